This is an optimization exercise on Yosys and OpenROAD, whose aim is a short achievable clock period and few clock cycles, not a production implementation. Where RTL was checked, it was by simulation tests only, not by an equivalence proof against the original. Runs are listed by start time; runs that overlapped did not see each other's results, and the first one shown may already differ from the original design. Some runs may be left out. An edit can pass the tests and still lose a function that they never use. For runs 2 to 4, only the layout was checked, not whether the RTL still works. No activity file was given, so power comes from the tool's default toggle rates.

<file path="flow/config.mk">
export PLATFORM = sky130hd
export DESIGN_NAME = mips_pipeline
export DESIGN_NICKNAME = mips_pipeline
export VERILOG_FILES = /design/flow/design.v
export SDC_FILE = /design/flow/constraint.sdc
export NUM_CORES = 4
export LEC_CHECK = 0
export CAP_MARGIN = 20
export CORE_MARGIN = 2
export CORE_UTILIZATION = 40
export SLEW_MARGIN = 20
</file>
<file path="flow/constraint.sdc">
create_clock -name core_clock -period 8.0 [get_ports {clk}]
set_input_delay 1.6000 -clock core_clock [delete_from_list [all_inputs] [get_ports {clk}]]
set_output_delay 1.6000 -clock core_clock [all_outputs]
set_load 0.01 [all_outputs]
</file>
<file path="flow/run.sh">
#!/bin/bash
# synth_recipe.tcl (not shown) runs the flow's synth.tcl, then flattens the netlist and writes it again
# the make line also repeats each setting of config.mk as NAME=value (left out here)
make -C /OpenROAD-flow-scripts/flow DESIGN_CONFIG=/design/flow/config.mk WORK_HOME=/design/flow/orfs CLKGATE_MAP_FILE= SYNTH_SCRIPT=/design/flow/synth_recipe.tcl finish
</file>
<file path="flow/design.v">
`timescale 1ns/1ps
`default_nettype none
package mips_pkg;
  typedef logic [31:0] word_t;
  typedef logic [4:0]  reg_addr_t;
  typedef enum logic [5:0] {
    op_rtype = 6'h00,
    op_j     = 6'h02,
    op_beq   = 6'h04,
    op_addi  = 6'h08,
    op_lw    = 6'h23,
    op_sw    = 6'h2b
  } opcode_e;
  typedef enum logic [5:0] {
    fn_add = 6'h20,
    fn_sub = 6'h22,
    fn_and = 6'h24,
    fn_or  = 6'h25,
    fn_slt = 6'h2a
  } funct_e;
  typedef enum logic [2:0] {
    alu_add,
    alu_sub,
    alu_and,
    alu_or,
    alu_slt
  } alu_op_e;
  typedef enum logic [1:0] {
    fwd_rf,    
    fwd_mem,   
    fwd_wb     
  } fwd_sel_e;
  typedef struct packed {
    logic      valid;
    alu_op_e   alu_op;
    logic      use_imm;
    logic      reg_write;
    logic      is_load;
    logic      is_store;
    logic      is_branch;
    logic      is_jump;
    word_t     rs_val;
    word_t     rt_val;
    reg_addr_t rs;
    reg_addr_t rt;
    reg_addr_t dest;
    word_t     imm;
    word_t     jump_target;
    word_t     pc4;
  } id_ex_t;
  typedef struct packed {
    logic      valid;
    logic      reg_write;
    logic      is_load;
    logic      is_store;
    reg_addr_t dest;
    word_t     alu_result;
    word_t     store_data;   
  } ex_mem_t;
endpackage
`default_nettype wire
`timescale 1ns/1ps
`default_nettype none
module fetch_stage #(
  parameter logic [31:0] RESET_PC = 32'h0
) (
  input  logic  clk,
  input  logic  rst_n,
  input  logic  stall,
  input  logic  freeze,
  input  logic  redirect,
  input  mips_pkg::word_t redirect_pc,
  input  mips_pkg::word_t instr,
  output mips_pkg::word_t pc,
  output mips_pkg::word_t if_id_instr,
  output mips_pkg::word_t if_id_pc4,
  output logic  if_id_valid
);
  logic hold;
  assign hold = stall || freeze;
  always_ff @(posedge clk or negedge rst_n) begin
    if (!rst_n) begin
      pc          <= RESET_PC;
      if_id_valid <= 1'b0;
    end else if (redirect) begin
      pc          <= redirect_pc;
      if_id_valid <= 1'b0;   
    end else if (!hold) begin
      pc          <= pc + 32'd4;
      if_id_valid <= 1'b1;
    end
  end
  always_ff @(posedge clk) begin
    if (!hold && !redirect) begin
      if_id_instr <= instr;
      if_id_pc4   <= pc + 32'd4;
    end
  end
endmodule
`default_nettype wire
`timescale 1ns/1ps
`default_nettype none
module decode_stage (
  input  logic      clk,
  input  logic      rst_n,
  input  mips_pkg::word_t     if_id_instr,
  input  mips_pkg::word_t     if_id_pc4,
  input  logic      if_id_valid,
  input  logic      freeze,
  input  logic      redirect,
  input  logic      rf_we,
  input  mips_pkg::reg_addr_t rf_addr,
  input  mips_pkg::word_t     rf_data,
  input  logic      stall,
  output mips_pkg::reg_addr_t hz_id_rs,
  output mips_pkg::reg_addr_t hz_id_rt,
  output mips_pkg::id_ex_t    id_ex
);
  mips_pkg::word_t     regs [32];
  mips_pkg::opcode_e   opcode;
  mips_pkg::funct_e    funct;
  mips_pkg::reg_addr_t rs;
  mips_pkg::reg_addr_t rt;
  mips_pkg::reg_addr_t rd;
  mips_pkg::word_t     rs_val;
  mips_pkg::word_t     rt_val;
  mips_pkg::id_ex_t    nxt;
  assign opcode = mips_pkg::opcode_e'(if_id_instr[31:26]);
  assign funct  = mips_pkg::funct_e'(if_id_instr[5:0]);
  assign rs     = if_id_instr[25:21];
  assign rt     = if_id_instr[20:16];
  assign rd     = if_id_instr[15:11];
  assign rs_val = (rs == '0) ? '0 : (rf_we && rf_addr == rs) ? rf_data : regs[rs];
  assign rt_val = (rt == '0) ? '0 : (rf_we && rf_addr == rt) ? rf_data : regs[rt];
  assign hz_id_rs = if_id_valid ? rs : '0;
  assign hz_id_rt = if_id_valid ? rt : '0;
  always_ff @(posedge clk) begin
    if (rf_we && rf_addr != '0) begin
      regs[rf_addr] <= rf_data;
    end
  end
  always_comb begin
    nxt             = '0;
    nxt.valid       = if_id_valid;
    nxt.alu_op      = mips_pkg::alu_add;
    nxt.rs_val      = rs_val;
    nxt.rt_val      = rt_val;
    nxt.rs          = rs;
    nxt.rt          = rt;
    nxt.dest        = rt;   
    nxt.imm         = {{16{if_id_instr[15]}}, if_id_instr[15:0]};
    nxt.jump_target = {if_id_pc4[31:28], if_id_instr[25:0], 2'b00};
    nxt.pc4         = if_id_pc4;
    case (opcode)
      mips_pkg::op_rtype: begin
        nxt.dest      = rd;
        nxt.reg_write = 1'b1;
        case (funct)
          mips_pkg::fn_add:  nxt.alu_op = mips_pkg::alu_add;
          mips_pkg::fn_sub:  nxt.alu_op = mips_pkg::alu_sub;
          mips_pkg::fn_and:  nxt.alu_op = mips_pkg::alu_and;
          mips_pkg::fn_or:   nxt.alu_op = mips_pkg::alu_or;
          mips_pkg::fn_slt:  nxt.alu_op = mips_pkg::alu_slt;
          default: nxt.reg_write = 1'b0;   
        endcase
      end
      mips_pkg::op_addi: begin
        nxt.use_imm   = 1'b1;
        nxt.reg_write = 1'b1;
      end
      mips_pkg::op_lw: begin
        nxt.use_imm   = 1'b1;
        nxt.reg_write = 1'b1;
        nxt.is_load   = 1'b1;
      end
      mips_pkg::op_sw: begin
        nxt.use_imm  = 1'b1;
        nxt.is_store = 1'b1;
      end
      mips_pkg::op_beq:  nxt.is_branch = 1'b1;
      mips_pkg::op_j:    nxt.is_jump = 1'b1;
      default: ;
    endcase
  end
  always_ff @(posedge clk or negedge rst_n) begin
    if (!rst_n) begin
      id_ex <= '0;
    end else if (!freeze) begin
      id_ex <= (stall || redirect) ? '0 : nxt;   
    end
  end
endmodule
`default_nettype wire
`timescale 1ns/1ps
`default_nettype none
module hazard_unit (
  input  mips_pkg::reg_addr_t id_rs,
  input  mips_pkg::reg_addr_t id_rt,
  input  mips_pkg::reg_addr_t ex_rs,
  input  mips_pkg::reg_addr_t ex_rt,
  input  logic      ex_is_load,
  input  mips_pkg::reg_addr_t ex_dest,
  input  mips_pkg::reg_addr_t mem_dest,
  input  logic      mem_we,
  input  mips_pkg::reg_addr_t wb_dest,
  input  logic      wb_we,
  output logic      stall,
  output mips_pkg::fwd_sel_e  fwd_a,
  output mips_pkg::fwd_sel_e  fwd_b
);
  assign stall = ex_is_load && ex_dest != '0 &&
                    (ex_dest == id_rs || ex_dest == id_rt);
  always_comb begin
    fwd_a = mips_pkg::fwd_rf;
    if (ex_rs != '0 && mem_we && mem_dest == ex_rs) begin
      fwd_a = mips_pkg::fwd_mem;
    end else if (ex_rs != '0 && wb_we && wb_dest == ex_rs) begin
      fwd_a = mips_pkg::fwd_wb;
    end
  end
  always_comb begin
    fwd_b = mips_pkg::fwd_rf;
    if (ex_rt != '0 && mem_we && mem_dest == ex_rt) begin
      fwd_b = mips_pkg::fwd_mem;
    end else if (ex_rt != '0 && wb_we && wb_dest == ex_rt) begin
      fwd_b = mips_pkg::fwd_wb;
    end
  end
endmodule
`default_nettype wire
`timescale 1ns/1ps
`default_nettype none
module execute_stage (
  input  logic      clk,
  input  logic      rst_n,
  input  mips_pkg::id_ex_t    id_ex,
  input  logic      freeze,
  input  mips_pkg::word_t     mem_result,
  input  mips_pkg::fwd_sel_e  fwd_a,
  input  mips_pkg::fwd_sel_e  fwd_b,
  input  mips_pkg::word_t     wb_data,
  output mips_pkg::reg_addr_t hz_ex_rs,
  output mips_pkg::reg_addr_t hz_ex_rt,
  output logic      hz_ex_is_load,
  output mips_pkg::reg_addr_t hz_ex_dest,
  output logic      redirect,
  output mips_pkg::word_t     redirect_pc,
  output mips_pkg::ex_mem_t   ex_mem
);
  mips_pkg::word_t op_a;
  mips_pkg::word_t op_b;
  mips_pkg::word_t alu_b;
  mips_pkg::word_t alu_y;
  mips_pkg::word_t br_target;
  logic  taken;
  assign hz_ex_rs      = id_ex.rs;
  assign hz_ex_rt      = id_ex.rt;
  assign hz_ex_is_load = id_ex.valid && id_ex.is_load;
  assign hz_ex_dest    = id_ex.dest;
  always_comb begin
    case (fwd_a)
      mips_pkg::fwd_mem: op_a = mem_result;
      mips_pkg::fwd_wb:  op_a = wb_data;
      default: op_a = id_ex.rs_val;
    endcase
    case (fwd_b)
      mips_pkg::fwd_mem: op_b = mem_result;
      mips_pkg::fwd_wb:  op_b = wb_data;
      default: op_b = id_ex.rt_val;
    endcase
  end
  assign alu_b = id_ex.use_imm ? id_ex.imm : op_b;
  always_comb begin
    case (id_ex.alu_op)
      mips_pkg::alu_sub: alu_y = op_a - alu_b;
      mips_pkg::alu_and: alu_y = op_a & alu_b;
      mips_pkg::alu_or:  alu_y = op_a | alu_b;
      mips_pkg::alu_slt: alu_y = {31'd0, $signed(op_a) < $signed(alu_b)};
      default: alu_y = op_a + alu_b;
    endcase
  end
  assign taken = id_ex.valid && (id_ex.is_jump || (id_ex.is_branch && op_a == op_b));
  assign br_target   = id_ex.pc4 + {id_ex.imm[29:0], 2'b00};
  assign redirect    = taken && !freeze;   
  assign redirect_pc = id_ex.is_jump ? id_ex.jump_target : br_target;
  always_ff @(posedge clk or negedge rst_n) begin
    if (!rst_n) begin
      ex_mem <= '0;
    end else if (!freeze) begin
      ex_mem.valid      <= id_ex.valid;
      ex_mem.reg_write  <= id_ex.reg_write;
      ex_mem.is_load    <= id_ex.is_load;
      ex_mem.is_store   <= id_ex.is_store;
      ex_mem.dest       <= id_ex.dest;
      ex_mem.alu_result <= alu_y;
      ex_mem.store_data <= op_b;
    end
  end
endmodule
`default_nettype wire
`timescale 1ns/1ps
`default_nettype none
module mem_wb_stage (
  input  logic      clk,
  input  logic      rst_n,
  input  mips_pkg::ex_mem_t   ex_mem,
  input  logic      ack,
  input  mips_pkg::word_t     dat_r,
  output logic      cyc,
  output logic      stb,
  output logic      we,
  output mips_pkg::word_t     adr,
  output mips_pkg::word_t     dat_w,
  output logic      freeze,
  output logic      rf_we,
  output mips_pkg::reg_addr_t rf_addr,
  output mips_pkg::word_t     rf_data,
  output mips_pkg::word_t     mem_result,
  output mips_pkg::reg_addr_t hz_mem_dest,
  output logic      hz_mem_we,
  output mips_pkg::reg_addr_t hz_wb_dest,
  output logic      hz_wb_we,
  output mips_pkg::word_t     hz_wb_data
);
  typedef enum logic {st_idle, st_bus} bus_state_e;
  bus_state_e state;
  logic       mem_op;
  logic       bus_active;
  logic       wb_we;
  logic       wb_fresh;   
  mips_pkg::reg_addr_t  wb_dest;
  mips_pkg::word_t      wb_data;
  assign mem_op     = ex_mem.valid && (ex_mem.is_load || ex_mem.is_store);
  assign bus_active = (state == st_bus);
  assign cyc   = bus_active;
  assign stb   = bus_active;
  assign we    = bus_active && ex_mem.is_store;
  assign adr   = ex_mem.alu_result;
  assign dat_w = ex_mem.store_data;
  assign freeze     = mem_op && !(bus_active && ack);
  assign mem_result = ex_mem.alu_result;
  always_ff @(posedge clk or negedge rst_n) begin
    if (!rst_n) begin
      state <= st_idle;
    end else begin
      case (state)
        st_idle: if (mem_op) state <= st_bus;
        st_bus:  if (ack) state <= st_idle;
        default: state <= st_idle;
      endcase
    end
  end
  always_ff @(posedge clk or negedge rst_n) begin
    if (!rst_n) begin
      wb_we    <= 1'b0;
      wb_fresh <= 1'b0;
    end else begin
      wb_fresh <= !freeze && ex_mem.valid && ex_mem.reg_write && ex_mem.dest != '0;
      if (!freeze) begin
        wb_we <= ex_mem.valid && ex_mem.reg_write && ex_mem.dest != '0;   
      end
    end
  end
  always_ff @(posedge clk) begin
    if (!freeze) begin
      wb_dest <= ex_mem.dest;
      wb_data <= ex_mem.is_load ? dat_r : ex_mem.alu_result;
    end
  end
  assign rf_we   = wb_fresh;
  assign rf_addr = wb_dest;
  assign rf_data = wb_data;
  assign hz_mem_dest = ex_mem.dest;
  assign hz_mem_we   = ex_mem.valid && ex_mem.reg_write;
  assign hz_wb_dest  = wb_dest;
  assign hz_wb_we    = wb_we;
  assign hz_wb_data  = wb_data;
endmodule
`default_nettype wire
`timescale 1ns/1ps
`default_nettype none
module mips_pipeline #(
  parameter logic [31:0] RESET_PC = 32'h0
) (
  input  logic      clk,
  input  logic      rst_n,
  input  mips_pkg::word_t     imem_data,
  input  logic      ack,
  input  mips_pkg::word_t     dat_r,
  output mips_pkg::word_t     imem_addr,
  output logic      cyc,
  output logic      stb,
  output logic      we,
  output mips_pkg::word_t     adr,
  output mips_pkg::word_t     dat_w,
  output logic      retire_valid,
  output mips_pkg::reg_addr_t retire_reg,
  output mips_pkg::word_t     retire_data
);
  mips_pkg::word_t   if_id_instr;
  mips_pkg::word_t   if_id_pc4;
  logic    if_id_valid;
  mips_pkg::id_ex_t  id_ex;
  mips_pkg::ex_mem_t ex_mem;
  logic    redirect;
  mips_pkg::word_t   redirect_pc;
  logic    freeze;
  mips_pkg::word_t   mem_result;
  mips_pkg::reg_addr_t hz_id_rs;
  mips_pkg::reg_addr_t hz_id_rt;
  mips_pkg::reg_addr_t hz_ex_rs;
  mips_pkg::reg_addr_t hz_ex_rt;
  logic      hz_ex_is_load;
  mips_pkg::reg_addr_t hz_ex_dest;
  mips_pkg::reg_addr_t hz_mem_dest;
  logic      hz_mem_we;
  mips_pkg::reg_addr_t hz_wb_dest;
  logic      hz_wb_we;
  mips_pkg::word_t     hz_wb_data;
  logic      hz_stall;
  mips_pkg::fwd_sel_e  hz_fwd_a;
  mips_pkg::fwd_sel_e  hz_fwd_b;
  fetch_stage #(.RESET_PC(RESET_PC)) u_fetch (
    .clk(clk), .rst_n(rst_n), .stall(hz_stall), .freeze(freeze),
    .redirect(redirect), .redirect_pc(redirect_pc), .instr(imem_data),
    .pc(imem_addr), .if_id_instr(if_id_instr), .if_id_pc4(if_id_pc4),
    .if_id_valid(if_id_valid)
  );
  decode_stage u_decode (
    .clk(clk), .rst_n(rst_n), .if_id_instr(if_id_instr), .if_id_pc4(if_id_pc4),
    .if_id_valid(if_id_valid), .freeze(freeze), .redirect(redirect),
    .rf_we(retire_valid), .rf_addr(retire_reg), .rf_data(retire_data),
    .stall(hz_stall), .hz_id_rs(hz_id_rs), .hz_id_rt(hz_id_rt), .id_ex(id_ex)
  );
  hazard_unit u_hazard (
    .id_rs(hz_id_rs), .id_rt(hz_id_rt), .ex_rs(hz_ex_rs), .ex_rt(hz_ex_rt),
    .ex_is_load(hz_ex_is_load), .ex_dest(hz_ex_dest), .mem_dest(hz_mem_dest),
    .mem_we(hz_mem_we), .wb_dest(hz_wb_dest), .wb_we(hz_wb_we),
    .stall(hz_stall), .fwd_a(hz_fwd_a), .fwd_b(hz_fwd_b)
  );
  execute_stage u_execute (
    .clk(clk), .rst_n(rst_n), .id_ex(id_ex), .freeze(freeze), .mem_result(mem_result),
    .fwd_a(hz_fwd_a), .fwd_b(hz_fwd_b), .wb_data(hz_wb_data),
    .hz_ex_rs(hz_ex_rs), .hz_ex_rt(hz_ex_rt), .hz_ex_is_load(hz_ex_is_load),
    .hz_ex_dest(hz_ex_dest), .redirect(redirect), .redirect_pc(redirect_pc), .ex_mem(ex_mem)
  );
  mem_wb_stage u_mem_wb (
    .clk(clk), .rst_n(rst_n), .ex_mem(ex_mem), .ack(ack), .dat_r(dat_r),
    .cyc(cyc), .stb(stb), .we(we), .adr(adr), .dat_w(dat_w), .freeze(freeze),
    .rf_we(retire_valid), .rf_addr(retire_reg), .rf_data(retire_data),
    .mem_result(mem_result), .hz_mem_dest(hz_mem_dest),
    .hz_mem_we(hz_mem_we), .hz_wb_dest(hz_wb_dest), .hz_wb_we(hz_wb_we), .hz_wb_data(hz_wb_data)
  );
endmodule
`default_nettype wire
</file>
==> summary.txt, run 1 <==
status=finished clean; Compound-Gate Fraction of Synth Area=7.95%; Final Cell Area=80600 µm²; fillcell total=approximately 15000; share of layout cells above drive strength 1=22.9%; Setup TNS Final=0 ps; Total Routed Length=220000 µm; Max H-tree Level=4; drt initial violations=5269; DR pass1 iterations=6; Worst Max-Slew Pin Slew=1150 ps; RR Startpoint=u_mem_wb.wb_dest[4]; routed wire length on met2=106000 µm; root buf cell=clkbuf_16; Seq/Total Area, Yosys=56.5%; placed instance area=about 76000 µm²; CTS tree=built; Synth Register Bits=1381; DR WL/cell=a little over 30 µm; synth warn=5; gr usage total=24.1%; Residual DRC=0; antenna violation net count after detailed routing=0; most common cell after layout, fill and taps aside=edfxtp_1; power per cell area=438 nW/µm²; largest family of logic cells by synthesized area=multiplexers; final setup violation count=0; pre-CTS setup slack=1330 ps; Nets=4929; final critical-path setup slack=around 1200 ps; Area growth syn-to-layout=13.5%; antenna violations before repair=5; Ports=roughly 200; Max Clk Rate=0.147 GHz; via count=approximately 44000; VDD IR max=0.413 mV; Final Max Slew Viols=0; die area=181000 µm²; CTS sink count=1381; RSZ-0062 raised after global routing=false; mux cell area share after synthesis=23.3%; Post-CTS Setup Bufs=0; RD Place Congestion=0.912; WS Path Type=reg -> reg; Post-synth EDFFs=1125; adder-cell share of the synthesized area=2.30%; Async S/R FF share, synth=17.8%; met3 WL post-DR=17200 µm; DIE HEIGHT=approximately 430 µm; Worst-path clk slew=60 ps; MaxCap Viol Count=0; crit share post-route=85.1%; Overflow after GRT=0; final hold vios=0; minimum clock period after layout=6810 ps; # rows=around 150; Setup crit end=u_execute.ex_mem[61]; Power Total=35300 µW; CP required=approximately 8600 ps; M1 wire length=88800 µm; core area=176000 µm²; dpl hpwl=between 100000 and 150000 µm; # resized after CTS=0; largest net degree at the start of global routing=165; worst r2r dst=u_execute.ex_mem[61]; Simple-Gate Fraction of Synth Area=4.77%; Rel. slew slack=a little under a quarter; reg2reg path depth=19; crit end category=register; first-pass GRT wire length=316000 µm; Post-CTS Hold Fix Bufs=0; synth unique cells=80; Avg Cell Area, Syn=15.4 µm²; critical path arrival=7410 ps; XOR/XNOR Fraction of Synth Area=2.03%; starting density of the core=around two fifths; die span in x=between 400 and 500 µm; CTS Buffer Depth=3; Clk Latency, worst-skew pair=810 ps; Synth Flop Type=edfxtp_1; Netlist Area Pre-Place=71100 µm²; LEAKAGE=~0.028 µW; CP max FO=24; clock skew=56.0 ps; vias in the first global route=~43000; HP Class=reg -> reg; DR vias/cell=6.17; cell count after synthesis=4608; Top Layer Used=met4; commonest cells after routing, fill and taps aside=edfxtp_1 (1125), mux4_2 (641), nand2_1 (326); Worst Setup SP=u_mem_wb.wb_dest[4]; Worst Setup Start Kind=register; Buffers on Ports=203; slack of the worst reg-to-reg path=1190 ps; Inserted Clock Buffers=154
-- kinds of logic (layout without fill, tap and decap cells) --
family / count (synthesis) / count (layout)
xor+xnor: 165 / 165
compound gates: 810 / 810
mux: 843 / 843
flops: 1381 / 1381
simple gates: 764 / 764
buf+inv: 515 / 731
other cells: 1 / 36
fa+ha+maj: 129 / 129
-- stage by stage --
step	hold WS, ps	utilization (%)	cells
2_1_floorplan	432	-	4639
3_3_place_gp	441	43.0	6916
3_5_place_dp	446	43.0	6917
4_1_cts	461	45.7	7195
5_1_grt	472	45.7	7195
6_report	457	45.7	7199
-- synth_stat cells (54+ instances only) --
cell type | n | share of area, %
a21oi_1 | 168 | 1.2
nand2_1 | 326 | 1.7
a22o_1 | 133 | 1.6
mux4_2 | 641 | 20
buf_1 | 81 | 0.43
clkbuf_1 | 219 | 1.2
nor2_1 | 221 | 1.2
buf_4 | 69 | 0.73
o21ai_0 | 155 | 1.1
mux2_2 | 54 | 0.86
mux2i_1 | 132 | 1.9
edfxtp_1 | 1125 | 48
ha_1 | 126 | 2.2
xnor2_1 | 112 | 1.4
inv_1 | 120 | 0.63
dfrtp_1 | 246 | 8.7
-- registers in the layout, summed over array words and instances, names as in the netlist, named ones only --
register and count:
u_execute.ex_mem 73, u_mem_wb.wb_we 1, u_fetch.if_id_pc4 32, u_mem_wb.wb_fresh 1, u_mem_wb.wb_data 32, u_mem_wb.wb_dest 5, u_mem_wb.state 1, u_fetch.if_id_valid 1
u_decode.id_ex 137, u_fetch.pc 32, u_fetch.if_id_instr 32, u_decode.regs 1024
-- how the worst min path moves through the flow --
stage / start / endpoint / slack [ps] / cells past startpoint
2_1_floorplan: u_fetch.if_id_pc4[3] / u_decode.id_ex[3] / 430 / 2
3_3_place_gp: u_fetch.if_id_pc4[3] / u_decode.id_ex[3] / 440 / 2
3_5_place_dp: u_fetch.if_id_pc4[3] / u_decode.id_ex[3] / 450 / 2
4_1_cts: u_fetch.if_id_pc4[7] / u_decode.id_ex[7] / 460 / 1
5_1_grt: u_fetch.if_id_pc4[10] / u_decode.id_ex[10] / 470 / 1
6_report: u_fetch.if_id_pc4[3] / u_decode.id_ex[3] / 460 / 2
-- metal layers --
metal / track usage, % / vias up
met2: 38.9 / 2119
met4: 8.56 / 0
met1: 33.2 / 23300
met5: 0 / -
li1: - / 18700
met3: 3.84 / 360
-- power breakdown --
| group | switching [µW] | internal (µW) | total (µW) |
|---|---|---|---|
| Sequential | 1680 | 9800 | 11500 |
| Clock | 2970 | 3910 | 6880 |
| Combinational | 9490 | 7460 | 16900 |
-- final cells by class --
| cell class | instances | area [µm²] | area share, % |
|---|---|---|---|
| antenna | 4 | 10.0 | 0.0124 |
| clock buffer | 194 | 4050 | 5.03 |
| clock inverter | 84 | 831 | 1.03 |
| inverter | 120 | 453 | 0.562 |
| multi-input combinational | 2743 | 29100 | 36.1 |
| sequential | 1381 | 40200 | 49.8 |
| tap | 2340 | 2930 | 3.63 |
| timing repair buffer | 333 | 3110 | 3.86 |
-- worst max-delay path: stages, from the launching register on --
cell      delay (ps)
edfxtp_1         940
xnor2_1          200
nand4_1          170
nor3_4           550
buf_4            530
mux2i_1          450
a21oi_1          170
mux2_2           320
ha_1             230
or4_1            470
a21oi_1          160
nor3_1           140
a311o_1          470
a31o_2           300
a21o_1           210
a21oi_1          270
o21ai_0          250
a221o_1          390
a221oi_1         280
a21oi_1          110
Testbench counts, summed over its fixed seeds: cycles 25,268.
==> run 2, diff against run 1 <==
==> flow/design.v (replaced) <==
`timescale 1ns/1ps
`default_nettype none
package mips_pkg;
  typedef logic [31:0] word_t;
  typedef logic [4:0]  reg_addr_t;
  typedef enum logic [5:0] {
    op_rtype = 6'h00,
    op_j     = 6'h02,
    op_beq   = 6'h04,
    op_addi  = 6'h08,
    op_lw    = 6'h23,
    op_sw    = 6'h2b
  } opcode_e;
  typedef enum logic [5:0] {
    fn_add = 6'h20,
    fn_sub = 6'h22,
    fn_and = 6'h24,
    fn_or  = 6'h25,
    fn_slt = 6'h2a
  } funct_e;
  typedef enum logic [2:0] {
    alu_add,
    alu_sub,
    alu_and,
    alu_or,
    alu_slt
  } alu_op_e;
  typedef enum logic [1:0] {
    fwd_rf,    
    fwd_mem,   
    fwd_wb     
  } fwd_sel_e;
  typedef struct packed {
    logic      valid;
    alu_op_e   alu_op;
    logic      use_imm;
    logic      reg_write;
    logic      is_load;
    logic      is_store;
    logic      is_branch;
    logic      is_jump;
    word_t     rs_val;
    word_t     rt_val;
    reg_addr_t rs;
    reg_addr_t rt;
    reg_addr_t dest;
    word_t     imm;
    word_t     jump_target;
    word_t     pc4;
  } id_ex_t;
  typedef struct packed {
    logic      valid;
    logic      reg_write;
    logic      is_load;
    logic      is_store;
    reg_addr_t dest;
    word_t     alu_result;
    word_t     store_data;   
  } ex_mem_t;
endpackage
`default_nettype wire
`timescale 1ns/1ps
`default_nettype none
module mips_pipeline #(
  parameter logic [31:0] RESET_PC = 32'h0
) (
  input  logic        clk,
  input  logic        rst_n,
  input  logic [31:0] imem_data,
  input  logic        ack,
  input  logic [31:0] dat_r,
  output logic [31:0] imem_addr,
  output logic        cyc,
  output logic        stb,
  output logic        we,
  output logic [31:0] adr,
  output logic [31:0] dat_w,
  output logic        retire_valid,
  output logic [4:0]  retire_reg,
  output logic [31:0] retire_data
);
  logic [31:0] pc;
  logic        d_valid;
  logic [31:0] d_instr;
  logic [31:0] d_pc4;
  logic        e_valid;
  logic        e_wr;         
  logic        e_load;
  logic        e_store;
  logic        e_branch;     
  logic        e_pred;       
  logic        e_sub;        
  logic        e_slt;
  logic        e_and;
  logic        e_or;
  logic        e_use_imm;
  logic [1:0]  e_fwd_a;      
  logic [1:0]  e_fwd_b;
  logic [4:0]  e_dest;
  logic [31:0] e_rs_val;
  logic [31:0] e_rt_val;
  logic [31:0] e_imm;
  logic [31:0] e_fix_pc;     
  logic        m_mem;        
  logic        m_wr;
  logic        m_load;
  logic        m_store;
  logic [4:0]  m_dest;
  logic [31:0] m_res;
  logic [31:0] m_sdata;
  logic        w_valid;
  logic [4:0]  w_dest;
  logic [31:0] w_data;
  logic [31:0] regs [32];
  logic freeze;
  assign cyc    = m_mem;
  assign stb    = m_mem;
  assign we     = m_store;
  assign adr    = m_res;
  assign dat_w  = m_sdata;
  assign freeze = m_mem && !ack;
  logic [5:0]  d_op;
  logic [5:0]  d_fn;
  logic [4:0]  d_rs;
  logic [4:0]  d_rt;
  logic [4:0]  d_rd;
  logic [31:0] d_simm;
  logic [31:0] d_btarget;
  logic        d_is_r;
  logic        d_alu_r;
  logic        d_addi;
  logic        d_lw;
  logic        d_sw;
  logic        d_beq;
  logic        d_wr;
  logic [4:0]  d_dest;
  logic        d_pred;
  logic        d_check;
  logic [31:0] d_rs_val;
  logic [31:0] d_rt_val;
  logic        stall;
  logic        hold;
  logic        ex_redirect;
  logic        id_redirect;
  assign d_op   = d_instr[31:26];
  assign d_fn   = d_instr[5:0];
  assign d_rs   = d_instr[25:21];
  assign d_rt   = d_instr[20:16];
  assign d_rd   = d_instr[15:11];
  assign d_simm = {{16{d_instr[15]}}, d_instr[15:0]};
  assign d_btarget = d_pc4 + {d_simm[29:0], 2'b00};
  assign d_is_r  = d_op == 6'h00;
  assign d_alu_r = d_is_r && (d_fn == 6'h20 || d_fn == 6'h22 || d_fn == 6'h24 ||
                              d_fn == 6'h25 || d_fn == 6'h2a);
  assign d_addi  = d_op == 6'h08;
  assign d_lw    = d_op == 6'h23;
  assign d_sw    = d_op == 6'h2b;
  assign d_beq   = d_op == 6'h04 && d_instr[15:0] != 16'h0;
  assign d_dest  = d_is_r ? d_rd : d_rt;
  assign d_wr    = (d_alu_r || d_addi || d_lw) && d_dest != 5'd0;
  assign d_pred  = d_beq && (d_instr[15] || d_rs == d_rt);
  assign d_check = d_beq && d_rs != d_rt;
  assign d_rs_val = (d_rs == 5'd0) ? 32'd0 :
                    (w_valid && w_dest == d_rs) ? w_data : regs[d_rs];
  assign d_rt_val = (d_rt == 5'd0) ? 32'd0 :
                    (w_valid && w_dest == d_rt) ? w_data : regs[d_rt];
  assign stall = d_valid && e_valid && e_load && e_wr &&
                 (e_dest == d_rs || e_dest == d_rt);
  assign hold  = freeze || stall;
  assign id_redirect = d_valid && d_pred && !hold;
  logic [31:0] op_a;
  logic [31:0] op_b;
  logic [31:0] alu_b;
  logic [31:0] sum;
  logic        lt;
  logic [31:0] alu_y;
  logic        eq;
  always_comb begin
    case (e_fwd_a)
      2'd1:    op_a = m_res;
      2'd2:    op_a = w_data;
      default: op_a = e_rs_val;
    endcase
    case (e_fwd_b)
      2'd1:    op_b = m_res;
      2'd2:    op_b = w_data;
      default: op_b = e_rt_val;
    endcase
  end
  assign alu_b = e_use_imm ? e_imm : op_b;
  assign sum   = op_a + (e_sub ? ~alu_b : alu_b) + {31'd0, e_sub};
  assign lt    = (op_a[31] != alu_b[31]) ? op_a[31] : sum[31];
  always_comb begin
    if (e_and)      alu_y = op_a & alu_b;
    else if (e_or)  alu_y = op_a | alu_b;
    else if (e_slt) alu_y = {31'd0, lt};
    else            alu_y = sum;
  end
  assign eq = op_a == op_b;
  assign ex_redirect = e_valid && e_branch && (eq != e_pred) && !freeze;
  logic [31:0] pc4;
  logic        if_jump;
  assign pc4       = pc + 32'd4;
  assign imem_addr = pc;
  assign if_jump   = imem_data[31:26] == 6'h02;
  always_ff @(posedge clk or negedge rst_n) begin
    if (!rst_n) begin
      pc      <= RESET_PC;
      d_valid <= 1'b0;
    end else if (ex_redirect) begin
      pc      <= e_fix_pc;
      d_valid <= 1'b0;
    end else if (!hold) begin
      if (id_redirect) begin
        pc      <= d_btarget;
        d_valid <= 1'b0;
      end else if (if_jump) begin
        pc      <= {pc4[31:28], imem_data[25:0], 2'b00};
        d_valid <= 1'b0;
      end else begin
        pc      <= pc4;
        d_valid <= 1'b1;
      end
    end
  end
  always_ff @(posedge clk) begin
    if (!hold) begin
      d_instr <= imem_data;
      d_pc4   <= pc4;
    end
  end
  logic d_go;
  assign d_go = d_valid && !stall && !ex_redirect;
  always_ff @(posedge clk or negedge rst_n) begin
    if (!rst_n) begin
      e_valid  <= 1'b0;
      e_wr     <= 1'b0;
      e_load   <= 1'b0;
      e_store  <= 1'b0;
      e_branch <= 1'b0;
    end else if (!freeze) begin
      e_valid  <= d_go;
      e_wr     <= d_go && d_wr;
      e_load   <= d_go && d_lw;
      e_store  <= d_go && d_sw;
      e_branch <= d_go && d_check;
    end
  end
  always_ff @(posedge clk) begin
    if (!freeze) begin
      e_pred    <= d_pred;
      e_sub     <= d_is_r && (d_fn == 6'h22 || d_fn == 6'h2a);
      e_slt     <= d_is_r && d_fn == 6'h2a;
      e_and     <= d_is_r && d_fn == 6'h24;
      e_or      <= d_is_r && d_fn == 6'h25;
      e_use_imm <= !d_is_r;
      e_dest    <= d_dest;
      e_rs_val  <= d_rs_val;
      e_rt_val  <= d_rt_val;
      e_imm     <= d_simm;
      e_fix_pc  <= d_pred ? d_pc4 : d_btarget;
      e_fwd_a   <= (d_rs != 5'd0 && e_valid && e_wr && e_dest == d_rs) ? 2'd1 :
                   (d_rs != 5'd0 && m_wr && m_dest == d_rs) ? 2'd2 : 2'd0;
      e_fwd_b   <= (d_rt != 5'd0 && e_valid && e_wr && e_dest == d_rt) ? 2'd1 :
                   (d_rt != 5'd0 && m_wr && m_dest == d_rt) ? 2'd2 : 2'd0;
    end
  end
  always_ff @(posedge clk or negedge rst_n) begin
    if (!rst_n) begin
      m_mem   <= 1'b0;
      m_wr    <= 1'b0;
      m_load  <= 1'b0;
      m_store <= 1'b0;
    end else if (!freeze) begin
      m_mem   <= e_valid && (e_load || e_store);
      m_wr    <= e_valid && e_wr;
      m_load  <= e_valid && e_load;
      m_store <= e_valid && e_store;
    end
  end
  always_ff @(posedge clk) begin
    if (!freeze) begin
      m_dest  <= e_dest;
      m_res   <= alu_y;
      m_sdata <= op_b;
    end
  end
  always_ff @(posedge clk or negedge rst_n) begin
    if (!rst_n) begin
      w_valid <= 1'b0;
    end else begin
      w_valid <= !freeze && m_wr;
    end
  end
  always_ff @(posedge clk) begin
    if (!freeze) begin
      w_dest <= m_dest;
      w_data <= m_load ? dat_r : m_res;
    end
  end
  always_ff @(posedge clk) begin
    if (w_valid) begin
      regs[w_dest] <= w_data;
    end
  end
  assign retire_valid = w_valid;
  assign retire_reg   = w_dest;
  assign retire_data  = w_data;
endmodule
`default_nettype wire
--- a/flow/config.mk
+++ b/flow/config.mk
@@ -5,7 +5,9 @@
 export SDC_FILE = /design/flow/constraint.sdc
 export NUM_CORES = 4
 export LEC_CHECK = 0
+export ABC_CLOCK_PERIOD_IN_PS = 3000
 export CAP_MARGIN = 20
 export CORE_MARGIN = 2
 export CORE_UTILIZATION = 40
+export SETUP_SLACK_MARGIN = 4.5
 export SLEW_MARGIN = 20
==> summary.txt, run 2 <==
CTS tree=built; synth warn=1; commonest cells after routing, fill and taps aside=edfxtp_1 (1321), mux4_2 (462), mux2i_1 (224); reg2reg path depth=20; DIE HEIGHT=414 µm; Worst Setup SP=e_fwd_b[1]; crit share post-route=54.3%; Final Max Slew Viols=0; Setup TNS Final=0 ps; antenna violations before repair=2; critical path arrival=4990 ps; Clk Latency, worst-skew pair=810 ps; Worst Max-Slew Pin Slew=1120 ps; VDD IR max=approximately 0.23 mV; Commonest cells post-synth=edfxtp_1 (1321), mux4_2 (462), mux2i_1 (226); drt initial violations=around 5800; Yosys top cell area share=58.9%; Residual DRC=0; Nets=4717; CTS sink count=1364; final setup violation count=0; top post-synthesis cells by area=edfxtp_1 (59%), mux4_2 (15%), mux2i_1 (3.4%); first-pass GRT wire length=323000 µm; Rel. slew slack=between 20% and 30%; Async S/R FF share, synth=3.15%; Total Routed Length=231000 µm; crit end category=register; Buffers on Ports=between 200 and 250; final critical-path setup slack=3660 ps; worst hold margin=between 400 and 500 ps; power per cell area=284 nW/µm²; minimum clock period after layout=4340 ps; DR vias/cell=6.39; Max H-tree Level=4; root buf cell=clkbuf_16; Netlist Area Pre-Place=approximately 67000 µm²; MaxCap Viol Count=0; via count=44200; CP Cell Sequence=inv_1 -> ha_4 -> buf_12 -> a221o_1 -> o21ai_4 -> nor2_1 -> a21oi_2 -> xnor2_1 -> ha_1 -> buf_4 -> nand2_1 -> o31a_1 -> or3_4 -> o22ai_4 -> o31ai_4 -> a21oi_2 -> a221oi_2 -> xnor2_1 -> nand4b_1 -> a31oi_1; Crit path depth=20; Area growth syn-to-layout=19.1%; Overflow after GRT=0; final core utilization=48.0%; crit-path leading delay family=compound AO/OA/AOI/OAI gates; Largest Register=regs; core area=167000 µm²; antenna violation net count after detailed routing=0; Max Clk Rate=around 0.23 GHz; Inserted Clock Buffers=150; Worst-path clk slew=60 ps; clock skew=about 25 ps; final hold vios=0; top-count cell post-synth=edfxtp_1; RSZ-0062 raised after global routing=true; DR pass1 iterations=6; Ports=slightly above 200; Synth Flop Type=edfxtp_1; WS Path Type=reg -> reg; CTS Buffer Depth=3; die area=172000 µm²; top cell type by total area after synthesis=edfxtp_1; most common cell after layout, fill and taps aside=edfxtp_1; LEAKAGE=about 0.027 µW; Worst Path Buf+Inv=3; dpl hpwl=131000 µm; Seq/Total Area, Yosys=60.5%; largest net degree at the start of global routing=about 190; Post-synth EDFFs=1321; Critical-path top delay cell=edfxtp_1; RR Startpoint=e_fwd_b[1]; HP Class=reg -> reg; gr usage total=a little over a quarter; CP required=around 8600 ps; number of flip-flops in the largest register=1024; Setup crit end=m_res[0]; Avg Cell Area, Syn=15.9 µm²; die span in x=414 µm; worst r2r dst=m_res[0]; Synth Register Bits=about 1400; pre-CTS setup slack=2780 ps; slowest stage delay, CP=approximately 400 ps; synth unique cells=79; starting density of the core=40.3%; cell count after synthesis=4242; status=finished clean; CP max FO=15; Worst Setup Start Kind=register; # rows=150; slack of the worst reg-to-reg path=between 3000 and 4000 ps; vias in the first global route=43400; DR WL/cell=33.4 µm; share of layout cells above drive strength 1=approximately 29%; RD Place Congestion=0.930
run 2: logic make-up after synthesis:
group | after synthesis | share of synthesized area (%)
adder cells (fa/ha/maj) | 68 | 1.29
AND/OR/NAND/NOR | 618 | 4.40
flip-flops | 1364 | 60.5
multiplexers | 816 | 20.9
XOR/XNOR | 178 | 2.31
buffers and inverters | 384 | 2.33
AO/OA/AOI/OAI | 814 | 8.23
run 2: worst min path at each step:
stage          slack (ps)          from     end  cells past startpoint
2_1_floorplan         420  e_fix_pc[23]  pc[23]                      2
3_3_place_gp          430   e_fix_pc[2]   pc[2]                      1
3_5_place_dp          430  e_fix_pc[16]  pc[16]                      1
4_1_cts               450  e_fix_pc[28]  pc[28]                      2
5_1_grt               460  e_fix_pc[27]  pc[27]                      1
6_report              450   e_fix_pc[2]   pc[2]                      1
run 2: worst register-to-register path, delay by kind of cell (launching register included):
kind,cells,cell delay [ps]
simple gates,4,690
compound gates,9,1830
xor+xnor,2,300
fa+ha+maj,2,570
flops,1,410
buf+inv,3,390
run 2: layer usage:
layer	up-vias	wire length, µm	part of all wire [%]	GRT usage, %
li1	18100	-	-	-
met1	23100	89600	39	35.1
met2	2477	109000	47	42.0
met3	466	22000	9.5	5.44
met4	2	10500	4.5	10.9
met5	-	10	0.0043	0
run 2: timing repair:
item / in CTS / in global routing
setup endpoints to repair: 279 / 190
resized for setup: 350 / 104
hold buffers: 0 / 0
pin swaps: 44 / 35
setup buffers: 101 / 37
gates cloned: 17 / 5
run 2: per-stage QoR:
step,cells,area [µm²],total power [µW]
3_5_place_dp,6474,72600,15400
5_1_grt,6908,80200,23500
2_1_floorplan,4242,67600,12900
6_report,6911,80200,22800
3_3_place_gp,6468,72500,15400
4_1_cts,6865,79500,22600
run 2: cell type report:
type	instances	area, µm²
timing repair buffer	498	5470
sequential	1364	40800
multi-input combinational	2496	26200
fill	14000	87000
clock buffer	188	4030
antenna	4	10.0
inverter	72	298
clock inverter	85	698
tap	2204	2760
run 2: report_power, final:
| group | internal, µW | switching [µW] |
|---|---|---|
| clock network | 3870 | 2910 |
| logic | 2450 | 3710 |
| registers | 9330 | 505 |
==> run 3, diff against run 2 <==
--- a/flow/design.v
+++ b/flow/design.v
@@ -90,16 +90,17 @@
   logic        e_branch;     
   logic        e_pred;       
   logic        e_sub;        
-  logic        e_slt;
-  logic        e_and;
-  logic        e_or;
-  logic        e_use_imm;
-  logic [1:0]  e_fwd_a;      
-  logic [1:0]  e_fwd_b;
+  logic        e_r_sum;      
+  logic        e_r_and;
+  logic        e_r_or;
+  logic        e_r_slt;
+  logic        e_a_r, e_a_m, e_a_w;                   
+  logic        e_b_r, e_b_mp, e_b_mn, e_b_wp, e_b_wn;  
+  logic        e_s_r, e_s_m, e_s_w;                   
+  logic [31:0] e_b_val;      
   logic [4:0]  e_dest;
   logic [31:0] e_rs_val;
   logic [31:0] e_rt_val;
-  logic [31:0] e_imm;
   logic [31:0] e_fix_pc;     
   logic        m_mem;        
   logic        m_wr;
@@ -107,10 +108,12 @@
   logic        m_store;
   logic [4:0]  m_dest;
   logic [31:0] m_res;
+  logic [31:0] m_res_n;
   logic [31:0] m_sdata;
   logic        w_valid;
   logic [4:0]  w_dest;
   logic [31:0] w_data;
+  logic [31:0] w_data_n;
   logic [31:0] regs [32];
   logic freeze;
   assign cyc    = m_mem;
@@ -141,7 +144,6 @@
   logic        stall;
   logic        hold;
   logic        ex_redirect;
-  logic        id_redirect;
   assign d_op   = d_instr[31:26];
   assign d_fn   = d_instr[5:0];
   assign d_rs   = d_instr[25:21];
@@ -167,42 +169,36 @@
   assign stall = d_valid && e_valid && e_load && e_wr &&
                  (e_dest == d_rs || e_dest == d_rt);
   assign hold  = freeze || stall;
-  assign id_redirect = d_valid && d_pred && !hold;
   logic [31:0] op_a;
-  logic [31:0] op_b;
-  logic [31:0] alu_b;
+  logic [31:0] op_b;      
+  logic [31:0] st_b;      
   logic [31:0] sum;
   logic        lt;
   logic [31:0] alu_y;
   logic        eq;
-  always_comb begin
-    case (e_fwd_a)
-      2'd1:    op_a = m_res;
-      2'd2:    op_a = w_data;
-      default: op_a = e_rs_val;
-    endcase
-    case (e_fwd_b)
-      2'd1:    op_b = m_res;
-      2'd2:    op_b = w_data;
-      default: op_b = e_rt_val;
-    endcase
-  end
-  assign alu_b = e_use_imm ? e_imm : op_b;
-  assign sum   = op_a + (e_sub ? ~alu_b : alu_b) + {31'd0, e_sub};
-  assign lt    = (op_a[31] != alu_b[31]) ? op_a[31] : sum[31];
-  always_comb begin
-    if (e_and)      alu_y = op_a & alu_b;
-    else if (e_or)  alu_y = op_a | alu_b;
-    else if (e_slt) alu_y = {31'd0, lt};
-    else            alu_y = sum;
-  end
+  assign op_a = ({32{e_a_r}} & e_rs_val) | ({32{e_a_m}} & m_res) | ({32{e_a_w}} & w_data);
+  assign op_b = ({32{e_b_r}}  & e_b_val) |
+                ({32{e_b_mp}} & m_res)   | ({32{e_b_mn}} & m_res_n) |
+                ({32{e_b_wp}} & w_data)  | ({32{e_b_wn}} & w_data_n);
+  assign st_b = ({32{e_s_r}} & e_rt_val) | ({32{e_s_m}} & m_res) | ({32{e_s_w}} & w_data);
+  ks_add32 u_add (.a(op_a), .b(op_b), .cin(e_sub), .s(sum));
+  assign lt = (op_a[31] == op_b[31]) ? op_a[31] : sum[31];
+  assign alu_y = ({32{e_r_sum}} & sum) |
+                 ({32{e_r_and}} & (op_a & op_b)) |
+                 ({32{e_r_or}}  & (op_a | op_b)) |
+                 {31'd0, e_r_slt & lt};
   assign eq = op_a == op_b;
   assign ex_redirect = e_valid && e_branch && (eq != e_pred) && !freeze;
   logic [31:0] pc4;
   logic        if_jump;
+  logic        if_pred;
+  logic [31:0] if_btarget;
   assign pc4       = pc + 32'd4;
   assign imem_addr = pc;
   assign if_jump   = imem_data[31:26] == 6'h02;
+  assign if_pred   = imem_data[31:26] == 6'h04 && imem_data[15:0] != 16'h0 &&
+                     (imem_data[15] || imem_data[25:21] == imem_data[20:16]);
+  assign if_btarget = pc4 + {{14{imem_data[15]}}, imem_data[15:0], 2'b00};
   always_ff @(posedge clk or negedge rst_n) begin
     if (!rst_n) begin
       pc      <= RESET_PC;
@@ -211,15 +207,13 @@
       pc      <= e_fix_pc;
       d_valid <= 1'b0;
     end else if (!hold) begin
-      if (id_redirect) begin
-        pc      <= d_btarget;
-        d_valid <= 1'b0;
-      end else if (if_jump) begin
-        pc      <= {pc4[31:28], imem_data[25:0], 2'b00};
-        d_valid <= 1'b0;
+      d_valid <= !if_jump;
+      if (if_jump) begin
+        pc <= {pc4[31:28], imem_data[25:0], 2'b00};
+      end else if (if_pred) begin
+        pc <= if_btarget;
       end else begin
-        pc      <= pc4;
-        d_valid <= 1'b1;
+        pc <= pc4;
       end
     end
   end
@@ -246,23 +240,39 @@
       e_branch <= d_go && d_check;
     end
   end
+  logic d_sub;
+  logic d_use_imm;
+  logic fa_m, fa_w, fb_m, fb_w;
+  assign d_sub     = d_is_r && (d_fn == 6'h22 || d_fn == 6'h2a);
+  assign d_use_imm = !d_is_r && !d_beq;
+  assign fa_m = d_rs != 5'd0 && e_valid && e_wr && e_dest == d_rs;
+  assign fa_w = d_rs != 5'd0 && m_wr && m_dest == d_rs && !fa_m;
+  assign fb_m = d_rt != 5'd0 && e_valid && e_wr && e_dest == d_rt;
+  assign fb_w = d_rt != 5'd0 && m_wr && m_dest == d_rt && !fb_m;
   always_ff @(posedge clk) begin
     if (!freeze) begin
       e_pred    <= d_pred;
-      e_sub     <= d_is_r && (d_fn == 6'h22 || d_fn == 6'h2a);
-      e_slt     <= d_is_r && d_fn == 6'h2a;
-      e_and     <= d_is_r && d_fn == 6'h24;
-      e_or      <= d_is_r && d_fn == 6'h25;
-      e_use_imm <= !d_is_r;
+      e_sub     <= d_sub;
+      e_r_sum   <= !(d_is_r && (d_fn == 6'h24 || d_fn == 6'h25 || d_fn == 6'h2a));
+      e_r_and   <= d_is_r && d_fn == 6'h24;
+      e_r_or    <= d_is_r && d_fn == 6'h25;
+      e_r_slt   <= d_is_r && d_fn == 6'h2a;
       e_dest    <= d_dest;
       e_rs_val  <= d_rs_val;
       e_rt_val  <= d_rt_val;
-      e_imm     <= d_simm;
+      e_b_val   <= (d_use_imm ? d_simm : d_rt_val) ^ {32{d_sub}};
       e_fix_pc  <= d_pred ? d_pc4 : d_btarget;
-      e_fwd_a   <= (d_rs != 5'd0 && e_valid && e_wr && e_dest == d_rs) ? 2'd1 :
-                   (d_rs != 5'd0 && m_wr && m_dest == d_rs) ? 2'd2 : 2'd0;
-      e_fwd_b   <= (d_rt != 5'd0 && e_valid && e_wr && e_dest == d_rt) ? 2'd1 :
-                   (d_rt != 5'd0 && m_wr && m_dest == d_rt) ? 2'd2 : 2'd0;
+      e_a_r     <= !fa_m && !fa_w;
+      e_a_m     <= fa_m;
+      e_a_w     <= fa_w;
+      e_b_r     <= d_use_imm || (!fb_m && !fb_w);
+      e_b_mp    <= !d_use_imm && fb_m && !d_sub;
+      e_b_mn    <= !d_use_imm && fb_m && d_sub;
+      e_b_wp    <= !d_use_imm && fb_w && !d_sub;
+      e_b_wn    <= !d_use_imm && fb_w && d_sub;
+      e_s_r     <= !fb_m && !fb_w;
+      e_s_m     <= fb_m;
+      e_s_w     <= fb_w;
     end
   end
   always_ff @(posedge clk or negedge rst_n) begin
@@ -282,7 +292,8 @@
     if (!freeze) begin
       m_dest  <= e_dest;
       m_res   <= alu_y;
-      m_sdata <= op_b;
+      m_res_n <= ~alu_y;
+      m_sdata <= st_b;
     end
   end
   always_ff @(posedge clk or negedge rst_n) begin
@@ -295,7 +306,8 @@
   always_ff @(posedge clk) begin
     if (!freeze) begin
       w_dest <= m_dest;
-      w_data <= m_load ? dat_r : m_res;
+      w_data   <= m_load ? dat_r : m_res;
+      w_data_n <= m_load ? ~dat_r : m_res_n;
     end
   end
   always_ff @(posedge clk) begin
@@ -308,3 +320,30 @@
   assign retire_data  = w_data;
 endmodule
 `default_nettype wire
+module ks_add32 (
+  input  logic [31:0] a,
+  input  logic [31:0] b,
+  input  logic        cin,
+  output logic [31:0] s
+);
+  logic [31:0] g [6];
+  logic [31:0] p [6];
+  always_comb begin
+    g[0] = a & b;
+    p[0] = a ^ b;
+    g[0][0] = (a[0] & b[0]) | ((a[0] ^ b[0]) & cin);
+    for (int l = 1; l < 6; l++) begin
+      for (int i = 0; i < 32; i++) begin
+        if (i >= (1 << (l - 1))) begin
+          g[l][i] = g[l-1][i] | (p[l-1][i] & g[l-1][i - (1 << (l - 1))]);
+          p[l][i] = p[l-1][i] & p[l-1][i - (1 << (l - 1))];
+        end else begin
+          g[l][i] = g[l-1][i];
+          p[l][i] = p[l-1][i];
+        end
+      end
+    end
+    s[0] = p[0][0] ^ cin;
+    for (int i = 1; i < 32; i++) s[i] = p[0][i] ^ g[5][i-1];
+  end
+endmodule
--- a/flow/config.mk
+++ b/flow/config.mk
@@ -5,9 +5,9 @@
 export SDC_FILE = /design/flow/constraint.sdc
 export NUM_CORES = 4
 export LEC_CHECK = 0
-export ABC_CLOCK_PERIOD_IN_PS = 3000
+export ABC_CLOCK_PERIOD_IN_PS = 2500
 export CAP_MARGIN = 20
 export CORE_MARGIN = 2
 export CORE_UTILIZATION = 40
-export SETUP_SLACK_MARGIN = 4.5
+export SETUP_SLACK_MARGIN = 5
 export SLEW_MARGIN = 20
==> summary.txt, run 3 <==
Final Max Slew Viols=0; root buf cell=clkbuf_16; Post-CTS Hold Fix Bufs=0; first-pass GRT wire length=355000 µm; Async S/R FF share, synth=2.95%; gr usage total=26.9%; Setup TNS Final=0 ps; largest net degree at the start of global routing=170; Overflow after GRT=0; power per cell area=302 nW/µm²; DR pass1 iterations=9; Clk Latency, worst-skew pair=840 ps; Inserted Clock Buffers=158; Yosys top cell area share=58.4%; status=finished clean; dpl hpwl=139000 µm; RR Startpoint=e_a_r; DR WL/cell=about 34 µm; Worst Setup SP=e_a_r; drt initial violations=8050; Seq/Total Area, Yosys=60.0%; Max H-tree Level=4; WS Path Type=reg -> reg; minimum clock period after layout=around 4500 ps; critical path arrival=5070 ps; number of flip-flops in the largest register=1024; CTS sink count=1456; Netlist Area Pre-Place=72400 µm²; share of layout cells above drive strength 1=about two fifths; DIE HEIGHT=roughly 430 µm; die area=184000 µm²; Commonest cells post-synth=edfxtp_1 (1408), mux4_2 (620), nand2_1 (285); fillcell total=approximately 14000; LEAKAGE=about 0.033 µW; Worst Max-Slew Pin Slew=973 ps; RSZ-0062 raised after global routing=true; # rows=about 160; top post-synthesis cells by area=edfxtp_1 (58%), mux4_2 (19%), ha_1 (2.1%); Synth Register Bits=~1500; Residual DRC=0; starting density of the core=40.2%; CTS tree=built; final setup violation count=0; Avg Cell Area, Syn=between 15 and 20 µm²; CP required=8580 ps; commonest cells after routing, fill and taps aside=edfxtp_1 (1408), mux4_2 (620), buf_4 (393); crit end category=register; Post-synth EDFFs=1408; core area=~180000 µm²; HP Start=d_pc4[1]; Worst Setup Start Kind=register; Rel. slew slack=between 30% and 40%; final core utilization=51.3%; antenna violation net count after detailed routing=0; die span in x=around 430 µm; synth unique cells=88; HP Class=reg -> reg; RD Place Congestion=0.889; via count=50100; most common cell after layout, fill and taps aside=edfxtp_1; Area growth syn-to-layout=27.7%; CTS Buffer Depth=3; Max Clk Rate=0.223 GHz; Synth Flop Type=edfxtp_1; clock skew=around 32 ps; MaxCap Viol Count=0; DR vias/cell=6.51; cell count after synthesis=4439; Buffers on Ports=approximately 200; antenna violations before repair=13; Worst-path clk slew=about 60 ps; CP max FO=8; vias in the first global route=47300; VDD IR max=0.260 mV; crit share post-route=56.0%; Ports=204; Total Routed Length=260000 µm; synth warn=4; top cell type by total area after synthesis=edfxtp_1; Nets=between 5000 and 6000; final hold vios=0; top-count cell post-synth=edfxtp_1; Largest Register=regs
[run 3: cell type report]
type,count,area [µm²],share of cell area [%]
repair buffers,892,10600,11.5
flip-flops and latches,1456,43500,47.0
well taps,2370,2970,3.21
inverters,150,616,0.666
multi-input cells,2529,29600,32.0
clock inverters,106,1020,1.10
diodes,4,10.0,0.0108
repair inverters,1,16.3,0.0176
clock buffers,187,4150,4.49
[run 3: report_power, final]
group | switching [µW] | internal [µW] | leakage, µW
clock | 3220 | 4140 | 0.00253
combinational | 5250 | 4580 | 0.0162
sequential | 608 | 10100 | 0.0138
total | 9080 | 18900 | 0.0325
[run 3: what timing repair did]
action,4_1_cts,5_1_grt
gates resized for setup,1131,253
setup buffers,366,115
cloned,66,23
pin swaps,100,133
endpoints found under the hold margin,0,0
setup endpoints to repair,1029,428
[run 3: per-stage QoR]
step	setup slack (ps)	cell area [µm²]	total power [µW]	std cells	hold WS (ps)
6_report	3520	92500	27900	7695	432
5_1_grt	3420	92500	28800	7694	431
4_1_cts	3670	89800	27100	7553	427
3_5_place_dp	2900	77900	17300	6828	406
3_3_place_gp	2890	77900	17200	6828	404
2_1_floorplan	3780	73000	14500	4439	400
[run 3: per-layer routing]
layer,part of all wire [%],GRT usage [%],wire length [µm]
met4,3.6,8.49,9250
met2,44,40.1,116000
met1,39,38.5,100000
met3,13,7.15,34800
met5,0.010,0,27
[run 3: worst paths after layout]
check | cells past startpoint | slack (ps) | to
setup / recovery | 16 | 3520 | m_res[31]
hold / removal | 0 | 430 | e_fix_pc[1]
setup reg to reg | 16 | 3520 | m_res[31]
hold reg to reg | 0 | 430 | e_fix_pc[1]
max in group asynchronous | 2 | 6580 | pc[28]
min in group asynchronous | 2 | 880 | m_mem
[run 3: cell families (layout without fill, tap and decap cells)]
logic type	count (synthesis)	in the layout	synth area share, %
muxes	758	758	21.3
adders and majority gates	128	128	2.26
other	0	4	0
and+or+nand+nor	789	790	5.07
AOI/OAI and AO/OA	690	690	6.88
DFF	1456	1456	60.0
buffers and inverters	455	1336	2.54
xor gates and xnor gates	163	163	1.97
[run 3: worst max-delay path, cell delays in order, from the launching register on]
cell	delay [ps]
edfxtp_1	530
buf_12	220
a222oi_1	470
inv_1	150
fa_2	380
a21o_1	190
a21oi_2	200
o21ai_2	110
a41o_4	340
a21oi_4	170
nor2_2	60
o2111a_2	280
nor3_4	200
o21bai_2	100
fa_2	420
a221oi_2	350
inv_1	70
==> run 4, diff against run 3 <==
--- a/flow/design.v
+++ b/flow/design.v
@@ -102,26 +102,29 @@
   logic [31:0] e_rs_val;
   logic [31:0] e_rt_val;
   logic [31:0] e_fix_pc;     
-  logic        m_mem;        
+  logic        b_pend;       
+  logic        b_we;
+  logic [31:0] b_adr;
+  logic [31:0] b_dat;
   logic        m_wr;
   logic        m_load;
-  logic        m_store;
   logic [4:0]  m_dest;
   logic [31:0] m_res;
   logic [31:0] m_res_n;
-  logic [31:0] m_sdata;
   logic        w_valid;
   logic [4:0]  w_dest;
   logic [31:0] w_data;
   logic [31:0] w_data_n;
   logic [31:0] regs [32];
   logic freeze;
-  assign cyc    = m_mem;
-  assign stb    = m_mem;
-  assign we     = m_store;
-  assign adr    = m_res;
-  assign dat_w  = m_sdata;
-  assign freeze = m_mem && !ack;
+  logic e_mem;
+  assign e_mem  = e_valid && (e_load || e_store);
+  assign cyc    = b_pend;
+  assign stb    = b_pend;
+  assign we     = b_we;
+  assign adr    = b_adr;
+  assign dat_w  = b_dat;
+  assign freeze = b_pend && !ack && (m_load || e_mem);
   logic [5:0]  d_op;
   logic [5:0]  d_fn;
   logic [4:0]  d_rs;
@@ -142,7 +145,6 @@
   logic [31:0] d_rs_val;
   logic [31:0] d_rt_val;
   logic        stall;
-  logic        hold;
   logic        ex_redirect;
   assign d_op   = d_instr[31:26];
   assign d_fn   = d_instr[5:0];
@@ -168,7 +170,6 @@
                     (w_valid && w_dest == d_rt) ? w_data : regs[d_rt];
   assign stall = d_valid && e_valid && e_load && e_wr &&
                  (e_dest == d_rs || e_dest == d_rt);
-  assign hold  = freeze || stall;
   logic [31:0] op_a;
   logic [31:0] op_b;      
   logic [31:0] st_b;      
@@ -188,7 +189,7 @@
                  ({32{e_r_or}}  & (op_a | op_b)) |
                  {31'd0, e_r_slt & lt};
   assign eq = op_a == op_b;
-  assign ex_redirect = e_valid && e_branch && (eq != e_pred) && !freeze;
+  assign ex_redirect = e_valid && e_branch && (eq != e_pred);
   logic [31:0] pc4;
   logic        if_jump;
   logic        if_pred;
@@ -199,28 +200,41 @@
   assign if_pred   = imem_data[31:26] == 6'h04 && imem_data[15:0] != 16'h0 &&
                      (imem_data[15] || imem_data[25:21] == imem_data[20:16]);
   assign if_btarget = pc4 + {{14{imem_data[15]}}, imem_data[15:0], 2'b00};
-  always_ff @(posedge clk or negedge rst_n) begin
-    if (!rst_n) begin
-      pc      <= RESET_PC;
-      d_valid <= 1'b0;
-    end else if (ex_redirect) begin
-      pc      <= e_fix_pc;
-      d_valid <= 1'b0;
-    end else if (!hold) begin
-      d_valid <= !if_jump;
+  logic [31:0] pc_nf;
+  logic        d_valid_nf;
+  always_comb begin
+    if (ex_redirect) begin
+      pc_nf      = e_fix_pc;
+      d_valid_nf = 1'b0;
+    end else if (stall) begin
+      pc_nf      = pc;
+      d_valid_nf = d_valid;
+    end else begin
+      d_valid_nf = !if_jump;
       if (if_jump) begin
-        pc <= {pc4[31:28], imem_data[25:0], 2'b00};
+        pc_nf = {pc4[31:28], imem_data[25:0], 2'b00};
       end else if (if_pred) begin
-        pc <= if_btarget;
+        pc_nf = if_btarget;
       end else begin
-        pc <= pc4;
+        pc_nf = pc4;
       end
     end
   end
+  always_ff @(posedge clk or negedge rst_n) begin
+    if (!rst_n) begin
+      pc      <= RESET_PC;
+      d_valid <= 1'b0;
+    end else if (!freeze) begin
+      pc      <= pc_nf;
+      d_valid <= d_valid_nf;
+    end
+  end
   always_ff @(posedge clk) begin
-    if (!hold) begin
-      d_instr <= imem_data;
-      d_pc4   <= pc4;
+    if (!freeze) begin
+      if (!stall) begin
+        d_instr <= imem_data;
+        d_pc4   <= pc4;
+      end
     end
   end
   logic d_go;
@@ -277,15 +291,19 @@
   end
   always_ff @(posedge clk or negedge rst_n) begin
     if (!rst_n) begin
-      m_mem   <= 1'b0;
       m_wr    <= 1'b0;
       m_load  <= 1'b0;
-      m_store <= 1'b0;
-    end else if (!freeze) begin
-      m_mem   <= e_valid && (e_load || e_store);
-      m_wr    <= e_valid && e_wr;
-      m_load  <= e_valid && e_load;
-      m_store <= e_valid && e_store;
+      b_pend  <= 1'b0;
+    end else begin
+      if (!freeze) begin
+        m_wr    <= e_valid && e_wr;
+        m_load  <= e_valid && e_load;
+      end
+      if (!freeze && e_mem) begin
+        b_pend <= 1'b1;
+      end else if (ack) begin
+        b_pend <= 1'b0;
+      end
     end
   end
   always_ff @(posedge clk) begin
@@ -293,7 +311,11 @@
       m_dest  <= e_dest;
       m_res   <= alu_y;
       m_res_n <= ~alu_y;
-      m_sdata <= st_b;
+    end
+    if (!freeze && e_mem) begin
+      b_we  <= e_store;
+      b_adr <= alu_y;
+      b_dat <= st_b;
     end
   end
   always_ff @(posedge clk or negedge rst_n) begin
==> summary.txt, run 4 <==
status=finished clean; Clk Latency, worst-skew pair=790 ps; slowest stage delay, CP=500 ps; Netlist Area Pre-Place=about 73000 µm²; commonest cells after routing, fill and taps aside=edfxtp_1 (1441), mux4_2 (623), buf_4 (333); Synth Register Bits=around 1500; Placed Cells=~6900; final setup violation count=0; share of layout cells above drive strength 1=37.4%; Post-synth EDFFs=roughly 1400; Area growth syn-to-layout=25.7%; RR Startpoint=e_a_r; LEAKAGE=0.0321 µW; Final Cell Area=between 90000 and 100000 µm²; top cell type by total area after synthesis=edfxtp_1; # rows=about 160; DR pass1 iterations=10; Overflow after GRT=0; top-count cell post-synth=edfxtp_1; synth warn=4; Worst Max-Slew Pin Slew=1020 ps; most common cell after layout, fill and taps aside=edfxtp_1; dpl hpwl=134000 µm; first-pass GRT wire length=358000 µm; top post-synthesis cells by area=edfxtp_1 (59%), mux4_2 (19%), ha_1 (2.1%); antenna violation net count after detailed routing=0; Power Total=between 20000 and 30000 µW; Rel. slew slack=32.2%; Ports=a little over 200; Commonest cells post-synth=edfxtp_1 (1441), mux4_2 (623), nand2_1 (266); Largest Register=regs; drt initial violations=a little over 7000; via count=48900; HP Start=d_pc4[0]; final hold vios=0; CP max FO=6; core area=approximately 180000 µm²; WS Path Type=reg -> reg; reg2reg path depth=16; Worst Hold End=e_fix_pc[0]; Worst Setup Start Kind=register; power per cell area=272 nW/µm²; crit share post-route=58.6%; crit-path leading delay family=compound AO/OA/AOI/OAI gates; Synth Flop Type=edfxtp_1; crit end category=register; Nets=5313; DIE HEIGHT=between 400 and 500 µm; Avg Cell Area, Syn=16.5 µm²; Max Clk Rate=0.213 GHz; minimum clock period after layout=4690 ps; die span in x=432 µm; Seq/Total Area, Yosys=roughly 60%; Final Max Slew Viols=0; placed instance area=78900 µm²; CTS tree=built; synth unique cells=78; Post-CTS Hold Fix Bufs=0; vias in the first global route=approximately 48000; Inserted Clock Buffers=between 150 and 200; worst hold margin=422 ps; Setup TNS Final=0 ps; gr usage total=a little over a quarter; Buffers on Ports=203; MaxCap Viol Count=0; HP Class=reg -> reg; antenna violations before repair=2; Max H-tree Level=4; slack of the worst reg-to-reg path=3310 ps; VDD IR max=0.237 mV; Worst-path clk slew=around 60 ps; Critical-path top delay cell=o211ai_1; critical path arrival=5220 ps; Residual DRC=0; CTS sink count=between 1000 and 1500; CP Cell Sequence=buf_4 -> clkbuf_16 -> buf_4 -> a222oi_1 -> inv_1 -> ha_2 -> and3_2 -> nand4_1 -> o211ai_1 -> a22oi_2 -> a41oi_2 -> nand4_1 -> nand2_2 -> fa_2 -> a221oi_2 -> inv_1; number of flip-flops in the largest register=1024; Async S/R FF share, synth=2.82%; clock skew=56.5 ps; die area=187000 µm²; Total Routed Length=between 200000 and 300000 µm; CTS Buffer Depth=3; CP required=8530 ps; Finished Layout Cells=~7600; largest net degree at the start of global routing=just over 90; worst r2r dst=m_res[31]; DR vias/cell=around 6.4; Worst Path Buf+Inv=5; Yosys top cell area share=approximately three fifths; RSZ-0062 raised after global routing=true; cell count after synthesis=4454; DR WL/cell=34.0 µm; root buf cell=clkbuf_16; starting density of the core=approximately two fifths; Hold Path Stages=0; RD Place Congestion=0.868
## run 4: how the worst max path moves through the flow
stage / startpoint / to / cells past startpoint
floorplan: ack / pc[22] / 7
global placement: ack / d_pc4[4] / 7
detailed placement: ack / d_pc4[2] / 7
CTS: e_a_r / m_res[31] / 16
global route: e_a_r / m_res[31] / 16
finish: e_a_r / m_res[31] / 16
## run 4: report_power, final
| part | switching [µW] | internal, µW | total [µW] |
|---|---|---|---|
| combinational | 3760 | 3330 | 7090 |
| sequential | 507 | 10000 | 10500 |
| clock | 3170 | 4290 | 7460 |
## run 4: layout make-up
cell class | instances | area (µm²)
repair buffers | 801 | 9730
flip-flops and latches | 1488 | 44500
clock inverters | 79 | 897
inverters | 159 | 639
multi-input cells | 2504 | 29100
diodes | 6 | 15.0
clock buffers | 207 | 4330
repair inverters | 2 | 23.8
fillers | 14800 | 90500
well taps | 2385 | 2980
## run 4: cells by family (layout without fill, tap and decap cells)
logic type / count (synthesis) / in the layout / share of synthesized area [%]
compound gates: 681 / 681 / 6.59
fa+ha+maj: 128 / 128 / 2.23
xor+xnor: 169 / 169 / 2.02
other cells: 0 / 6 / 0
flops: 1488 / 1488 / 60.6
buf+inv: 464 / 1248 / 2.51
mux: 773 / 773 / 21.3
simple gates: 751 / 753 / 4.80
## run 4: per-stage QoR
stage          utilization, %  setup WS (ps)
2_1_floorplan               -           3640
5_1_grt                  50.4           3240
4_1_cts                  49.4           3570
3_5_place_dp             43.2           2850
6_report                 50.4           3310
3_3_place_gp             43.2           2910
## run 4: worst reg2reg max path: stages, from the launching register on
cell and delay [ps]:
edfxtp_1 450, buf_4 190, clkbuf_16 160, buf_4 150, a222oi_1 390, inv_1 120, ha_2 470, and3_2 300
nand4_1 260, o211ai_1 500, a22oi_2 180, a41oi_2 210, nand4_1 150, nand2_2 100, fa_2 430, a221oi_2 320
inv_1 90
## run 4: repair_timing
action	in CTS	in global routing
setup endpoints to repair	843	287
cloned	75	11
setup buffers	295	84
gates resized for setup	1040	199
pin swaps	78	95
## run 4: routing by layer
layer	wire length (µm)	vias to the layer above	global-route usage [%]
met2	121000	3098	42.6
li1	-	19700	-
met5	0	-	0
met3	26200	629	5.39
met4	18200	0	15.7
met1	94100	25400	35.3
==> run 5, diff against run 4 <==
==> flow/design.v (replaced) <==
`timescale 1ns/1ps
`default_nettype none
package mips_pkg;
  typedef logic [31:0] word_t;
  typedef logic [4:0]  reg_addr_t;
  typedef enum logic [5:0] {
    op_rtype = 6'h00,
    op_j     = 6'h02,
    op_beq   = 6'h04,
    op_addi  = 6'h08,
    op_lw    = 6'h23,
    op_sw    = 6'h2b
  } opcode_e;
  typedef enum logic [5:0] {
    fn_add = 6'h20,
    fn_sub = 6'h22,
    fn_and = 6'h24,
    fn_or  = 6'h25,
    fn_slt = 6'h2a
  } funct_e;
  typedef enum logic [2:0] {
    alu_add,
    alu_sub,
    alu_and,
    alu_or,
    alu_slt
  } alu_op_e;
  typedef enum logic [1:0] {
    fwd_rf,    
    fwd_mem,   
    fwd_wb     
  } fwd_sel_e;
  typedef struct packed {
    logic      valid;
    alu_op_e   alu_op;
    logic      use_imm;
    logic      reg_write;
    logic      is_load;
    logic      is_store;
    logic      is_branch;
    logic      is_jump;
    word_t     rs_val;
    word_t     rt_val;
    reg_addr_t rs;
    reg_addr_t rt;
    reg_addr_t dest;
    word_t     imm;
    word_t     jump_target;
    word_t     pc4;
  } id_ex_t;
  typedef struct packed {
    logic      valid;
    logic      reg_write;
    logic      is_load;
    logic      is_store;
    reg_addr_t dest;
    word_t     alu_result;
    word_t     store_data;   
  } ex_mem_t;
endpackage
`default_nettype wire
`timescale 1ns/1ps
`default_nettype none
module ks_add #(
  parameter int W = 32,
  parameter int L = 5        
) (
  input  logic [W-1:0] a,
  input  logic [W-1:0] b,
  input  logic         cin,
  output logic [W-1:0] s,
  output logic         cout
);
  logic [W-1:0] g [L+1];
  logic [W-1:0] p [L+1];
  always_comb begin
    g[0] = a & b;
    p[0] = a ^ b;
    g[0][0] = (a[0] & b[0]) | ((a[0] ^ b[0]) & cin);
    for (int l = 1; l <= L; l++) begin
      for (int i = 0; i < W; i++) begin
        if (i >= (1 << (l - 1))) begin
          g[l][i] = g[l-1][i] | (p[l-1][i] & g[l-1][i - (1 << (l - 1))]);
          p[l][i] = p[l-1][i] & p[l-1][i - (1 << (l - 1))];
        end else begin
          g[l][i] = g[l-1][i];
          p[l][i] = p[l-1][i];
        end
      end
    end
    s[0] = p[0][0] ^ cin;
    for (int i = 1; i < W; i++) s[i] = p[0][i] ^ g[L][i-1];
    cout = g[L][W-1];
  end
endmodule
`default_nettype wire
`timescale 1ns/1ps
`default_nettype none
module mips_pipeline #(
  parameter logic [31:0] RESET_PC = 32'h0
) (
  input  logic        clk,
  input  logic        rst_n,
  input  logic [31:0] imem_data,
  input  logic        ack,
  input  logic [31:0] dat_r,
  output logic [31:0] imem_addr,
  output logic        cyc,
  output logic        stb,
  output logic        we,
  output logic [31:0] adr,
  output logic [31:0] dat_w,
  output logic        retire_valid,
  output logic [4:0]  retire_reg,
  output logic [31:0] retire_data
);
  logic [31:0] pc;
  logic        d_valid;
  logic [31:0] d_instr;
  logic [31:0] d_pc4;
  logic [31:0] d_ra;         
  logic [31:0] d_rb;         
  logic        e_valid;
  logic        e_wr;         
  logic        e_load;
  logic        e_store;
  logic        e_branch;     
  logic        e_pred;       
  logic        e_sub;        
  logic        e_r_sum;      
  logic        e_r_and;
  logic        e_r_or;
  logic        e_r_slt;
  logic [4:0]  e_dest;
  logic [31:0] e_a;          
  logic [31:0] e_b;          
  logic [31:0] e_st;         
  logic [31:0] e_fix_pc;     
  logic        m_wr;
  logic        m_load;
  logic [4:0]  m_dest;
  logic [31:0] m_res;
  logic        b_pend;       
  logic        b_we;
  logic [31:0] b_adr;
  logic [31:0] b_dat;
  logic        w_valid;
  logic [4:0]  w_dest;
  logic [31:0] w_data;
  logic [31:0] regs [32];
  logic freeze;
  logic e_mem;
  assign e_mem  = e_valid && (e_load || e_store);
  assign cyc    = b_pend;
  assign stb    = b_pend;
  assign we     = b_we;
  assign adr    = b_adr;
  assign dat_w  = b_dat;
  assign freeze = b_pend && !ack && (m_load || e_mem);
  logic [31:0] sum;
  logic        lt;
  logic [31:0] alu_y;
  logic        ex_redirect;
  ks_add #(.W(32), .L(5)) u_add (.a(e_a), .b(e_b), .cin(e_sub), .s(sum), .cout());
  assign lt = (e_a[31] == e_b[31]) ? e_a[31] : sum[31];
  assign alu_y = ({32{e_r_sum}} & sum) |
                 ({32{e_r_and}} & (e_a & e_b)) |
                 ({32{e_r_or}}  & (e_a | e_b)) |
                 {31'd0, e_r_slt & lt};
  assign ex_redirect = e_valid && e_branch && ((e_a == e_st) != e_pred);
  logic [5:0]  d_op;
  logic [5:0]  d_fn;
  logic [4:0]  d_rs;
  logic [4:0]  d_rt;
  logic [4:0]  d_rd;
  logic [31:0] d_simm;
  logic [31:0] d_btarget;
  logic [31:0] d_fix_pc;
  logic        d_is_r;
  logic        d_alu_r;
  logic        d_addi;
  logic        d_lw;
  logic        d_sw;
  logic        d_beq;
  logic        d_wr;
  logic        d_sub;
  logic        d_use_imm;
  logic [4:0]  d_dest;
  logic        d_pred;
  logic        d_check;
  logic        stall;
  assign d_op   = d_instr[31:26];
  assign d_fn   = d_instr[5:0];
  assign d_rs   = d_instr[25:21];
  assign d_rt   = d_instr[20:16];
  assign d_rd   = d_instr[15:11];
  assign d_simm = {{16{d_instr[15]}}, d_instr[15:0]};
  assign d_btarget = d_pc4 + {d_simm[29:0], 2'b00};
  assign d_is_r  = d_op == 6'h00;
  assign d_alu_r = d_is_r && (d_fn == 6'h20 || d_fn == 6'h22 || d_fn == 6'h24 ||
                              d_fn == 6'h25 || d_fn == 6'h2a);
  assign d_addi  = d_op == 6'h08;
  assign d_lw    = d_op == 6'h23;
  assign d_sw    = d_op == 6'h2b;
  assign d_beq   = d_op == 6'h04 && d_instr[15:0] != 16'h0;
  assign d_dest  = d_is_r ? d_rd : d_rt;
  assign d_wr    = (d_alu_r || d_addi || d_lw) && d_dest != 5'd0;
  assign d_sub   = d_is_r && (d_fn == 6'h22 || d_fn == 6'h2a);
  assign d_use_imm = !d_is_r && !d_beq;
  assign d_pred  = d_beq && (d_instr[15:7] == 9'h000 || d_instr[15:7] == 9'h1ff) &&
                   (d_instr[15] || d_rs == d_rt);
  assign d_check = d_beq && !(d_pred && d_rs == d_rt);
  assign d_fix_pc = d_pred ? d_pc4 : d_btarget;
  logic        sa_e, sa_m, sa_l, sa_w, sb_e, sb_m, sb_l, sb_w;
  logic        fa_e, fa_m, fa_l, fb_e, fb_m, fb_l;
  logic [31:0] v_a;          
  logic [31:0] v_b;
  logic [31:0] c_a;          
  logic [31:0] c_b;
  assign fa_e = sa_e;
  assign fa_m = sa_m;
  assign fa_l = sa_l;
  assign fb_e = sb_e;
  assign fb_m = sb_m;
  assign fb_l = sb_l;
  assign c_a  = sa_m ? m_res : sa_w ? w_data : d_ra;
  assign c_b  = sb_m ? m_res : sb_w ? w_data : d_rb;
  assign v_a  = sa_l ? dat_r : c_a;
  assign v_b  = sb_l ? dat_r : c_b;
  assign stall = d_valid && e_load && (sa_e || sb_e);
  logic [31:0] d_k;
  logic [31:0] cf_need;
  logic [31:0] cf_make;
  logic        eq_sum;
  logic        eq_and;
  logic        eq_or;
  logic        d_eq;
  logic        d_res;        
  logic        id_redirect;
  assign d_k     = fa_e ? c_b : c_a;
  assign cf_need = e_a ^ e_b ^ d_k;
  assign cf_make = (e_a & e_b) | ((e_a ^ e_b) & cf_need);
  assign eq_sum  = (cf_need[0] == e_sub) && (cf_make[30:0] == cf_need[31:1]);
  assign eq_and  = (e_a & e_b) == d_k;
  assign eq_or   = (e_a | e_b) == d_k;
  assign d_eq    = (d_rs == d_rt) ||
                   ((fa_e || fb_e) ? (e_r_and ? eq_and : e_r_or ? eq_or : eq_sum) : (c_a == c_b));
  assign d_res = d_check && !((fa_e || fb_e) && e_r_slt) && !fa_l && !fb_l;
  assign id_redirect = d_valid && d_res && (d_eq != d_pred);
  logic [31:0] pc4;
  logic        if_jump;
  logic        if_pred;
  logic [31:0] if_btarget;
  assign pc4       = pc + 32'd4;
  assign imem_addr = pc;
  assign if_jump   = imem_data[31:26] == 6'h02;
  logic        if_short;
  logic [7:0]  if_lo;
  logic [22:0] if_hi_p;
  logic [22:0] if_hi_m;
  logic        if_sel_p;
  logic        if_sel_m;
  logic        if_sel_0;
  assign if_short  = imem_data[15:7] == 9'h000 || imem_data[15:7] == 9'h1ff;
  assign if_pred   = imem_data[31:26] == 6'h04 && imem_data[15:0] != 16'h0 && if_short &&
                     (imem_data[15] || imem_data[25:21] == imem_data[20:16]);
  ks_add #(.W(7), .L(3)) u_if_add (.a(pc4[8:2]), .b(imem_data[6:0]), .cin(1'b0),
                                   .s(if_lo[6:0]), .cout(if_lo[7]));
  assign if_hi_p  = pc4[31:9] + 23'd1;
  assign if_hi_m  = pc4[31:9] - 23'd1;
  assign if_sel_p = !imem_data[15] && if_lo[7];
  assign if_sel_m = imem_data[15] && !if_lo[7];
  assign if_sel_0 = !(if_sel_p || if_sel_m);
  assign if_btarget = {({23{if_sel_p}} & if_hi_p) | ({23{if_sel_m}} & if_hi_m) |
                       ({23{if_sel_0}} & pc4[31:9]), if_lo[6:0], 2'b00};
  logic [31:0] pc_nf;
  logic [31:0] pc_early;
  logic [31:0] pc_if;
  logic        use_if;
  logic        d_valid_nf;
  always_comb begin
    if (ex_redirect)      pc_early = e_fix_pc;
    else if (stall)       pc_early = pc;
    else                  pc_early = d_fix_pc;    
    use_if = !ex_redirect && !stall && !id_redirect;
    if (if_jump)          pc_if = {pc4[31:28], imem_data[25:0], 2'b00};
    else if (if_pred)     pc_if = if_btarget;
    else                  pc_if = pc4;
    pc_nf = use_if ? pc_if : pc_early;
    if (ex_redirect || (!stall && id_redirect)) d_valid_nf = 1'b0;
    else if (stall)                             d_valid_nf = d_valid;
    else                                        d_valid_nf = !if_jump;
  end
  always_ff @(posedge clk or negedge rst_n) begin
    if (!rst_n) begin
      pc      <= RESET_PC;
      d_valid <= 1'b0;
    end else if (!freeze) begin
      pc      <= pc_nf;
      d_valid <= d_valid_nf;
    end
  end
  logic [4:0]  f_rs;
  logic [4:0]  f_rt;
  logic [31:0] f_ra;
  logic [31:0] f_rb;
  assign f_rs = imem_data[25:21];
  assign f_rt = imem_data[20:16];
  assign f_ra = (f_rs == 5'd0) ? 32'd0 :
                (w_valid && w_dest == f_rs) ? w_data : regs[f_rs];
  assign f_rb = (f_rt == 5'd0) ? 32'd0 :
                (w_valid && w_dest == f_rt) ? w_data : regs[f_rt];
  logic n_ae, n_am, n_aw, n_be, n_bm, n_bw;
  assign n_ae = f_rs != 5'd0 && d_valid && d_wr && d_dest == f_rs;
  assign n_am = f_rs != 5'd0 && e_valid && e_wr && e_dest == f_rs && !n_ae;
  assign n_aw = f_rs != 5'd0 && m_wr && m_dest == f_rs && !n_ae && !n_am;
  assign n_be = f_rt != 5'd0 && d_valid && d_wr && d_dest == f_rt;
  assign n_bm = f_rt != 5'd0 && e_valid && e_wr && e_dest == f_rt && !n_be;
  assign n_bw = f_rt != 5'd0 && m_wr && m_dest == f_rt && !n_be && !n_bm;
  always_ff @(posedge clk) begin
    if (!freeze && !stall) begin
      d_instr <= imem_data;
      d_pc4   <= pc4;
      d_ra    <= f_ra;
      d_rb    <= f_rb;
      sa_e    <= n_ae;
      sa_m    <= n_am;
      sa_l    <= n_am && e_load;
      sa_w    <= n_aw;
      sb_e    <= n_be;
      sb_m    <= n_bm;
      sb_l    <= n_bm && e_load;
      sb_w    <= n_bw;
    end else begin
      if (w_valid && w_dest == d_rs) d_ra <= w_data;
      if (w_valid && w_dest == d_rt) d_rb <= w_data;
      if (!freeze) begin
        sa_e <= 1'b0;
        sa_m <= sa_e;
        sa_l <= sa_e && e_load;
        sa_w <= sa_m && !sa_e;
        sb_e <= 1'b0;
        sb_m <= sb_e;
        sb_l <= sb_e && e_load;
        sb_w <= sb_m && !sb_e;
      end
    end
  end
  logic d_go;
  assign d_go = d_valid && !stall && !ex_redirect;
  always_ff @(posedge clk or negedge rst_n) begin
    if (!rst_n) begin
      e_valid  <= 1'b0;
      e_wr     <= 1'b0;
      e_load   <= 1'b0;
      e_store  <= 1'b0;
      e_branch <= 1'b0;
    end else if (!freeze) begin
      e_valid  <= d_go;
      e_wr     <= d_go && d_wr;
      e_load   <= d_go && d_lw;
      e_store  <= d_go && d_sw;
      e_branch <= d_go && d_check && !d_res;
    end
  end
  logic [31:0] alu_x;
  assign alu_x = alu_y ^ {32{d_sub}};
  always_ff @(posedge clk) begin
    if (!freeze) begin
      e_pred   <= d_pred;
      e_sub    <= d_sub;
      e_r_sum  <= !(d_is_r && (d_fn == 6'h24 || d_fn == 6'h25 || d_fn == 6'h2a));
      e_r_and  <= d_is_r && d_fn == 6'h24;
      e_r_or   <= d_is_r && d_fn == 6'h25;
      e_r_slt  <= d_is_r && d_fn == 6'h2a;
      e_dest   <= d_dest;
      e_fix_pc <= d_fix_pc;
      e_a      <= fa_e ? alu_y : v_a;
      e_b      <= (!d_use_imm && fb_e) ? alu_x :
                  (d_use_imm ? d_simm : v_b) ^ {32{d_sub}};
      e_st     <= fb_e ? alu_y : v_b;
    end
  end
  always_ff @(posedge clk or negedge rst_n) begin
    if (!rst_n) begin
      m_wr   <= 1'b0;
      m_load <= 1'b0;
      b_pend <= 1'b0;
    end else begin
      if (!freeze) begin
        m_wr   <= e_valid && e_wr;
        m_load <= e_valid && e_load;
      end
      if (!freeze && e_mem) begin
        b_pend <= 1'b1;
      end else if (ack) begin
        b_pend <= 1'b0;
      end
    end
  end
  always_ff @(posedge clk) begin
    if (!freeze) begin
      m_dest <= e_dest;
      m_res  <= alu_y;
    end
    if (!freeze && e_mem) begin
      b_we  <= e_store;
      b_adr <= alu_y;
      b_dat <= e_st;
    end
  end
  always_ff @(posedge clk or negedge rst_n) begin
    if (!rst_n) begin
      w_valid <= 1'b0;
    end else begin
      w_valid <= !freeze && m_wr;
    end
  end
  always_ff @(posedge clk) begin
    if (!freeze) begin
      w_dest <= m_dest;
      w_data <= m_load ? dat_r : m_res;
    end
  end
  always_ff @(posedge clk) begin
    if (w_valid) begin
      regs[w_dest] <= w_data;
    end
  end
  assign retire_valid = w_valid;
  assign retire_reg   = w_dest;
  assign retire_data  = w_data;
endmodule
`default_nettype wire
==> summary.txt, run 5 <==
status=finished clean; Overflow after GRT=0; CTS tree=built; Worst-path clk slew=around 60 ps; Inserted Clock Buffers=160; CTS sink count=1480; drt initial violations=7661; clock skew=30.5 ps; top post-synthesis cells by area=edfxtp_1 (56%), mux4_2 (18%), mux2i_1 (3.0%); via count=53900; antenna violations before repair=18; synth unique cells=80; crit end category=register; # rows=161; largest net degree at the start of global routing=85; Nets=roughly 6000; first-pass GRT wire length=404000 µm; die span in x=444 µm; minimum clock period after layout=4440 ps; top-count cell post-synth=edfxtp_1; slowest stage delay, CP=440 ps; Worst Path Buf+Inv=6; antenna violation net count after detailed routing=0; WS Path Type=reg -> reg; HP Class=reg -> reg; Max Clk Rate=approximately 0.23 GHz; core area=192000 µm²; vias in the first global route=51400; DR pass1 iterations=6; RD Place Congestion=0.965; crit share post-route=between 50% and 60%; gr usage total=29.0%; Ports=204; final core utilization=52.2%; CTS Buffer Depth=3; Gate power share=31.4%; Critical-path top delay cell=edfxtp_1; top cell type by total area after synthesis=edfxtp_1; Post-synth EDFFs=about 1400; Area growth syn-to-layout=30.0%; Rel. slew slack=26.6%; sw frac=31.4%; share of layout cells above drive strength 1=41.3%; VDD IR max=0.272 mV; P_sw=8030 µW; most used cell, CP=buf_12; Netlist Area Pre-Place=77300 µm²; clock power share=between 20% and 30%; Worst Setup Start Kind=register; Worst Max-Slew Pin Slew=1090 ps; Commonest cells post-synth=edfxtp_1 (1438), mux4_2 (615), nand2_1 (279); Int Pwr=17500 µW; Setup TNS Final=0 ps; final hold vios=0; dpl hpwl=162000 µm; DIE HEIGHT=444 µm; Async S/R FF share, synth=2.84%; starting density of the core=40.2%; cell count after synthesis=between 4000 and 5000; root buf cell=clkbuf_16; Synth Flop Type=edfxtp_1; CP required=8740 ps; critical path arrival=approximately 5200 ps; CP Cell Sequence=buf_12 -> buf_12 -> mux2_4 -> mux2i_4 -> mux2i_4 -> inv_1 -> fa_1 -> xor2_1 -> nand4_1 -> nor4_4 -> nand4_1 -> nor2_4 -> nor3_4 -> a31o_1 -> buf_4 -> a31oi_4 -> buf_12 -> buf_12 -> o211ai_1 -> o211ai_1; Total Routed Length=295000 µm; DR vias/cell=6.37; die area=197000 µm²; LEAKAGE=0.0346 µW; Final Max Slew Viols=0; Yosys top cell area share=55.8%; Seq/Total Area, Yosys=57.2%; Max H-tree Level=4; most common cell after layout, fill and taps aside=edfxtp_1; power per cell area=254 nW/µm²; MaxCap Viol Count=0; Avg Cell Area, Syn=15.5 µm²; CP max FO=7; crit-path leading delay family=simple AND/OR/NAND/NOR gates; Buffers on Ports=203; DR WL/cell=34.9 µm; Synth Register Bits=1480; commonest cells after routing, fill and taps aside=edfxtp_1 (1438), mux4_2 (615), buf_4 (384); Largest Register=regs; Flop pwr share=about two fifths; number of flip-flops in the largest register=1024; Post-CTS Hold Fix Bufs=0; RSZ-0062 raised after global routing=true; synth warn=7; Clk Latency, worst-skew pair=840 ps; Residual DRC=0; final setup violation count=0
[run 5: cell count changes after synthesis, moves of 18 or more]
cell | previous run | this run
a222oi_1 | 78 | 3
xnor2_1 | 113 | 197
mux2_2 | 60 | 105
a22oi_1 | 39 | 15
buf_1 | 39 | 75
buf_2 | 51 | 16
o21ai_0 | 96 | 209
fa_1 | 5 | 35
o211ai_1 | 12 | 31
xor2_1 | 56 | 138
ha_1 | 123 | 105
a221o_1 | 27 | 2
mux2i_1 | 90 | 228
nor3_1 | 33 | 55
[run 5: final timing paths]
check,start,to,slack (ps),depth (start not counted)
max,sb_w,pc[9],3560,20
min,e_st[27],b_dat[27],470,0
max reg2reg,sb_w,pc[9],3560,20
min reg2reg,e_st[27],b_dat[27],470,0
max in group asynchronous,rst_n,pc[26],6720,1
min in group asynchronous,rst_n,pc[9],800,1
[run 5: repair_timing]
item | CTS | global route
pin swaps | 151 | 157
resized for setup | 1413 | 391
setup buffers | 340 | 186
cloned | 87 | 23
endpoints found under the setup margin | 814 | 397
[run 5: metrics by stage]
step | cells | hold WS (ps) | total power [µW] | setup slack (ps) | cell area [µm²]
after CTS | 8234 | 472 | 24800 | 3600 | 96900
after floorplan | 4984 | 426 | 13200 | 2440 | 78900
after detailed placement | 7514 | 458 | 15300 | 2220 | 83300
after global routing | 8450 | 486 | 26300 | 3540 | 100000
final | 8454 | 472 | 25600 | 3560 | 101000
after global placement | 7512 | 444 | 15300 | 2230 | 83300
[run 5: logic make-up (layout without fill, tap and decap cells)]
logic type | count (synthesis) | in the layout | share of synthesized area (%)
adders and majority gates | 140 | 140 | 2.61
other | 0 | 11 | 0
xor gates and xnor gates | 335 | 335 | 3.79
muxes | 950 | 950 | 22.4
and+or+nand+nor | 849 | 855 | 5.26
DFF | 1480 | 1480 | 57.2
buffers and inverters | 496 | 1421 | 2.53
AOI/OAI and AO/OA | 734 | 736 | 6.18
[run 5: power groups by stage]
| stage | clock network [µW] | logic [µW] | registers, µW |
|---|---|---|---|
| 4_1_cts | 7390 | 7210 | 10200 |
| 6_report | 7320 | 8020 | 10200 |
| 3_3_place_gp | 0 | 4890 | 10400 |
| 5_1_grt | 7690 | 8390 | 10300 |
| 2_1_floorplan | 0 | 2680 | 10600 |
| 3_5_place_dp | 0 | 4950 | 10400 |
[run 5: final cells by class]
| type | instances | area [µm²] |
|---|---|---|
| inverters | 174 | 747 |
| flip-flops and latches | 1480 | 44300 |
| fillers | 15400 | 91900 |
| repair inverters | 3 | 30.0 |
| multi-input cells | 3016 | 35300 |
| repair buffers | 951 | 11900 |
| diodes | 11 | 27.5 |
| well taps | 2526 | 3160 |
| clock buffers | 217 | 4300 |
| clock inverters | 76 | 812 |
[run 5: metal layers]
| metal | track usage, % | part of all wire (%) | up-vias |
|---|---|---|---|
| met4 | 12.6 | 5.1 | 6 |
| met3 | 6.00 | 10 | 621 |
| met2 | 45.8 | 47 | 3381 |
| met5 | 0 | 0.011 | - |
| li1 | - | - | 21700 |
| met1 | 39.0 | 38 | 28200 |
Testbench counts for the RTL of run 5, summed over its fixed seeds: cycles 18,381.
==> run 6, diff against run 5 <==
==> flow/flow/run.sh (new file) <==
#!/bin/bash
# Standard synthesis, then the standard layout with cell sizing free to
# change a cell's footprint (the platform default keeps it), so that port
# buffers and other cells can be resized to faster ones.
set -euo pipefail
bash standard.sh synth > synth.log 2>&1
bash standard.sh MATCH_CELL_FOOTPRINT=0 finish > layout.log 2>&1
==> flow/standard.sh (new file) <==
#!/bin/bash
# synth_recipe.tcl (not shown) runs the flow's synth.tcl, then flattens the netlist and writes it again
# the make line also repeats each setting of config.mk as NAME=value (left out here)
make -C /OpenROAD-flow-scripts/flow DESIGN_CONFIG=/design/flow/config.mk WORK_HOME=/design/flow/orfs CLKGATE_MAP_FILE= SYNTH_SCRIPT=/design/flow/synth_recipe.tcl "${@:-finish}"
removed: flow/run.sh
==> summary.txt, run 6 <==
CP Cell Sequence=buf_6 -> clkbuf_16 -> buf_8 -> mux2_4 -> mux2i_4 -> mux2_2 -> xnor2_1 -> nand4_1 -> or4_4 -> or4_4 -> a31o_4 -> a31o_4 -> and2_4 -> buf_12 -> a221oi_2; Synth Flop Type=edfxtp_1; GRT busiest layer=met2; Rel. slew slack=about a third; Final Max Slew Viols=0; Setup TNS Final=0 ps; Overflow after GRT=0; Seq/Total Area, Yosys=57.2%; minimum clock period after layout=4560 ps; most common cell after layout, fill and taps aside=edfxtp_1; largest net degree at the start of global routing=69; HP Start=d_pc4[0]; mux cell area share after synthesis=22.4%; DR WL/cell=34.4 µm; Placed Cells=7519; Max H-tree Level=4; Worst Max-Slew Pin Slew=1020 ps; top post-synthesis cells by area=edfxtp_1 (56%), mux4_2 (18%), mux2i_1 (3.0%); Hold Path Stages=0; DIE HEIGHT=444 µm; largest family of logic cells by synthesized area=multiplexers; Commonest cells post-synth=edfxtp_1 (1438), mux4_2 (615), nand2_1 (279); Worst-path clk slew=~60 ps; CP required=8740 ps; commonest cells after routing, fill and taps aside=edfxtp_1 (1438), mux4_2 (615), buf_4 (368); HP Class=reg -> reg; Post-CTS Hold Fix Bufs=0; Largest Register=regs; die area=197000 µm²; Ports=204; VDD IR max=0.249 mV; gr usage total=28.1%; Synth Register Bits=1480; power per cell area=252 nW/µm²; cell count after synthesis=between 4000 and 5000; Critical-path top delay cell=or4_4; Async S/R FF share, synth=approximately 2.8%; root buf cell=clkbuf_16; dpl hpwl=160000 µm; die span in x=between 400 and 500 µm; CP max FO=8; clock skew=55.6 ps; GRT met1 Usage=38.5%; Avg Cell Area, Syn=15.5 µm²; CTS tree=built; RR Startpoint=sa_w; crit end category=register; WS Path Type=reg -> reg; Worst Hold End=e_fix_pc[0]; vias in the first global route=50700; CTS Buffer Depth=3; status=finished clean; Nets=just under 6000; number of flip-flops in the largest register=1024; Netlist Area Pre-Place=a little under 80000 µm²; Worst Setup Start Kind=register; crit share post-route=a little under three fifths; adder-cell share of the synthesized area=2.61%; Total Routed Length=288000 µm; Yosys top cell area share=between 50% and 60%; Max Clk Rate=approximately 0.22 GHz; # rows=161; worst r2r dst=pc[10]; Clk Latency, worst-skew pair=850 ps; LEAKAGE=0.0338 µW; antenna violations before repair=13; drt initial violations=7260; routing usage on met3=5.40%; Post-synth EDFFs=1438; slack of the worst reg-to-reg path=3440 ps; starting density of the core=40.2%; RD Place Congestion=just under 1; Residual DRC=0; antenna violation net count after detailed routing=0; DR vias/cell=about 6.4; CTS sink count=1480; critical path arrival=5300 ps; first-pass GRT wire length=392000 µm; synth warn=7; MaxCap Viol Count=0; reg2reg path depth=15; synth unique cells=80; via count=53200; Buffers on Ports=203; Inserted Clock Buffers=161; top-count cell post-synth=edfxtp_1; DR pass1 iterations=7; slowest stage delay, CP=580 ps; core area=around 190000 µm²; Simple-Gate Fraction of Synth Area=5.26%; Finished Layout Cells=8374; Area growth syn-to-layout=27.8%; final setup violation count=0; share of layout cells above drive strength 1=about two fifths; top cell type by total area after synthesis=edfxtp_1; XOR/XNOR Fraction of Synth Area=3.79%; RSZ-0062 raised after global routing=true; final hold vios=0; M2 GR Usage=approximately 44%; Compound-Gate Fraction of Synth Area=6.18%
[run 6: logic make-up after synthesis]
family	after synthesis
mux	950
compound gates	734
buf+inv	496
flops	1480
fa+ha+maj	140
xor+xnor	335
simple gates	849
[run 6: worst max path at each step]
| stage | from | endpoint | slack [ps] | cells after the start |
|---|---|---|---|---|
| after global routing | sa_w | pc[10] | 3360 | 15 |
| after floorplan | ack | e_a[0] | 2460 | 4 |
| after global placement | sb_m | pc[24] | 2340 | 15 |
| final | sa_w | pc[10] | 3440 | 15 |
| after CTS | sa_w | pc[10] | 3590 | 17 |
| after detailed placement | sb_m | pc[24] | 2340 | 15 |
[run 6: final cells by class]
type | instances | area (µm²)
antenna | 12 | 30.0
clock buffer | 199 | 4230
clock inverter | 96 | 948
fill | 15400 | 93500
inverter | 174 | 719
multi-input combinational | 3017 | 35400
sequential | 1480 | 44300
tap | 2526 | 3160
timing repair buffer | 869 | 10100
timing repair inverter | 1 | 8.76
[run 6: layer usage]
layer / vias up / routed length [µm]
met4: 2 / 14100
met1: 28000 / 111000
met5: - / 13
met2: 3136 / 135000
met3: 548 / 28100
li1: 21500 / -
[run 6: report_power, final]
group	switching, µW	total, µW	internal [µW]
logic	4100	7290	3190
clock network	3320	7400	4070
registers	469	10200	9720
[run 6: worst max-delay path: cells and delay by family (launching register included)]
| kind | cells | cell delay [ps] |
|---|---|---|
| xor+xnor | 1 | 240 |
| simple gates | 4 | 1510 |
| buf+inv | 4 | 660 |
| flops | 1 | 470 |
| compound gates | 3 | 780 |
| mux | 3 | 800 |
[run 6: timing repair]
action / 4_1_cts / 5_1_grt
resized for setup: 1009 / 384
setup buffers: 262 / 184
cloned: 72 / 30
pin swaps: 128 / 162
endpoints found under the hold margin: 0 / 0
setup endpoints to repair: 767 / 422
[run 6: stage by stage]
step                power, µW  setup WS (ps)  hold WS, ps  utilization (%)  cell area [µm²]
floorplan               13200           2460          426                -            78900
global placement        15200           2340          439             43.3            83300
detailed placement      15300           2340          440             43.3            83300
CTS                     24200           3590          455             49.5            95300
global route            25600           3360          460             51.4            98800
finish                  24900           3440          458             51.4            98900
==> run 7, diff against run 6 <==
--- a/flow/design.v
+++ b/flow/design.v
@@ -93,6 +93,73 @@
     cout = g[L][W-1];
   end
 endmodule
+module alu_fwd (
+  input  logic [31:0] a,         
+  input  logic [31:0] b,
+  input  logic        sub,
+  input  logic        r_sum,
+  input  logic        r_and,
+  input  logic        r_or,
+  input  logic        r_slt,
+  input  logic        fa_e,      
+  input  logic        fb_e,      
+  input  logic        use_imm,   
+  input  logic        d_sub,     
+  input  logic [31:0] v_a,
+  input  logic [31:0] v_b,
+  input  logic [31:0] simm,
+  output logic [31:0] y,
+  output logic [31:0] a_nx,
+  output logic [31:0] b_nx,
+  output logic [31:0] st_nx
+);
+  logic [31:0] sum;
+  logic        lt;
+  ks_add #(.W(32), .L(5)) u_add (.a(a), .b(b), .cin(1'b0), .s(sum), .cout());
+  assign lt = (a[31] == b[31]) ? !a[31] : !sum[31];
+  assign y  = ({32{r_sum}} & (sum ^ {32{sub}})) | ({32{r_and}} & (a & b)) |
+              ({32{r_or}} & (a | b)) | {31'd0, r_slt & lt};
+  assign a_nx  = (fa_e ? y : v_a) ^ {32{d_sub}};
+  assign b_nx  = (!use_imm && fb_e) ? y : (use_imm ? simm : v_b);
+  assign st_nx = fb_e ? y : v_b;
+endmodule
+module id_cmp (
+  input  logic [31:0] a,
+  input  logic [31:0] b,
+  input  logic        sub,
+  input  logic        r_and,
+  input  logic        r_or,
+  input  logic [31:0] k,
+  input  logic        use_ex,
+  input  logic        same,
+  input  logic [31:0] c_a,
+  input  logic [31:0] c_b,
+  output logic        eq
+);
+  logic [31:0] g;
+  logic [31:0] o;
+  logic [31:0] q;
+  logic [31:0] cx;
+  logic [31:0] cy;
+  logic [31:0] need;
+  logic [31:0] make;
+  logic        eq_sum;
+  logic        eq_and;
+  logic        eq_or;
+  assign g    = a & b;
+  assign o    = a | b;
+  assign q    = a ^ b ^ {32{sub}};
+  assign cx   = sub ? o : g;
+  assign cy   = sub ? g : o;
+  assign need = q ^ k;                        
+  always_comb begin
+    for (int i = 0; i < 32; i++) make[i] = k[i] ? cx[i] : cy[i];    
+  end
+  assign eq_sum = !need[0] && (make[30:0] == need[31:1]);
+  assign eq_and = g == k;
+  assign eq_or  = o == k;
+  assign eq     = same || (use_ex ? (r_and ? eq_and : r_or ? eq_or : eq_sum) : (c_a == c_b));
+endmodule
 `default_nettype wire
 `timescale 1ns/1ps
 `default_nettype none
@@ -157,16 +224,17 @@
   assign adr    = b_adr;
   assign dat_w  = b_dat;
   assign freeze = b_pend && !ack && (m_load || e_mem);
-  logic [31:0] sum;
-  logic        lt;
   logic [31:0] alu_y;
   logic        ex_redirect;
-  ks_add #(.W(32), .L(5)) u_add (.a(e_a), .b(e_b), .cin(e_sub), .s(sum), .cout());
-  assign lt = (e_a[31] == e_b[31]) ? e_a[31] : sum[31];
-  assign alu_y = ({32{e_r_sum}} & sum) |
-                 ({32{e_r_and}} & (e_a & e_b)) |
-                 ({32{e_r_or}}  & (e_a | e_b)) |
-                 {31'd0, e_r_slt & lt};
+  logic [31:0] e_a_nx;
+  logic [31:0] e_b_nx;
+  logic [31:0] e_st_nx;
+  alu_fwd u_alu (
+    .a(e_a), .b(e_b), .sub(e_sub), .r_sum(e_r_sum), .r_and(e_r_and), .r_or(e_r_or),
+    .r_slt(e_r_slt), .fa_e(fa_e), .fb_e(fb_e), .use_imm(d_use_imm), .d_sub(d_sub),
+    .v_a(v_a), .v_b(v_b), .simm(d_simm), .y(alu_y), .a_nx(e_a_nx), .b_nx(e_b_nx),
+    .st_nx(e_st_nx)
+  );
   assign ex_redirect = e_valid && e_branch && ((e_a == e_st) != e_pred);
   logic [5:0]  d_op;
   logic [5:0]  d_fn;
@@ -223,28 +291,26 @@
   assign fb_e = sb_e;
   assign fb_m = sb_m;
   assign fb_l = sb_l;
-  assign c_a  = sa_m ? m_res : sa_w ? w_data : d_ra;
-  assign c_b  = sb_m ? m_res : sb_w ? w_data : d_rb;
+  assign c_a  = ({32{sa_m}} & m_res) | ({32{sa_w}} & w_data) | ({32{!sa_m && !sa_w}} & d_ra);
+  assign c_b  = ({32{sb_m}} & m_res) | ({32{sb_w}} & w_data) | ({32{!sb_m && !sb_w}} & d_rb);
   assign v_a  = sa_l ? dat_r : c_a;
   assign v_b  = sb_l ? dat_r : c_b;
   assign stall = d_valid && e_load && (sa_e || sb_e);
   logic [31:0] d_k;
-  logic [31:0] cf_need;
-  logic [31:0] cf_make;
-  logic        eq_sum;
-  logic        eq_and;
-  logic        eq_or;
   logic        d_eq;
   logic        d_res;        
   logic        id_redirect;
-  assign d_k     = fa_e ? c_b : c_a;
-  assign cf_need = e_a ^ e_b ^ d_k;
-  assign cf_make = (e_a & e_b) | ((e_a ^ e_b) & cf_need);
-  assign eq_sum  = (cf_need[0] == e_sub) && (cf_make[30:0] == cf_need[31:1]);
-  assign eq_and  = (e_a & e_b) == d_k;
-  assign eq_or   = (e_a | e_b) == d_k;
-  assign d_eq    = (d_rs == d_rt) ||
-                   ((fa_e || fb_e) ? (e_r_and ? eq_and : e_r_or ? eq_or : eq_sum) : (c_a == c_b));
+  logic k_m, k_w, k_ra, k_rb;
+  assign k_m  = fa_e ? sb_m : sa_m;
+  assign k_w  = fa_e ? sb_w : sa_w;
+  assign k_ra = !fa_e && !sa_m && !sa_w;
+  assign k_rb = fa_e && !sb_m && !sb_w;
+  assign d_k  = ({32{k_m}} & m_res) | ({32{k_w}} & w_data) | ({32{k_ra}} & d_ra) |
+                ({32{k_rb}} & d_rb);
+  id_cmp u_cmp (
+    .a(e_a), .b(e_b), .sub(e_sub), .r_and(e_r_and), .r_or(e_r_or), .k(d_k),
+    .use_ex(fa_e || fb_e), .same(d_rs == d_rt), .c_a(c_a), .c_b(c_b), .eq(d_eq)
+  );
   assign d_res = d_check && !((fa_e || fb_e) && e_r_slt) && !fa_l && !fb_l;
   assign id_redirect = d_valid && d_res && (d_eq != d_pred);
   logic [31:0] pc4;
@@ -274,22 +340,22 @@
   assign if_btarget = {({23{if_sel_p}} & if_hi_p) | ({23{if_sel_m}} & if_hi_m) |
                        ({23{if_sel_0}} & pc4[31:9]), if_lo[6:0], 2'b00};
   logic [31:0] pc_nf;
-  logic [31:0] pc_early;
+  logic [31:0] pc_other;
   logic [31:0] pc_if;
-  logic        use_if;
+  logic        sel_id;
   logic        d_valid_nf;
   always_comb begin
-    if (ex_redirect)      pc_early = e_fix_pc;
-    else if (stall)       pc_early = pc;
-    else                  pc_early = d_fix_pc;    
-    use_if = !ex_redirect && !stall && !id_redirect;
     if (if_jump)          pc_if = {pc4[31:28], imem_data[25:0], 2'b00};
     else if (if_pred)     pc_if = if_btarget;
     else                  pc_if = pc4;
-    pc_nf = use_if ? pc_if : pc_early;
-    if (ex_redirect || (!stall && id_redirect)) d_valid_nf = 1'b0;
-    else if (stall)                             d_valid_nf = d_valid;
-    else                                        d_valid_nf = !if_jump;
+    if (ex_redirect)      pc_other = e_fix_pc;
+    else if (stall)       pc_other = pc;
+    else                  pc_other = pc_if;
+    sel_id = id_redirect && !ex_redirect && !stall;
+    pc_nf  = sel_id ? d_fix_pc : pc_other;
+    if (ex_redirect || sel_id) d_valid_nf = 1'b0;
+    else if (stall)            d_valid_nf = d_valid;
+    else                       d_valid_nf = !if_jump;
   end
   always_ff @(posedge clk or negedge rst_n) begin
     if (!rst_n) begin
@@ -363,8 +429,6 @@
       e_branch <= d_go && d_check && !d_res;
     end
   end
-  logic [31:0] alu_x;
-  assign alu_x = alu_y ^ {32{d_sub}};
   always_ff @(posedge clk) begin
     if (!freeze) begin
       e_pred   <= d_pred;
@@ -375,10 +439,9 @@
       e_r_slt  <= d_is_r && d_fn == 6'h2a;
       e_dest   <= d_dest;
       e_fix_pc <= d_fix_pc;
-      e_a      <= fa_e ? alu_y : v_a;
-      e_b      <= (!d_use_imm && fb_e) ? alu_x :
-                  (d_use_imm ? d_simm : v_b) ^ {32{d_sub}};
-      e_st     <= fb_e ? alu_y : v_b;
+      e_a      <= e_a_nx;
+      e_b      <= e_b_nx;
+      e_st     <= e_st_nx;
     end
   end
   always_ff @(posedge clk or negedge rst_n) begin
==> flow/run.sh (new file) <==
#!/bin/bash
# synth_recipe.tcl (not shown) runs the flow's synth.tcl, then flattens the netlist and writes it again
# the make line also repeats each setting of config.mk as NAME=value (left out here)
make -C /OpenROAD-flow-scripts/flow DESIGN_CONFIG=/design/flow/config.mk WORK_HOME=/design/flow/orfs CLKGATE_MAP_FILE= SYNTH_SCRIPT=/design/flow/synth_recipe.tcl finish
removed: flow/flow/run.sh
removed: flow/standard.sh
==> summary.txt, run 7 <==
status=finished clean; Max Clk Rate=between 0.2 and 0.25 GHz; largest family of logic cells by synthesized area=multiplexers; cell count after synthesis=5310; number of flip-flops in the largest register=1024; drt initial violations=about 7700; synth unique cells=96; CTS sink count=1480; XOR/XNOR Fraction of Synth Area=~4.5%; Placed Cells=7900; Setup TNS Final=0 ps; gr usage total=29.0%; adder-cell share of the synthesized area=roughly 1.7%; Critical-path top delay cell=edfxtp_1; Hold Path Stages=0; Clk Latency, worst-skew pair=870 ps; starting density of the core=40.4%; Worst Path Buf+Inv=5; Nets=6230; share of layout cells above drive strength 1=38.7%; clock skew=roughly 47 ps; die span in x=448 µm; top post-synthesis cells by area=edfxtp_1 (55%), mux4_2 (18%), xnor2_1 (2.9%); MaxCap Viol Count=0; Max H-tree Level=4; crit end category=register; routing usage on met3=5.17%; root buf cell=clkbuf_16; DR WL/cell=35.2 µm; via count=~57000; HP Start=d_pc4[1]; final hold vios=0; Buffers on Ports=203; RR Startpoint=sb_w; RSZ-0062 raised after global routing=true; Ports=about 200; Flop pwr share=38.6%; Largest Register=regs; Synth Register Bits=1480; Async S/R FF share, synth=about 2.8%; Worst Max-Slew Pin Slew=1080 ps; CTS Buffer Depth=3; Yosys top cell area share=54.8%; placed instance area=84600 µm²; final setup violation count=0; M2 GR Usage=46.2%; GRT busiest layer=met2; CP max FO=13; # rows=162; Gate power share=between 30 and 40%; Simple-Gate Fraction of Synth Area=under 10%; Worst-path clk slew=60 ps; commonest cells after routing, fill and taps aside=edfxtp_1 (1438), mux4_2 (619), buf_4 (398); mux cell area share after synthesis=between 20% and 30%; HP Class=reg -> reg; Finished Layout Cells=between 8000 and 9000; synth warn=8; critical path arrival=5360 ps; CTS tree=built; DIE HEIGHT=448 µm; CP required=8760 ps; antenna violation net count after detailed routing=0; minimum clock period after layout=4600 ps; Seq/Total Area, Yosys=56.1%; WS Path Type=reg -> reg; GRT met1 Usage=39.2%; top cell type by total area after synthesis=edfxtp_1; clock power share=28.5%; reg2reg path depth=17; Avg Cell Area, Syn=14.9 µm²; Commonest cells post-synth=edfxtp_1 (1438), mux4_2 (619), nand2_1 (310); Residual DRC=0; antenna violations before repair=17; worst r2r dst=pc[25]; CP Cell Sequence=buf_6 -> clkbuf_16 -> a22o_1 -> a21oi_1 -> mux2i_4 -> buf_4 -> xnor2_1 -> nor4_1 -> nand4_1 -> nor4_1 -> nor3_2 -> o21ai_4 -> mux2i_4 -> buf_12 -> buf_16 -> or4_1 -> nand3_1; first-pass GRT wire length=411000 µm; die area=201000 µm²; Rel. slew slack=27.7%; crit share post-route=57.5%; Final Max Slew Viols=0; Total Routed Length=about 310000 µm; Inserted Clock Buffers=about 160; DR pass1 iterations=6; RD Place Congestion=0.977; crit-path leading delay family=simple AND/OR/NAND/NOR gates; largest net degree at the start of global routing=95; power per cell area=263 nW/µm²; Netlist Area Pre-Place=78900 µm²; Worst Hold End=e_fix_pc[1]; most common cell after layout, fill and taps aside=edfxtp_1; Synth Flop Type=edfxtp_1; top-count cell post-synth=edfxtp_1; sw frac=about a third; P_sw=8570 µW; Post-CTS Hold Fix Bufs=0; fillcell total=approximately 16000; Final Cell Area=102000 µm²; DR vias/cell=6.41; Compound-Gate Fraction of Synth Area=under 10%; LEAKAGE=around 0.035 µW; Post-synth EDFFs=between 1000 and 1500; slowest stage delay, CP=520 ps; slack of the worst reg-to-reg path=3400 ps; Area growth syn-to-layout=28.9%; core area=195000 µm²; Overflow after GRT=0; vias in the first global route=approximately 53000; VDD IR max=0.272 mV; dpl hpwl=approximately 170000 µm; Worst Setup Start Kind=register; Int Pwr=18200 µW
## run 7: power by group through the flow
stage / Clock [µW] / Combinational (µW) / Sequential, µW
6_report: 7630 / 8810 / 10300
5_1_grt: 7990 / 9150 / 10300
4_1_cts: 7700 / 7790 / 10300
3_5_place_dp: 0 / 5390 / 10500
3_3_place_gp: 0 / 5350 / 10500
2_1_floorplan: 0 / 2860 / 10700
## run 7: cells by family after synthesis
logic type	Yosys count
xor gates and xnor gates	401
adders and majority gates	108
AOI/OAI and AO/OA	873
DFF	1480
buffers and inverters	550
and+or+nand+nor	1020
muxes	878
## run 7: cell type report
type	count	area, µm²	share of cell area [%]
diodes	7	17.5	0.0172
clock buffers	205	4260	4.19
clock inverters	94	1130	1.11
inverters	178	721	0.709
multi-input cells	3286	36700	36.1
flip-flops and latches	1480	44300	43.5
well taps	2624	3280	3.23
repair buffers	943	11200	11.1
repair inverters	2	23.8	0.0234
## run 7: routing by layer
layer / routed length [µm] / share of wire [%]
met5: 49 / 0.016
met4: 18000 / 5.8
met3: 30200 / 9.8
met2: 145000 / 47
met1: 116000 / 38
## run 7: metrics by stage
step	util, %	setup WS (ps)	hold slack [ps]	total power [µW]
after floorplan	-	2360	417	13600
after global placement	43.3	1940	431	15800
after detailed placement	43.3	1950	431	15800
after CTS	49.6	3520	443	25800
after global routing	52.0	3350	449	27500
final	52.0	3400	440	26700
## run 7: worst max path at each step
stage	startpoint	endpoint	slack [ps]	cells after the start
after CTS	sa_m	pc[12]	3520	15
final	sb_w	pc[25]	3400	17
after floorplan	ack	e_a[0]	2360	4
after global routing	sb_w	pc[25]	3350	17
after global placement	sb_m	pc[30]	1940	14
after detailed placement	sb_m	pc[30]	1950	14
## run 7: timing repair
action / CTS / global route
hold endpoints to repair: 0 / 0
setup buffers: 318 / 186
cloned: 54 / 55
gates resized for setup: 1328 / 408
pin swaps: 121 / 148
setup endpoints to repair: 985 / 731
Testbench counts for the RTL of run 7, summed over its fixed seeds: cycles 18,381.
==> run 8, diff against run 7 <==
--- a/flow/design.v
+++ b/flow/design.v
@@ -328,7 +328,7 @@
   logic        if_sel_m;
   logic        if_sel_0;
   assign if_short  = imem_data[15:7] == 9'h000 || imem_data[15:7] == 9'h1ff;
-  assign if_pred   = imem_data[31:26] == 6'h04 && imem_data[15:0] != 16'h0 && if_short &&
+  assign if_pred   = imem_data[31:26] == 6'h04 && if_short &&
                      (imem_data[15] || imem_data[25:21] == imem_data[20:16]);
   ks_add #(.W(7), .L(3)) u_if_add (.a(pc4[8:2]), .b(imem_data[6:0]), .cin(1'b0),
                                    .s(if_lo[6:0]), .cout(if_lo[7]));
@@ -340,22 +340,22 @@
   assign if_btarget = {({23{if_sel_p}} & if_hi_p) | ({23{if_sel_m}} & if_hi_m) |
                        ({23{if_sel_0}} & pc4[31:9]), if_lo[6:0], 2'b00};
   logic [31:0] pc_nf;
-  logic [31:0] pc_other;
-  logic [31:0] pc_if;
-  logic        sel_id;
+  logic        s_ex, s_st, s_id, s_if, s_pr, s_j, s_4;
   logic        d_valid_nf;
   always_comb begin
-    if (if_jump)          pc_if = {pc4[31:28], imem_data[25:0], 2'b00};
-    else if (if_pred)     pc_if = if_btarget;
-    else                  pc_if = pc4;
-    if (ex_redirect)      pc_other = e_fix_pc;
-    else if (stall)       pc_other = pc;
-    else                  pc_other = pc_if;
-    sel_id = id_redirect && !ex_redirect && !stall;
-    pc_nf  = sel_id ? d_fix_pc : pc_other;
-    if (ex_redirect || sel_id) d_valid_nf = 1'b0;
-    else if (stall)            d_valid_nf = d_valid;
-    else                       d_valid_nf = !if_jump;
+    s_ex = ex_redirect;
+    s_st = !ex_redirect && stall;
+    s_id = !ex_redirect && !stall && id_redirect;
+    s_if = !ex_redirect && !stall && !id_redirect;
+    s_pr = s_if && if_pred;
+    s_j  = s_if && if_jump;
+    s_4  = s_if && !if_pred && !if_jump;
+    pc_nf = ({32{s_ex}} & e_fix_pc) | ({32{s_st}} & pc) | ({32{s_id}} & d_fix_pc) |
+            ({32{s_pr}} & if_btarget) | ({32{s_j}} & {pc4[31:28], imem_data[25:0], 2'b00}) |
+            ({32{s_4}} & pc4);
+    if (s_ex || s_id) d_valid_nf = 1'b0;
+    else if (s_st)    d_valid_nf = d_valid;
+    else              d_valid_nf = !if_jump;
   end
   always_ff @(posedge clk or negedge rst_n) begin
     if (!rst_n) begin
==> flow/flow/run.sh (new file) <==
#!/bin/bash
# The standard synthesis, then the standard layout with the clock delay
# buffers (clkdlybuf4s*) added to the platform's don't-use cells, so that
# port buffers and repairs use plain buffers. Each step logs to its own file.
set -euo pipefail
bash standard.sh synth > synth.log 2>&1
DONT_USE="sky130_fd_sc_hd__probe_p_8 sky130_fd_sc_hd__probec_p_8 sky130_fd_sc_hd__lpflow_bleeder_1 sky130_fd_sc_hd__lpflow_clkbufkapwr_1 sky130_fd_sc_hd__lpflow_clkbufkapwr_16 sky130_fd_sc_hd__lpflow_clkbufkapwr_2 sky130_fd_sc_hd__lpflow_clkbufkapwr_4 sky130_fd_sc_hd__lpflow_clkbufkapwr_8 sky130_fd_sc_hd__lpflow_clkinvkapwr_1 sky130_fd_sc_hd__lpflow_clkinvkapwr_16 sky130_fd_sc_hd__lpflow_clkinvkapwr_2 sky130_fd_sc_hd__lpflow_clkinvkapwr_4 sky130_fd_sc_hd__lpflow_clkinvkapwr_8 sky130_fd_sc_hd__lpflow_decapkapwr_12 sky130_fd_sc_hd__lpflow_decapkapwr_3 sky130_fd_sc_hd__lpflow_decapkapwr_4 sky130_fd_sc_hd__lpflow_decapkapwr_6 sky130_fd_sc_hd__lpflow_decapkapwr_8 sky130_fd_sc_hd__lpflow_inputiso0n_1 sky130_fd_sc_hd__lpflow_inputiso0p_1 sky130_fd_sc_hd__lpflow_inputiso1n_1 sky130_fd_sc_hd__lpflow_inputiso1p_1 sky130_fd_sc_hd__lpflow_inputisolatch_1 sky130_fd_sc_hd__lpflow_isobufsrc_1 sky130_fd_sc_hd__lpflow_isobufsrc_16 sky130_fd_sc_hd__lpflow_isobufsrc_2 sky130_fd_sc_hd__lpflow_isobufsrc_4 sky130_fd_sc_hd__lpflow_isobufsrc_8 sky130_fd_sc_hd__lpflow_isobufsrckapwr_16 sky130_fd_sc_hd__lpflow_lsbuf_lh_hl_isowell_tap_1 sky130_fd_sc_hd__lpflow_lsbuf_lh_hl_isowell_tap_2 sky130_fd_sc_hd__lpflow_lsbuf_lh_hl_isowell_tap_4 sky130_fd_sc_hd__lpflow_lsbuf_lh_isowell_4 sky130_fd_sc_hd__lpflow_lsbuf_lh_isowell_tap_1 sky130_fd_sc_hd__lpflow_lsbuf_lh_isowell_tap_2 sky130_fd_sc_hd__lpflow_lsbuf_lh_isowell_tap_4"
DONT_USE="$DONT_USE sky130_fd_sc_hd__clkdlybuf4s15_1 sky130_fd_sc_hd__clkdlybuf4s15_2 sky130_fd_sc_hd__clkdlybuf4s18_1 sky130_fd_sc_hd__clkdlybuf4s18_2 sky130_fd_sc_hd__clkdlybuf4s25_1 sky130_fd_sc_hd__clkdlybuf4s25_2 sky130_fd_sc_hd__clkdlybuf4s50_1 sky130_fd_sc_hd__clkdlybuf4s50_2"
bash standard.sh "DONT_USE_CELLS=$DONT_USE" finish > layout.log 2>&1
==> flow/standard.sh (new file) <==
#!/bin/bash
# synth_recipe.tcl (not shown) runs the flow's synth.tcl, then flattens the netlist and writes it again
# the make line also repeats each setting of config.mk as NAME=value (left out here)
make -C /OpenROAD-flow-scripts/flow DESIGN_CONFIG=/design/flow/config.mk WORK_HOME=/design/flow/orfs CLKGATE_MAP_FILE= SYNTH_SCRIPT=/design/flow/synth_recipe.tcl "${@:-finish}"
removed: flow/run.sh
==> summary.txt, run 8 <==
die span in x=454 µm; Post-synth EDFFs=1438; drt initial violations=9277; RSZ-0062 raised after global routing=true; Setup TNS Final=0 ps; Flop pwr share=40.0%; Worst Max-Slew Pin Slew=1250 ps; gr usage total=30.9%; Area growth syn-to-layout=27.3%; Netlist Area Pre-Place=80900 µm²; crit share post-route=61.3%; share of layout cells above drive strength 1=between 30% and 40%; final hold vios=0; Gate power share=between 30% and 40%; number of flip-flops in the largest register=1024; DR pass1 iterations=8; sw frac=33.5%; DR WL/cell=35.6 µm; final setup violation count=0; critical path arrival=~5600 ps; HP Class=reg -> reg; Int Pwr=between 15000 and 20000 µW; Post-CTS Hold Fix Bufs=0; CTS Buffer Depth=3; synth unique cells=111; Power Total=roughly 26000 µW; LEAKAGE=approximately 0.035 µW; Synth Register Bits=1480; DR vias/cell=6.49; Worst Setup SP=sa_m; Buffers on Ports=203; # rows=165; CTS tree=built; clock skew=37.2 ps; Residual DRC=0; via count=60900; Final Max Slew Viols=0; HP Start=e_st[31]; CP required=8690 ps; Clk Latency, worst-skew pair=850 ps; P_sw=8720 µW; Ports=a little over 200; antenna violation net count after detailed routing=0; crit end category=register; VDD IR max=roughly 0.25 mV; Worst Setup Start Kind=register; status=finished clean; power per cell area=253 nW/µm²; Max Clk Rate=slightly above 0.2 GHz; Inserted Clock Buffers=161; Synth Flop Type=edfxtp_1; Overflow after GRT=0; WS Path Type=reg -> reg; worst hold margin=467 ps; synth warn=8; top post-synthesis cells by area=edfxtp_1 (53%), mux4_2 (17%), xnor2_1 (2.6%); clock power share=28.5%; core area=201000 µm²; CTS sink count=~1500; starting density of the core=40.1%; first-pass GRT wire length=446000 µm; minimum clock period after layout=slightly below 5000 ps; cell count after synthesis=approximately 5600; top cell type by total area after synthesis=edfxtp_1; Total Routed Length=334000 µm; CP max FO=21; vias in the first global route=roughly 57000; DIE HEIGHT=around 450 µm; root buf cell=clkbuf_16; Nets=6731; Worst-path clk slew=70 ps; commonest cells after routing, fill and taps aside=edfxtp_1 (1438), mux4_2 (626), buf_1 (465); top-count cell post-synth=edfxtp_1; final critical-path setup slack=between 3000 and 4000 ps; Seq/Total Area, Yosys=a little over half; Largest Register=regs; MaxCap Viol Count=0; Async S/R FF share, synth=2.84%; largest net degree at the start of global routing=between 80 and 90; Max H-tree Level=4; dpl hpwl=just over 200000 µm; Rel. slew slack=approximately 17%; Yosys top cell area share=between 50% and 60%; antenna violations before repair=31; die area=206000 µm²; pre-CTS setup slack=1590 ps; RR Startpoint=sa_m; most common cell after layout, fill and taps aside=edfxtp_1; RD Place Congestion=0.993; Commonest cells post-synth=edfxtp_1 (1438), mux4_2 (626), nand2_1 (351); Avg Cell Area, Syn=14.4 µm²
-- run 8: worst paths after layout --
kind	to	slack, ps	depth (start not counted)
worst min-delay path	b_dat[31]	470	0
max in group asynchronous	m_load	6100	2
worst max-delay path	pc[24]	3090	19
min in group asynchronous	pc[5]	800	1
worst min register to register	b_dat[31]	470	0
worst max register to register	pc[24]	3090	19
-- run 8: per-stage QoR --
| stage | cells | util, % | instance area, µm² |
|---|---|---|---|
| floorplan | 5599 | - | 82500 |
| global placement | 8254 | 42.3 | 85100 |
| detailed placement | 8255 | 42.3 | 85200 |
| CTS | 9091 | 49.0 | 98700 |
| global route | 9376 | 51.1 | 103000 |
| finish | 9381 | 51.1 | 103000 |
-- run 8: cell type report --
| class | instances | area, µm² |
|---|---|---|
| repair buffers | 1182 | 10600 |
| fillers | 16700 | 98500 |
| clock buffers | 197 | 4260 |
| well taps | 2672 | 3340 |
| repair inverters | 2 | 13.8 |
| inverters | 182 | 752 |
| clock inverters | 95 | 913 |
| multi-input cells | 3547 | 38800 |
| diodes | 24 | 60.1 |
| flip-flops and latches | 1480 | 44300 |
-- run 8: cells by family (layout without fill, tap and decap cells) --
kind of cell	after synthesis	in the layout	synth area share (%)
flip-flops	1480	1480	54.7
AND/OR/NAND/NOR	1249	1254	8.01
AO/OA/AOI/OAI	971	972	8.45
multiplexers	846	846	20.3
buffers and inverters	578	1658	2.91
XOR/XNOR	367	367	3.97
adder cells (fa/ha/maj)	108	108	1.70
other	0	24	0
-- run 8: critical path: stages (launching register included) --
cell,delay [ps]
edfxtp_1,420
buf_1,150
buf_1,130
buf_6,170
or3b_4,440
nand3_1,130
nand2_1,180
a211o_1,390
a32oi_1,280
o211ai_1,130
or4_1,600
nor4_4,320
buf_6,180
a31oi_4,140
xnor2_2,180
and3_4,240
buf_12,160
buf_6,120
a221oi_2,250
a31oi_1,120
-- run 8: power by group through the flow --
stage	combinational, µW	sequential, µW	clock [µW]
5_1_grt	8520	10500	7810
4_1_cts	7160	10400	7500
3_3_place_gp	5420	10700	0
6_report	8200	10400	7430
2_1_floorplan	3120	10700	0
3_5_place_dp	5460	10700	0
-- run 8: what timing repair did --
action	CTS	global route
pin swaps	194	150
setup endpoints to repair	1269	697
gates resized for setup	1076	545
setup buffers	488	224
gates cloned	56	42
-- run 8: metal layers --
layer / vias to the layer above / wire length [µm] / GRT usage (%)
li1: 24600 / - / -
met3: 826 / 35000 / 5.47
met2: 4159 / 152000 / 47.8
met4: 4 / 20700 / 16.0
met5: - / 27 / 0
met1: 31300 / 126000 / 41.8
Testbench counts for the RTL of run 8, summed over its fixed seeds: cycles 18,381.
==> run 9, diff against run 8 <==
--- a/flow/design.v
+++ b/flow/design.v
@@ -280,6 +280,7 @@
   assign d_check = d_beq && !(d_pred && d_rs == d_rt);
   assign d_fix_pc = d_pred ? d_pc4 : d_btarget;
   logic        sa_e, sa_m, sa_l, sa_w, sb_e, sb_m, sb_l, sb_w;
+  logic        k_m, k_w, k_ra, k_rb;    
   logic        fa_e, fa_m, fa_l, fb_e, fb_m, fb_l;
   logic [31:0] v_a;          
   logic [31:0] v_b;
@@ -300,18 +301,13 @@
   logic        d_eq;
   logic        d_res;        
   logic        id_redirect;
-  logic k_m, k_w, k_ra, k_rb;
-  assign k_m  = fa_e ? sb_m : sa_m;
-  assign k_w  = fa_e ? sb_w : sa_w;
-  assign k_ra = !fa_e && !sa_m && !sa_w;
-  assign k_rb = fa_e && !sb_m && !sb_w;
   assign d_k  = ({32{k_m}} & m_res) | ({32{k_w}} & w_data) | ({32{k_ra}} & d_ra) |
                 ({32{k_rb}} & d_rb);
   id_cmp u_cmp (
     .a(e_a), .b(e_b), .sub(e_sub), .r_and(e_r_and), .r_or(e_r_or), .k(d_k),
     .use_ex(fa_e || fb_e), .same(d_rs == d_rt), .c_a(c_a), .c_b(c_b), .eq(d_eq)
   );
-  assign d_res = d_check && !((fa_e || fb_e) && e_r_slt) && !fa_l && !fb_l;
+  assign d_res = 1'b0;
   assign id_redirect = d_valid && d_res && (d_eq != d_pred);
   logic [31:0] pc4;
   logic        if_jump;
@@ -340,22 +336,22 @@
   assign if_btarget = {({23{if_sel_p}} & if_hi_p) | ({23{if_sel_m}} & if_hi_m) |
                        ({23{if_sel_0}} & pc4[31:9]), if_lo[6:0], 2'b00};
   logic [31:0] pc_nf;
-  logic        s_ex, s_st, s_id, s_if, s_pr, s_j, s_4;
+  logic [31:0] pc_other;
+  logic        s_ex, s_st, s_pr, s_j, s_4, sel_id;
   logic        d_valid_nf;
   always_comb begin
     s_ex = ex_redirect;
     s_st = !ex_redirect && stall;
-    s_id = !ex_redirect && !stall && id_redirect;
-    s_if = !ex_redirect && !stall && !id_redirect;
-    s_pr = s_if && if_pred;
-    s_j  = s_if && if_jump;
-    s_4  = s_if && !if_pred && !if_jump;
-    pc_nf = ({32{s_ex}} & e_fix_pc) | ({32{s_st}} & pc) | ({32{s_id}} & d_fix_pc) |
-            ({32{s_pr}} & if_btarget) | ({32{s_j}} & {pc4[31:28], imem_data[25:0], 2'b00}) |
-            ({32{s_4}} & pc4);
-    if (s_ex || s_id) d_valid_nf = 1'b0;
-    else if (s_st)    d_valid_nf = d_valid;
-    else              d_valid_nf = !if_jump;
+    s_pr = !ex_redirect && !stall && if_pred;
+    s_j  = !ex_redirect && !stall && if_jump;
+    s_4  = !ex_redirect && !stall && !if_pred && !if_jump;
+    pc_other = ({32{s_ex}} & e_fix_pc) | ({32{s_st}} & pc) | ({32{s_pr}} & if_btarget) |
+               ({32{s_j}} & {pc4[31:28], imem_data[25:0], 2'b00}) | ({32{s_4}} & pc4);
+    sel_id = id_redirect && !ex_redirect && !stall;
+    pc_nf  = sel_id ? d_fix_pc : pc_other;
+    if (s_ex || sel_id) d_valid_nf = 1'b0;
+    else if (s_st)      d_valid_nf = d_valid;
+    else                d_valid_nf = !if_jump;
   end
   always_ff @(posedge clk or negedge rst_n) begin
     if (!rst_n) begin
@@ -397,6 +393,10 @@
       sb_m    <= n_bm;
       sb_l    <= n_bm && e_load;
       sb_w    <= n_bw;
+      k_m     <= n_ae ? n_bm : n_am;
+      k_w     <= n_ae ? n_bw : n_aw;
+      k_ra    <= !n_ae && !n_am && !n_aw;
+      k_rb    <= n_ae && !n_bm && !n_bw;
     end else begin
       if (w_valid && w_dest == d_rs) d_ra <= w_data;
       if (w_valid && w_dest == d_rt) d_rb <= w_data;
@@ -409,6 +409,10 @@
         sb_m <= sb_e;
         sb_l <= sb_e && e_load;
         sb_w <= sb_m && !sb_e;
+        k_m  <= sa_e;
+        k_w  <= sa_m && !sa_e;
+        k_ra <= !sa_e && !sa_m;
+        k_rb <= 1'b0;
       end
     end
   end
==> summary.txt, run 9 <==
minimum clock period after layout=3580 ps; status=finished clean; largest net degree at the start of global routing=around 160; Power Total=about 24000 µW; Rel. slew slack=23.7%; Int Pwr=between 15000 and 20000 µW; number of flip-flops in the largest register=1024; WS Path Type=reg -> reg; synth warn=8; Flop pwr share=43.1%; Area growth syn-to-layout=24.8%; Avg Cell Area, Syn=16.2 µm²; Setup TNS Final=0 ps; CTS Buffer Depth=3; via count=roughly 52000; core area=around 190000 µm²; MaxCap Viol Count=0; HP Start=d_pc4[0]; crit share post-route=44.7%; top post-synthesis cells by area=edfxtp_1 (58%), mux4_2 (19%), ha_1 (1.8%); starting density of the core=40.3%; Yosys top cell area share=57.8%; Final Cell Area=93200 µm²; pre-CTS setup slack=around 2500 ps; Buffers on Ports=just over 200; Worst Max-Slew Pin Slew=around 1100 ps; most common cell after layout, fill and taps aside=edfxtp_1; P_sw=7280 µW; GRT met1 Usage=37.7%; final setup violation count=0; commonest cells after routing, fill and taps aside=edfxtp_1 (1438), mux4_2 (627), buf_1 (413); Synth Register Bits=1480; Inserted Clock Buffers=154; synth unique cells=110; clock power share=~30%; routing usage on met3=6.79%; Nets=5708; sw frac=30.7%; CP max FO=3; dpl hpwl=approximately 150000 µm; Post-CTS Hold Fix Bufs=0; Post-synth EDFFs=approximately 1400; Placed Cells=7122; cell count after synthesis=around 4600; Final Max Slew Viols=0; DIE HEIGHT=436 µm; slowest stage delay, CP=about 430 ps; final hold vios=0; Clk Latency, worst-skew pair=roughly 840 ps; Max H-tree Level=4; CP Cell Sequence=ha_4 -> buf_1 -> buf_6 -> a21o_1 -> a21o_1 -> a2111oi_4 -> buf_1 -> buf_1 -> or3_4 -> a21boi_2 -> o21a_1 -> or3_4 -> a31o_4 -> a21o_1 -> mux2_4; LEAKAGE=0.0317 µW; Gate power share=27.1%; Largest Register=regs; power per cell area=254 nW/µm²; Max Clk Rate=0.279 GHz; drt initial violations=slightly below 8000; root buf cell=clkbuf_16; Worst Setup Start Kind=register; placed instance area=78900 µm²; DR vias/cell=6.37; DR WL/cell=around 33 µm; CP required=8580 ps; Synth Flop Type=edfxtp_1; clock skew=33.7 ps; CTS sink count=1480; die area=190000 µm²; Seq/Total Area, Yosys=59.2%; Overflow after GRT=0; die span in x=approximately 440 µm; Commonest cells post-synth=edfxtp_1 (1438), mux4_2 (627), nand2_1 (258); antenna violations before repair=29; Residual DRC=0; RR Startpoint=e_a[0]; Async S/R FF share, synth=2.84%; vias in the first global route=48900; Worst-path clk slew=60 ps; Worst Setup SP=e_a[0]; # rows=between 150 and 200; GRT busiest layer=met2; RD Place Congestion=0.905; antenna violation net count after detailed routing=0; crit end category=register; M2 GR Usage=41.6%; Finished Layout Cells=a little over 8000; final critical-path setup slack=4420 ps; share of layout cells above drive strength 1=35.8%; gr usage total=between 20% and 30%; Netlist Area Pre-Place=74700 µm²; slack of the worst reg-to-reg path=4420 ps; CTS tree=built; RSZ-0062 raised after global routing=true; HP Class=reg -> reg; Critical-path top delay cell=edfxtp_1; critical path arrival=roughly 4200 ps; top cell type by total area after synthesis=edfxtp_1; VDD IR max=about 0.16 mV; Ports=204; top-count cell post-synth=edfxtp_1; Total Routed Length=roughly 270000 µm; DR pass1 iterations=6; first-pass GRT wire length=372000 µm
-- run 9: cell count changes after synthesis, sizes merged, moves of 37 or more --
cell,delta
xnor2,-92
nor2,-133
inv,-37
nand2,-92
a21oi,-77
nand3,-45
buf,-58
mux2i,-40
a22oi,-44
-- run 9: per-layer routing --
metal  share of wire [%]  vias up
met4                 5.4       16
li1                    -    20800
met3                  12      722
met5               0.038        -
met2                  45     3618
met1                  38    26800
-- run 9: metrics by stage --
stage / utilization [%] / hold slack [ps]
5_1_grt: 50.3 / 436
4_1_cts: 48.9 / 433
3_3_place_gp: 42.5 / 404
6_report: 50.3 / 426
3_5_place_dp: 42.5 / 421
2_1_floorplan: - / 400
-- run 9: timing repair --
item / CTS / global route
gates cloned: 46 / 17
endpoints found under the setup margin: 1249 / 547
setup buffers: 512 / 157
endpoints found under the hold margin: 0 / 0
resized for setup: 809 / 341
pin swaps: 201 / 132
-- run 9: path summary, 6_finish.rpt --
| path | endpoint | cells past startpoint |
|---|---|---|
| worst max-delay path | e_b[13] | 15 |
| worst min-delay path | e_fix_pc[0] | 0 |
| worst max register to register | e_b[13] | 15 |
| worst min register to register | e_fix_pc[0] | 0 |
| max in group asynchronous | m_load | 2 |
| min in group asynchronous | pc[4] | 1 |
-- run 9: critical path: cells and delay by family (launching register included) --
kind / cells / cell delay (ps)
AOI/OAI and AO/OA: 7 / 1440
and+or+nand+nor: 2 / 510
buffers and inverters: 4 / 460
DFF: 1 / 430
muxes: 1 / 250
adders and majority gates: 1 / 210
-- run 9: cell families (layout without fill, tap and decap cells) --
logic type / Yosys count / after routing / share of synthesized area, %
flip-flops: 1480 / 1480 / 59.2
AND/OR/NAND/NOR: 777 / 778 / 5.43
multiplexers: 774 / 774 / 20.9
AO/OA/AOI/OAI: 771 / 771 / 7.07
buffers and inverters: 466 / 1495 / 2.45
XOR/XNOR: 250 / 250 / 3.07
adder cells (fa/ha/maj): 108 / 108 / 1.84
other: 0 / 13 / 0
-- run 9: power groups by stage --
stage / clock network (µW) / logic, µW / registers, µW
after floorplan: 0 / 2300 / 10500
after global placement: 0 / 3780 / 10500
after detailed placement: 0 / 3840 / 10500
after CTS: 7130 / 5690 / 10200
after global routing: 7420 / 6730 / 10200
final: 7070 / 6410 / 10200
-- run 9: final cells by class --
type                    instances  area (µm²)
diodes                         13        32.5
clock buffers                 185        4010
clock inverters                94         812
fillers                     15300       92200
inverters                     144         588
multi-input cells            2681       31700
flip-flops and latches       1480       44300
well taps                    2480        3100
repair buffers               1069        8700
repair inverters                3        18.8
Testbench counts for the RTL of run 9, summed over its fixed seeds: cycles 18,860.
==> run 10, diff against run 9 <==
--- a/flow/design.v
+++ b/flow/design.v
@@ -123,43 +123,6 @@
   assign b_nx  = (!use_imm && fb_e) ? y : (use_imm ? simm : v_b);
   assign st_nx = fb_e ? y : v_b;
 endmodule
-module id_cmp (
-  input  logic [31:0] a,
-  input  logic [31:0] b,
-  input  logic        sub,
-  input  logic        r_and,
-  input  logic        r_or,
-  input  logic [31:0] k,
-  input  logic        use_ex,
-  input  logic        same,
-  input  logic [31:0] c_a,
-  input  logic [31:0] c_b,
-  output logic        eq
-);
-  logic [31:0] g;
-  logic [31:0] o;
-  logic [31:0] q;
-  logic [31:0] cx;
-  logic [31:0] cy;
-  logic [31:0] need;
-  logic [31:0] make;
-  logic        eq_sum;
-  logic        eq_and;
-  logic        eq_or;
-  assign g    = a & b;
-  assign o    = a | b;
-  assign q    = a ^ b ^ {32{sub}};
-  assign cx   = sub ? o : g;
-  assign cy   = sub ? g : o;
-  assign need = q ^ k;                        
-  always_comb begin
-    for (int i = 0; i < 32; i++) make[i] = k[i] ? cx[i] : cy[i];    
-  end
-  assign eq_sum = !need[0] && (make[30:0] == need[31:1]);
-  assign eq_and = g == k;
-  assign eq_or  = o == k;
-  assign eq     = same || (use_ex ? (r_and ? eq_and : r_or ? eq_or : eq_sum) : (c_a == c_b));
-endmodule
 `default_nettype wire
 `timescale 1ns/1ps
 `default_nettype none
@@ -280,7 +243,6 @@
   assign d_check = d_beq && !(d_pred && d_rs == d_rt);
   assign d_fix_pc = d_pred ? d_pc4 : d_btarget;
   logic        sa_e, sa_m, sa_l, sa_w, sb_e, sb_m, sb_l, sb_w;
-  logic        k_m, k_w, k_ra, k_rb;    
   logic        fa_e, fa_m, fa_l, fb_e, fb_m, fb_l;
   logic [31:0] v_a;          
   logic [31:0] v_b;
@@ -297,17 +259,30 @@
   assign v_a  = sa_l ? dat_r : c_a;
   assign v_b  = sb_l ? dat_r : c_b;
   assign stall = d_valid && e_load && (sa_e || sb_e);
-  logic [31:0] d_k;
+  logic [31:0] x_p;
+  logic [31:0] x_g;
+  logic [31:0] x_o;
+  logic        z_sum;
+  logic        z_and;
+  logic        z_or;
+  logic        ex_zero;
+  logic        case_z;
+  logic        case_r;
   logic        d_eq;
   logic        d_res;        
   logic        id_redirect;
-  assign d_k  = ({32{k_m}} & m_res) | ({32{k_w}} & w_data) | ({32{k_ra}} & d_ra) |
-                ({32{k_rb}} & d_rb);
-  id_cmp u_cmp (
-    .a(e_a), .b(e_b), .sub(e_sub), .r_and(e_r_and), .r_or(e_r_or), .k(d_k),
-    .use_ex(fa_e || fb_e), .same(d_rs == d_rt), .c_a(c_a), .c_b(c_b), .eq(d_eq)
-  );
-  assign d_res = 1'b0;
+  assign x_p   = e_a ^ e_b;
+  assign x_g   = e_a & e_b;
+  assign x_o   = e_a | e_b;
+  assign z_sum = !(x_p[0] ^ e_sub) &&
+                 ((e_sub ? x_g[30:0] : x_o[30:0]) == (x_p[31:1] ^ {31{e_sub}}));
+  assign z_and = x_g == 32'd0;
+  assign z_or  = x_o == 32'd0;
+  assign ex_zero = e_r_and ? z_and : e_r_or ? z_or : z_sum;
+  assign case_z = ((d_rt == 5'd0 && fa_e) || (d_rs == 5'd0 && fb_e)) && !e_r_slt;
+  assign case_r = !fa_e && !fb_e && !sa_m && !sa_w && !sb_m && !sb_w;
+  assign d_res  = d_check && (case_z || case_r);
+  assign d_eq   = (d_rs == d_rt) || (case_z ? ex_zero : (d_ra == d_rb));
   assign id_redirect = d_valid && d_res && (d_eq != d_pred);
   logic [31:0] pc4;
   logic        if_jump;
@@ -393,10 +368,6 @@
       sb_m    <= n_bm;
       sb_l    <= n_bm && e_load;
       sb_w    <= n_bw;
-      k_m     <= n_ae ? n_bm : n_am;
-      k_w     <= n_ae ? n_bw : n_aw;
-      k_ra    <= !n_ae && !n_am && !n_aw;
-      k_rb    <= n_ae && !n_bm && !n_bw;
     end else begin
       if (w_valid && w_dest == d_rs) d_ra <= w_data;
       if (w_valid && w_dest == d_rt) d_rb <= w_data;
@@ -409,10 +380,6 @@
         sb_m <= sb_e;
         sb_l <= sb_e && e_load;
         sb_w <= sb_m && !sb_e;
-        k_m  <= sa_e;
-        k_w  <= sa_m && !sa_e;
-        k_ra <= !sa_e && !sa_m;
-        k_rb <= 1'b0;
       end
     end
   end
==> summary.txt, run 10 <==
Post-synth EDFFs=1438; sw frac=31.4%; Hold Path Stages=0; RD Place Congestion=0.951; Flop pwr share=41.4%; top post-synthesis cells by area=edfxtp_1 (56%), mux4_2 (19%), xnor2_1 (2.0%); VDD IR max=0.202 mV; crit share post-route=between 40 and 50%; Worst Setup Start Kind=register; critical path arrival=4500 ps; commonest cells after routing, fill and taps aside=edfxtp_1 (1438), mux4_2 (630), buf_1 (438); die span in x=441 µm; die area=between 150000 and 200000 µm²; cell count after synthesis=~4900; via count=55200; Overflow after GRT=0; Synth Flop Type=edfxtp_1; drt initial violations=7712; Buffers on Ports=203; share of layout cells above drive strength 1=~36%; crit-path leading delay family=buffers and inverters; Worst-path clk slew=60 ps; Ports=204; first-pass GRT wire length=around 400000 µm; Netlist Area Pre-Place=76500 µm²; starting density of the core=40.3%; Synth Register Bits=1480; slowest stage delay, CP=~400 ps; top cell type by total area after synthesis=edfxtp_1; CTS Buffer Depth=3; synth unique cells=106; P_sw=7780 µW; fillcell total=15500; Worst Setup SP=d_pc4[2]; # rows=160; Yosys top cell area share=56.5%; Residual DRC=0; DR pass1 iterations=6; final core utilization=51.2%; DR vias/cell=6.47; placed instance area=between 80000 and 90000 µm²; Largest Register=regs; Nets=between 6000 and 7000; Avg Cell Area, Syn=15.6 µm²; CTS tree=built; LEAKAGE=0.0329 µW; Int Pwr=17000 µW; Final Max Slew Viols=0; Worst Path Buf+Inv=30; Critical-path top delay cell=edfxtp_1; largest net degree at the start of global routing=157; Worst Max-Slew Pin Slew=roughly 1200 ps; slack of the worst reg-to-reg path=4200 ps; antenna violation net count after detailed routing=0; DIE HEIGHT=441 µm; HP Class=reg -> reg; CP max FO=2; worst r2r dst=pc[2]; Seq/Total Area, Yosys=57.8%; Setup TNS Final=0 ps; CTS sink count=1480; Worst Hold End=e_fix_pc[1]; Post-CTS Hold Fix Bufs=0; vias in the first global route=~52000; CP required=8700 ps; dpl hpwl=164000 µm; WS Path Type=reg -> reg; Async S/R FF share, synth=2.84%; status=finished clean; final hold vios=0; power per cell area=~260 nW/µm²; Total Routed Length=296000 µm; minimum clock period after layout=~3800 ps; MaxCap Viol Count=0; crit end category=register; clock power share=approximately 30%; final setup violation count=0; Commonest cells post-synth=edfxtp_1 (1438), mux4_2 (630), nand2_1 (303); clock skew=between 40 and 50 ps; Max Clk Rate=between 0.2 and 0.3 GHz; most used cell, CP=buf_1; RR Startpoint=d_pc4[2]; reg2reg path depth=33; most common cell after layout, fill and taps aside=edfxtp_1; number of flip-flops in the largest register=1024; antenna violations before repair=23; Area growth syn-to-layout=27.1%; gr usage total=29.3%; root buf cell=clkbuf_16; Rel. slew slack=~23%; core area=190000 µm²; Final Cell Area=97200 µm²; HP Start=d_pc4[1]; top-count cell post-synth=edfxtp_1; Inserted Clock Buffers=160; Max H-tree Level=4; Gate power share=28.4%; DR WL/cell=34.6 µm; synth warn=7; RSZ-0062 raised after global routing=true; Clk Latency, worst-skew pair=840 ps
-- run 10: worst reg2reg max path, delay by kind of cell (launching register included) --
kind	cells	cell delay [ps]
buffers and inverters	30	2840
flip-flops	1	400
multiplexers	1	270
AND/OR/NAND/NOR	1	80
AO/OA/AOI/OAI	1	60
-- run 10: worst max path at each step --
stage,end,slack [ps],depth (start not counted)
2_1_floorplan,e_a[0],2260,5
3_3_place_gp,d_rb[27],2450,7
3_5_place_dp,d_rb[27],2440,7
4_1_cts,pc[16],4420,16
5_1_grt,pc[2],4000,33
6_report,pc[2],4200,33
-- run 10: metal layers --
metal | share of wire, % | global-route usage, % | vias to the layer above
met5 | 0.053 | 0 | -
met4 | 6.1 | 13.5 | 24
met3 | 11 | 6.75 | 845
met2 | 46 | 46.5 | 3909
met1 | 36 | 38.5 | 28500
li1 | - | - | 22000
-- run 10: through the flow --
| step | setup slack, ps | instances | hold WS [ps] | power, µW |
|---|---|---|---|---|
| 2_1_floorplan | 2260 | 4914 | 426 | 13200 |
| 3_3_place_gp | 2450 | 7404 | 446 | 14900 |
| 3_5_place_dp | 2440 | 7408 | 448 | 15000 |
| 4_1_cts | 4420 | 8290 | 465 | 24200 |
| 5_1_grt | 4000 | 8529 | 480 | 25600 |
| 6_report | 4200 | 8534 | 458 | 24800 |
-- run 10: cell type report --
| class | instances | area (µm²) | area share, % |
|---|---|---|---|
| Antenna cell | 10 | 25.0 | 0.0257 |
| Clock buffer | 199 | 4230 | 4.35 |
| Clock inverter | 86 | 995 | 1.02 |
| Inverter | 145 | 583 | 0.600 |
| Multi-Input combinational cell | 2939 | 34000 | 34.9 |
| Sequential cell | 1480 | 44300 | 45.5 |
| Tap cell | 2511 | 3140 | 3.23 |
| Timing Repair Buffer | 1163 | 10000 | 10.3 |
| Timing Repair inverter | 1 | 5.00 | 0.00515 |
-- run 10: cells by family (layout without fill, tap and decap cells) --
family | count (synthesis) | after routing | share of synthesized area, %
flops | 1480 | 1480 | 57.8
compound gates | 791 | 794 | 7.08
fa+ha+maj | 108 | 108 | 1.80
mux | 810 | 810 | 21.0
simple gates | 920 | 926 | 6.17
other cells | 0 | 10 | 0
xor+xnor | 301 | 301 | 3.52
buf+inv | 504 | 1594 | 2.58
-- run 10: power groups by stage --
stage               combinational (µW)  clock, µW  sequential, µW
floorplan                         2560          0           10600
detailed placement                4340          0           10600
global placement                  4310          0           10600
global route                      7380       7860           10300
CTS                               6360       7560           10300
finish                            7060       7490           10300
-- run 10: what timing repair did --
item | CTS | global route
setup buffers | 538 | 206
setup endpoints to repair | 1272 | 492
endpoints found under the hold margin | 0 | 0
gates cloned | 59 | 28
gates resized for setup | 965 | 404
pin swaps | 226 | 162
Testbench counts for the RTL of run 10, summed over its fixed seeds: cycles 18,384.
==> run 11, diff against run 10 <==
--- a/flow/design.v
+++ b/flow/design.v
@@ -238,7 +238,7 @@
   assign d_wr    = (d_alu_r || d_addi || d_lw) && d_dest != 5'd0;
   assign d_sub   = d_is_r && (d_fn == 6'h22 || d_fn == 6'h2a);
   assign d_use_imm = !d_is_r && !d_beq;
-  assign d_pred  = d_beq && (d_instr[15:7] == 9'h000 || d_instr[15:7] == 9'h1ff) &&
+  assign d_pred  = d_beq && (d_instr[15:5] == 11'h000 || d_instr[15:5] == 11'h7ff) &&
                    (d_instr[15] || d_rs == d_rt);
   assign d_check = d_beq && !(d_pred && d_rs == d_rt);
   assign d_fix_pc = d_pred ? d_pc4 : d_btarget;
@@ -292,24 +292,24 @@
   assign imem_addr = pc;
   assign if_jump   = imem_data[31:26] == 6'h02;
   logic        if_short;
-  logic [7:0]  if_lo;
-  logic [22:0] if_hi_p;
-  logic [22:0] if_hi_m;
+  logic [5:0]  if_lo;
+  logic [24:0] if_hi_p;
+  logic [24:0] if_hi_m;
   logic        if_sel_p;
   logic        if_sel_m;
   logic        if_sel_0;
-  assign if_short  = imem_data[15:7] == 9'h000 || imem_data[15:7] == 9'h1ff;
+  assign if_short  = imem_data[15:5] == 11'h000 || imem_data[15:5] == 11'h7ff;
   assign if_pred   = imem_data[31:26] == 6'h04 && if_short &&
                      (imem_data[15] || imem_data[25:21] == imem_data[20:16]);
-  ks_add #(.W(7), .L(3)) u_if_add (.a(pc4[8:2]), .b(imem_data[6:0]), .cin(1'b0),
-                                   .s(if_lo[6:0]), .cout(if_lo[7]));
-  assign if_hi_p  = pc4[31:9] + 23'd1;
-  assign if_hi_m  = pc4[31:9] - 23'd1;
-  assign if_sel_p = !imem_data[15] && if_lo[7];
-  assign if_sel_m = imem_data[15] && !if_lo[7];
+  ks_add #(.W(5), .L(3)) u_if_add (.a(pc4[6:2]), .b(imem_data[4:0]), .cin(1'b0),
+                                   .s(if_lo[4:0]), .cout(if_lo[5]));
+  assign if_hi_p  = pc4[31:7] + 25'd1;
+  assign if_hi_m  = pc4[31:7] - 25'd1;
+  assign if_sel_p = !imem_data[15] && if_lo[5];
+  assign if_sel_m = imem_data[15] && !if_lo[5];
   assign if_sel_0 = !(if_sel_p || if_sel_m);
-  assign if_btarget = {({23{if_sel_p}} & if_hi_p) | ({23{if_sel_m}} & if_hi_m) |
-                       ({23{if_sel_0}} & pc4[31:9]), if_lo[6:0], 2'b00};
+  assign if_btarget = {({25{if_sel_p}} & if_hi_p) | ({25{if_sel_m}} & if_hi_m) |
+                       ({25{if_sel_0}} & pc4[31:7]), if_lo[4:0], 2'b00};
   logic [31:0] pc_nf;
   logic [31:0] pc_other;
   logic        s_ex, s_st, s_pr, s_j, s_4, sel_id;
==> summary.txt, run 11 <==
status=finished clean; core area=188000 µm²; most used cell, CP=buf_1; drt initial violations=7663; Yosys top cell area share=56.8%; synth unique cells=92; die area=193000 µm²; Netlist Area Pre-Place=76000 µm²; cell count after synthesis=4894; final setup violation count=0; # rows=159; Total Routed Length=289000 µm; Area growth syn-to-layout=26.6%; WS Path Type=reg -> reg; clock skew=38.4 ps; CP required=slightly below 9000 ps; CTS tree=built; LEAKAGE=approximately 0.032 µW; Largest Register=regs; first-pass GRT wire length=394000 µm; MaxCap Viol Count=0; minimum clock period after layout=3830 ps; VDD IR max=roughly 0.24 mV; RSZ-0062 raised after global routing=true; Clk Latency, worst-skew pair=830 ps; root buf cell=clkbuf_16; top-count cell post-synth=edfxtp_1; Nets=5978; Rel. slew slack=27.1%; Seq/Total Area, Yosys=~58%; Crit path depth=32; HP Start=e_wr; Overflow after GRT=0; via count=roughly 54000; Max H-tree Level=4; slowest stage delay, CP=between 300 and 400 ps; Max Clk Rate=0.261 GHz; crit-path leading delay family=buffers and inverters; Ports=204; slack of the worst reg-to-reg path=4170 ps; DR WL/cell=34.3 µm; RD Place Congestion=between 0.9 and 1; vias in the first global route=51400; DR vias/cell=6.44; commonest cells after routing, fill and taps aside=edfxtp_1 (1438), mux4_2 (623), buf_1 (422); Worst Setup SP=d_pc4[2]; share of layout cells above drive strength 1=37.5%; gr usage total=approximately 29%; die span in x=440 µm; final core utilization=51.1%; synth warn=7; number of flip-flops in the largest register=1024; antenna violation net count after detailed routing=0; Inserted Clock Buffers=155; antenna violations before repair=23; Post-synth EDFFs=around 1400; Avg Cell Area, Syn=around 16 µm²; CTS Buffer Depth=3; HP Class=reg -> reg; Commonest cells post-synth=edfxtp_1 (1438), mux4_2 (623), nand2_1 (315); CP max FO=2; largest net degree at the start of global routing=96; DIE HEIGHT=approximately 440 µm; top post-synthesis cells by area=edfxtp_1 (57%), mux4_2 (18%), xnor2_1 (2.0%); crit end category=register; RR Startpoint=d_pc4[2]; Synth Register Bits=1480; crit share post-route=47.8%; top cell type by total area after synthesis=edfxtp_1; DR pass1 iterations=8; Setup crit end=pc[2]; worst r2r dst=pc[2]; final hold vios=0; Synth Flop Type=edfxtp_1; Worst-path clk slew=approximately 60 ps; Critical-path top delay cell=edfxtp_1; critical path arrival=about 4500 ps; Buffers on Ports=approximately 200; starting density of the core=40.4%; reg2reg path depth=32; Residual DRC=0; most common cell after layout, fill and taps aside=edfxtp_1; dpl hpwl=approximately 160000 µm; Worst Max-Slew Pin Slew=around 1100 ps; Setup TNS Final=0 ps; CTS sink count=1480; Worst Path Buf+Inv=29; Final Max Slew Viols=0; power per cell area=258 nW/µm²; Async S/R FF share, synth=2.84%; Worst Setup Start Kind=register
-- run 11: changes by cell type after synthesis, moves of 8 or more --
| cell | change |
|---|---|
| nor4_1 | +15 |
| nand2_1 | +12 |
| buf_2 | -15 |
| clkbuf_1 | +21 |
| nand4_1 | -8 |
| a221oi_1 | +8 |
| o21ai_0 | -12 |
| a21oi_1 | +37 |
| xor2_1 | +13 |
| a211oi_1 | +20 |
| nand3_1 | -22 |
| buf_1 | -11 |
| mux2i_1 | +8 |
-- run 11: layout make-up --
class                      count  area, µm²
timing repair buffer        1096       9070
clock inverter               100       1080
timing repair inverter         6       36.3
clock buffer                 182       4060
inverter                     149        616
multi-input combinational   2916      33900
antenna                        7       17.5
fill                       15400      92000
tap                         2495       3120
sequential                  1480      44300
-- run 11: power breakdown --
group          internal (µW)  leakage, µW  switching (µW)
Clock                   4240      0.00252            3230
Combinational           2830       0.0158            4180
Sequential              9870       0.0140             456
Total                  16900       0.0324            7870
-- run 11: worst min-delay path by stage --
stage / cells past startpoint / to / slack [ps]
5_1_grt: 2 / e_wr / 500
3_3_place_gp: 0 / e_fix_pc[0] / 450
6_report: 2 / e_wr / 470
4_1_cts: 0 / e_fix_pc[1] / 460
3_5_place_dp: 0 / e_fix_pc[1] / 440
2_1_floorplan: 0 / e_fix_pc[0] / 420
-- run 11: routing by layer --
layer | track usage, % | vias to the layer above | part of all wire (%)
li1 | - | 21700 | -
met1 | 37.8 | 28000 | 37
met2 | 45.2 | 3788 | 46
met3 | 6.29 | 849 | 11
met4 | 14.6 | 14 | 6.2
met5 | 0 | - | 0.028
-- run 11: kinds of logic after synthesis --
logic type	count (synthesis)	synth area share [%]
fa+ha+maj	107	1.79
flops	1480	58.2
compound gates	792	6.94
mux	807	21.0
buf+inv	503	2.56
simple gates	893	5.85
xor+xnor	312	3.66
-- run 11: timing repair --
action,CTS,global route
setup buffers,478,203
hold buffers,0,0
resized for setup,835,507
pin swaps,205,203
setup endpoints to repair,1253,331
gates cloned,52,31
endpoints found under the hold margin,0,0
-- run 11: tightest hold or removal path: cells and delay by family (launching register included) --
family | cells | cell delay, ps
simple gates | 2 | 100
flops | 1 | 340
-- run 11: metrics by stage --
step | setup WS, ps | instances | area [µm²] | hold slack, ps | power [µW]
after floorplan | 2300 | 4894 | 77700 | 421 | 13300
after global placement | 2680 | 7376 | 80100 | 453 | 15100
after detailed placement | 2650 | 7377 | 80100 | 444 | 15100
after CTS | 4370 | 8189 | 92400 | 458 | 24000
after global routing | 4090 | 8430 | 96200 | 503 | 25500
final | 4170 | 8431 | 96200 | 471 | 24800
Testbench counts for the RTL of run 11, summed over its fixed seeds: cycles 18,384.
==> run 12, diff against run 11 <==
--- a/flow/design.v
+++ b/flow/design.v
@@ -238,7 +238,7 @@
   assign d_wr    = (d_alu_r || d_addi || d_lw) && d_dest != 5'd0;
   assign d_sub   = d_is_r && (d_fn == 6'h22 || d_fn == 6'h2a);
   assign d_use_imm = !d_is_r && !d_beq;
-  assign d_pred  = d_beq && (d_instr[15:5] == 11'h000 || d_instr[15:5] == 11'h7ff) &&
+  assign d_pred  = d_beq && (d_instr[15:7] == 9'h000 || d_instr[15:7] == 9'h1ff) &&
                    (d_instr[15] || d_rs == d_rt);
   assign d_check = d_beq && !(d_pred && d_rs == d_rt);
   assign d_fix_pc = d_pred ? d_pc4 : d_btarget;
@@ -292,24 +292,24 @@
   assign imem_addr = pc;
   assign if_jump   = imem_data[31:26] == 6'h02;
   logic        if_short;
-  logic [5:0]  if_lo;
-  logic [24:0] if_hi_p;
-  logic [24:0] if_hi_m;
+  logic [7:0]  if_lo;
+  logic [22:0] if_hi_p;
+  logic [22:0] if_hi_m;
   logic        if_sel_p;
   logic        if_sel_m;
   logic        if_sel_0;
-  assign if_short  = imem_data[15:5] == 11'h000 || imem_data[15:5] == 11'h7ff;
+  assign if_short  = imem_data[15:7] == 9'h000 || imem_data[15:7] == 9'h1ff;
   assign if_pred   = imem_data[31:26] == 6'h04 && if_short &&
                      (imem_data[15] || imem_data[25:21] == imem_data[20:16]);
-  ks_add #(.W(5), .L(3)) u_if_add (.a(pc4[6:2]), .b(imem_data[4:0]), .cin(1'b0),
-                                   .s(if_lo[4:0]), .cout(if_lo[5]));
-  assign if_hi_p  = pc4[31:7] + 25'd1;
-  assign if_hi_m  = pc4[31:7] - 25'd1;
-  assign if_sel_p = !imem_data[15] && if_lo[5];
-  assign if_sel_m = imem_data[15] && !if_lo[5];
+  ks_add #(.W(7), .L(3)) u_if_add (.a(pc4[8:2]), .b(imem_data[6:0]), .cin(1'b0),
+                                   .s(if_lo[6:0]), .cout(if_lo[7]));
+  assign if_hi_p  = pc4[31:9] + 23'd1;
+  assign if_hi_m  = pc4[31:9] - 23'd1;
+  assign if_sel_p = !imem_data[15] && if_lo[7];
+  assign if_sel_m = imem_data[15] && !if_lo[7];
   assign if_sel_0 = !(if_sel_p || if_sel_m);
-  assign if_btarget = {({25{if_sel_p}} & if_hi_p) | ({25{if_sel_m}} & if_hi_m) |
-                       ({25{if_sel_0}} & pc4[31:7]), if_lo[4:0], 2'b00};
+  assign if_btarget = {({23{if_sel_p}} & if_hi_p) | ({23{if_sel_m}} & if_hi_m) |
+                       ({23{if_sel_0}} & pc4[31:9]), if_lo[6:0], 2'b00};
   logic [31:0] pc_nf;
   logic [31:0] pc_other;
   logic        s_ex, s_st, s_pr, s_j, s_4, sel_id;
--- a/flow/flow/run.sh
+++ b/flow/flow/run.sh
@@ -6,4 +6,6 @@
 bash standard.sh synth > synth.log 2>&1
 DONT_USE="sky130_fd_sc_hd__probe_p_8 sky130_fd_sc_hd__probec_p_8 sky130_fd_sc_hd__lpflow_bleeder_1 sky130_fd_sc_hd__lpflow_clkbufkapwr_1 sky130_fd_sc_hd__lpflow_clkbufkapwr_16 sky130_fd_sc_hd__lpflow_clkbufkapwr_2 sky130_fd_sc_hd__lpflow_clkbufkapwr_4 sky130_fd_sc_hd__lpflow_clkbufkapwr_8 sky130_fd_sc_hd__lpflow_clkinvkapwr_1 sky130_fd_sc_hd__lpflow_clkinvkapwr_16 sky130_fd_sc_hd__lpflow_clkinvkapwr_2 sky130_fd_sc_hd__lpflow_clkinvkapwr_4 sky130_fd_sc_hd__lpflow_clkinvkapwr_8 sky130_fd_sc_hd__lpflow_decapkapwr_12 sky130_fd_sc_hd__lpflow_decapkapwr_3 sky130_fd_sc_hd__lpflow_decapkapwr_4 sky130_fd_sc_hd__lpflow_decapkapwr_6 sky130_fd_sc_hd__lpflow_decapkapwr_8 sky130_fd_sc_hd__lpflow_inputiso0n_1 sky130_fd_sc_hd__lpflow_inputiso0p_1 sky130_fd_sc_hd__lpflow_inputiso1n_1 sky130_fd_sc_hd__lpflow_inputiso1p_1 sky130_fd_sc_hd__lpflow_inputisolatch_1 sky130_fd_sc_hd__lpflow_isobufsrc_1 sky130_fd_sc_hd__lpflow_isobufsrc_16 sky130_fd_sc_hd__lpflow_isobufsrc_2 sky130_fd_sc_hd__lpflow_isobufsrc_4 sky130_fd_sc_hd__lpflow_isobufsrc_8 sky130_fd_sc_hd__lpflow_isobufsrckapwr_16 sky130_fd_sc_hd__lpflow_lsbuf_lh_hl_isowell_tap_1 sky130_fd_sc_hd__lpflow_lsbuf_lh_hl_isowell_tap_2 sky130_fd_sc_hd__lpflow_lsbuf_lh_hl_isowell_tap_4 sky130_fd_sc_hd__lpflow_lsbuf_lh_isowell_4 sky130_fd_sc_hd__lpflow_lsbuf_lh_isowell_tap_1 sky130_fd_sc_hd__lpflow_lsbuf_lh_isowell_tap_2 sky130_fd_sc_hd__lpflow_lsbuf_lh_isowell_tap_4"
 DONT_USE="$DONT_USE sky130_fd_sc_hd__clkdlybuf4s15_1 sky130_fd_sc_hd__clkdlybuf4s15_2 sky130_fd_sc_hd__clkdlybuf4s18_1 sky130_fd_sc_hd__clkdlybuf4s18_2 sky130_fd_sc_hd__clkdlybuf4s25_1 sky130_fd_sc_hd__clkdlybuf4s25_2 sky130_fd_sc_hd__clkdlybuf4s50_1 sky130_fd_sc_hd__clkdlybuf4s50_2"
-bash standard.sh "DONT_USE_CELLS=$DONT_USE" finish > layout.log 2>&1
+# Setup repair without its buffer move, which left long chains of small
+# buffers on some paths; sizing, swapping and load splitting remain.
+bash standard.sh "DONT_USE_CELLS=$DONT_USE" SETUP_MOVE_SEQUENCE=unbuffer,sizeup,swap,split finish > layout.log 2>&1
==> summary.txt, run 12 <==
Setup TNS Final=0 ps; Worst Setup Start Kind=register; most common cell after layout, fill and taps aside=edfxtp_1; first-pass GRT wire length=around 400000 µm; antenna violations before repair=21; dpl hpwl=164000 µm; Buffers on Ports=203; RR Startpoint=e_a[7]; power per cell area=259 nW/µm²; Area growth syn-to-layout=20.9%; CP required=8710 ps; Commonest cells post-synth=edfxtp_1 (1438), mux4_2 (630), nand2_1 (303); Final Max Slew Viols=0; Overflow after GRT=0; fillcell total=about 16000; top-count cell post-synth=edfxtp_1; Residual DRC=0; Inserted Clock Buffers=160; Seq/Total Area, Yosys=57.8%; Register Area=about 44000 µm²; RSZ-0062 raised after global routing=true; die area=195000 µm²; Synth Flop Type=edfxtp_1; status=finished clean; HP Start=d_pc4[1]; antenna violation net count after detailed routing=0; gr usage total=29.6%; DR pass1 iterations=7; CTS sink count=1480; final setup violation count=0; crit end category=register; WS Path Type=reg -> reg; CP max FO=9; CTS tree=built; Post-synth EDFFs=between 1000 and 1500; Worst-path clk slew=60 ps; critical path arrival=approximately 4800 ps; largest net degree at the start of global routing=157; Largest Register=regs; Netlist Area Pre-Place=76500 µm²; Async S/R FF share, synth=2.84%; clock skew=33.4 ps; share of layout cells above drive strength 1=34.7%; multi-input logic area=33600 µm²; RD Place Congestion=0.951; MaxCap Viol Count=0; Hold Path Stages=0; Rel. slew slack=around 22%; HP Class=reg -> reg; DR vias/cell=6.66; core area=approximately 190000 µm²; root buf cell=clkbuf_16; Clk Latency, worst-skew pair=roughly 830 ps; starting density of the core=40.3%; Max H-tree Level=4; DIE HEIGHT=441 µm; # rows=160; CTS Buffer Depth=3; die span in x=~440 µm; LEAKAGE=0.0306 µW; Avg Cell Area, Syn=approximately 16 µm²; reg2reg path depth=11; final hold vios=0; Synth Register Bits=approximately 1500; number of flip-flops in the largest register=1024; drt initial violations=7960; vias in the first global route=50200; Worst Max-Slew Pin Slew=1160 ps; Max Clk Rate=0.247 GHz; synth warn=7; DR WL/cell=37.4 µm; crit share post-route=50.6%; commonest cells after routing, fill and taps aside=edfxtp_1 (1438), mux4_2 (630), nand2_1 (286); Worst Setup SP=e_a[7]; Total Routed Length=296000 µm; Yosys top cell area share=around 56%; Nets=5450; final core utilization=48.7%; VDD IR max=0.212 mV; cell count after synthesis=between 4000 and 5000; Ports=~200; synth unique cells=~110; via count=52700; minimum clock period after layout=4050 ps; top cell type by total area after synthesis=edfxtp_1; top post-synthesis cells by area=edfxtp_1 (56%), mux4_2 (19%), xnor2_1 (2.0%)
## run 12: critical path, stage by stage (launching register included)
cell and delay [ps]:
edfxtp_1 420, inv_1 100, ha_4 390, o22ai_1 160, or3_4 360, o31ai_4 320, nand4_1 210, nor4_4 440
or3_4 270, nand4_1 550, or3_1 580, o211a_1 120
## run 12: final timing paths
kind	end	slack, ps
setup / recovery	pc[29]	3950
hold / removal	e_fix_pc[1]	460
max in group asynchronous	m_load	5650
min in group asynchronous	pc[10]	940
hold reg to reg	e_fix_pc[1]	460
setup reg to reg	pc[29]	3950
## run 12: layer usage
layer / vias to the layer above / GRT usage (%) / share of wire (%)
li1: 20700 / - / -
met5: - / 0 / 0.021
met1: 27500 / 39.4 / 37
met4: 10 / 14.6 / 5.7
met2: 3754 / 45.8 / 46
met3: 718 / 6.87 / 12
## run 12: where the power goes
group / internal [µW] / total (µW) / switching, µW
combinational: 2240 / 5900 / 3660
sequential: 9820 / 10500 / 704
clock: 4290 / 7500 / 3210
total: 16400 / 23900 / 7570
## run 12: logic make-up (layout without fill, tap and decap cells)
| logic type | Yosys count | after routing | synth area share, % |
|---|---|---|---|
| flip-flops | 1480 | 1480 | 57.8 |
| AND/OR/NAND/NOR | 920 | 920 | 6.17 |
| other | 0 | 11 | 0 |
| adder cells (fa/ha/maj) | 108 | 108 | 1.80 |
| XOR/XNOR | 301 | 301 | 3.52 |
| multiplexers | 810 | 810 | 21.0 |
| AO/OA/AOI/OAI | 791 | 791 | 7.08 |
| buffers and inverters | 504 | 988 | 2.58 |
## run 12: stage by stage
step                instance area [µm²]  setup WS [ps]  power [µW]  std cells  hold slack [ps]
detailed placement                80400           2440       15000       7408              448
floorplan                         77800           2260       13200       4914              426
global route                      92500           3950       24600       7913              481
finish                            92500           3950       23900       7920              457
CTS                               90900           4120       23600       7884              465
global placement                  80300           2450       14900       7404              446
## run 12: area by class of cell
class | count | area share (%)
antenna | 11 | 0.0298
clock buffer | 199 | 4.58
clock inverter | 86 | 1.08
inverter | 145 | 0.630
multi-input combinational | 2930 | 36.3
sequential | 1480 | 47.9
tap | 2511 | 3.40
timing repair buffer | 558 | 6.07
## run 12: timing repair
action | CTS | global route
hold buffers | 0 | 0
setup endpoints to repair | 1272 | 656
pin swaps | 217 | 151
gates cloned | 0 | 0
setup buffers | 191 | 25
resized for setup | 1035 | 364
Testbench counts for the RTL of run 12, summed over its fixed seeds: cycles 18,384.
==> run 13, diff against run 12 <==
==> flow/design.v: back to that of run 9 <==
==> summary.txt, run 13 <==
status=finished clean; power per cell area=252 nW/µm²; number of flip-flops in the largest register=1024; Commonest cells post-synth=edfxtp_1 (1438), mux4_2 (627), nand2_1 (258); top-count cell post-synth=edfxtp_1; Avg Cell Area, Syn=16.2 µm²; antenna violations before repair=25; final setup violation count=0; dpl hpwl=149000 µm; Nets=5203; crit-path leading delay family=compound AO/OA/AOI/OAI gates; DR vias/cell=about 6.7; Clk Latency, worst-skew pair=830 ps; Worst Path Buf+Inv=0; Synth Register Bits=1480; CP required=8560 ps; DR WL/cell=~38 µm; crit end category=register; Final Max Slew Viols=0; Rel. slew slack=23.1%; # rows=roughly 160; Setup TNS Final=0 ps; cell count after synthesis=4626; Yosys top cell area share=57.8%; critical path arrival=roughly 4300 ps; commonest cells after routing, fill and taps aside=edfxtp_1 (1438), mux4_2 (627), nand2_1 (242); placed instance area=78900 µm²; first-pass GRT wire length=~380000 µm; slowest stage delay, CP=460 ps; Worst-path clk slew=60 ps; CTS Buffer Depth=3; Critical-path top delay cell=edfxtp_1; RD Place Congestion=just over 0.9; Seq/Total Area, Yosys=approximately three fifths; core area=185000 µm²; HP Class=reg -> reg; clock skew=roughly 33 ps; Total Routed Length=289000 µm; Residual DRC=0; Register Area=44300 µm²; Netlist Area Pre-Place=74700 µm²; Async S/R FF share, synth=2.84%; synth warn=8; minimum clock period after layout=~3800 ps; Buffers on Ports=slightly above 200; LEAKAGE=~0.03 µW; Ports=204; Synth Flop Type=edfxtp_1; antenna violation net count after detailed routing=0; final hold vios=0; top post-synthesis cells by area=edfxtp_1 (58%), mux4_2 (19%), ha_1 (1.8%); CTS tree=built; gr usage total=28.8%; top cell type by total area after synthesis=edfxtp_1; RSZ-0062 raised after global routing=true; largest net degree at the start of global routing=158; crit share post-route=46.9%; die span in x=around 440 µm; die area=between 150000 and 200000 µm²; via count=between 50000 and 60000; Worst Max-Slew Pin Slew=1150 ps; Largest Register=regs; share of layout cells above drive strength 1=35.2%; drt initial violations=8429; Max Clk Rate=between 0.2 and 0.3 GHz; MaxCap Viol Count=0; WS Path Type=reg -> reg; Worst Setup Start Kind=register; multi-input logic area=roughly 32000 µm²; starting density of the core=approximately 40%; root buf cell=clkbuf_16; Overflow after GRT=0; CTS sink count=roughly 1500; Area growth syn-to-layout=20.8%; most common cell after layout, fill and taps aside=edfxtp_1; Post-synth EDFFs=1438; vias in the first global route=47800; Max H-tree Level=4; Inserted Clock Buffers=154; VDD IR max=between 0.15 and 0.2 mV; DR pass1 iterations=9; synth unique cells=110; CP max FO=4; DIE HEIGHT=approximately 440 µm; CP Cell Sequence=ha_4 -> fa_2 -> a211o_1 -> a2111oi_4 -> a2bb2oi_4 -> o221a_4 -> nor2b_4 -> o21ai_4 -> a311o_1 -> o211ai_1 -> a21oi_1 -> xnor2_1; fillcell total=15400; Final Cell Area=90200 µm²
run 13: cell types whose count changed after synthesis, moves of 18 or more:
cell	change
nand4_1	-29
o21ai_0	-20
buf_2	-24
a21oi_1	-22
nor2_1	-38
xor2_1	-18
nand2_1	-45
a21o_1	+30
xnor2_1	-35
mux2i_1	-18
run 13: final cells by class:
class | instances | area share, %
flip-flops and latches | 1480 | 49.1
inverters | 144 | 0.657
repair buffers | 568 | 6.36
clock inverters | 94 | 0.900
diodes | 9 | 0.0250
multi-input cells | 2680 | 35.1
clock buffers | 185 | 4.45
well taps | 2480 | 3.44
run 13: logic make-up after synthesis:
| family | after synthesis | synth area share, % |
|---|---|---|
| fa+ha+maj | 108 | 1.84 |
| buf+inv | 466 | 2.45 |
| compound gates | 771 | 7.07 |
| xor+xnor | 250 | 3.07 |
| mux | 774 | 20.9 |
| simple gates | 777 | 5.43 |
| flops | 1480 | 59.2 |
run 13: where the power goes:
part           internal, µW  switching [µW]  total [µW]
clock network          3920            3160        7080
registers              9760             675       10400
logic                  1990            3280        5270
run 13: metrics by stage:
step           worst slack [ps]  hold slack [ps]  cells  util (%)  power, µW
5_1_grt                    4090              436   7639      48.7      23400
2_1_floorplan              2300              400   4626         -      12800
3_3_place_gp               2130              404   7120      42.5      14300
4_1_cts                    4240              433   7592      47.8      22400
6_report                   4250              427   7640      48.7      22800
3_5_place_dp               2500              421   7122      42.5      14300
run 13: worst paths after layout:
path	startpoint	end	slack, ps	cells past startpoint
worst max-delay path	e_a[0]	e_a[28]	4250	12
worst min-delay path	d_pc4[0]	e_fix_pc[0]	430	0
worst max register to register	e_a[0]	e_a[28]	4250	12
worst min register to register	d_pc4[0]	e_fix_pc[0]	430	0
max in group asynchronous	rst_n	m_load	5680	2
min in group asynchronous	rst_n	pc[19]	980	1
run 13: per-layer routing:
layer | GRT usage, % | vias to the layer above | share of wire [%]
li1 | - | 19800 | -
met1 | 38.7 | 26300 | 36
met2 | 42.8 | 3941 | 44
met3 | 8.36 | 797 | 13
met4 | 14.0 | 18 | 6.6
met5 | 0 | - | 0.075
run 13: repair_timing:
item                                     CTS  global route
resized for setup                       1004           308
pin swaps                                219           136
hold buffers                               0             0
setup buffers                            191            39
endpoints found under the setup margin  1249           835
Testbench counts for the RTL of run 13, summed over its fixed seeds: cycles 18,860.

## static timing again, ports no longer ideal
Ports are ideal in the flow. The routed layouts listed here were re-timed in OpenROAD.
Step 1: set_driving_cell puts a clkbuf_16 on clk and a buf_2 on each other input, an assumption about the parent block.
Step 2 times the ports against the registers' clock, not the clock port: input delays grow and output delays shrink by t, the midpoint of the rising clock arrivals with the driver on.
Three values: ideal ports, drivers, drivers and shift; two values: the first two.
| run | t (ns) | setup WS [ns] | worst setup path at the end | slew at the worst register clock pin (ns) | cell pins on the clock port's net |
|---|---|---|---|---|---|
| run 1 | 0.861 | 1.195 / 1.195 / 1.195 | register to register | 0.07 / 0.07 | 1 |
| run 2 | 0.881 | 3.655 / 3.655 / 3.501 | input to register | 0.07 / 0.07 | 1 |
| run 3 | 0.898 | 3.517 / 3.517 / 3.095 | input to register | 0.07 / 0.07 | 1 |
| run 4 | 0.851 | 3.312 / 3.312 / 3.123 | input to register | 0.07 / 0.07 | 1 |
| run 5 | 0.910 | 3.563 / 3.563 / 2.851 | input to register | 0.07 / 0.07 | 1 |
| run 6 | 0.914 | 3.436 / 3.436 / 2.868 | input to register | 0.07 / 0.07 | 1 |
| run 7 | 0.926 | 3.402 / 3.402 / 2.746 | input to register | 0.07 / 0.07 | 1 |
| run 8 | 0.913 | 3.095 / 3.095 / 2.700 | input to register | 0.07 / 0.07 | 1 |
| run 9 | 0.925 | 4.421 / 4.421 / 3.640 | input to register | 0.06 / 0.06 | 1 |
| run 10 | 0.915 | 4.202 / 4.202 / 3.436 | input to register | 0.06 / 0.06 | 1 |
| run 11 | 0.909 | 4.174 / 4.174 / 3.566 | input to register | 0.07 / 0.07 | 1 |
| run 12 | 0.907 | 3.951 / 3.951 / 3.201 | input to register | 0.06 / 0.06 | 1 |
| run 13 | 0.917 | 4.246 / 4.246 / 3.507 | input to register | 0.07 / 0.07 | 1 |
After both steps setup and hold are still met in every run listed. The setup slack of run 9, which loses most, moves by 0.000 ns with the drivers and by -0.781 ns with both steps.
